What follows belongs to an exercise in optimizing a design on an open flow for small area, a short achievable clock period and few clock cycles; a production flow would make more cautious choices. RTL that was checked went through simulation tests only; none was proved equivalent to the original. Order is by start time. A run may have started before the one above it ended, and the first run may already hold edits. Some runs may be left out. An edit can pass the tests and still lose a function that they never use. For runs 3 to 5, 7, 12, 14 to 16, 21 and 22, only the layout was checked, not whether the RTL still works. Power figures rest on the tool's default switching activity, not on a simulated workload.

## flow/config.mk

```make
export PLATFORM = sky130hd
export DESIGN_NAME = segment_allocator_with_compaction_unit
export DESIGN_NICKNAME = segment_allocator_with_compaction_unit
export VERILOG_FILES = /design/flow/design.v
export SDC_FILE = /design/flow/constraint.sdc
export NUM_CORES = 4
export LEC_CHECK = 0
export CAP_MARGIN = 20
export CORE_MARGIN = 2
export CORE_UTILIZATION = 40
export SLEW_MARGIN = 20
```

## flow/constraint.sdc

```tcl
create_clock -name core_clock -period 6.0 [get_ports {clk}]
set_input_delay 1.2000 -clock core_clock [delete_from_list [all_inputs] [get_ports {clk}]]
set_output_delay 1.2000 -clock core_clock [all_outputs]
set_load 0.01 [all_outputs]
```

## flow/design.v

```verilog
package sacu_pkg;
    localparam int STORE_BYTES_DEF  = 32;
    localparam int MAX_SEGMENTS_DEF = 16;
    localparam logic [2:0] KIND_ALLOC   = 3'd0;
    localparam logic [2:0] KIND_FREE    = 3'd1;
    localparam logic [2:0] KIND_COMPACT = 3'd2;
    localparam logic [2:0] KIND_WRITE   = 3'd3;
    localparam logic [2:0] KIND_READ    = 3'd4;
    localparam logic [2:0] ST_OK       = 3'd0;
    localparam logic [2:0] ST_OOM      = 3'd1;
    localparam logic [2:0] ST_FULL     = 3'd2;
    localparam logic [2:0] ST_NOTFOUND = 3'd3;
    localparam logic [2:0] ST_BAD      = 3'd4;
    typedef enum logic [4:0] {
        OP_NONE,
        OP_LOAD,
        OP_APPEND,
        OP_TBL_RD,
        OP_NEXT_I,
        OP_REUSE,
        OP_MARK_FREE,
        OP_ZERO_SEG,
        OP_MOVE_RD,
        OP_MOVE_WR,
        OP_SKIP_BYTE,
        OP_KEEP,
        OP_TAIL_INIT,
        OP_ZERO_TAIL,
        OP_COMPACT_END,
        OP_BYTE_WR,
        OP_BYTE_RD
    } dp_op_t;
    typedef struct packed {
        dp_op_t     op;
        logic       finish;
        logic [2:0] status;
    } dp_cmd_t;
    typedef struct packed {
        logic [2:0] kind;
        logic       size_zero;
        logic       can_append;
        logic       fits;
        logic       i_end;
        logic       alloc_hit;
        logic       free_hit;
        logic       avail;
        logic       k_end;
        logic       move_ok;
        logic       tail_end;
        logic       addr_ok;
        logic       out_busy;
    } dp_stat_t;
endpackage
module sacu_ram #(
    parameter int WIDTH = 8,
    parameter int DEPTH = 32
) (
    input  logic                     clk,
    input  logic                     wr_en,
    input  logic [$clog2(DEPTH)-1:0] wr_addr,
    input  logic [WIDTH-1:0]         wr_data,
    input  logic                     rd_en,
    input  logic [$clog2(DEPTH)-1:0] rd_addr,
    output logic [WIDTH-1:0]         rd_data
);
    logic [WIDTH-1:0] mem_reg [DEPTH];
    logic [WIDTH-1:0] rd_data_reg;
    always_ff @(posedge clk)
    begin
        if (wr_en)
        begin
            mem_reg[wr_addr] <= wr_data;
        end
        if (rd_en)
        begin
            rd_data_reg <= mem_reg[rd_addr];
        end
    end
    assign rd_data = rd_data_reg;
endmodule
import sacu_pkg::*;
module sacu_ctrl (
    input  logic               clk,
    input  logic               rst_n,
    input  logic               in_valid,
    output logic               in_ready,
    input  sacu_pkg::dp_stat_t stat,
    output sacu_pkg::dp_cmd_t  cmd
);
    typedef enum logic [3:0] {
        S_IDLE,
        S_DECODE,
        S_RD,
        S_CHK,
        S_ZERO,
        S_MOVE,
        S_MOVE_WR,
        S_TAIL,
        S_DONE
    } state_t;
    state_t     state_reg, state_next;
    logic [2:0] st_reg, st_next;
    always_comb
    begin
        state_next = state_reg;
        st_next    = st_reg;
        cmd.op     = OP_NONE;
        cmd.finish = 1'b0;
        cmd.status = st_reg;
        unique case (state_reg)
            S_IDLE:
            begin
                if (in_valid)
                begin
                    cmd.op     = OP_LOAD;
                    state_next = S_DECODE;
                end
            end
            S_DECODE:
            begin
                state_next = S_DONE;
                st_next    = ST_BAD;
                priority case (stat.kind)
                    KIND_ALLOC:
                    begin
                        if (stat.size_zero)
                        begin
                            st_next = ST_BAD;
                        end
                        else if (stat.can_append)
                        begin
                            cmd.op  = OP_APPEND;
                            st_next = ST_OK;
                        end
                        else
                        begin
                            state_next = S_RD;
                        end
                    end
                    KIND_FREE, KIND_COMPACT:
                    begin
                        state_next = S_RD;
                    end
                    KIND_WRITE:
                    begin
                        if (stat.addr_ok)
                        begin
                            cmd.op  = OP_BYTE_WR;
                            st_next = ST_OK;
                        end
                    end
                    KIND_READ:
                    begin
                        if (stat.addr_ok)
                        begin
                            cmd.op  = OP_BYTE_RD;
                            st_next = ST_OK;
                        end
                    end
                    default:
                    begin
                        st_next = ST_BAD;
                    end
                endcase
            end
            S_RD:
            begin
                if (stat.i_end)
                begin
                    if (stat.kind == KIND_ALLOC)
                    begin
                        st_next    = stat.fits ? ST_FULL : ST_OOM;
                        state_next = S_DONE;
                    end
                    else if (stat.kind == KIND_FREE)
                    begin
                        st_next    = ST_NOTFOUND;
                        state_next = S_DONE;
                    end
                    else
                    begin
                        cmd.op     = OP_TAIL_INIT;
                        state_next = S_TAIL;
                    end
                end
                else
                begin
                    cmd.op     = OP_TBL_RD;
                    state_next = S_CHK;
                end
            end
            S_CHK:
            begin
                if (stat.kind == KIND_ALLOC)
                begin
                    if (stat.alloc_hit)
                    begin
                        cmd.op     = OP_REUSE;
                        st_next    = ST_OK;
                        state_next = S_DONE;
                    end
                    else
                    begin
                        cmd.op     = OP_NEXT_I;
                        state_next = S_RD;
                    end
                end
                else if (stat.kind == KIND_FREE)
                begin
                    if (stat.free_hit)
                    begin
                        state_next = S_ZERO;
                    end
                    else
                    begin
                        cmd.op     = OP_NEXT_I;
                        state_next = S_RD;
                    end
                end
                else if (stat.avail)
                begin
                    cmd.op     = OP_NEXT_I;
                    state_next = S_RD;
                end
                else
                begin
                    state_next = S_MOVE;
                end
            end
            S_ZERO:
            begin
                if (stat.k_end)
                begin
                    cmd.op     = OP_MARK_FREE;
                    st_next    = ST_OK;
                    state_next = S_DONE;
                end
                else
                begin
                    cmd.op = OP_ZERO_SEG;
                end
            end
            S_MOVE:
            begin
                if (stat.k_end)
                begin
                    cmd.op     = OP_KEEP;
                    state_next = S_RD;
                end
                else if (stat.move_ok)
                begin
                    cmd.op     = OP_MOVE_RD;
                    state_next = S_MOVE_WR;
                end
                else
                begin
                    cmd.op = OP_SKIP_BYTE;
                end
            end
            S_MOVE_WR:
            begin
                cmd.op     = OP_MOVE_WR;
                state_next = S_MOVE;
            end
            S_TAIL:
            begin
                if (stat.tail_end)
                begin
                    cmd.op     = OP_COMPACT_END;
                    st_next    = ST_OK;
                    state_next = S_DONE;
                end
                else
                begin
                    cmd.op = OP_ZERO_TAIL;
                end
            end
            S_DONE:
            begin
                if (!stat.out_busy)
                begin
                    cmd.finish = 1'b1;
                    state_next = S_IDLE;
                end
            end
            default:
            begin
                state_next = S_IDLE;
            end
        endcase
    end
    always_ff @(posedge clk or negedge rst_n)
    begin
        if (!rst_n)
        begin
            state_reg <= S_IDLE;
            st_reg    <= ST_OK;
        end
        else
        begin
            state_reg <= state_next;
            st_reg    <= st_next;
        end
    end
    assign in_ready = (state_reg == S_IDLE);
endmodule
import sacu_pkg::*;
module sacu_dp #(
    parameter int STORE_BYTES  = 32,
    parameter int MAX_SEGMENTS = 16
) (
    input  logic              clk,
    input  logic              rst_n,
    input  logic [23:0]       in_data,
    input  sacu_pkg::dp_cmd_t cmd,
    output sacu_pkg::dp_stat_t stat,
    output logic              out_valid,
    input  logic              out_ready,
    output logic [23:0]       out_data
);
    localparam int BW   = $clog2(STORE_BYTES);
    localparam int FTW  = $clog2(STORE_BYTES + 1);
    localparam int IW   = $clog2(MAX_SEGMENTS);
    localparam int CW   = $clog2(MAX_SEGMENTS + 1);
    localparam int ENTW = 2 * FTW + 1;
    localparam int CMPW = FTW + 7;
    logic [2:0]             kind_reg;
    logic [5:0]             size_reg;
    logic [4:0]             addr_reg;
    logic [7:0]             wdata_reg;
    logic [FTW-1:0]         free_top_reg;
    logic [CW-1:0]          count_reg;
    logic [CW-1:0]          i_reg;
    logic [CW-1:0]          keep_reg;
    logic [FTW-1:0]         dst_reg;
    logic [FTW-1:0]         k_reg;
    logic [FTW-1:0]         res_addr_reg;
    logic [STORE_BYTES-1:0] bv_reg;
    logic                   bvq_reg;
    logic                   out_valid_reg;
    logic [2:0]             out_status_reg;
    logic [5:0]             out_addr_reg;
    logic [7:0]             out_rdata_reg;
    logic [ENTW-1:0] tq;
    logic [FTW-1:0]  e_start;
    logic [FTW-1:0]  e_size;
    logic            e_avail;
    logic [CMPW-1:0] src_sum;
    logic [CMPW-1:0] dst_sum;
    logic            src_ok;
    logic            t_wr;
    logic [IW-1:0]   t_waddr;
    logic [ENTW-1:0] t_wdata;
    logic            t_rd;
    logic            b_wr;
    logic [BW-1:0]   b_waddr;
    logic [7:0]      b_wdata;
    logic            b_rd;
    logic [BW-1:0]   b_raddr;
    logic [7:0]      bq;
    assign e_start = tq[FTW-1:0];
    assign e_size  = tq[2*FTW-1:FTW];
    assign e_avail = tq[2*FTW];
    assign src_sum = CMPW'(e_start) + CMPW'(k_reg);
    assign dst_sum = CMPW'(dst_reg) + CMPW'(k_reg);
    assign src_ok  = src_sum < CMPW'(STORE_BYTES);
    assign stat.kind       = kind_reg;
    assign stat.size_zero  = (size_reg == 6'd0);
    assign stat.fits       = (CMPW'(size_reg) + CMPW'(free_top_reg)) <= CMPW'(STORE_BYTES);
    assign stat.can_append = stat.fits && (CMPW'(count_reg) < CMPW'(MAX_SEGMENTS));
    assign stat.i_end      = (i_reg == count_reg);
    assign stat.alloc_hit  = e_avail && (CMPW'(e_size) == CMPW'(size_reg));
    assign stat.free_hit   = (CMPW'(e_start) == CMPW'(addr_reg));
    assign stat.avail      = e_avail;
    assign stat.k_end      = (k_reg == e_size);
    assign stat.move_ok    = src_ok && (dst_sum < CMPW'(STORE_BYTES));
    assign stat.tail_end   = (k_reg >= free_top_reg) || (CMPW'(k_reg) >= CMPW'(STORE_BYTES));
    assign stat.addr_ok    = CMPW'(addr_reg) < CMPW'(STORE_BYTES);
    assign stat.out_busy   = out_valid_reg && !out_ready;
    always_comb
    begin
        t_wr    = 1'b0;
        t_waddr = i_reg[IW-1:0];
        t_wdata = tq;
        t_rd    = 1'b0;
        b_wr    = 1'b0;
        b_waddr = dst_sum[BW-1:0];
        b_wdata = bq;
        b_rd    = 1'b0;
        b_raddr = src_sum[BW-1:0];
        unique case (cmd.op)
            OP_APPEND:
            begin
                t_wr    = 1'b1;
                t_waddr = count_reg[IW-1:0];
                t_wdata = {1'b0, FTW'(size_reg), free_top_reg};
            end
            OP_TBL_RD:
            begin
                t_rd = 1'b1;
            end
            OP_REUSE:
            begin
                t_wr    = 1'b1;
                t_wdata = {1'b0, e_size, e_start};
            end
            OP_MARK_FREE:
            begin
                t_wr    = 1'b1;
                t_wdata = {1'b1, e_size, e_start};
            end
            OP_KEEP:
            begin
                t_wr    = 1'b1;
                t_waddr = keep_reg[IW-1:0];
                t_wdata = {1'b0, e_size, dst_reg};
            end
            OP_MOVE_RD:
            begin
                b_rd = 1'b1;
            end
            OP_MOVE_WR:
            begin
                b_wr = 1'b1;
            end
            OP_BYTE_WR:
            begin
                b_wr    = 1'b1;
                b_waddr = BW'(addr_reg);
                b_wdata = wdata_reg;
            end
            OP_BYTE_RD:
            begin
                b_rd    = 1'b1;
                b_raddr = BW'(addr_reg);
            end
            default:
            begin
            end
        endcase
    end
    sacu_ram #(.WIDTH(ENTW), .DEPTH(MAX_SEGMENTS)) u_table (
        .clk     (clk),
        .wr_en   (t_wr),
        .wr_addr (t_waddr),
        .wr_data (t_wdata),
        .rd_en   (t_rd),
        .rd_addr (i_reg[IW-1:0]),
        .rd_data (tq)
    );
    sacu_ram #(.WIDTH(8), .DEPTH(STORE_BYTES)) u_store (
        .clk     (clk),
        .wr_en   (b_wr),
        .wr_addr (b_waddr),
        .wr_data (b_wdata),
        .rd_en   (b_rd),
        .rd_addr (b_raddr),
        .rd_data (bq)
    );
    always_ff @(posedge clk)
    begin
        if (cmd.op == OP_LOAD)
        begin
            kind_reg  <= in_data[2:0];
            size_reg  <= in_data[8:3];
            addr_reg  <= in_data[13:9];
            wdata_reg <= in_data[21:14];
        end
        if (b_rd)
        begin
            bvq_reg <= bv_reg[b_raddr];
        end
        if (cmd.finish)
        begin
            out_status_reg <= cmd.status;
            out_addr_reg   <= 6'(res_addr_reg);
            out_rdata_reg  <= (kind_reg == KIND_READ && cmd.status == ST_OK && bvq_reg)
                              ? bq : 8'd0;
        end
    end
    always_ff @(posedge clk or negedge rst_n)
    begin
        if (!rst_n)
        begin
            free_top_reg  <= '0;
            count_reg     <= '0;
            i_reg         <= '0;
            keep_reg      <= '0;
            dst_reg       <= '0;
            k_reg         <= '0;
            res_addr_reg  <= '0;
            bv_reg        <= '0;
            out_valid_reg <= 1'b0;
        end
        else
        begin
            if (cmd.finish)
            begin
                out_valid_reg <= 1'b1;
            end
            else if (out_ready)
            begin
                out_valid_reg <= 1'b0;
            end
            unique case (cmd.op)
                OP_LOAD:
                begin
                    i_reg        <= '0;
                    keep_reg     <= '0;
                    dst_reg      <= '0;
                    k_reg        <= '0;
                    res_addr_reg <= '0;
                end
                OP_APPEND:
                begin
                    count_reg    <= count_reg + 1'b1;
                    res_addr_reg <= free_top_reg;
                    free_top_reg <= free_top_reg + FTW'(size_reg);
                end
                OP_NEXT_I:
                begin
                    i_reg <= i_reg + 1'b1;
                    k_reg <= '0;
                end
                OP_REUSE:
                begin
                    res_addr_reg <= e_start;
                end
                OP_ZERO_SEG:
                begin
                    if (src_ok)
                    begin
                        bv_reg[src_sum[BW-1:0]] <= 1'b0;
                    end
                    k_reg <= k_reg + 1'b1;
                end
                OP_MOVE_WR:
                begin
                    bv_reg[dst_sum[BW-1:0]] <= bvq_reg;
                    k_reg <= k_reg + 1'b1;
                end
                OP_SKIP_BYTE:
                begin
                    k_reg <= k_reg + 1'b1;
                end
                OP_KEEP:
                begin
                    i_reg    <= i_reg + 1'b1;
                    keep_reg <= keep_reg + 1'b1;
                    dst_reg  <= dst_reg + e_size;
                    k_reg    <= '0;
                end
                OP_TAIL_INIT:
                begin
                    k_reg <= dst_reg;
                end
                OP_ZERO_TAIL:
                begin
                    bv_reg[k_reg[BW-1:0]] <= 1'b0;
                    k_reg <= k_reg + 1'b1;
                end
                OP_COMPACT_END:
                begin
                    count_reg    <= keep_reg;
                    free_top_reg <= dst_reg;
                    res_addr_reg <= dst_reg;
                end
                OP_BYTE_WR:
                begin
                    bv_reg[BW'(addr_reg)] <= 1'b1;
                end
                default:
                begin
                end
            endcase
        end
    end
    assign out_valid = out_valid_reg;
    assign out_data  = {7'd0, out_rdata_reg, out_addr_reg, out_status_reg};
endmodule
import sacu_pkg::*;
module segment_allocator_with_compaction_unit #(
    parameter int STORE_BYTES  = sacu_pkg::STORE_BYTES_DEF,
    parameter int MAX_SEGMENTS = sacu_pkg::MAX_SEGMENTS_DEF
) (
    input  logic        clk,
    input  logic        rst_n,
    input  logic        s_tvalid,
    output logic        s_tready,
    input  logic [23:0] s_tdata,    
    output logic        m_tvalid,
    input  logic        m_tready,
    output logic [23:0] m_tdata     
);
    sacu_pkg::dp_cmd_t  cmd;
    sacu_pkg::dp_stat_t stat;
    sacu_ctrl u_ctrl (
        .clk      (clk),
        .rst_n    (rst_n),
        .in_valid (s_tvalid),
        .in_ready (s_tready),
        .stat     (stat),
        .cmd      (cmd)
    );
    sacu_dp #(
        .STORE_BYTES  (STORE_BYTES),
        .MAX_SEGMENTS (MAX_SEGMENTS)
    ) u_dp (
        .clk       (clk),
        .rst_n     (rst_n),
        .in_data   (s_tdata),
        .cmd       (cmd),
        .stat      (stat),
        .out_valid (m_tvalid),
        .out_ready (m_tready),
        .out_data  (m_tdata)
    );
endmodule
```

## flow/run.sh

```bash
#!/bin/bash
# synth_recipe.tcl (not shown) runs the flow's synth.tcl, then flattens the netlist and writes it again
# the make line also repeats each setting of config.mk as NAME=value (left out here)
make -C /OpenROAD-flow-scripts/flow DESIGN_CONFIG=/design/flow/config.mk WORK_HOME=/design/flow/orfs CLKGATE_MAP_FILE= SYNTH_SCRIPT=/design/flow/synth_recipe.tcl finish
```

==> results of run 1 <==
==> logic make-up (layout without fill, tap and decap cells) <==
kind of cell / after synthesis / count (layout) / share of synthesized area
flip-flops: 604 / 604 / 0.637
AND/OR/NAND/NOR: 533 / 533 / 0.0892
AO/OA/AOI/OAI: 342 / 342 / 0.0800
multiplexers: 201 / 201 / 0.135
buffers and inverters: 121 / 225 / 0.0189
XOR/XNOR: 52 / 52 / 0.0163
adder cells (fa/ha/maj): 50 / 50 / 0.0235
other: 1 / 7 / 0.000135
==> power by group through the flow <==
stage | combinational, mW | clock [mW] | sequential (mW)
floorplan | 3.13 | 0 | 5.22
global placement | 4.31 | 0 | 5.38
detailed placement | 4.39 | 0 | 5.39
CTS | 4.40 | 4.07 | 5.30
global route | 4.80 | 4.24 | 5.33
finish | 4.42 | 3.98 | 5.30
==> worst max-delay path, cell delays in order, from the launching register on <==
cell and delay [ns]:
edfxtp_1 0.49, ha_1 0.26, fa_1 0.41, a211oi_1 0.37
o21ba_2 0.22, o221ai_1 0.20, a2111oi_4 0.83, buf_4 0.38
nor3_1 0.21, nand2_1 0.14, nand3_1 0.51
==> final cells by class <==
class	count	area [um2]
Timing Repair Buffer	86	851
Fill cell	5992	37200
Clock inverter	36	400
Inverter	24	90.1
Multi-Input combinational cell	1185	9710
Tap cell	931	1160
Sequential cell	604	17700
Clock buffer	79	1710
==> worst min-delay path by stage <==
stage                              start                    to  slack [ns]  depth (start not counted)
floorplan           u_dp.res_addr_reg[0]  u_dp.out_addr_reg[0]        0.42                          0
finish              u_dp.res_addr_reg[3]  u_dp.out_addr_reg[3]        0.45                          0
CTS                 u_dp.res_addr_reg[0]  u_dp.out_addr_reg[0]        0.45                          0
global route        u_dp.res_addr_reg[0]  u_dp.out_addr_reg[0]        0.47                          0
detailed placement  u_dp.res_addr_reg[0]  u_dp.out_addr_reg[0]        0.46                          0
global placement    u_dp.res_addr_reg[3]  u_dp.out_addr_reg[3]        0.46                          0
==> per-stage QoR <==
stage | power, mW | util | std cells
finish | 13.7 | 0.460 | 2945
global route | 14.4 | 0.460 | 2945
CTS | 13.8 | 0.459 | 2942
detailed placement | 9.78 | 0.428 | 2827
global placement | 9.69 | 0.428 | 2826
floorplan | 8.35 | - | 1910
==> routing by layer <==
layer / up-vias / share of wire / global-route usage
met2: 699 / 0.47 / 0.320
li1: 7567 / - / -
met4: 0 / 0.027 / 0.0608
met5: - / 0 / 0
met3: 133 / 0.064 / 0.0351
met1: 8818 / 0.43 / 0.278
==> cell usage in the layout, fill, tap and decap left out, types with 7 or more instances in the layout <==
| cell | n |
|---|---|
| a21o_1 | 16 |
| a21oi_1 | 66 |
| a221oi_1 | 10 |
| a22oi_1 | 22 |
| a31oi_1 | 12 |
| and2_1 | 18 |
| and3_1 | 8 |
| buf_4 | 37 |
| clkbuf_1 | 12 |
| clkbuf_16 | 66 |
| clkdlybuf4s50_1 | 43 |
| clkinv_1 | 10 |
| clkinv_2 | 10 |
| conb_1 | 7 |
| dfrtp_1 | 77 |
| edfxtp_1 | 525 |
| ha_1 | 46 |
| inv_1 | 23 |
| mux2_2 | 28 |
| mux2i_1 | 36 |
| mux4_2 | 137 |
| nand2_1 | 191 |
| nand2_2 | 7 |
| nand2b_1 | 8 |
| nand3_1 | 40 |
| nand4_1 | 9 |
| nor2_1 | 153 |
| nor2b_1 | 11 |
| nor3_1 | 24 |
| nor4_1 | 13 |
| o211ai_1 | 38 |
| o21ai_0 | 92 |
| o21ai_1 | 9 |
| o31ai_1 | 8 |
| or3_1 | 9 |
| xnor2_1 | 38 |
| xor2_1 | 14 |
==> results.tsv, run 1 <==
stage	metric	value	unit
synth	synth_enable_flop_cells	525	
pwr	power.density	433	nW/um2
synth	syn_inst	1904	
routing	drt_iter0_markers	1961	
sta	tightest_slew	1.13	ns
floorplan	rows	96	
pwr	cellLeakagePower	10.7	nW
pwr	power_frac_comb	0.323	
job	maxCapViolCount	0	
routing	firstDrtPassIters	6	
synth	synth_top_cell_by_area	edfxtp_1	
global_routing	globalRouteOverflowTotal	0	
cts	post_cts_buffers	0	
cts	cts_resized	0	
cts	clock_latency	0.61	ns
routing	via_per_inst	5.85	
worst_setup_path	crit_path_start_kind	flip-flop	
synth	async_flop_share	0.131	
cts	cts_max_level	3	
placed_design	gp_congestion	0.928	
pwr	peakVddDrop	0.000273	V
worst_setup_path	critPathMaxFanout	21	
sta	rsz0062_at_grt	no	
synth	syn_avg_cell_area	14.6	um2
sta	skew	0.0415	ns
sta	period_share	0.753	
sta	finalSetupTns	0	ns
cells_and_area	fin_area	31700	um2
pwr	seqPwrFrac	0.387	
pwr	p_sw_frac	0.335	
run_status	status	no timing/DRC/antenna violations	
floorplan	die_y	268	um
cts	clockRootBuffer	clkbuf_16	
cts	clockBufferDepth	3	
routing	ant_nets	0	
worst_setup_path	cp-endpoint	u_dp.u_table.mem_reg[12][0]	
synth	synth_top_area_frac	0.566	
worst_setup_path	cp-startpoint	u_dp.size_reg[0]	
worst_setup_path	rrSetupSlack	1.48	ns
global_routing	grt_start_max_net_pins	65	
pwr	power.switching	4.59	mW
routing	wl	71.3	mm
placed_design	placed_area	29500	um2
pwr	power_frac_clock	0.291	
cells_and_area	largest_register_ff_count	256	
cells_and_area	final_nets	2045	
pwr	power.internal	9.12	mW
synth	yosysMostFrequentCell	edfxtp_1	
synth	ys_seq_elements	604	
worst_setup_path	rr_worst_depth	10	
synth	synth_flop_cell	edfxtp_1	
worst_setup_path	crit_arrival	4.62	ns
sta	clock.fmax	221	MHz
hold_path	hold_path.class	reg -> reg	
global_routing	grt_pass1_vias	16800	
routing	wl_per_cell	24.2	um
sta	hold_ws	0.453	ns
floorplan	start_util	0.405	
worst_setup_path	r2r-start	u_dp.size_reg[0]	
sta	drv_slew	0	
cells_and_area	area_growth	13.7	%
sta	setup_ws	1.48	ns
worst_setup_path	cp_data_required_time	6.10	ns
placed_design	portBuffers	44	
cts	numCtsBuffers	66	
sta	finalSetupViolCount	0	
routing	drc	0	
synth	synthTopCellsByCount	edfxtp_1, nand2_1, nor2_1, mux4_2, o21ai_0	
sta	relSlewSlack	0.244	
cells_and_area	antenna_cells	0	
floorplan	die_x	268	um
global_routing	grt_first_pass_wirelength	107	mm
floorplan	ios	54	
cts	cts_tree	done	
sta	hold_viol_final	0	
placed_design	place_ws	1.48	ns
floorplan	dieArea	71800	um2
placed_design	dp_hpwl	47.0	mm
synth	synth_warnings	4	
routing	vias	17200	
sta	final.min_clock_period	4.52	ns
synth	synth_area_leaders	edfxtp_1, mux4_2, dfrtp_1	
synth	synth_cell_types	82	
cts	clk_pin_slew	0.06	ns
cells_and_area	drive_gt1_frac	0.171	
worst_setup_path	endpoint_kind	flip-flop	
synth	synth_area	27900	um2
global_routing	track_usage	0.200	
synth	ys_seq_area_frac	0.637	
floorplan	core	68800	um2
global_routing	antenna_found_initial	0	
cts	clock_sinks	604	
worst_setup_path	critPathKind	reg -> reg	
cts	ctsHoldBuffers	0	
worst_setup_path	worst_r2r_endpoint	u_dp.u_table.mem_reg[12][0]	
Testbench counts, summed over its fixed seeds: cycles 166,886.
==> inputs of run 2 (changes only) <==
==> flow/design.v (replaced) <==
package sacu_pkg;
    localparam logic [2:0] KIND_ALLOC   = 3'd0;
    localparam logic [2:0] KIND_FREE    = 3'd1;
    localparam logic [2:0] KIND_COMPACT = 3'd2;
    localparam logic [2:0] KIND_WRITE   = 3'd3;
    localparam logic [2:0] KIND_READ    = 3'd4;
    localparam logic [2:0] ST_OK       = 3'd0;
    localparam logic [2:0] ST_OOM      = 3'd1;
    localparam logic [2:0] ST_FULL     = 3'd2;
    localparam logic [2:0] ST_NOTFOUND = 3'd3;
    localparam logic [2:0] ST_BAD      = 3'd4;
endpackage
import sacu_pkg::*;
module segment_allocator_with_compaction_unit (
    input  logic        clk,
    input  logic        rst_n,
    input  logic        s_tvalid,
    output logic        s_tready,
    input  logic [23:0] s_tdata,    
    output logic        m_tvalid,
    input  logic        m_tready,
    output logic [23:0] m_tdata     
);
    function automatic logic [31:0] pfx_or(input logic [31:0] v);
        logic [31:0] r;
        r = v;
        r = r | (r << 1);
        r = r | (r << 2);
        r = r | (r << 4);
        r = r | (r << 8);
        r = r | (r << 16);
        pfx_or = r;
    endfunction
    logic        in_full;
    logic [2:0]  in_kind;
    logic [5:0]  in_sz;
    logic [5:0]  in_m;         
    logic [4:0]  in_a;
    logic [7:0]  in_wd;
    logic        out_valid;
    logic [2:0]  out_st;
    logic [5:0]  out_ra;
    logic [7:0]  out_rd;
    logic [7:0]  mem [32];
    logic [31:0] vld;
    logic [31:0] seg_s;
    logic [31:0] seg_f;
    logic [5:0]  top;
    logic [4:0]  cnt;
    logic [4:0]  nfr;
    logic [32:0] below;        
    logic [31:0] hot_top;      
    logic [31:0] hot_a;        
    logic [31:0] ge_a;         
    always_comb
    begin
        for (int p = 0; p < 32; p++)
        begin
            below[p]   = (6'(p) < top);
            hot_top[p] = (6'(p) == top);
            hot_a[p]   = (5'(p) == in_a);
            ge_a[p]    = (5'(p) >= in_a);
        end
        below[32] = 1'b0;
    end
    logic        sz_zero;
    logic        fits;
    logic        can_append;
    logic [32:0] cont;         
    logic [31:0] a1, a2, a4, a8, a16;
    logic [31:0] r0, r1, r2, r3, r4, r5;
    logic [31:0] match;
    logic [31:0] ge_match;
    logic [31:0] first;
    logic        hit;
    logic [4:0]  hit_pos;
    assign sz_zero    = (in_sz == 6'd0);
    assign fits       = (7'(top) + 7'(in_sz)) <= 7'd32;
    assign can_append = fits && !cnt[4];
    always_comb
    begin
        cont = {1'b0, ~seg_s & below[31:0]};
        a1  = cont[32:1];
        a2  = a1 & (a1 >> 1);
        a4  = a2 & (a2 >> 2);
        a8  = a4 & (a4 >> 4);
        a16 = a8 & (a8 >> 8);
        r0 = ~cont[32:1];
        r1 = in_m[0] ? (a1  & (r0 >> 1))  : r0;
        r2 = in_m[1] ? (a2  & (r1 >> 2))  : r1;
        r3 = in_m[2] ? (a4  & (r2 >> 4))  : r2;
        r4 = in_m[3] ? (a8  & (r3 >> 8))  : r3;
        r5 = in_m[4] ? (a16 & (r4 >> 16)) : r4;
        match    = in_m[5] ? 32'd0 : (seg_s & seg_f & r5);
        ge_match = pfx_or(match);
        first    = match & ~(ge_match << 1);
        hit      = ge_match[31];
        hit_pos  = '0;
        for (int p = 0; p < 32; p++)
            if (first[p]) hit_pos = hit_pos | 5'(p);
    end
    logic        found;
    logic        was_free;
    logic [31:0] free_mask;
    assign found    = |(seg_s & hot_a);
    assign was_free = |(seg_f & hot_a);
    assign free_mask = ge_a & ~pfx_or(seg_s & (ge_a << 1)) & below[31:0];
    logic [31:0] ge_f;
    logic [31:0] low_hot;
    logic [31:0] shift;
    logic        any_f;
    logic        tail_run;
    logic [4:0]  low_f;
    always_comb
    begin
        ge_f     = pfx_or(seg_f);
        any_f    = ge_f[31];
        low_hot  = seg_f & ~(ge_f << 1);
        shift    = ge_f & below[31:0];
        tail_run = !(|(seg_s & ~seg_f & ge_f));
        low_f    = '0;
        for (int p = 0; p < 32; p++)
            if (low_hot[p]) low_f = low_f | 5'(p);
    end
    logic       go;            
    logic       done;          
    logic       op_append, op_reuse, op_free, op_write, op_step, op_tail, op_cend;
    logic [2:0] res_st;
    logic [5:0] res_ra;
    logic [7:0] res_rd;
    assign go = in_full && (!out_valid || m_tready);
    always_comb
    begin
        op_append = 1'b0;
        op_reuse  = 1'b0;
        op_free   = 1'b0;
        op_write  = 1'b0;
        op_step   = 1'b0;
        op_tail   = 1'b0;
        op_cend   = 1'b0;
        done      = go;
        res_st    = ST_BAD;
        res_ra    = '0;
        res_rd    = '0;
        case (in_kind)
            KIND_ALLOC:
            begin
                if (!sz_zero)
                begin
                    if (can_append)
                    begin
                        op_append = go;
                        res_st    = ST_OK;
                        res_ra    = top;
                    end
                    else if (hit)
                    begin
                        op_reuse = go;
                        res_st   = ST_OK;
                        res_ra   = 6'(hit_pos);
                    end
                    else
                    begin
                        res_st = fits ? ST_FULL : ST_OOM;
                    end
                end
            end
            KIND_FREE:
            begin
                op_free = go && found;
                res_st  = found ? ST_OK : ST_NOTFOUND;
            end
            KIND_COMPACT:
            begin
                res_st = ST_OK;
                if (!any_f)
                begin
                    res_ra  = top;
                    op_cend = go;
                end
                else if (tail_run)
                begin
                    res_ra  = 6'(low_f);
                    op_tail = go;
                    op_cend = go;
                end
                else
                begin
                    op_step = go;
                    done    = 1'b0;
                end
            end
            KIND_WRITE:
            begin
                op_write = go;
                res_st   = ST_OK;
            end
            KIND_READ:
            begin
                res_st = ST_OK;
                for (int p = 0; p < 32; p++)
                    res_rd = res_rd | (mem[p] & {8{hot_a[p] && vld[p]}});
            end
            default:
            begin
            end
        endcase
    end
    assign s_tready = !in_full || done;
    always_ff @(posedge clk or negedge rst_n)
    begin
        if (!rst_n)
        begin
            in_full   <= 1'b0;
            out_valid <= 1'b0;
        end
        else
        begin
            if (s_tvalid && s_tready)
                in_full <= 1'b1;
            else if (done)
                in_full <= 1'b0;
            if (done)
                out_valid <= 1'b1;
            else if (m_tready)
                out_valid <= 1'b0;
        end
    end
    always_ff @(posedge clk)
    begin
        if (s_tvalid && s_tready)
        begin
            in_kind <= s_tdata[2:0];
            in_sz   <= s_tdata[8:3];
            in_m    <= s_tdata[8:3] - 6'd1;
            in_a    <= s_tdata[13:9];
            in_wd   <= s_tdata[21:14];
        end
        if (done)
        begin
            out_st <= res_st;
            out_ra <= res_ra;
            out_rd <= res_rd;
        end
    end
    assign m_tvalid = out_valid;
    assign m_tdata  = {7'd0, out_rd, out_ra, out_st};
    always_ff @(posedge clk)
    begin
        for (int p = 0; p < 32; p++)
            if (op_write && hot_a[p])
                mem[p] <= in_wd;
        for (int p = 0; p < 31; p++)
            if (op_step && shift[p])
                mem[p] <= mem[p + 1];
    end
    always_ff @(posedge clk or negedge rst_n)
    begin
        if (!rst_n)
        begin
            vld   <= '0;
            seg_s <= '0;
            seg_f <= '0;
            top   <= '0;
            cnt   <= '0;
            nfr   <= '0;
        end
        else
        begin
            for (int p = 0; p < 32; p++)
            begin
                if (op_write && hot_a[p])
                    vld[p] <= 1'b1;
                else if ((op_free && free_mask[p]) || (op_tail && shift[p]))
                    vld[p] <= 1'b0;
                else if (op_step && shift[p])
                    vld[p] <= (p < 31) ? (vld[p < 31 ? p + 1 : p] && below[p + 1]) : 1'b0;
                if (op_append && hot_top[p])
                    seg_s[p] <= 1'b1;
                else if (op_tail && shift[p])
                    seg_s[p] <= 1'b0;
                else if (op_step && shift[p])
                    seg_s[p] <= (p < 31) ? ((low_hot[p] || seg_s[p < 31 ? p + 1 : p]) && below[p + 1]) : 1'b0;
                if (op_free && hot_a[p])
                    seg_f[p] <= 1'b1;
                else if ((op_reuse && first[p]) || (op_tail && shift[p]))
                    seg_f[p] <= 1'b0;
                else if (op_step && shift[p])
                    seg_f[p] <= (p < 31) ? ((low_hot[p] && !seg_s[p < 31 ? p + 1 : p]) || seg_f[p < 31 ? p + 1 : p]) && below[p + 1] : 1'b0;
            end
            if (op_append)
            begin
                top <= top + in_sz;
                cnt <= cnt + 5'd1;
            end
            if (op_reuse)
                nfr <= nfr - 5'd1;
            if (op_free && !was_free)
                nfr <= nfr + 5'd1;
            if (op_step)
                top <= top - 6'd1;
            if (op_tail)
                top <= {1'b0, low_f};
            if (op_cend)
            begin
                cnt <= cnt - nfr;
                nfr <= '0;
            end
        end
    end
endmodule
==> results.tsv, run 2 <==
stage	metric	value	unit
worst_setup_path	endpoint_kind	primary output	
cells_and_area	largest_register_ff_count	256	
worst_setup_path	critPathKind	reg -> out	
worst_setup_path	critPathMaxFanout	9	
cts	cts_max_level	2	
synth	syn_avg_cell_area	9.03	um2
pwr	p_sw_frac	0.462	
synth	ys_seq_elements	415	
cells_and_area	post-route-util	0.468	
floorplan	rows	98	
floorplan	ios	54	
cells_and_area	nFillCells	6959	
pwr	power.density	391	nW/um2
cells_and_area	drive_gt1_frac	0.196	
sta	finalSetupTns	0	ns
cells_and_area	final_cell_mix	nand2_1, edfxtp_1, buf_4, nor2_1, mux2_2	
floorplan	start_util	0.405	
pwr	cellLeakagePower	12.5	nW
floorplan	die_x	273	um
routing	drt_iter0_markers	5537	
pwr	power.total	13.1	mW
placed_design	dp_hpwl	127	mm
sta	final.min_clock_period	5.89	ns
synth	synth_top_cell_by_area	edfxtp_1	
cts	clockRootBuffer	clkbuf_16	
cells_and_area	layout_commonest_cell	nand2_1	
floorplan	dieArea	74700	um2
synth	synth_area	29000	um2
cts	clock_sinks	415	
pwr	power_frac_clock	0.244	
routing	wl_per_cell	37.2	um
worst_setup_path	crit_arrival	4.69	ns
synth	syn_inst	3213	
synth	yosysMostFrequentCell	nand2_1	
placed_design	placed_area	31700	um2
synth	async_flop_share	0.275	
routing	wl	161	mm
worst_setup_path	cp_data_required_time	4.80	ns
global_routing	antenna_found_initial	11	
floorplan	die_y	273	um
pwr	seqPwrFrac	0.288	
pwr	power.switching	6.05	mW
global_routing	grt_pass1_vias	28700	
global_routing	track_usage	0.422	
cts	clk_pin_slew	0.06	ns
run_status	status	no timing/DRC/antenna violations	
sta	rsz0062_at_grt	no	
cells_and_area	multi_input_area	15700	um2
synth	ys_seq_area_frac	0.410	
cells_and_area	final_nets	3379	
cells_and_area	seq_area	11900	um2
sta	drv_slew	0	
cts	numCtsBuffers	50	
routing	firstDrtPassIters	8	
sta	hold_ws	0.509	ns
cts	post_cts_buffers	0	
sta	clock.fmax	170	MHz
synth	synth_enable_flop_cells	301	
global_routing	grt_start_max_net_pins	43	
placed_design	portBuffers	44	
job	maxCapViolCount	0	
worst_setup_path	crit_path_start_kind	flip-flop	
synth	synth_cell_types	106	
cells_and_area	area_growth	15.4	%
hold_path	hold_path.class	reg -> reg	
pwr	power.internal	7.05	mW
sta	hold_viol_final	0	
placed_design	gp_congestion	1.09	
routing	ant_nets	0	
cts	cts_tree	done	
cells_and_area	fin_area	33500	um2
routing	vias	30900	
cts	clockBufferDepth	3	
worst_setup_path	rrSetupSlack	0.34	ns
pwr	peakVddDrop	0.000306	V
cts	clock_latency	0.64	ns
routing	via_per_inst	7.15	
sta	period_share	0.981	
sta	tightest_slew	1.23	ns
sta	relSlewSlack	0.170	
sta	skew	0.0439	ns
floorplan	core	71600	um2
pwr	power_frac_comb	0.468	
routing	drc	0	
synth	synth_warnings	2	
synth	synth_flop_cell	edfxtp_1	
global_routing	globalRouteOverflowTotal	0	
sta	finalSetupViolCount	0	
synth	synth_top_area_frac	0.311	
synth	synthTopCellsByCount	nand2_1, edfxtp_1, nor2_1, mux2_2, clkbuf_1	
global_routing	grt_first_pass_wirelength	223	mm
synth	synth_area_leaders	edfxtp_1, dfrtp_1, mux2_2	
run 2: power groups by stage:
stage	Clock, mW	Combinational, mW	Sequential, mW
2_1_floorplan	0	3.33	3.53
3_3_place_gp	0	5.71	3.79
3_5_place_dp	0	5.74	3.80
4_1_cts	3.22	5.77	3.74
5_1_grt	3.33	6.31	3.78
6_report	3.20	6.12	3.77
run 2: final timing paths:
path	from	to	depth (start not counted)
hold reg to reg	nfr[0]	nfr[0]	1
hold / removal	nfr[0]	nfr[0]	1
setup / recovery	seg_f[13]	s_tready	9
max in group asynchronous	rst_n	seg_f[2]	2
min in group asynchronous	rst_n	vld[27]	1
setup reg to reg	top[0]	out_ra[3]	16
run 2: cells by family after synthesis:
kind of cell               count (synthesis)  synth area share
AOI/OAI and AO/OA                        929             0.223
DFF                                      415             0.410
buffers and inverters                    353            0.0544
muxes                                    217            0.0835
adders and majority gates                 21           0.00983
other                                      1          0.000129
xor gates and xnor gates                  15           0.00453
and+or+nand+nor                         1262             0.215
run 2: routing by layer:
layer / track usage / up-vias / wire length, um / part of all wire
li1: - / 12500 / - / -
met1: 0.606 / 15500 / 66700 / 0.41
met2: 0.573 / 2587 / 63400 / 0.39
met3: 0.176 / 348 / 25600 / 0.16
met4: 0.120 / 8 / 5080 / 0.032
met5: 0 / - / 55 / 0.00034
run 2: what timing repair did:
action | CTS | global route
hold buffers | 0 | 0
resized for setup | 0 | 3
setup endpoints to repair | 0 | 2
run 2: layout make-up:
type | instances | area share
Multi-Input combinational cell | 2451 | 0.468
Sequential cell | 415 | 0.355
Timing Repair Buffer | 343 | 0.0824
Clock buffer | 56 | 0.0380
Tap cell | 950 | 0.0355
Clock inverter | 37 | 0.0128
Inverter | 69 | 0.00774
Antenna cell | 4 | 0.000299
run 2: worst max-delay path: stages, from the launching register on:
cell and delay, ns:
dfrtp_1 0.53, nor4_1 0.65, and4_1 0.59, nand2_1 0.36
o2bb2ai_1 0.22, a2111o_1 0.41, nor4b_4 0.38, o21ai_0 0.20
nand2_1 0.18, clkdlybuf4s50_1 0.55
run 2: per-stage QoR:
stage	setup slack, ns	std cells
2_1_floorplan	1.34	3219
3_3_place_gp	0.481	4226
3_5_place_dp	0.478	4226
4_1_cts	0.157	4319
5_1_grt	0.0653	4321
6_report	0.112	4325
Testbench counts for the RTL of run 2, summed over its fixed seeds: cycles 16,342.
==> inputs of run 3 (changes only) <==
==> flow/design.v (replaced) <==
package sacu_pkg;
    localparam logic [2:0] KIND_ALLOC   = 3'd0;
    localparam logic [2:0] KIND_FREE    = 3'd1;
    localparam logic [2:0] KIND_COMPACT = 3'd2;
    localparam logic [2:0] KIND_WRITE   = 3'd3;
    localparam logic [2:0] KIND_READ    = 3'd4;
    localparam logic [2:0] ST_OK       = 3'd0;
    localparam logic [2:0] ST_OOM      = 3'd1;
    localparam logic [2:0] ST_FULL     = 3'd2;
    localparam logic [2:0] ST_NOTFOUND = 3'd3;
    localparam logic [2:0] ST_BAD      = 3'd4;
endpackage
import sacu_pkg::*;
module segment_allocator_with_compaction_unit (
    input  logic        clk,
    input  logic        rst_n,
    input  logic        s_tvalid,
    output logic        s_tready,
    input  logic [23:0] s_tdata,    
    output logic        m_tvalid,
    input  logic        m_tready,
    output logic [23:0] m_tdata     
);
    function automatic logic [31:0] pfx_or(input logic [31:0] v);
        logic [31:0] r;
        r = v;
        r = r | (r << 1);
        r = r | (r << 2);
        r = r | (r << 4);
        r = r | (r << 8);
        r = r | (r << 16);
        pfx_or = r;
    endfunction
    function automatic logic [32:0] therm(input logic [5:0] t);
        for (int q = 0; q < 33; q++)
            therm[q] = (6'(q) < t);
    endfunction
    typedef struct packed {
        logic       k_alloc;
        logic       k_free;
        logic       k_comp;
        logic       k_write;
        logic       k_read;
        logic       sz_zero;
        logic       sz_big;    
        logic [5:0] sz;
        logic [4:0] m;         
        logic [4:0] a;
        logic [7:0] wd;
    } req_t;
    logic        q0_full, q1_full;
    req_t        q0, q1;
    logic        o0_full, o1_full;
    logic [16:0] o0, o1;       
    logic [7:0]  mem [32];
    logic [31:0] seg_s;
    logic [31:0] seg_f;
    logic [5:0]  top;
    logic [32:0] below;
    logic [4:0]  cnt;
    req_t       din;           
    logic [5:0] din_m;
    always_comb
    begin
        din_m       = s_tdata[8:3] - 6'd1;
        din.k_alloc = (s_tdata[2:0] == KIND_ALLOC);
        din.k_free  = (s_tdata[2:0] == KIND_FREE);
        din.k_comp  = (s_tdata[2:0] == KIND_COMPACT);
        din.k_write = (s_tdata[2:0] == KIND_WRITE);
        din.k_read  = (s_tdata[2:0] == KIND_READ);
        din.sz_zero = (s_tdata[8:3] == 6'd0);
        din.sz_big  = din_m[5];
        din.sz      = s_tdata[8:3];
        din.m       = din_m[4:0];
        din.a       = s_tdata[13:9];
        din.wd      = s_tdata[21:14];
    end
    logic [31:0] hot_top;      
    logic [31:0] hot_a;        
    logic [31:0] ge_a;         
    always_comb
    begin
        for (int p = 0; p < 32; p++)
        begin
            hot_top[p] = below[p] ^ (p == 0 ? 1'b1 : below[p == 0 ? 0 : p - 1]);
            hot_a[p]   = (5'(p) == q0.a);
            ge_a[p]    = (5'(p) >= q0.a);
        end
    end
    logic        fits;
    logic        can_append;
    logic [32:0] cont;         
    logic [31:0] a1, a2, a4, a8, a16;
    logic [31:0] r0, r1, r2, r3, r4, r5;
    logic [31:0] match;
    logic [31:0] ge_match;
    logic [31:0] first;
    logic        hit;
    logic [4:0]  hit_pos;
    assign fits       = (7'(top) + 7'(q0.sz)) <= 7'd32;
    assign can_append = fits && !cnt[4];
    always_comb
    begin
        cont = {1'b0, ~seg_s & below[31:0]};
        a1  = cont[32:1];
        a2  = a1 & (a1 >> 1);
        a4  = a2 & (a2 >> 2);
        a8  = a4 & (a4 >> 4);
        a16 = a8 & (a8 >> 8);
        r0 = ~cont[32:1];
        r1 = q0.m[0] ? (a1  & (r0 >> 1))  : r0;
        r2 = q0.m[1] ? (a2  & (r1 >> 2))  : r1;
        r3 = q0.m[2] ? (a4  & (r2 >> 4))  : r2;
        r4 = q0.m[3] ? (a8  & (r3 >> 8))  : r3;
        r5 = q0.m[4] ? (a16 & (r4 >> 16)) : r4;
        match    = q0.sz_big ? 32'd0 : (seg_s & seg_f & r5);
        ge_match = pfx_or(match);
        first    = match & ~(ge_match << 1);
        hit      = ge_match[31];
        hit_pos  = '0;
        for (int p = 0; p < 32; p++)
            if (first[p]) hit_pos = hit_pos | 5'(p);
    end
    logic        found;
    logic [31:0] free_mask;
    assign found     = |(seg_s & hot_a);
    assign free_mask = ge_a & ~pfx_or(seg_s & (ge_a << 1)) & below[31:0];
    logic [31:0] ge_f;
    logic [31:0] low_hot;
    logic [31:0] shift;
    logic        any_f;
    logic [4:0]  n_seg;
    always_comb
    begin
        ge_f    = pfx_or(seg_f);
        any_f   = |seg_f;
        low_hot = seg_f & ~(ge_f << 1);
        shift   = ge_f & below[31:0];
        n_seg   = '0;
        for (int p = 0; p < 32; p++)
            n_seg = n_seg + 5'(seg_s[p]);
    end
    logic        go;           
    logic        done;         
    logic        op_append, op_reuse, op_free, op_write, op_step, op_cend;
    logic [2:0]  res_st;
    logic [5:0]  res_ra;
    logic [7:0]  res_rd;
    assign go = q0_full && !o1_full;
    always_comb
    begin
        op_append = go && q0.k_alloc && !q0.sz_zero && can_append;
        op_reuse  = go && q0.k_alloc && !q0.sz_zero && !can_append && hit;
        op_free   = go && q0.k_free && found;
        op_write  = go && q0.k_write;
        op_step   = go && q0.k_comp;
        op_cend   = go && q0.k_comp && !any_f;
        done      = go && !(q0.k_comp && any_f);
        res_st = ST_BAD;
        res_ra = '0;
        res_rd = '0;
        if (q0.k_alloc && !q0.sz_zero)
        begin
            if (can_append)
            begin
                res_st = ST_OK;
                res_ra = top;
            end
            else if (hit)
            begin
                res_st = ST_OK;
                res_ra = 6'(hit_pos);
            end
            else
                res_st = fits ? ST_FULL : ST_OOM;
        end
        if (q0.k_free)
            res_st = found ? ST_OK : ST_NOTFOUND;
        if (q0.k_comp)
        begin
            res_st = ST_OK;
            res_ra = top;
        end
        if (q0.k_write)
            res_st = ST_OK;
        if (q0.k_read)
        begin
            res_st = ST_OK;
            for (int p = 0; p < 32; p++)
                res_rd = res_rd | (mem[p] & {8{hot_a[p]}});
        end
    end
    logic take;
    assign s_tready = !q1_full;
    assign take     = s_tvalid && !q1_full;
    always_ff @(posedge clk or negedge rst_n)
    begin
        if (!rst_n)
        begin
            q0_full <= 1'b0;
            q1_full <= 1'b0;
            o0_full <= 1'b0;
            o1_full <= 1'b0;
        end
        else
        begin
            if (!q0_full || done)
            begin
                q0_full <= q1_full || take;
                q1_full <= 1'b0;
            end
            else if (take)
                q1_full <= 1'b1;
            if (!o0_full || m_tready)
            begin
                o0_full <= o1_full || done;
                o1_full <= 1'b0;
            end
            else if (done)
                o1_full <= 1'b1;
        end
    end
    always_ff @(posedge clk)
    begin
        if (!q0_full || done)
            q0 <= q1_full ? q1 : din;
        if (!q1_full)
            q1 <= din;
        if (!o0_full || m_tready)
            o0 <= o1_full ? o1 : {res_rd, res_ra, res_st};
        if (!o1_full)
            o1 <= {res_rd, res_ra, res_st};
    end
    assign m_tvalid = o0_full;
    assign m_tdata  = {7'd0, o0};
    logic [31:0] m_we, m_sh, m_keep;
    always_comb
    begin
        for (int p = 0; p < 32; p++)
        begin
            m_we[p]   = op_write && hot_a[p];
            m_sh[p]   = op_step && shift[p] && below[p + 1];
            m_keep[p] = !(m_we[p] || (op_step && shift[p]) || (op_free && free_mask[p]));
        end
    end
    always_ff @(posedge clk or negedge rst_n)
    begin
        if (!rst_n)
        begin
            for (int p = 0; p < 32; p++)
                mem[p] <= 8'd0;
        end
        else
        begin
            for (int p = 0; p < 32; p++)
                mem[p] <= ({8{m_we[p]}} & q0.wd)
                        | ({8{m_sh[p]}} & ((p < 31) ? mem[p < 31 ? p + 1 : p] : 8'd0))
                        | ({8{m_keep[p]}} & mem[p]);
        end
    end
    logic [5:0] top_next;
    always_comb
    begin
        top_next = top;
        if (op_append)
            top_next = top + q0.sz;
        if (op_step && any_f)
            top_next = top - 6'd1;
    end
    always_ff @(posedge clk or negedge rst_n)
    begin
        if (!rst_n)
        begin
            seg_s <= '0;
            seg_f <= '0;
            top   <= '0;
            below <= '0;
            cnt   <= '0;
        end
        else
        begin
            for (int p = 0; p < 32; p++)
            begin
                if (op_append && hot_top[p])
                    seg_s[p] <= 1'b1;
                else if (op_step && shift[p])
                    seg_s[p] <= (p < 31) ? ((low_hot[p] || seg_s[p < 31 ? p + 1 : p]) && below[p + 1]) : 1'b0;
                if (op_free && hot_a[p])
                    seg_f[p] <= 1'b1;
                else if (op_reuse && first[p])
                    seg_f[p] <= 1'b0;
                else if (op_step && shift[p])
                    seg_f[p] <= (p < 31) ? ((low_hot[p] && !seg_s[p < 31 ? p + 1 : p]) || seg_f[p < 31 ? p + 1 : p]) && below[p + 1] : 1'b0;
            end
            top   <= top_next;
            below <= therm(top_next);
            if (op_append)
                cnt <= cnt + 5'd1;
            if (op_cend)
                cnt <= n_seg;
        end
    end
endmodule
--- a/flow/config.mk
+++ b/flow/config.mk
@@ -8,4 +8,5 @@
 export CAP_MARGIN = 20
 export CORE_MARGIN = 2
 export CORE_UTILIZATION = 40
+export SETUP_SLACK_MARGIN = 2.5
 export SLEW_MARGIN = 20
==> results.tsv, run 3 <==
stage	metric	value	unit
run_status	status	no timing/DRC/antenna violations	
sta	finalSetupTns	0	ns
cts	clock_sinks	462	
pwr	p_sw_frac	0.502	
placed_design	portBuffers	44	
sta	drv_slew	0	
routing	via_per_inst	7.01	
cells_and_area	fin_cells	4443	
cts	clk_pin_slew	0.06	ns
pwr	power.internal	12.2	mW
synth	synth_top_cell_by_area	dfrtp_1	
global_routing	grt_pass1_vias	29000	
synth	synth_area	28500	um2
sta	skew	0.0141	ns
pwr	power.total	24.5	mW
placed_design	gp_congestion	1.09	
sta	final.min_clock_period	4.90	ns
routing	wl_per_cell	33.5	um
floorplan	rows	97	
sta	period_share	0.816	
cells_and_area	final_cell_mix	dfrtp_1, inv_1, nand2_1, buf_4, a222oi_1	
cells_and_area	fin_area	37300	um2
synth	syn_inst	3204	
sta	relSlewSlack	0.169	
synth	synth_warnings	2	
pwr	power.density	656	nW/um2
global_routing	globalRouteOverflowTotal	0	
synth	synthTopCellsByCount	dfrtp_1, nand2_1, inv_1, nor2_1, a222oi_1	
cells_and_area	largest_register_ff_count	256	
floorplan	start_util	0.406	
floorplan	die_x	271	um
worst_setup_path	path_delay_family	adder cells	
cts	clockBufferDepth	3	
synth	synth_cell_types	104	
cells_and_area	drive_gt1_frac	0.263	
worst_setup_path	crit_path_start_kind	flip-flop	
worst_setup_path	critPathKind	reg -> reg	
routing	ant_nets	0	
worst_setup_path	crit_arrival	5.46	ns
global_routing	grt_start_max_net_pins	127	
routing	wl	149	mm
cells_and_area	area_growth	30.8	%
routing	vias	31100	
sta	rsz0062_at_grt	yes	
synth	async_flop_share	0.792	
cts	numCtsBuffers	54	
pwr	peakVddDrop	0.000701	V
floorplan	dieArea	73500	um2
global_routing	grt_first_pass_wirelength	209	mm
cts	cts_max_level	2	
worst_setup_path	path_buf_inv	4	
routing	drt_iter0_markers	5951	
worst_setup_path	endpoint_kind	flip-flop	
worst_setup_path	cp_data_required_time	6.56	ns
synth	yosysMostFrequentCell	dfrtp_1	
floorplan	core	70300	um2
routing	firstDrtPassIters	11	
synth	ys_seq_elements	462	
worst_setup_path	critPathMaxFanout	8	
cells_and_area	final_nets	3526	
pwr	seqPwrFrac	0.225	
synth	synth_top_area_frac	0.321	
synth	synth_flop_cell	dfrtp_1	
hold_path	hold_path.class	reg -> reg	
routing	drc	0	
worst_setup_path	slowest_stage	dfrtp_1	
placed_design	placed_area	30300	um2
sta	hold_viol_final	0	
synth	ys_seq_area_frac	0.405	
cts	cts_tree	done	
synth	synth_area_leaders	dfrtp_1, a222oi_1, edfxtp_1	
sta	finalSetupViolCount	0	
floorplan	ios	54	
synth	syn_avg_cell_area	8.90	um2
placed_design	dp_hpwl	106	mm
placed_design	dp_cells	4091	
cts	clock_latency	0.63	ns
synth	synth_enable_flop_cells	48	
global_routing	antenna_found_initial	5	
worst_setup_path	cp_common_cell	fa_1	
cells_and_area	layout_commonest_cell	dfrtp_1	
pwr	power.switching	12.3	mW
sta	clock.fmax	204	MHz
worst_setup_path	cpPeakStageDelay	0.58	ns
floorplan	die_y	271	um
pwr	power_frac_clock	0.147	
placed_design	place_ws	0.847	ns
cts	clockRootBuffer	clkbuf_16	
job	maxCapViolCount	0	
sta	setup_ws	1.10	ns
worst_setup_path	cp_cell_sequence	fa_1 > fa_1 > inv_1 > fa_1 > fa_1 > fa_1 > fa_2 > inv_2 > ha_4 > inv_2 > fa_2 > inv_1 > a21o_1 > a21oi_2 > xnor2_2 > nand2_1 > o21ai_1	
sta	tightest_slew	1.24	ns
cts	ctsHoldBuffers	0	
pwr	cellLeakagePower	16.7	nW
global_routing	track_usage	0.387	
pwr	power_frac_comb	0.628	
-- run 3: cell count changes after synthesis, moves of 29 or more --
cell | before | now
nand2_1 | 408 | 310
clkbuf_1 | 186 | 139
edfxtp_1 | 301 | 48
a22oi_1 | 84 | 55
a222oi_1 | 2 | 219
mux2_2 | 202 | 19
dfrtp_1 | 114 | 366
a21oi_1 | 148 | 97
inv_1 | 64 | 299
dfxtp_1 | 0 | 48
-- run 3: path summary, 6_finish.rpt --
kind | start | end | slack, ns | cells past startpoint
max reg2reg | seg_s[15] | cnt[4] | 1.10 | 17
min in group asynchronous | rst_n | cnt[1] | 0.58 | 1
min reg2reg | q1[26] | q1[26] | 0.45 | 2
max in group asynchronous | rst_n | seg_f[2] | 3.97 | 2
min | q1[26] | q1[26] | 0.45 | 2
max | seg_s[15] | cnt[4] | 1.10 | 17
-- run 3: power by group through the flow --
stage / Combinational [mW] / Clock, mW / Sequential, mW
after floorplan: 6.94 / 0 / 4.74
after global placement: 10.9 / 0 / 5.50
after detailed placement: 11.0 / 0 / 5.53
after CTS: 13.7 / 3.63 / 5.42
after global routing: 15.9 / 3.76 / 5.53
final: 15.4 / 3.61 / 5.51
-- run 3: cell type report --
class	instances	area (um2)
diodes	2	5.00
well taps	940	1180
flip-flops and latches	462	11600
clock inverters	25	408
multi-input cells	2220	17200
fillers	6374	33000
repair buffers	415	4220
inverters	303	1170
clock buffers	76	1520
-- run 3: logic make-up (layout without fill, tap and decap cells) --
kind of cell,after synthesis,count (layout),synth area share
xor gates and xnor gates,42,42,0.0129
adders and majority gates,42,42,0.0250
and+or+nand+nor,1111,1112,0.200
AOI/OAI and AO/OA,988,990,0.272
muxes,27,27,0.0103
buffers and inverters,531,819,0.0753
DFF,462,462,0.405
other,1,9,0.000131
-- run 3: timing repair --
action,in CTS,in global routing
pin swaps,142,225
resized for setup,458,198
cloned,12,5
setup endpoints to repair,400,375
setup buffers,165,65
-- run 3: worst reg2reg max path, delay by kind of cell, from the launching register on --
family	cells	cell delay, ns
adders and majority gates	8	3.44
DFF	1	0.58
AOI/OAI and AO/OA	3	0.26
buffers and inverters	4	0.23
xor gates and xnor gates	1	0.23
and+or+nand+nor	1	0.09
-- run 3: layer usage --
layer | track usage | vias up | share of wire
li1 | - | 12700 | -
met1 | 0.544 | 15600 | 0.41
met2 | 0.548 | 2432 | 0.41
met3 | 0.157 | 410 | 0.15
met4 | 0.0989 | 8 | 0.031
met5 | 0 | - | 0.0016
-- run 3: metrics by stage --
step,hold WS [ns],utilization
floorplan,0.417,-
global placement,0.445,0.431
detailed placement,0.440,0.432
CTS,0.453,0.509
global route,0.468,0.531
finish,0.448,0.531
==> inputs of run 4 (changes only) <==
--- a/flow/config.mk
+++ b/flow/config.mk
@@ -8,5 +8,4 @@
 export CAP_MARGIN = 20
 export CORE_MARGIN = 2
 export CORE_UTILIZATION = 40
-export SETUP_SLACK_MARGIN = 2.5
 export SLEW_MARGIN = 20
==> results.tsv, run 4 <==
stage	metric	value	unit
synth	synthTopCellsByCount	dfrtp_1, nand2_1, inv_1, nor2_1, a222oi_1	
cts	numCtsBuffers	53	
floorplan	die_x	271	um
routing	vias	29400	
cells_and_area	seq_area	11600	um2
synth	synth_top_area_frac	0.321	
cells_and_area	largest_register_ff_count	256	
worst_setup_path	path_buf_inv	2	
synth	synth_warnings	2	
global_routing	grt_start_max_net_pins	158	
cells_and_area	final_nets	3308	
cts	clock_latency	0.64	ns
worst_setup_path	rr_worst_depth	12	
sta	relSlewSlack	0.140	
global_routing	met3_usage	0.141	
cells_and_area	multi_input_area	14900	um2
floorplan	start_util	0.406	
sta	drv_slew	0	
cells_and_area	nFillCells	6705	
pwr	cellLeakagePower	14.8	nW
sta	skew	0.0226	ns
worst_setup_path	cpPeakStageDelay	0.72	ns
pwr	peakVddDrop	0.000872	V
floorplan	rows	97	
synth	ys_seq_area_frac	0.405	
cts	cts_max_level	2	
job	maxCapViolCount	0	
synth	synth_area	28500	um2
synth	synth_flop_cell	dfrtp_1	
sta	clock.fmax	187	MHz
floorplan	die_y	271	um
routing	firstDrtPassIters	13	
synth	yosysMostFrequentCell	dfrtp_1	
sta	finalSetupViolCount	0	
synth	syn_avg_cell_area	8.90	um2
worst_setup_path	slowest_stage	a221oi_1	
routing	via_per_inst	6.97	
synth	ys_seq_elements	462	
cells_and_area	final_cell_mix	dfrtp_1, nand2_1, inv_1, nor2_1, a222oi_1	
worst_setup_path	cp_cell_sequence	buf_4 > nand2b_1 > nor3_1 > a221oi_1 > a211oi_1 > o22ai_1 > o41a_1 > nand3_1 > or3_1 > buf_4 > or4_4 > a41oi_1	
synth	syn_inst	3204	
synth	synth_top_cell_by_area	dfrtp_1	
global_routing	use_met1	0.561	
pwr	power.density	631	nW/um2
worst_setup_path	cp_common_cell	buf_4	
routing	drt_iter0_markers	5790	
cts	clockBufferDepth	3	
cts	post_cts_buffers	0	
worst_setup_path	r2r-start	q0[14]	
worst_setup_path	path_delay_family	compound AO/OA/AOI/OAI gates	
sta	tightest_slew	1.28	ns
floorplan	dieArea	73500	um2
placed_design	dp_hpwl	111	mm
cts	clockRootBuffer	clkbuf_16	
global_routing	grt_pass1_vias	27200	
floorplan	core	70300	um2
cells_and_area	layout_commonest_cell	dfrtp_1	
worst_setup_path	critPathKind	reg -> reg	
routing	ant_nets	0	
synth	async_flop_share	0.792	
hold_path	hold_path.class	in -> async	
worst_setup_path	critPathMaxFanout	33	
sta	final.min_clock_period	5.34	ns
sta	rsz0062_at_grt	no	
global_routing	met2_usage	0.530	
global_routing	antenna_found_initial	6	
cts	cts_resized	0	
routing	wl_per_cell	34.0	um
cts	ctsHoldBuffers	0	
placed_design	gp_congestion	1.04	
routing	wl	144	mm
routing	drc	0	
floorplan	ios	54	
pwr	power.total	20.4	mW
global_routing	top_usage_layer	met1	
cts	cts_tree	done	
cells_and_area	area_growth	13.3	%
placed_design	portBuffers	44	
global_routing	track_usage	0.381	
synth	synth_area_leaders	dfrtp_1, a222oi_1, edfxtp_1	
global_routing	grt_first_pass_wirelength	203	mm
worst_setup_path	crit_path_start_kind	flip-flop	
cells_and_area	drive_gt1_frac	0.102	
synth	synth_cell_types	104	
worst_setup_path	endpoint_kind	flip-flop	
worst_setup_path	crit_arrival	5.69	ns
sta	period_share	0.890	
run_status	status	no timing/DRC/antenna violations	
worst_setup_path	worst-path-stages	12	
synth	synth_enable_flop_cells	48	
worst_setup_path	cp-startpoint	q0[14]	
cts	clock_sinks	462	
global_routing	globalRouteOverflowTotal	0	
sta	finalSetupTns	0	ns
sta	hold_viol_final	0	
cts	clk_pin_slew	0.06	ns
worst_setup_path	cp_data_required_time	6.35	ns
## run 4: final cells by class
| cell class | instances | share of cell area |
|---|---|---|
| inverter | 303 | 0.0352 |
| multi-input combinational | 2217 | 0.462 |
| sequential | 462 | 0.358 |
| clock buffer | 70 | 0.0452 |
| timing repair buffer | 201 | 0.0530 |
| antenna | 2 | 0.000155 |
| tap | 940 | 0.0364 |
| clock inverter | 27 | 0.0104 |
## run 4: stage by stage
| step | hold WS, ns | instance area [um2] | setup slack [ns] | std cells | utilization |
|---|---|---|---|---|---|
| final | 0.456 | 32300 | 0.659 | 4222 | 0.460 |
| after global routing | 0.482 | 32300 | 0.486 | 4220 | 0.460 |
| after CTS | 0.463 | 32300 | 0.780 | 4218 | 0.459 |
| after detailed placement | 0.441 | 30500 | 0.785 | 4121 | 0.433 |
| after global placement | 0.447 | 30400 | 0.799 | 4121 | 0.433 |
| after floorplan | 0.417 | 28600 | 0.907 | 3210 | - |
## run 4: worst paths after layout
| check | to | slack, ns |
|---|---|---|
| hold reg to reg | o1[2] | 0.46 |
| setup reg to reg | o0[3] | 0.66 |
| min in group core_clock | o1[2] | 0.46 |
| max in group asynchronous | mem[3][4] | 4.24 |
| setup / recovery | o0[3] | 0.66 |
| hold / removal | q1_full | 0.46 |
## run 4: cells by family (layout without fill, tap and decap cells)
family                     after synthesis  after routing  share of synthesized area
xor gates and xnor gates                42             42                     0.0129
DFF                                    462            462                      0.405
adders and majority gates               42             42                     0.0250
and+or+nand+nor                       1111           1111                      0.200
buffers and inverters                  531            601                     0.0753
muxes                                   27             27                     0.0103
AOI/OAI and AO/OA                      988            988                      0.272
other                                    1              9                   0.000131
## run 4: worst register-to-register path, delay by kind of cell (launching register included)
kind / cells / cell delay (ns)
flip-flops: 1 / 0.70
buffers and inverters: 2 / 0.65
AO/OA/AOI/OAI: 5 / 1.96
AND/OR/NAND/NOR: 5 / 1.76
## run 4: power by group
group / switching, mW / total [mW] / leakage [nW] / internal (mW)
Combinational: 7.88 / 11.5 / 8.19 / 3.58
Sequential: 1.40 / 5.54 / 5.70 / 4.14
Clock: 1.43 / 3.40 / 0.876 / 1.98
Total: 10.7 / 20.4 / 14.8 / 9.70
## run 4: routing by layer
layer,wire length [um],up-vias
met4,2840,6
met5,80,-
met2,57900,2079
met1,62800,14900
met3,20000,224
li1,-,12300
==> inputs of run 5 (changes only) <==
--- a/flow/design.v
+++ b/flow/design.v
@@ -42,38 +42,40 @@
         logic       k_write;
         logic       k_read;
         logic       sz_zero;
-        logic       sz_big;    
-        logic [5:0] sz;
-        logic [4:0] m;         
+        logic [5:0] m;         
         logic [4:0] a;
         logic [7:0] wd;
     } req_t;
     logic        q0_full, q1_full;
-    req_t        q0, q1;
-    logic        o0_full, o1_full;
-    logic [16:0] o0, o1;       
+    req_t        q0;
+    logic [21:0] q1;
+    logic        r_full;       
+    logic        r_search;     
+    logic        r_fits;
+    logic        r_hit;        
+    logic [31:0] r_data;       
+    logic        o0_full;
+    logic [16:0] o0;           
     logic [7:0]  mem [32];
     logic [31:0] seg_s;
     logic [31:0] seg_f;
     logic [5:0]  top;
     logic [32:0] below;
     logic [4:0]  cnt;
-    req_t       din;           
-    logic [5:0] din_m;
+    logic [21:0] q_in;         
+    req_t        din;
     always_comb
     begin
-        din_m       = s_tdata[8:3] - 6'd1;
-        din.k_alloc = (s_tdata[2:0] == KIND_ALLOC);
-        din.k_free  = (s_tdata[2:0] == KIND_FREE);
-        din.k_comp  = (s_tdata[2:0] == KIND_COMPACT);
-        din.k_write = (s_tdata[2:0] == KIND_WRITE);
-        din.k_read  = (s_tdata[2:0] == KIND_READ);
-        din.sz_zero = (s_tdata[8:3] == 6'd0);
-        din.sz_big  = din_m[5];
-        din.sz      = s_tdata[8:3];
-        din.m       = din_m[4:0];
-        din.a       = s_tdata[13:9];
-        din.wd      = s_tdata[21:14];
+        q_in        = q1_full ? q1 : s_tdata[21:0];
+        din.k_alloc = (q_in[2:0] == KIND_ALLOC);
+        din.k_free  = (q_in[2:0] == KIND_FREE);
+        din.k_comp  = (q_in[2:0] == KIND_COMPACT);
+        din.k_write = (q_in[2:0] == KIND_WRITE);
+        din.k_read  = (q_in[2:0] == KIND_READ);
+        din.sz_zero = (q_in[8:3] == 6'd0);
+        din.m       = q_in[8:3] - 6'd1;
+        din.a       = q_in[13:9];
+        din.wd      = q_in[21:14];
     end
     logic [31:0] hot_top;      
     logic [31:0] hot_a;        
@@ -93,11 +95,7 @@
     logic [31:0] a1, a2, a4, a8, a16;
     logic [31:0] r0, r1, r2, r3, r4, r5;
     logic [31:0] match;
-    logic [31:0] ge_match;
-    logic [31:0] first;
-    logic        hit;
-    logic [4:0]  hit_pos;
-    assign fits       = (7'(top) + 7'(q0.sz)) <= 7'd32;
+    assign fits       = (7'(top) + 7'(q0.m)) <= 7'd31;
     assign can_append = fits && !cnt[4];
     always_comb
     begin
@@ -113,13 +111,7 @@
         r3 = q0.m[2] ? (a4  & (r2 >> 4))  : r2;
         r4 = q0.m[3] ? (a8  & (r3 >> 8))  : r3;
         r5 = q0.m[4] ? (a16 & (r4 >> 16)) : r4;
-        match    = q0.sz_big ? 32'd0 : (seg_s & seg_f & r5);
-        ge_match = pfx_or(match);
-        first    = match & ~(ge_match << 1);
-        hit      = ge_match[31];
-        hit_pos  = '0;
-        for (int p = 0; p < 32; p++)
-            if (first[p]) hit_pos = hit_pos | 5'(p);
+        match = q0.m[5] ? 32'd0 : (seg_s & seg_f & r5);
     end
     logic        found;
     logic [31:0] free_mask;
@@ -129,50 +121,43 @@
     logic [31:0] low_hot;
     logic [31:0] shift;
     logic        any_f;
-    logic [4:0]  n_seg;
+    logic        seg_gone;     
     always_comb
     begin
-        ge_f    = pfx_or(seg_f);
-        any_f   = |seg_f;
-        low_hot = seg_f & ~(ge_f << 1);
-        shift   = ge_f & below[31:0];
-        n_seg   = '0;
-        for (int p = 0; p < 32; p++)
-            n_seg = n_seg + 5'(seg_s[p]);
-    end
+        ge_f     = pfx_or(seg_f);
+        any_f    = |seg_f;
+        low_hot  = seg_f & ~(ge_f << 1);
+        shift    = ge_f & below[31:0];
+        seg_gone = |(low_hot & ({1'b1, seg_s[31:1]} | ~below[32:1]));
+    end
+    logic        r_move;       
+    logic        r_clear;      
+    logic        stall;
     logic        go;           
     logic        done;         
-    logic        op_append, op_reuse, op_free, op_write, op_step, op_cend;
+    logic        op_append, op_free, op_write, op_step;
     logic [2:0]  res_st;
     logic [5:0]  res_ra;
     logic [7:0]  res_rd;
-    assign go = q0_full && !o1_full;
+    logic        x_search;
+    assign r_move = r_full && (!o0_full || m_tready);
+    assign stall  = r_full && r_search && r_hit && (q0.k_alloc || q0.k_comp);
+    assign go     = q0_full && (!r_full || r_move) && !stall;
     always_comb
     begin
+        x_search  = q0.k_alloc && !q0.sz_zero && !can_append;
         op_append = go && q0.k_alloc && !q0.sz_zero && can_append;
-        op_reuse  = go && q0.k_alloc && !q0.sz_zero && !can_append && hit;
         op_free   = go && q0.k_free && found;
         op_write  = go && q0.k_write;
         op_step   = go && q0.k_comp;
-        op_cend   = go && q0.k_comp && !any_f;
         done      = go && !(q0.k_comp && any_f);
         res_st = ST_BAD;
         res_ra = '0;
         res_rd = '0;
-        if (q0.k_alloc && !q0.sz_zero)
+        if (q0.k_alloc && !q0.sz_zero && can_append)
         begin
-            if (can_append)
-            begin
-                res_st = ST_OK;
-                res_ra = top;
-            end
-            else if (hit)
-            begin
-                res_st = ST_OK;
-                res_ra = 6'(hit_pos);
-            end
-            else
-                res_st = fits ? ST_FULL : ST_OOM;
+            res_st = ST_OK;
+            res_ra = top;
         end
         if (q0.k_free)
             res_st = found ? ST_OK : ST_NOTFOUND;
@@ -190,6 +175,30 @@
                 res_rd = res_rd | (mem[p] & {8{hot_a[p]}});
         end
     end
+    logic [31:0] ge_match;
+    logic [31:0] first;
+    logic        hit;
+    logic [4:0]  hit_pos;
+    logic [16:0] res;
+    always_comb
+    begin
+        ge_match = pfx_or(r_data);
+        first    = r_data & ~(ge_match << 1);
+        hit      = ge_match[31];
+        hit_pos  = '0;
+        for (int p = 0; p < 32; p++)
+            if (first[p]) hit_pos = hit_pos | 5'(p);
+        if (r_search)
+        begin
+            if (r_hit)
+                res = {8'd0, 1'b0, hit_pos, ST_OK};
+            else
+                res = {8'd0, 6'd0, r_fits ? ST_FULL : ST_OOM};
+        end
+        else
+            res = r_data[16:0];
+    end
+    assign r_clear = r_move && r_search && r_hit;
     logic take;
     assign s_tready = !q1_full;
     assign take     = s_tvalid && !q1_full;
@@ -199,8 +208,8 @@
         begin
             q0_full <= 1'b0;
             q1_full <= 1'b0;
+            r_full  <= 1'b0;
             o0_full <= 1'b0;
-            o1_full <= 1'b0;
         end
         else
         begin
@@ -211,25 +220,29 @@
             end
             else if (take)
                 q1_full <= 1'b1;
+            if (done)
+                r_full <= 1'b1;
+            else if (r_move)
+                r_full <= 1'b0;
             if (!o0_full || m_tready)
-            begin
-                o0_full <= o1_full || done;
-                o1_full <= 1'b0;
-            end
-            else if (done)
-                o1_full <= 1'b1;
+                o0_full <= r_move;
         end
     end
     always_ff @(posedge clk)
     begin
         if (!q0_full || done)
-            q0 <= q1_full ? q1 : din;
+            q0 <= din;
         if (!q1_full)
-            q1 <= din;
+            q1 <= s_tdata[21:0];
+        if (done)
+        begin
+            r_search <= x_search;
+            r_fits   <= fits;
+            r_hit    <= |match;
+            r_data   <= x_search ? match : {15'd0, res_rd, res_ra, res_st};
+        end
         if (!o0_full || m_tready)
-            o0 <= o1_full ? o1 : {res_rd, res_ra, res_st};
-        if (!o1_full)
-            o1 <= {res_rd, res_ra, res_st};
+            o0 <= res;
     end
     assign m_tvalid = o0_full;
     assign m_tdata  = {7'd0, o0};
@@ -263,7 +276,7 @@
     begin
         top_next = top;
         if (op_append)
-            top_next = top + q0.sz;
+            top_next = top + q0.m + 6'd1;
         if (op_step && any_f)
             top_next = top - 6'd1;
     end
@@ -287,7 +300,7 @@
                     seg_s[p] <= (p < 31) ? ((low_hot[p] || seg_s[p < 31 ? p + 1 : p]) && below[p + 1]) : 1'b0;
                 if (op_free && hot_a[p])
                     seg_f[p] <= 1'b1;
-                else if (op_reuse && first[p])
+                else if (r_clear && first[p])
                     seg_f[p] <= 1'b0;
                 else if (op_step && shift[p])
                     seg_f[p] <= (p < 31) ? ((low_hot[p] && !seg_s[p < 31 ? p + 1 : p]) || seg_f[p < 31 ? p + 1 : p]) && below[p + 1] : 1'b0;
@@ -296,8 +309,8 @@
             below <= therm(top_next);
             if (op_append)
                 cnt <= cnt + 5'd1;
-            if (op_cend)
-                cnt <= n_seg;
+            if (op_step && seg_gone)
+                cnt <= cnt - 5'd1;
         end
     end
 endmodule
--- a/flow/config.mk
+++ b/flow/config.mk
@@ -8,4 +8,5 @@
 export CAP_MARGIN = 20
 export CORE_MARGIN = 2
 export CORE_UTILIZATION = 40
+export SETUP_SLACK_MARGIN = 3.0
 export SLEW_MARGIN = 20
==> results.tsv, run 5 <==
stage	metric	value	unit
global_routing	top_usage_layer	met1	
worst_setup_path	critPathMaxFanout	9	
cells_and_area	final_cell_mix	dfrtp_1, nand2_1, buf_4, nor2_1, and3_1	
global_routing	use_met1	0.606	
hold_path	hold_path.class	reg -> reg	
synth	ys_seq_area_frac	0.404	
pwr	peakVddDrop	0.000457	V
synth	synth_area	29500	um2
sta	relSlewSlack	0.170	
synth	syn_inst	3296	
pwr	power_frac_clock	0.133	
placed_design	gp_congestion	1.06	
pwr	power_frac_comb	0.594	
cts	clockRootBuffer	clkbuf_16	
sta	hold_viol_final	0	
cts	clock_sinks	465	
synth	ys_seq_elements	465	
run_status	status	no timing/DRC/antenna violations	
sta	rsz0062_at_grt	yes	
global_routing	antenna_found_initial	13	
global_routing	met2_usage	0.575	
cells_and_area	post-route-util	0.531	
sta	tightest_slew	1.24	ns
synth	synth_cell_types	118	
sta	period_share	0.563	
worst_setup_path	endpoint_kind	flip-flop	
synth	synth_top_area_frac	0.311	
synth	synth_area_leaders	dfrtp_1, edfxtp_1, nand2_1	
synth	async_flop_share	0.787	
pwr	p_sw_frac	0.522	
sta	skew	0.0306	ns
placed_design	dp_hpwl	119	mm
worst_setup_path	critPathKind	reg -> reg	
sta	finalSetupTns	0	ns
sta	final.min_clock_period	3.38	ns
pwr	power.density	681	nW/um2
global_routing	met3_usage	0.193	
worst_setup_path	crit_path_start_kind	flip-flop	
routing	firstDrtPassIters	9	
global_routing	grt_start_max_net_pins	139	
routing	ant_nets	0	
cts	cts_tree	done	
cts	clock_latency	0.64	ns
cells_and_area	area_growth	31.3	%
floorplan	die_y	276	um
routing	drt_iter0_markers	5000	
worst_setup_path	cp_data_required_time	6.36	ns
cells_and_area	final_nets	3561	
sta	finalSetupViolCount	0	
placed_design	portBuffers	44	
sta	drv_slew	0	
synth	synth_enable_flop_cells	77	
cells_and_area	largest_register_ff_count	256	
synth	synth_flop_cell	dfrtp_1	
floorplan	rows	99	
synth	yosysMostFrequentCell	dfrtp_1	
synth	synth_warnings	2	
synth	syn_avg_cell_area	8.95	um2
routing	via_per_inst	7.11	
floorplan	start_util	0.404	
sta	clock.fmax	296	MHz
pwr	power.internal	12.6	mW
global_routing	track_usage	0.425	
floorplan	die_x	276	um
synth	synthTopCellsByCount	dfrtp_1, nand2_1, nor2_1, clkbuf_1, o21ai_0	
pwr	seqPwrFrac	0.273	
routing	wl	166	mm
cells_and_area	layout_commonest_cell	dfrtp_1	
floorplan	core	73000	um2
worst_setup_path	rr_worst_depth	9	
worst_setup_path	crit_arrival	3.74	ns
pwr	power.switching	13.8	mW
synth	synth_top_cell_by_area	dfrtp_1	
cts	ctsHoldBuffers	0	
routing	vias	32200	
job	maxCapViolCount	0	
global_routing	globalRouteOverflowTotal	0	
cts	cts_max_level	2	
routing	drc	0	
global_routing	grt_first_pass_wirelength	229	mm
cells_and_area	drive_gt1_frac	0.290	
routing	wl_per_cell	36.7	um
floorplan	dieArea	75900	um2
global_routing	grt_pass1_vias	29700	
cts	clockBufferDepth	3	
cts	clk_pin_slew	0.07	ns
cts	numCtsBuffers	54	
pwr	cellLeakagePower	16.4	nW
hold_path	whs_path_depth	1	
floorplan	ios	54	
==> run 5: cell types whose count changed in the layout (fill, tap and decap cells not counted), moves of 38 or more <==
| cell | change |
|---|---|
| o21ai_2 | +38 |
| buf_6 | +60 |
| nor2_1 | -83 |
| a222oi_1 | -211 |
| inv_1 | -210 |
| and3_1 | +89 |
| buf_4 | +94 |
| a221o_1 | +100 |
| buf_12 | +40 |
| dfrtp_2 | +50 |
| dfrtp_1 | -58 |
| a21o_1 | +65 |
| nand2_2 | +41 |
==> run 5: kinds of logic after synthesis <==
kind of cell / synth area share
AOI/OAI and AO/OA: 0.286
xor gates and xnor gates: 0.0119
adders and majority gates: 0.00755
buffers and inverters: 0.0510
DFF: 0.404
muxes: 0.0140
other: 0.000127
and+or+nand+nor: 0.226
==> run 5: area by class of cell <==
| class | instances | area (um2) |
|---|---|---|
| Sequential cell | 465 | 12000 |
| Multi-Input combinational cell | 2474 | 18900 |
| Tap cell | 959 | 1200 |
| Clock inverter | 24 | 328 |
| Timing Repair inverter | 1 | 5.00 |
| Inverter | 106 | 457 |
| Antenna cell | 4 | 10.0 |
| Clock buffer | 76 | 1520 |
| Timing Repair Buffer | 415 | 4270 |
| Fill cell | 6576 | 34200 |
==> run 5: power by group through the flow <==
stage	Clock, mW	Combinational [mW]	Sequential (mW)
6_report	3.50	15.7	7.20
4_1_cts	3.51	13.3	7.02
3_3_place_gp	0	10.4	7.06
3_5_place_dp	0	10.5	7.10
5_1_grt	3.65	16.2	7.20
2_1_floorplan	0	7.11	5.45
==> run 5: worst paths after layout <==
| kind | start | endpoint | slack (ns) |
|---|---|---|---|
| hold / removal | q1[19] | q1[19] | 0.47 |
| max in group asynchronous | rst_n | below[13] | 4.15 |
| min in group asynchronous | rst_n | mem[12][0] | 0.49 |
| setup / recovery | below[12] | r_hit | 2.62 |
| setup reg to reg | below[12] | r_hit | 2.62 |
| hold reg to reg | q1[19] | q1[19] | 0.47 |
==> run 5: stage by stage <==
step / hold WS, ns / instance area, um2 / setup WS [ns] / power, mW / cells
2_1_floorplan: 0.446 / 29600 / 2.88 / 12.6 / 3302
3_3_place_gp: 0.452 / 31000 / 1.25 / 17.5 / 4141
3_5_place_dp: 0.459 / 31000 / 1.12 / 17.6 / 4141
4_1_cts: 0.472 / 36500 / 2.74 / 23.8 / 4416
5_1_grt: 0.493 / 38700 / 2.59 / 27.0 / 4523
6_report: 0.471 / 38700 / 2.62 / 26.4 / 4524
==> run 5: what timing repair did <==
| item | CTS | global route |
|---|---|---|
| setup endpoints to repair | 463 | 347 |
| setup buffers | 164 | 97 |
| resized for setup | 479 | 343 |
| pin swaps | 105 | 248 |
| gates cloned | 11 | 4 |
==> run 5: critical path: stages (launching register included) <==
cell and delay [ns]:
dfrtp_4 0.59, nor2b_2 0.38, nor2_1 0.14, o21ai_0 0.27, a2bb2oi_1 0.25, o22ai_1 0.17, a41oi_1 0.65, o41ai_2 0.14
a21oi_1 0.36, nand4_1 0.13
==> run 5: layer usage <==
layer	vias to the layer above	part of all wire
li1	13100	-
met1	16200	0.41
met2	2422	0.39
met3	375	0.16
met4	12	0.034
met5	-	0.0026
==> inputs of run 6 (changes only) <==
--- a/flow/design.v
+++ b/flow/design.v
@@ -52,10 +52,9 @@
     logic        r_full;       
     logic        r_search;     
     logic        r_fits;
-    logic        r_hit;        
     logic [31:0] r_data;       
-    logic        o0_full;
-    logic [16:0] o0;           
+    logic        o0_full, o1_full;
+    logic [16:0] o0, o1;       
     logic [7:0]  mem [32];
     logic [31:0] seg_s;
     logic [31:0] seg_f;
@@ -140,9 +139,9 @@
     logic [5:0]  res_ra;
     logic [7:0]  res_rd;
     logic        x_search;
-    assign r_move = r_full && (!o0_full || m_tready);
-    assign stall  = r_full && r_search && r_hit && (q0.k_alloc || q0.k_comp);
-    assign go     = q0_full && (!r_full || r_move) && !stall;
+    assign r_move = r_full && !o1_full;
+    assign stall  = r_full && r_search && (|r_data) && (q0.k_alloc || q0.k_comp);
+    assign go     = q0_full && (!r_full || !o1_full) && !stall;
     always_comb
     begin
         x_search  = q0.k_alloc && !q0.sz_zero && !can_append;
@@ -190,7 +189,7 @@
             if (first[p]) hit_pos = hit_pos | 5'(p);
         if (r_search)
         begin
-            if (r_hit)
+            if (hit)
                 res = {8'd0, 1'b0, hit_pos, ST_OK};
             else
                 res = {8'd0, 6'd0, r_fits ? ST_FULL : ST_OOM};
@@ -198,7 +197,7 @@
         else
             res = r_data[16:0];
     end
-    assign r_clear = r_move && r_search && r_hit;
+    assign r_clear = r_move && r_search && hit;
     logic take;
     assign s_tready = !q1_full;
     assign take     = s_tvalid && !q1_full;
@@ -210,6 +209,7 @@
             q1_full <= 1'b0;
             r_full  <= 1'b0;
             o0_full <= 1'b0;
+            o1_full <= 1'b0;
         end
         else
         begin
@@ -225,7 +225,12 @@
             else if (r_move)
                 r_full <= 1'b0;
             if (!o0_full || m_tready)
-                o0_full <= r_move;
+            begin
+                o0_full <= o1_full || r_move;
+                o1_full <= 1'b0;
+            end
+            else if (r_move)
+                o1_full <= 1'b1;
         end
     end
     always_ff @(posedge clk)
@@ -238,11 +243,12 @@
         begin
             r_search <= x_search;
             r_fits   <= fits;
-            r_hit    <= |match;
             r_data   <= x_search ? match : {15'd0, res_rd, res_ra, res_st};
         end
         if (!o0_full || m_tready)
-            o0 <= res;
+            o0 <= o1_full ? o1 : res;
+        if (!o1_full)
+            o1 <= res;
     end
     assign m_tvalid = o0_full;
     assign m_tdata  = {7'd0, o0};
==> results.tsv, run 6 <==
stage	metric	value	unit
run_status	status	no timing/DRC/antenna violations	
sta	relSlewSlack	0.359	
placed_design	gp_congestion	1.06	
global_routing	globalRouteOverflowTotal	0	
pwr	peakVddDrop	0.000442	V
synth	synth_flop_cell	dfrtp_1	
worst_setup_path	critPathKind	reg -> reg	
floorplan	die_x	271	um
synth	syn_avg_cell_area	9.19	um2
worst_setup_path	cp-startpoint	r_data[0]	
cells_and_area	largest_register_ff_count	256	
sta	finalSetupTns	0	ns
sta	finalSetupViolCount	0	
floorplan	start_util	0.402	
global_routing	grt_pass1_vias	28200	
synth	synthTopCellsByCount	dfrtp_1, nor2_1, nand2_1, o21ai_0, a22o_1	
cts	numCtsBuffers	55	
hold_path	hold_start	o1[7]	
synth	ys_seq_area_frac	0.429	
cells_and_area	layout_commonest_cell	dfrtp_1	
worst_setup_path	endpoint_kind	flip-flop	
synth	yosysMostFrequentCell	dfrtp_1	
routing	drt_iter0_markers	5324	
sta	final.min_clock_period	3.43	ns
pwr	power.density	653	nW/um2
global_routing	grt_first_pass_wirelength	209	mm
hold_path	hold_path.class	reg -> reg	
synth	synth_area	28600	um2
synth	synth_top_area_frac	0.321	
routing	wl	152	mm
cts	clk_pin_slew	0.07	ns
synth	synth_warnings	2	
worst_setup_path	r2r-start	r_data[0]	
placed_design	portBuffers	44	
sta	rsz0062_at_grt	yes	
cts	clockBufferDepth	3	
synth	ys_seq_elements	482	
placed_design	dp_hpwl	107	mm
floorplan	dieArea	73600	um2
global_routing	antenna_found_initial	9	
routing	firstDrtPassIters	7	
cells_and_area	area_growth	37.5	%
cells_and_area	drive_gt1_frac	0.327	
worst_setup_path	cp_data_required_time	6.51	ns
sta	skew	0.0344	ns
cts	clock_sinks	482	
sta	drv_slew	0	
floorplan	rows	98	
routing	via_per_inst	7.00	
routing	drc	0	
global_routing	track_usage	0.391	
routing	ant_nets	0	
worst_setup_path	crit_path_start_kind	flip-flop	
pwr	cellLeakagePower	16.6	nW
cells_and_area	nFillCells	6202	
job	maxCapViolCount	0	
global_routing	grt_start_max_net_pins	110	
cts	clock_latency	0.65	ns
routing	vias	30800	
synth	synth_cell_types	96	
synth	synth_enable_flop_cells	76	
sta	period_share	0.572	
placed_design	place_ws	1.37	ns
floorplan	ios	54	
sta	hold_viol_final	0	
synth	async_flop_share	0.761	
cts	cts_max_level	2	
worst_setup_path	crit_arrival	3.95	ns
cells_and_area	final_nets	3447	
synth	synth_top_cell_by_area	dfrtp_1	
synth	synth_area_leaders	dfrtp_1, edfxtp_1, a22o_1	
sta	tightest_slew	0.962	ns
floorplan	die_y	271	um
cells_and_area	final_cell_mix	dfrtp_1, buf_4, nand2_1, a22o_1, nor2_1	
cts	ctsHoldBuffers	0	
worst_setup_path	critPathMaxFanout	8	
routing	wl_per_cell	34.6	um
cts	cts_tree	done	
sta	setup_ws	2.57	ns
synth	syn_inst	3108	
floorplan	core	71100	um2
sta	clock.fmax	291	MHz
cts	clockRootBuffer	clkbuf_16	
run 6: critical path: stages, from the launching register on:
cell and delay, ns:
edfxtp_1 0.61, nor4_4 0.36, and3_2 0.35, and4_4 0.38, nor2_4 0.09, a211o_4 0.43
or3b_4 0.48, o311a_4 0.39, a21o_1 0.18
run 6: final timing paths:
path / depth (start not counted) / endpoint / slack (ns)
setup / recovery: 8 / mem[9][4] / 2.57
hold / removal: 2 / o1[7] / 0.46
max in group asynchronous: 2 / mem[6][0] / 3.92
min in group asynchronous: 1 / mem[10][2] / 0.64
setup reg to reg: 8 / mem[9][4] / 2.57
hold reg to reg: 2 / o1[7] / 0.46
run 6: power breakdown:
group / internal, mW / switching, mW
sequential: 4.79 / 2.22
combinational: 5.90 / 9.19
clock: 2.03 / 1.53
run 6: cell type report:
type / count / area, um2 / share of cell area
antenna: 1 / 2.50 / 0.0000637
multi-input combinational: 2291 / 18700 / 0.477
inverter: 140 / 552 / 0.0140
clock inverter: 35 / 372 / 0.00946
clock buffer: 69 / 1520 / 0.0387
timing repair inverter: 1 / 7.51 / 0.000191
tap: 950 / 1190 / 0.0303
sequential: 482 / 12300 / 0.314
timing repair buffer: 432 / 4570 / 0.116
run 6: kinds of logic after synthesis:
logic type	share of synthesized area
compound gates	0.304
xor+xnor	0.0126
fa+ha+maj	0.00779
buf+inv	0.0481
flops	0.429
mux	0.0211
other cells	0.000131
simple gates	0.177
run 6: stage by stage:
step           instances   util  hold WS (ns)  cell area [um2]  total power, mW
5_1_grt             4400  0.552         0.481            39300             26.3
3_5_place_dp        4004  0.426         0.451            30300             16.3
2_1_floorplan       3114      -         0.427            28700             11.9
6_report            4401  0.552         0.455            39300             25.7
4_1_cts             4284  0.513         0.460            36500             22.9
3_3_place_gp        4004  0.426         0.448            30300             16.1
run 6: repair_timing:
| item | 4_1_cts | 5_1_grt |
|---|---|---|
| cloned | 8 | 7 |
| pin swaps | 172 | 169 |
| setup endpoints to repair | 465 | 429 |
| setup buffers | 168 | 109 |
| resized for setup | 626 | 408 |
run 6: layer usage:
metal | GRT usage | vias to the layer above | share of wire
met4 | 0.117 | 8 | 0.041
met1 | 0.554 | 15500 | 0.40
met2 | 0.554 | 2336 | 0.41
li1 | - | 12600 | -
met3 | 0.146 | 424 | 0.14
met5 | 0 | - | 0.00086
Testbench counts for the RTL of run 6, summed over its fixed seeds: cycles 16,880.
==> inputs of run 7 (changes only) <==
==> flow/design.v: back to that of run 5 <==
--- a/flow/config.mk
+++ b/flow/config.mk
@@ -8,5 +8,5 @@
 export CAP_MARGIN = 20
 export CORE_MARGIN = 2
 export CORE_UTILIZATION = 40
-export SETUP_SLACK_MARGIN = 3.0
+export SETUP_SLACK_MARGIN = 2.0
 export SLEW_MARGIN = 20
==> results.tsv, run 7 <==
stage	metric	value	unit
cts	clockBufferDepth	3	
pwr	seqPwrFrac	0.314	
placed_design	place_ws	1.10	ns
hold_path	hold_start	q1[19]	
cts	numCtsBuffers	55	
synth	synth_cell_types	118	
placed_design	gp_congestion	1.02	
cells_and_area	multi_input_area	16500	um2
global_routing	grt_first_pass_wirelength	219	mm
pwr	p_sw_frac	0.534	
worst_setup_path	rr_worst_depth	9	
routing	firstDrtPassIters	6	
pwr	power.internal	10.4	mW
synth	ys_seq_area_frac	0.404	
sta	clock.fmax	244	MHz
routing	wl_met2	61.8	mm
cts	clockRootBuffer	clkbuf_16	
routing	drt_iter0_markers	4796	
pwr	power_frac_clock	0.166	
global_routing	antenna_found_initial	9	
synth	syn_avg_cell_area	8.95	um2
global_routing	grt_pass1_vias	28300	
synth	synth_flop_cell	dfrtp_1	
pwr	cellLeakagePower	14.4	nW
synth	synth_top_cell_by_area	dfrtp_1	
worst_setup_path	r2r-start	q0[11]	
cts	clock_latency	0.64	ns
worst_setup_path	crit_arrival	4.45	ns
routing	wl	157	mm
worst_setup_path	endpoint_kind	flip-flop	
synth	yosysMostFrequentCell	dfrtp_1	
cts	ctsHoldBuffers	0	
cells_and_area	area_growth	13.9	%
sta	hold_viol_final	0	
cells_and_area	post-route-util	0.460	
cells_and_area	final_cell_mix	dfrtp_1, nand2_1, o21ai_0, nor2_1, and3_1	
synth	synth_enable_flop_cells	77	
synth	synth_area	29500	um2
worst_setup_path	cp_data_required_time	6.35	ns
routing	maxUsedRoutingLayer	met5	
cts	cts_max_level	2	
sta	final.min_clock_period	4.11	ns
routing	vias	30600	
global_routing	track_usage	0.405	
sta	skew	0.0322	ns
sta	finalSetupTns	0	ns
synth	syn_inst	3296	
cells_and_area	drive_gt1_frac	0.123	
placed_design	portBuffers	44	
sta	finalSetupViolCount	0	
pwr	power_frac_comb	0.520	
sta	drv_slew	0	
synth	async_flop_share	0.787	
global_routing	grt_start_max_net_pins	143	
cells_and_area	final_nets	3326	
sta	rsz0062_at_grt	yes	
global_routing	globalRouteOverflowTotal	0	
synth	ys_seq_elements	465	
routing	wl_met1	67.5	mm
floorplan	die_y	276	um
synth	synth_top_area_frac	0.311	
cts	clk_pin_slew	0.06	ns
routing	ant_nets	0	
run_status	status	no timing/DRC/antenna violations	
worst_setup_path	critPathKind	reg -> reg	
synth	synthTopCellsByCount	dfrtp_1, nand2_1, nor2_1, clkbuf_1, o21ai_0	
routing	dr_wl_met3	22.6	mm
worst_setup_path	worst_r2r_endpoint	r_data[15]	
cells_and_area	layout_commonest_cell	dfrtp_1	
cts	cts_tree	done	
placed_design	dp_hpwl	119	mm
sta	period_share	0.684	
cts	clock_sinks	465	
worst_setup_path	critPathMaxFanout	20	
floorplan	die_x	276	um
synth	synth_area_leaders	dfrtp_1, edfxtp_1, nand2_1	
cells_and_area	seq_area	11900	um2
hold_path	whs_path_depth	1	
hold_path	hold_path.class	reg -> reg	
floorplan	ios	54	
hold_path	min_to	q1[19]	
cells_and_area	largest_register_ff_count	256	
floorplan	dieArea	75900	um2
cells_and_area	nFillCells	7132	
job	maxCapViolCount	0	
floorplan	rows	99	
floorplan	start_util	0.404	
pwr	power.density	667	nW/um2
pwr	peakVddDrop	0.000929	V
worst_setup_path	rrSetupSlack	1.89	ns
routing	wl_per_cell	36.5	um
pwr	power.total	22.4	mW
floorplan	core	73000	um2
routing	via_per_inst	7.13	
sta	relSlewSlack	0.132	
pwr	power.switching	12.0	mW
routing	drc	0	
synth	synth_warnings	2	
sta	setup_ws	1.89	ns
sta	tightest_slew	1.30	ns
worst_setup_path	crit_path_start_kind	flip-flop	
run 7: cell types whose count changed after synthesis, sizes merged, moves of 34 or more:
cell / delta
a21o: -61
nand2: +127
inv: -40
a221oi: +34
nor3: +39
a22oi: -75
clkbuf: +39
a22o: -84
a221o: +70
a32oi: +48
o22ai: -41
and3: +79
run 7: worst max path at each step:
stage	from	end	slack [ns]	cells past startpoint
final	q0[11]	r_data[15]	1.89	9
after floorplan	m_tready	cnt[3]	2.63	12
after global placement	m_tready	cnt[4]	1.20	13
after detailed placement	m_tready	mem[27][2]	1.10	9
after global routing	below[11]	cnt[4]	1.80	13
after CTS	q0[13]	r_hit	1.88	9
run 7: layout make-up:
class / instances / share of cell area
multi-input combinational: 2467 / 0.490
sequential: 465 / 0.355
timing repair buffer: 187 / 0.0478
clock buffer: 69 / 0.0462
tap: 959 / 0.0357
clock inverter: 35 / 0.0127
inverter: 106 / 0.0122
antenna: 6 / 0.000447
run 7: metal layers:
metal	track usage	vias up
met3	0.165	285
met4	0.104	8
met1	0.591	15500
li1	-	12600
met5	0	-
met2	0.548	2169
run 7: logic make-up after synthesis:
| family | after synthesis | share of synthesized area |
|---|---|---|
| buf+inv | 370 | 0.0510 |
| mux | 39 | 0.0140 |
| xor+xnor | 40 | 0.0119 |
| simple gates | 1261 | 0.226 |
| other cells | 1 | 0.000127 |
| flops | 465 | 0.404 |
| fa+ha+maj | 16 | 0.00755 |
| compound gates | 1104 | 0.286 |
run 7: power by group through the flow:
stage | Combinational (mW) | Sequential, mW | Clock [mW]
6_report | 11.7 | 7.04 | 3.71
2_1_floorplan | 7.06 | 5.45 | 0
5_1_grt | 12.2 | 7.06 | 3.85
4_1_cts | 10.8 | 6.89 | 3.74
3_5_place_dp | 10.7 | 6.97 | 0
3_3_place_gp | 10.6 | 6.93 | 0
run 7: timing repair:
item                       in CTS  in global routing
setup buffers                   4                 14
pin swaps                       1                  5
gates resized for setup        27                 49
setup endpoints to repair     203                231
run 7: worst max-delay path, stage by stage, from the launching register on:
cell and delay [ns]:
edfxtp_1 0.59, buf_4 0.35, nor2_1 0.26, and3_1 0.56
a22o_1 0.33, a221oi_1 0.56, nand3_1 0.28, o311ai_1 0.52
buf_4 0.26, o21ai_0 0.09
run 7: metrics by stage:
step                      instance area, um2  cells  hold slack (ns)
final                                  33600   4294            0.472
after detailed placement               31100   4164            0.461
after floorplan                        29500   3302            0.446
after global routing                   33600   4288            0.491
after global placement                 31100   4163            0.451
after CTS                              33200   4272            0.475
==> inputs of run 8 (changes only) <==
--- a/flow/design.v
+++ b/flow/design.v
@@ -122,6 +122,7 @@
     logic [31:0] shift;
     logic        any_f;
     logic        seg_gone;     
+    logic        c_last;       
     always_comb
     begin
         ge_f     = pfx_or(seg_f);
@@ -129,6 +130,7 @@
         low_hot  = seg_f & ~(ge_f << 1);
         shift    = ge_f & below[31:0];
         seg_gone = |(low_hot & ({1'b1, seg_s[31:1]} | ~below[32:1]));
+        c_last   = seg_gone && !(|(seg_f & ~low_hot));
     end
     logic        r_move;       
     logic        r_clear;      
@@ -150,7 +152,7 @@
         op_free   = go && q0.k_free && found;
         op_write  = go && q0.k_write;
         op_step   = go && q0.k_comp;
-        done      = go && !(q0.k_comp && any_f);
+        done      = go && !(q0.k_comp && any_f && !c_last);
         res_st = ST_BAD;
         res_ra = '0;
         res_rd = '0;
@@ -164,7 +166,7 @@
         if (q0.k_comp)
         begin
             res_st = ST_OK;
-            res_ra = top;
+            res_ra = any_f ? top - 6'd1 : top;
         end
         if (q0.k_write)
             res_st = ST_OK;
--- a/flow/config.mk
+++ b/flow/config.mk
@@ -8,5 +8,5 @@
 export CAP_MARGIN = 20
 export CORE_MARGIN = 2
 export CORE_UTILIZATION = 40
-export SETUP_SLACK_MARGIN = 2.0
+export SETUP_SLACK_MARGIN = 3.0
 export SLEW_MARGIN = 20
==> results.tsv, run 8 <==
stage	metric	value	unit
routing	firstDrtPassIters	10	
global_routing	grt_start_max_net_pins	172	
sta	drv_slew	0	
cells_and_area	final_cell_mix	dfrtp_1, nand2_1, buf_4, inv_1, nor2_1	
sta	finalSetupViolCount	0	
worst_setup_path	crit_path_start_kind	flip-flop	
routing	via_per_inst	7.03	
worst_setup_path	critPathMaxFanout	9	
synth	syn_avg_cell_area	8.79	um2
worst_setup_path	rrSetupSlack	2.09	ns
synth	synthTopCellsByCount	nand2_1, dfrtp_1, nor2_1, inv_1, clkbuf_1	
synth	synth_top_cell_by_area	dfrtp_1	
placed_design	gp_congestion	1.04	
global_routing	antenna_found_initial	4	
cts	clock_latency	0.64	ns
worst_setup_path	critPathKind	reg -> reg	
global_routing	top_usage_layer	met1	
cts	clk_pin_slew	0.06	ns
sta	hold_viol_final	0	
worst_setup_path	path_buf_inv	2	
global_routing	grt_pass1_vias	29800	
cells_and_area	layout_commonest_cell	dfrtp_1	
pwr	peakVddDrop	0.000521	V
pwr	power.total	27.2	mW
floorplan	die_x	272	um
floorplan	rows	98	
sta	relSlewSlack	0.250	
global_routing	met2_usage	0.570	
floorplan	start_util	0.403	
synth	synth_cell_types	117	
sta	tightest_slew	1.12	ns
cts	clockBufferDepth	3	
floorplan	core	71200	um2
routing	vias	31900	
cts	clockRootBuffer	clkbuf_16	
pwr	cellLeakagePower	16.9	nW
cells_and_area	area_growth	36.5	%
synth	ys_seq_elements	465	
floorplan	dieArea	73900	um2
global_routing	met3_usage	0.162	
synth	syn_inst	3265	
sta	skew	0.0241	ns
placed_design	dp_hpwl	112	mm
worst_setup_path	crit_arrival	4.42	ns
cells_and_area	antenna_cells	0	
worst_setup_path	cp_common_cell	o21ai_1	
synth	synth_warnings	2	
routing	drc	0	
cells_and_area	largest_register_ff_count	256	
synth	yosysMostFrequentCell	nand2_1	
worst_setup_path	cp_cell_sequence	buf_4 > or3_1 > nor2_1 > a32o_1 > a311o_1 > a31oi_1 > nand4_1 > or3_4 > nand2_4 > inv_2 > ha_4 > nor2b_1 > o21ai_1 > nand2b_1 > nand2_2 > nor2_2 > o21ai_1 > nand2_1 > o221ai_2	
routing	wl_per_cell	34.7	um
routing	wl	158	mm
cts	numCtsBuffers	55	
hold_path	hold_path.class	reg -> reg	
placed_design	place_ws	1.17	ns
cts	cts_tree	done	
sta	rsz0062_at_grt	yes	
cells_and_area	drive_gt1_frac	0.325	
cts	cts_max_level	2	
cts	clock_sinks	465	
floorplan	die_y	272	um
sta	period_share	0.652	
cts	ctsHoldBuffers	0	
synth	synth_enable_flop_cells	77	
placed_design	portBuffers	44	
synth	synth_top_area_frac	0.319	
synth	ys_seq_area_frac	0.415	
synth	synth_flop_cell	dfrtp_1	
global_routing	globalRouteOverflowTotal	0	
pwr	power.density	693	nW/um2
floorplan	ios	54	
global_routing	grt_first_pass_wirelength	222	mm
synth	async_flop_share	0.787	
sta	final.min_clock_period	3.91	ns
worst_setup_path	endpoint_kind	flip-flop	
global_routing	use_met1	0.590	
sta	clock.fmax	256	MHz
sta	setup_ws	2.09	ns
worst_setup_path	cp_data_required_time	6.51	ns
run_status	status	no timing/DRC/antenna violations	
synth	synth_area_leaders	dfrtp_1, edfxtp_1, nand2_1	
routing	ant_nets	0	
worst_setup_path	slowest_stage	or3_4	
global_routing	track_usage	0.413	
job	maxCapViolCount	0	
worst_setup_path	cpPeakStageDelay	0.56	ns
sta	finalSetupTns	0	ns
cells_and_area	final_nets	3594	
worst_setup_path	path_delay_family	simple AND/OR/NAND/NOR gates	
routing	drt_iter0_markers	6097	
synth	synth_area	28700	um2
[run 8: changes by cell type in the layout (fill, tap and decap cells not counted), moves of 41 or more]
| cell | delta |
|---|---|
| a21o_1 | -44 |
| a221o_1 | -102 |
| a222oi_1 | +107 |
| and3_1 | -97 |
| buf_12 | +47 |
| buf_4 | +119 |
| buf_6 | +90 |
| dfrtp_1 | -45 |
| dfrtp_2 | +43 |
| inv_1 | +109 |
| nand2_1 | -83 |
| nand2_2 | +92 |
| o21ai_0 | -110 |
| o21ai_2 | +41 |
[run 8: kinds of logic (layout without fill, tap and decap cells)]
kind of cell             count (synthesis)  count (layout)  synth area share
AO/OA/AOI/OAI                         1027            1027             0.273
flip-flops                             465             465             0.415
adder cells (fa/ha/maj)                 18              18           0.00846
XOR/XNOR                                46              46            0.0140
other                                    1               7          0.000131
buffers and inverters                  459             772            0.0631
multiplexers                            38              38            0.0143
AND/OR/NAND/NOR                       1211            1219             0.212
[run 8: cell type report]
type / instances / area [um2]
fill: 6302 / 32100
clock buffer: 74 / 1540
tap: 950 / 1190
sequential: 465 / 12000
multi-input combinational: 2355 / 18400
clock inverter: 25 / 473
inverter: 220 / 865
timing repair buffer: 452 / 4700
timing repair inverter: 1 / 7.51
[run 8: per-stage QoR]
stage / utilization / cells / instance area (um2) / hold WS [ns]
6_report: 0.550 / 4542 / 39200 / 0.470
5_1_grt: 0.550 / 4542 / 39200 / 0.481
4_1_cts: 0.527 / 4473 / 37600 / 0.473
3_5_place_dp: 0.427 / 4130 / 30400 / 0.458
3_3_place_gp: 0.427 / 4130 / 30400 / 0.452
2_1_floorplan: - / 3271 / 28900 / 0.446
[run 8: path summary, 6_finish.rpt]
check	cells past startpoint	endpoint	from
max in group asynchronous	2	mem[31][1]	rst_n
worst max register to register	19	cnt[4]	seg_f[2]
worst max-delay path	19	cnt[4]	seg_f[2]
worst min-delay path	1	q1[18]	q1[18]
min in group asynchronous	1	top[0]	rst_n
worst min register to register	1	q1[18]	q1[18]
[run 8: power breakdown]
part           internal [mW]  total, mW  switching [mW]  leakage, nW
Sequential              4.59       6.96            2.37         5.70
Clock                   2.32       3.81            1.49        0.969
Combinational           6.22       16.4            10.2         10.3
[run 8: routing by layer]
layer  part of all wire  vias up
met5            0.00015        -
met4              0.036        4
met3               0.16      384
met2               0.40     2582
met1               0.40    16000
li1                   -    13000
[run 8: what timing repair did]
action,in CTS,in global routing
resized for setup,707,292
gates cloned,16,1
pin swaps,178,182
hold endpoints to repair,0,0
setup buffers,228,67
setup endpoints to repair,464,434
Testbench counts for the RTL of run 8, summed over its fixed seeds: cycles 16,279.
==> inputs of run 9 (changes only) <==
--- a/flow/config.mk
+++ b/flow/config.mk
@@ -10,3 +10,4 @@
 export CORE_UTILIZATION = 40
 export SETUP_SLACK_MARGIN = 3.0
 export SLEW_MARGIN = 20
+export TNS_END_PERCENT = 0
==> results.tsv, run 9 <==
stage	metric	value	unit
run_status	status	no timing/DRC/antenna violations	
cts	clockBufferDepth	3	
routing	drc	0	
cells_and_area	drive_gt1_frac	0.146	
cts	clockRootBuffer	clkbuf_16	
synth	synth_top_area_frac	0.319	
cells_and_area	nFillCells	6862	
routing	wl	153	mm
placed_design	dp_hpwl	117	mm
cells_and_area	fin_cells	4341	
global_routing	grt_first_pass_wirelength	215	mm
synth	synth_flop_cell	dfrtp_1	
cells_and_area	final_cell_mix	nand2_1, dfrtp_1, nor2_1, inv_1, buf_4	
cells_and_area	post-route-util	0.473	
cts	cts_tree	done	
routing	via_per_inst	6.94	
synth	syn_inst	3265	
routing	wl_per_cell	35.2	um
floorplan	ios	54	
pwr	power.total	22.6	mW
worst_setup_path	critPathKind	reg -> reg	
pwr	peakVddDrop	0.000404	V
floorplan	start_util	0.403	
synth	async_flop_share	0.787	
pwr	power_frac_clock	0.153	
global_routing	antenna_found_initial	10	
placed_design	dp_cells	4170	
job	maxCapViolCount	0	
sta	rsz0062_at_grt	yes	
synth	synth_warnings	2	
placed_design	portBuffers	44	
pwr	seqPwrFrac	0.307	
floorplan	dieArea	73900	um2
worst_setup_path	cp_cell_sequence	buf_4 > nor4_4 > buf_4 > nand3_1 > or3_4 > o31a_1 > o32ai_2 > nand4_1 > nor4_2 > buf_4 > nand3_4 > nand2_8	
global_routing	grt_pass1_vias	28100	
worst_setup_path	endpoint_kind	flip-flop	
worst_setup_path	cpPeakStageDelay	0.44	ns
synth	synth_top_cell_by_area	dfrtp_1	
routing	maxUsedRoutingLayer	met5	
synth	yosysMostFrequentCell	nand2_1	
sta	relSlewSlack	0.229	
worst_setup_path	cp_data_required_time	6.29	ns
worst_setup_path	cp_common_cell	buf_4	
routing	firstDrtPassIters	10	
floorplan	die_y	272	um
routing	wl_met1	64.8	mm
worst_setup_path	slowest_stage	or3_4	
pwr	cellLeakagePower	14.7	nW
hold_path	hold_path.class	in -> async	
synth	syn_avg_cell_area	8.79	um2
routing	wl_met2	61.2	mm
floorplan	rows	98	
synth	ys_seq_area_frac	0.415	
sta	finalSetupViolCount	0	
sta	finalSetupTns	0	ns
worst_setup_path	crit_arrival	4.19	ns
sta	skew	0.0296	ns
sta	drv_slew	0	
sta	tightest_slew	1.16	ns
sta	hold_ws	0.472	ns
floorplan	die_x	272	um
cts	clk_pin_slew	0.06	ns
cts	numCtsBuffers	55	
placed_design	gp_congestion	1.04	
synth	synth_cell_types	117	
cells_and_area	area_growth	17.5	%
pwr	power.density	669	nW/um2
cts	cts_max_level	2	
sta	hold_viol_final	0	
pwr	power.switching	12.1	mW
worst_setup_path	rr_worst_depth	12	
worst_setup_path	crit_path_start_kind	flip-flop	
cts	clock_latency	0.64	ns
routing	ant_nets	0	
cells_and_area	largest_register_ff_count	256	
floorplan	core	71200	um2
synth	synth_area	28700	um2
synth	synthTopCellsByCount	nand2_1, dfrtp_1, nor2_1, inv_1, clkbuf_1	
routing	drt_iter0_markers	5490	
cts	clock_sinks	465	
global_routing	grt_start_max_net_pins	139	
global_routing	globalRouteOverflowTotal	0	
pwr	power_frac_comb	0.539	
synth	synth_enable_flop_cells	77	
synth	synth_area_leaders	dfrtp_1, edfxtp_1, nand2_1	
cells_and_area	layout_commonest_cell	nand2_1	
sta	period_share	0.650	
pwr	p_sw_frac	0.535	
pwr	power.internal	10.5	mW
sta	clock.fmax	257	MHz
synth	ys_seq_elements	465	
routing	dr_wl_met3	21.9	mm
routing	vias	30100	
sta	final.min_clock_period	3.90	ns
worst_setup_path	critPathMaxFanout	37	
global_routing	track_usage	0.405	
cells_and_area	final_nets	3389	
## run 9: cell counts after synthesis
Identical to the previous run, type by type.
## run 9: power by group through the flow
stage | Clock [mW] | Sequential (mW) | Combinational, mW
floorplan | 0 | 5.31 | 7.01
global placement | 0 | 6.83 | 10.5
detailed placement | 0 | 6.86 | 10.6
CTS | 3.48 | 6.74 | 11.3
global route | 3.60 | 6.92 | 12.8
finish | 3.46 | 6.93 | 12.2
## run 9: logic make-up (layout without fill, tap and decap cells)
family	count (synthesis)	count (layout)	synth area share
simple gates	1211	1211	0.212
compound gates	1027	1027	0.273
flops	465	465	0.415
buf+inv	459	577	0.0631
xor+xnor	46	46	0.0140
mux	38	38	0.0143
fa+ha+maj	18	18	0.00846
other cells	1	9	0.000131
## run 9: final cells by class
cell class                 count  area [um2]  area share
antenna                        2        5.00    0.000148
clock inverter                23         255     0.00757
tap                          950        1190      0.0352
timing repair buffer         256        2270      0.0673
multi-input combinational   2347       15600       0.463
inverter                     220         833      0.0247
sequential                   465       11900       0.354
clock buffer                  78        1600      0.0473
## run 9: timing repair
| item | in CTS | in global routing |
|---|---|---|
| setup endpoints to repair | 464 | 464 |
| setup buffers | 41 | 25 |
| cloned | 1 | 0 |
| hold buffers | 0 | 0 |
| resized for setup | 107 | 36 |
| pin swaps | 26 | 17 |
## run 9: critical path: cells and delay by family (launching register included)
family          cells  cell delay (ns)
compound gates      2             0.61
buf+inv             3             0.56
simple gates        7             1.90
flops               1             0.41
## run 9: path summary, 6_finish.rpt
| kind | from | endpoint | slack [ns] |
|---|---|---|---|
| worst max-delay path | seg_f[2] | r_hit | 2.10 |
| worst max register to register | seg_f[2] | r_hit | 2.10 |
| worst min register to register | q1[14] | q1[14] | 0.47 |
| worst min-delay path | rst_n | mem[23][1] | 0.47 |
| max in group asynchronous | rst_n | below[30] | 4.22 |
| min in group core_clock | q1[14] | q1[14] | 0.47 |
## run 9: through the flow
step | area [um2] | worst slack, ns
after floorplan | 28800 | 2.61
after global placement | 30600 | 1.05
after detailed placement | 30600 | 1.04
after CTS | 33300 | 2.29
after global routing | 33700 | 2.11
final | 33700 | 2.10
## run 9: layer usage
layer / global-route usage / vias to the layer above
met1: 0.588 / 15100
met2: 0.559 / 2158
met4: 0.105 / 8
met5: 0 / -
li1: - / 12500
met3: 0.153 / 290
==> inputs of run 10 (changes only) <==
--- a/flow/design.v
+++ b/flow/design.v
@@ -53,6 +53,7 @@
     logic        r_search;     
     logic        r_fits;
     logic        r_hit;        
+    logic        r_comp;       
     logic [31:0] r_data;       
     logic        o0_full;
     logic [16:0] o0;           
@@ -122,7 +123,6 @@
     logic [31:0] shift;
     logic        any_f;
     logic        seg_gone;     
-    logic        c_last;       
     always_comb
     begin
         ge_f     = pfx_or(seg_f);
@@ -130,7 +130,6 @@
         low_hot  = seg_f & ~(ge_f << 1);
         shift    = ge_f & below[31:0];
         seg_gone = |(low_hot & ({1'b1, seg_s[31:1]} | ~below[32:1]));
-        c_last   = seg_gone && !(|(seg_f & ~low_hot));
     end
     logic        r_move;       
     logic        r_clear;      
@@ -142,7 +141,7 @@
     logic [5:0]  res_ra;
     logic [7:0]  res_rd;
     logic        x_search;
-    assign r_move = r_full && (!o0_full || m_tready);
+    assign r_move = r_full && (!o0_full || m_tready) && !(r_comp && any_f);
     assign stall  = r_full && r_search && r_hit && (q0.k_alloc || q0.k_comp);
     assign go     = q0_full && (!r_full || r_move) && !stall;
     always_comb
@@ -151,8 +150,8 @@
         op_append = go && q0.k_alloc && !q0.sz_zero && can_append;
         op_free   = go && q0.k_free && found;
         op_write  = go && q0.k_write;
-        op_step   = go && q0.k_comp;
-        done      = go && !(q0.k_comp && any_f && !c_last);
+        op_step   = any_f && ((go && q0.k_comp) || (r_full && r_comp));
+        done      = go;
         res_st = ST_BAD;
         res_ra = '0;
         res_rd = '0;
@@ -241,8 +240,11 @@
             r_search <= x_search;
             r_fits   <= fits;
             r_hit    <= |match;
+            r_comp   <= q0.k_comp;
             r_data   <= x_search ? match : {15'd0, res_rd, res_ra, res_st};
         end
+        else if (op_step)
+            r_data[8:3] <= top - 6'd1;
         if (!o0_full || m_tready)
             o0 <= res;
     end
==> results.tsv, run 10 <==
stage	metric	value	unit
global_routing	track_usage	0.421	
synth	synth_area_leaders	dfrtp_1, edfxtp_1, o21ai_0	
pwr	power.switching	13.4	mW
worst_setup_path	cp_cell_sequence	buf_6 > buf_12 > buf_4 > nor2b_2 > and2_1 > a22o_1 > a221oi_1 > nand4_1 > o21ai_2 > o21ai_2	
global_routing	antenna_found_initial	17	
cts	clk_pin_slew	0.06	ns
worst_setup_path	rr_worst_depth	10	
cts	clockRootBuffer	clkbuf_16	
pwr	p_sw_frac	0.542	
routing	via_per_inst	7.13	
sta	skew	0.0514	ns
synth	ys_seq_elements	466	
routing	drt_iter0_markers	5325	
sta	rsz0062_at_grt	yes	
worst_setup_path	slowest_stage	and2_1	
floorplan	rows	98	
sta	finalSetupTns	0	ns
sta	relSlewSlack	0.226	
cts	cts_tree	done	
pwr	peakVddDrop	0.000548	V
worst_setup_path	rrSetupSlack	2.35	ns
sta	clock.fmax	274	MHz
worst_setup_path	worst_r2r_endpoint	r_data[9]	
pwr	power.total	24.8	mW
worst_setup_path	critPathKind	reg -> reg	
global_routing	grt_first_pass_wirelength	226	mm
cts	ctsHoldBuffers	0	
worst_setup_path	crit_path_start_kind	flip-flop	
synth	synth_top_cell_by_area	dfrtp_1	
synth	synth_area	29200	um2
floorplan	ios	54	
cells_and_area	layout_commonest_cell	dfrtp_1	
pwr	seqPwrFrac	0.268	
synth	synth_cell_types	98	
worst_setup_path	critPathMaxFanout	8	
synth	synth_flop_cell	dfrtp_1	
synth	syn_inst	3284	
cells_and_area	final_nets	3427	
routing	ant_nets	0	
worst_setup_path	cp_common_cell	o21ai_2	
job	maxCapViolCount	0	
floorplan	dieArea	75100	um2
worst_setup_path	path_buf_inv	3	
sta	tightest_slew	1.16	ns
routing	firstDrtPassIters	10	
cts	clockBufferDepth	3	
floorplan	die_y	274	um
worst_setup_path	crit_arrival	4.06	ns
cells_and_area	post-route-util	0.489	
pwr	power.density	707	nW/um2
placed_design	place_ws	1.06	ns
synth	async_flop_share	0.785	
placed_design	portBuffers	44	
sta	hold_viol_final	0	
sta	finalSetupViolCount	0	
sta	period_share	0.608	
placed_design	gp_congestion	1.07	
synth	syn_avg_cell_area	8.88	um2
pwr	power_frac_clock	0.143	
cells_and_area	drive_gt1_frac	0.176	
cells_and_area	area_growth	20.5	%
sta	drv_slew	0	
pwr	cellLeakagePower	14.7	nW
sta	setup_ws	2.35	ns
global_routing	globalRouteOverflowTotal	0	
cts	cts_max_level	2	
worst_setup_path	cp-startpoint	q0[9]	
pwr	power_frac_comb	0.589	
synth	yosysMostFrequentCell	dfrtp_1	
placed_design	dp_hpwl	122	mm
hold_path	hold_path.class	reg -> reg	
worst_setup_path	path_delay_family	simple AND/OR/NAND/NOR gates	
cts	clock_latency	0.66	ns
placed_design	placed_area	30900	um2
pwr	power.internal	11.4	mW
run_status	status	no timing/DRC/antenna violations	
cells_and_area	final_cell_mix	dfrtp_1, nand2_1, o21ai_0, buf_4, inv_1	
worst_setup_path	worst-path-stages	10	
global_routing	grt_pass1_vias	29300	
routing	vias	31200	
synth	synth_enable_flop_cells	78	
cells_and_area	largest_register_ff_count	256	
cts	numCtsBuffers	55	
synth	synth_top_area_frac	0.314	
synth	ys_seq_area_frac	0.410	
global_routing	grt_start_max_net_pins	132	
cells_and_area	fin_area	35100	um2
worst_setup_path	endpoint_kind	flip-flop	
floorplan	core	71900	um2
routing	wl_per_cell	36.7	um
worst_setup_path	cp_data_required_time	6.41	ns
synth	synthTopCellsByCount	dfrtp_1, nand2_1, o21ai_0, nor2_1, inv_1	
sta	final.min_clock_period	3.65	ns
worst_setup_path	r2r-start	q0[9]	
synth	synth_warnings	2	
floorplan	die_x	274	um
worst_setup_path	cp-endpoint	r_data[9]	
cts	clock_sinks	466	
routing	wl	161	mm
worst_setup_path	cpPeakStageDelay	0.70	ns
floorplan	start_util	0.406	
routing	drc	0	
run 10: stage by stage:
step | hold WS (ns) | std cells
global placement | 0.452 | 4170
CTS | 0.476 | 4363
floorplan | 0.446 | 3290
finish | 0.474 | 4382
detailed placement | 0.462 | 4170
global route | 0.487 | 4377
run 10: repair_timing:
item,4_1_cts,5_1_grt
cloned,4,1
setup buffers,88,12
pin swaps,52,17
gates resized for setup,294,39
endpoints found under the setup margin,464,447
run 10: layer usage:
metal | GRT usage | part of all wire | routed length, um
met3 | 0.193 | 0.16 | 25300
met4 | 0.102 | 0.031 | 4910
met2 | 0.584 | 0.40 | 64100
met1 | 0.589 | 0.41 | 66300
met5 | 0 | 0.00088 | 141
run 10: kinds of logic after synthesis:
group,after synthesis,share of synthesized area
compound gates,1115,0.282
xor+xnor,45,0.0135
fa+ha+maj,16,0.00764
buf+inv,428,0.0575
flops,466,0.410
mux,40,0.0146
other cells,1,0.000129
simple gates,1173,0.215
run 10: power by group through the flow:
stage               Clock [mW]  Combinational, mW  Sequential [mW]
CTS                       3.56               13.7             6.48
detailed placement           0               11.8             6.59
global route              3.69               15.1             6.68
global placement             0               11.6             6.56
floorplan                    0               7.55             5.39
finish                    3.56               14.6             6.65
run 10: cell type report:
class | instances | area [um2]
clock buffers | 84 | 1640
diodes | 5 | 12.5
clock inverters | 17 | 248
inverters | 197 | 768
repair inverters | 1 | 7.51
flip-flops and latches | 466 | 12000
well taps | 950 | 1190
repair buffers | 265 | 2390
multi-input cells | 2397 | 16900
fillers | 6894 | 36700
run 10: worst reg2reg max path: stages, from the launching register on:
cell	delay [ns]
edfxtp_1	0.57
buf_6	0.21
buf_12	0.13
buf_4	0.15
nor2b_2	0.36
and2_1	0.70
a22o_1	0.46
a221oi_1	0.14
nand4_1	0.23
o21ai_2	0.18
o21ai_2	0.31
run 10: worst min path at each step:
| stage | from | to | slack [ns] | cells after the start |
|---|---|---|---|---|
| global route | q1[16] | q1[16] | 0.49 | 1 |
| floorplan | q1[10] | q1[10] | 0.45 | 1 |
| detailed placement | q1[14] | q1[14] | 0.46 | 1 |
| global placement | q1[19] | q1[19] | 0.45 | 1 |
| finish | q1[14] | q1[14] | 0.47 | 1 |
| CTS | q1[14] | q1[14] | 0.48 | 1 |
Testbench counts for the RTL of run 10, summed over its fixed seeds: cycles 16,279.
==> inputs of run 11 (changes only) <==
--- a/flow/design.v
+++ b/flow/design.v
@@ -54,6 +54,7 @@
     logic        r_fits;
     logic        r_hit;        
     logic        r_comp;       
+    logic        r_read;       
     logic [31:0] r_data;       
     logic        o0_full;
     logic [16:0] o0;           
@@ -139,7 +140,6 @@
     logic        op_append, op_free, op_write, op_step;
     logic [2:0]  res_st;
     logic [5:0]  res_ra;
-    logic [7:0]  res_rd;
     logic        x_search;
     assign r_move = r_full && (!o0_full || m_tready) && !(r_comp && any_f);
     assign stall  = r_full && r_search && r_hit && (q0.k_alloc || q0.k_comp);
@@ -154,7 +154,6 @@
         done      = go;
         res_st = ST_BAD;
         res_ra = '0;
-        res_rd = '0;
         if (q0.k_alloc && !q0.sz_zero && can_append)
         begin
             res_st = ST_OK;
@@ -170,11 +169,7 @@
         if (q0.k_write)
             res_st = ST_OK;
         if (q0.k_read)
-        begin
             res_st = ST_OK;
-            for (int p = 0; p < 32; p++)
-                res_rd = res_rd | (mem[p] & {8{hot_a[p]}});
-        end
     end
     logic [31:0] ge_match;
     logic [31:0] first;
@@ -197,7 +192,13 @@
                 res = {8'd0, 6'd0, r_fits ? ST_FULL : ST_OOM};
         end
         else
+        begin
             res = r_data[16:0];
+            res[16:9] = '0;
+            if (r_read)
+                for (int p = 0; p < 32; p++)
+                    res[16:9] = res[16:9] | (mem[p] & {8{r_data[13:9] == 5'(p)}});
+        end
     end
     assign r_clear = r_move && r_search && r_hit;
     logic take;
@@ -241,7 +242,8 @@
             r_fits   <= fits;
             r_hit    <= |match;
             r_comp   <= q0.k_comp;
-            r_data   <= x_search ? match : {15'd0, res_rd, res_ra, res_st};
+            r_read   <= q0.k_read;
+            r_data   <= x_search ? match : {18'd0, q0.a, res_ra, res_st};
         end
         else if (op_step)
             r_data[8:3] <= top - 6'd1;
==> results.tsv, run 11 <==
stage	metric	value	unit
cts	ctsHoldBuffers	0	
routing	wl	158	mm
synth	syn_inst	3219	
cells_and_area	largest_register_ff_count	256	
hold_path	hold_start	q0[20]	
worst_setup_path	cp-endpoint	mem[19][4]	
sta	period_share	0.673	
cts	clock_sinks	467	
synth	async_flop_share	0.784	
run_status	status	no timing/DRC/antenna violations	
floorplan	die_x	272	um
worst_setup_path	slowest_stage	a211oi_1	
cells_and_area	final_cell_mix	dfrtp_1, nand2_1, inv_1, nor2_1, buf_4	
sta	final.min_clock_period	4.04	ns
worst_setup_path	rrSetupSlack	1.96	ns
cts	numCtsBuffers	56	
worst_setup_path	r2r-start	q0[10]	
floorplan	ios	54	
pwr	power_frac_clock	0.144	
global_routing	track_usage	0.418	
placed_design	gp_congestion	1.10	
pwr	power.switching	13.9	mW
synth	synthTopCellsByCount	dfrtp_1, nand2_1, nor2_1, inv_1, clkbuf_1	
synth	synth_flop_cell	dfrtp_1	
global_routing	antenna_found_initial	10	
cts	clockBufferDepth	3	
sta	finalSetupViolCount	0	
worst_setup_path	critPathKind	reg -> reg	
pwr	p_sw_frac	0.549	
synth	synth_warnings	2	
cts	clockRootBuffer	clkbuf_16	
worst_setup_path	worst_r2r_endpoint	mem[19][4]	
worst_setup_path	crit_arrival	4.58	ns
cts	clock_latency	0.66	ns
worst_setup_path	cp_cell_sequence	buf_4 > or3_1 > a21oi_1 > a211oi_1 > and3_1 > o21ai_2 > nor2_2 > a41oi_2 > a222oi_1 > inv_1	
pwr	power.density	755	nW/um2
routing	drc	0	
floorplan	die_y	272	um
synth	ys_seq_area_frac	0.417	
routing	vias	30600	
synth	ys_seq_elements	467	
sta	finalSetupTns	0	ns
routing	drt_iter0_markers	5819	
sta	clock.fmax	247	MHz
synth	synth_enable_flop_cells	79	
synth	synth_top_area_frac	0.319	
cells_and_area	drive_gt1_frac	0.148	
synth	synth_area	28700	um2
floorplan	rows	98	
job	maxCapViolCount	0	
cts	clk_pin_slew	0.07	ns
sta	hold_viol_final	0	
synth	synth_cell_types	106	
global_routing	grt_first_pass_wirelength	221	mm
worst_setup_path	cp_data_required_time	6.54	ns
global_routing	globalRouteOverflowTotal	0	
worst_setup_path	critPathMaxFanout	22	
cts	cts_max_level	2	
pwr	cellLeakagePower	14.5	nW
synth	yosysMostFrequentCell	dfrtp_1	
cells_and_area	final_nets	3327	
sta	tightest_slew	1.31	ns
worst_setup_path	cpPeakStageDelay	0.71	ns
cells_and_area	post-route-util	0.470	
global_routing	grt_pass1_vias	28600	
synth	synth_top_cell_by_area	dfrtp_1	
cells_and_area	layout_commonest_cell	dfrtp_1	
routing	via_per_inst	7.15	
floorplan	start_util	0.403	
hold_path	hold_path.class	reg -> reg	
global_routing	grt_start_max_net_pins	129	
cells_and_area	fin_area	33500	um2
cts	cts_tree	done	
floorplan	core	71200	um2
synth	syn_avg_cell_area	8.93	um2
pwr	power.internal	11.4	mW
sta	skew	0.0647	ns
pwr	seqPwrFrac	0.278	
placed_design	portBuffers	44	
worst_setup_path	crit_path_start_kind	flip-flop	
routing	firstDrtPassIters	11	
worst_setup_path	endpoint_kind	flip-flop	
routing	ant_nets	0	
pwr	peakVddDrop	0.000572	V
worst_setup_path	rr_worst_depth	10	
worst_setup_path	cp-startpoint	q0[10]	
routing	wl_per_cell	36.8	um
placed_design	placed_area	30600	um2
pwr	power_frac_comb	0.578	
placed_design	dp_hpwl	122	mm
cells_and_area	area_growth	16.6	%
sta	rsz0062_at_grt	yes	
sta	relSlewSlack	0.123	
floorplan	dieArea	74000	um2
pwr	power.total	25.3	mW
sta	drv_slew	0	
synth	synth_area_leaders	dfrtp_1, edfxtp_1, a222oi_1	
[run 11: worst min-delay path by stage]
stage | to | cells past startpoint
after floorplan | r_comp | 0
after global placement | r_read | 0
after detailed placement | q1[13] | 1
after CTS | q1[12] | 1
after global routing | q1[12] | 1
final | r_read | 0
[run 11: metal layers]
metal  vias up  wire length [um]  global-route usage
met5         -                52                   0
met1     15400             66300               0.607
li1      12500                 -                   -
met2      2439             61100               0.558
met4         8              4990               0.114
met3       368             25200               0.178
[run 11: cell families (layout without fill, tap and decap cells)]
group / count (synthesis) / after routing / share of synthesized area
other: 1 / 10 / 0.000131
xor gates and xnor gates: 44 / 44 / 0.0134
DFF: 467 / 467 / 0.417
adders and majority gates: 16 / 16 / 0.00775
buffers and inverters: 458 / 564 / 0.0632
AOI/OAI and AO/OA: 1055 / 1055 / 0.279
and+or+nand+nor: 1139 / 1139 / 0.205
muxes: 39 / 39 / 0.0149
[run 11: metrics by stage]
step                worst slack [ns]  hold WS [ns]  cells
floorplan                       2.55         0.424   3225
global placement               0.896         0.445   4126
detailed placement              1.00         0.456   4126
CTS                             2.14         0.475   4271
global route                    2.06         0.482   4281
finish                          1.96         0.470   4284
[run 11: layout make-up]
class	instances	area, um2
Fill cell	6923	37700
Clock buffer	81	1650
Antenna cell	3	7.51
Inverter	234	886
Sequential cell	467	12000
Multi-Input combinational cell	2300	15600
Clock inverter	25	307
Timing Repair Buffer	224	1870
Tap cell	950	1190
[run 11: timing repair]
action,in CTS,in global routing
setup buffers,39,10
resized for setup,107,56
pin swaps,18,13
endpoints found under the setup margin,468,468
[run 11: worst max-delay path, delay by kind of cell (launching register included)]
kind / cells / cell delay [ns]
compound gates: 5 / 1.93
simple gates: 3 / 1.01
flops: 1 / 0.54
buf+inv: 2 / 0.41
[run 11: power by group through the flow]
stage / registers, mW / logic [mW] / clock network, mW
final: 7.04 / 14.6 / 3.64
after global routing: 7.02 / 15.3 / 3.78
after CTS: 6.81 / 13.6 / 3.65
after detailed placement: 6.91 / 12.8 / 0
after global placement: 6.88 / 12.6 / 0
after floorplan: 5.46 / 8.36 / 0
Testbench counts for the RTL of run 11, summed over its fixed seeds: cycles 16,279.
==> inputs of run 12 (changes only) <==
--- a/flow/design.v
+++ b/flow/design.v
@@ -46,9 +46,8 @@
         logic [4:0] a;
         logic [7:0] wd;
     } req_t;
-    logic        q0_full, q1_full;
+    logic        q0_full;
     req_t        q0;
-    logic [21:0] q1;
     logic        r_full;       
     logic        r_search;     
     logic        r_fits;
@@ -68,7 +67,7 @@
     req_t        din;
     always_comb
     begin
-        q_in        = q1_full ? q1 : s_tdata[21:0];
+        q_in        = s_tdata[21:0];
         din.k_alloc = (q_in[2:0] == KIND_ALLOC);
         din.k_free  = (q_in[2:0] == KIND_FREE);
         din.k_comp  = (q_in[2:0] == KIND_COMPACT);
@@ -202,26 +201,20 @@
     end
     assign r_clear = r_move && r_search && r_hit;
     logic take;
-    assign s_tready = !q1_full;
-    assign take     = s_tvalid && !q1_full;
+    assign s_tready = !q0_full || done;
+    assign take     = s_tvalid && s_tready;
     always_ff @(posedge clk or negedge rst_n)
     begin
         if (!rst_n)
         begin
             q0_full <= 1'b0;
-            q1_full <= 1'b0;
             r_full  <= 1'b0;
             o0_full <= 1'b0;
         end
         else
         begin
             if (!q0_full || done)
-            begin
-                q0_full <= q1_full || take;
-                q1_full <= 1'b0;
-            end
-            else if (take)
-                q1_full <= 1'b1;
+                q0_full <= take;
             if (done)
                 r_full <= 1'b1;
             else if (r_move)
@@ -234,8 +227,6 @@
     begin
         if (!q0_full || done)
             q0 <= din;
-        if (!q1_full)
-            q1 <= s_tdata[21:0];
         if (done)
         begin
             r_search <= x_search;
--- a/flow/config.mk
+++ b/flow/config.mk
@@ -5,9 +5,11 @@
 export SDC_FILE = /design/flow/constraint.sdc
 export NUM_CORES = 4
 export LEC_CHECK = 0
+export ABC_AREA = 1
 export CAP_MARGIN = 20
 export CORE_MARGIN = 2
 export CORE_UTILIZATION = 40
+export CTS_BUF_LIST = sky130_fd_sc_hd__clkbuf_4 sky130_fd_sc_hd__clkbuf_8
 export SETUP_SLACK_MARGIN = 3.0
 export SLEW_MARGIN = 20
 export TNS_END_PERCENT = 0
==> results.tsv, run 12 <==
stage	metric	value	unit
run_status	status	no timing/DRC/antenna violations	
synth	async_flop_share	0.822	
synth	yosysMostFrequentCell	nand2_1	
floorplan	ios	54	
routing	ant_nets	0	
hold_path	whs_path_depth	0	
routing	drt_iter0_markers	4684	
cells_and_area	final_cell_mix	nand2_1, inv_1, nand3_1, nor2_1, dfrtp_1	
cts	clk_pin_slew	0.06	ns
floorplan	die_y	277	um
cts	clock_sinks	444	
synth	synth_top_cell_by_area	dfrtp_1	
synth	synth_area	29900	um2
job	maxCapViolCount	0	
floorplan	die_x	277	um
floorplan	start_util	0.402	
synth	synth_flop_cell	dfrtp_1	
routing	drc	0	
sta	final.min_clock_period	3.65	ns
synth	ys_seq_elements	444	
worst_setup_path	rrSetupSlack	2.35	ns
pwr	power.density	591	nW/um2
synth	synth_warnings	2	
worst_setup_path	cp_data_required_time	6.63	ns
sta	finalSetupViolCount	0	
placed_design	portBuffers	44	
synth	synth_top_area_frac	0.306	
sta	hold_viol_final	0	
cts	ctsHoldBuffers	0	
sta	period_share	0.609	
cells_and_area	area_growth	13.6	%
floorplan	core	74200	um2
sta	rsz0062_at_grt	yes	
cells_and_area	layout_commonest_cell	nand2_1	
cells_and_area	drive_gt1_frac	0.102	
cells_and_area	largest_register_ff_count	256	
sta	skew	0.0377	ns
sta	tightest_slew	1.10	ns
worst_setup_path	critPathKind	reg -> reg	
synth	syn_avg_cell_area	7.02	um2
sta	clock.fmax	274	MHz
global_routing	globalRouteOverflowTotal	0	
cts	clockBufferDepth	3	
routing	firstDrtPassIters	8	
worst_setup_path	rr_worst_depth	15	
global_routing	antenna_found_initial	3	
routing	via_per_inst	6.06	
pwr	cellLeakagePower	15.4	nW
hold_path	hold_path.class	reg -> reg	
global_routing	grt_start_max_net_pins	123	
synth	synth_cell_types	63	
cts	cts_max_level	3	
placed_design	dp_hpwl	105	mm
sta	drv_slew	0	
cells_and_area	nFillCells	7651	
sta	hold_ws	0.486	ns
global_routing	track_usage	0.352	
worst_setup_path	crit_path_start_kind	flip-flop	
cts	clock_latency	0.72	ns
synth	synth_area_leaders	dfrtp_1, nand2_1, nand3_1	
synth	synth_enable_flop_cells	79	
floorplan	dieArea	76800	um2
cts	cts_tree	done	
routing	wl_per_cell	25.9	um
floorplan	rows	100	
synth	synthTopCellsByCount	nand2_1, inv_1, nand3_1, nor2_1, dfrtp_1	
worst_setup_path	critPathMaxFanout	15	
pwr	peakVddDrop	0.000569	V
cts	clockRootBuffer	clkbuf_8	
worst_setup_path	crit_arrival	4.28	ns
global_routing	grt_pass1_vias	29800	
cts	numCtsBuffers	86	
sta	relSlewSlack	0.266	
routing	wl	139	mm
cells_and_area	final_nets	4369	
placed_design	gp_congestion	1.04	
synth	syn_inst	4255	
synth	ys_seq_area_frac	0.385	
routing	vias	32500	
global_routing	grt_first_pass_wirelength	202	mm
sta	finalSetupTns	0	ns
worst_setup_path	endpoint_kind	flip-flop	
[run 12: cell count changes after synthesis, sizes merged, moves of 94 or more]
| cell | before | now |
|---|---|---|
| a222oi | 115 | 0 |
| nor2 | 249 | 441 |
| nand4 | 49 | 269 |
| nand3 | 119 | 512 |
| inv | 232 | 525 |
| nand2 | 270 | 1119 |
| a22oi | 103 | 9 |
[run 12: repair_timing]
action / in CTS / in global routing
endpoints found under the setup margin: 411 / 393
gates cloned: 1 / 1
resized for setup: 59 / 69
setup buffers: 27 / 21
pin swaps: 11 / 15
[run 12: cells by family (layout without fill, tap and decap cells)]
logic type | count (synthesis) | count (layout) | share of synthesized area
AO/OA/AOI/OAI | 584 | 584 | 0.123
XOR/XNOR | 46 | 46 | 0.0135
adder cells (fa/ha/maj) | 16 | 16 | 0.00746
buffers and inverters | 705 | 833 | 0.0938
flip-flops | 444 | 444 | 0.385
other | 1 | 9 | 0.000126
AND/OR/NAND/NOR | 2459 | 2461 | 0.376
[run 12: area by class of cell]
cell class                      count  area (um2)  area share
Sequential cell                   444       11500       0.340
Antenna cell                        2        5.00    0.000148
Clock buffer                      136        1680      0.0497
Tap cell                          969        1210      0.0357
Timing Repair Buffer              146        1330      0.0391
Clock inverter                     18         146     0.00432
Multi-Input combinational cell   3114       16000       0.472
Inverter                          533        2020      0.0595
[run 12: report_power, final]
group | total (mW) | internal, mW | switching (mW)
Combinational | 10.7 | 2.69 | 7.98
Clock | 3.32 | 1.83 | 1.49
Sequential | 6.06 | 4.51 | 1.55
Total | 20.1 | 9.03 | 11.0
[run 12: worst paths after layout]
check | start | to
hold reg to reg | q0[20] | r_read
setup / recovery | q0[11] | mem[29][1]
hold / removal | q0[20] | r_read
min in group asynchronous | rst_n | mem[23][6]
setup reg to reg | q0[11] | mem[29][1]
max in group asynchronous | rst_n | seg_f[29]
[run 12: metal layers]
metal / track usage / up-vias / part of all wire
met5: 0 / - / 0.000094
met4: 0.148 / 2 / 0.045
met3: 0.0968 / 339 / 0.13
met2: 0.500 / 2068 / 0.41
met1: 0.500 / 15500 / 0.41
li1: - / 14600 / -
[run 12: worst max-delay path, stage by stage, from the launching register on]
cell      delay [ns]
edfxtp_1        0.58
buf_4           0.23
nand2_1         0.25
inv_1           0.14
nand3_1         0.21
o22ai_1         0.11
nor2_1          0.22
nand2_1         0.12
nor2_1          0.37
nand2_1         0.15
inv_2           0.25
nor2_8          0.05
buf_12          0.16
nand2_1         0.07
nand3_1         0.36
o21bai_1        0.29
[run 12: stage by stage]
stage / cell area, um2 / power (mW) / utilization / worst slack, ns / cells
6_report: 33900 / 20.1 / 0.457 / 2.35 / 5362
2_1_floorplan: 29900 / 11.8 / - / 2.64 / 4261
3_5_place_dp: 31200 / 15.7 / 0.420 / 1.45 / 5156
3_3_place_gp: 31200 / 15.7 / 0.420 / 1.47 / 5156
5_1_grt: 33900 / 21.0 / 0.457 / 2.34 / 5361
4_1_cts: 33400 / 19.3 / 0.451 / 2.39 / 5338
==> inputs of run 13 (changes only) <==
==> flow/design.v: back to that of run 10 <==
--- a/flow/config.mk
+++ b/flow/config.mk
@@ -9,7 +9,6 @@
 export CAP_MARGIN = 20
 export CORE_MARGIN = 2
 export CORE_UTILIZATION = 40
-export CTS_BUF_LIST = sky130_fd_sc_hd__clkbuf_4 sky130_fd_sc_hd__clkbuf_8
 export SETUP_SLACK_MARGIN = 3.0
 export SLEW_MARGIN = 20
 export TNS_END_PERCENT = 0
==> results.tsv, run 13 <==
stage	metric	value	unit
cts	ctsHoldBuffers	0	
sta	finalSetupTns	0	ns
sta	rsz0062_at_grt	yes	
cells_and_area	drive_gt1_frac	0.148	
floorplan	ios	54	
synth	syn_inst	4251	
cts	clockBufferDepth	3	
worst_setup_path	crit_path_start_kind	flip-flop	
sta	final.min_clock_period	3.22	ns
cells_and_area	fin_area	36600	um2
worst_setup_path	cp_data_required_time	6.36	ns
global_routing	track_usage	0.402	
pwr	power.density	648	nW/um2
cts	clock_sinks	466	
hold_path	hold_path.class	reg -> reg	
sta	skew	0.0492	ns
placed_design	gp_congestion	1.08	
cts	numCtsBuffers	58	
routing	drc	0	
cts	clk_pin_slew	0.06	ns
worst_setup_path	critPathKind	reg -> reg	
worst_setup_path	r2r-start	q0[9]	
placed_design	portBuffers	44	
worst_setup_path	critPathMaxFanout	17	
pwr	power_frac_clock	0.165	
hold_path	whs_path_depth	2	
synth	synth_area	29900	um2
pwr	power.total	23.7	mW
global_routing	grt_first_pass_wirelength	223	mm
sta	tightest_slew	1.21	ns
worst_setup_path	worst_r2r_endpoint	r_data[14]	
synth	yosysMostFrequentCell	nand2_1	
synth	syn_avg_cell_area	7.03	um2
placed_design	dp_hpwl	124	mm
cts	clockRootBuffer	clkbuf_16	
cells_and_area	final_cell_mix	nand2_1, inv_1, nand3_1, dfrtp_1, nor2_1	
sta	clock.fmax	311	MHz
pwr	cellLeakagePower	16.2	nW
floorplan	start_util	0.403	
routing	firstDrtPassIters	8	
global_routing	globalRouteOverflowTotal	0	
routing	wl	160	mm
placed_design	place_ws	1.41	ns
synth	synth_enable_flop_cells	78	
pwr	p_sw_frac	0.545	
worst_setup_path	cpPeakStageDelay	0.42	ns
routing	drt_iter0_markers	4809	
worst_setup_path	slowest_stage	edfxtp_1	
hold_path	min_to	q1[20]	
placed_design	placed_area	31400	um2
sta	finalSetupViolCount	0	
synth	synth_flop_cell	dfrtp_1	
synth	synth_area_leaders	dfrtp_1, nand2_1, edfxtp_1	
sta	drv_slew	0	
worst_setup_path	cp_common_cell	nand2_1	
routing	ant_nets	0	
worst_setup_path	endpoint_kind	flip-flop	
synth	synthTopCellsByCount	nand2_1, inv_1, nand3_1, nor2_1, dfrtp_1	
job	maxCapViolCount	0	
synth	ys_seq_elements	466	
routing	vias	33400	
floorplan	dieArea	76900	um2
routing	wl_per_cell	29.5	um
sta	hold_viol_final	0	
floorplan	core	74200	um2
worst_setup_path	path_delay_family	simple AND/OR/NAND/NOR gates	
global_routing	grt_start_max_net_pins	96	
synth	async_flop_share	0.785	
synth	ys_seq_area_frac	0.400	
synth	synth_top_cell_by_area	dfrtp_1	
cells_and_area	final_nets	4444	
floorplan	rows	100	
synth	synth_top_area_frac	0.306	
synth	synth_warnings	2	
sta	period_share	0.537	
floorplan	die_y	277	um
global_routing	antenna_found_initial	3	
worst_setup_path	rrSetupSlack	2.78	ns
cts	cts_max_level	2	
cells_and_area	layout_commonest_cell	nand2_1	
pwr	power.internal	10.8	mW
worst_setup_path	crit_arrival	3.58	ns
cells_and_area	area_growth	22.4	%
worst_setup_path	path_buf_inv	4	
cts	clock_latency	0.68	ns
floorplan	die_x	277	um
pwr	seqPwrFrac	0.279	
worst_setup_path	cp_cell_sequence	buf_12 > buf_12 > buf_4 > nand2_2 > nor2_1 > nand2_1 > clkinv_4 > nand2_1 > o2111ai_1 > nor4_2 > nand3_2 > nand2_1 > o21ai_0	
cts	cts_tree	done	
pwr	peakVddDrop	0.000541	V
sta	relSlewSlack	0.192	
worst_setup_path	rr_worst_depth	13	
synth	synth_cell_types	60	
cells_and_area	nFillCells	7562	
routing	via_per_inst	6.15	
pwr	power.switching	12.9	mW
hold_path	hold_start	q1[20]	
sta	setup_ws	2.78	ns
cells_and_area	largest_register_ff_count	256	
global_routing	grt_pass1_vias	29800	
run_status	status	no timing/DRC/antenna violations	
pwr	power_frac_comb	0.557	
## run 13: cell count changes after synthesis, sizes merged, moves of 27 or more
cell	delta
a21oi	-27
inv	+45
nand2	-62
nand3	-33
nand4	-57
o211ai	+28
o21ai	+58
o22ai	+47
## run 13: worst max path at each step
stage               cells after the start          to     start  slack, ns
finish                                 13  r_data[14]     q0[9]       2.78
global route                           20   below[25]    q0[17]       2.76
CTS                                    12  r_data[14]    q0[11]       2.81
detailed placement                     12    seg_s[3]  m_tready       1.41
global placement                       12    seg_s[3]  m_tready       1.43
floorplan                              19      cnt[4]  m_tready       2.70
## run 13: worst min-delay path, cell delays in order, from the launching register on
cell,delay (ns)
dfxtp_1,0.30
nand2_1,0.05
nand2_1,0.06
## run 13: metal layers
metal  wire length [um]  GRT usage  up-vias
met5                  0          0        -
met4               7140      0.149        0
met3              21200      0.116      309
met2              64600      0.560     2126
met1              67200      0.584    16200
li1                   -          -    14700
## run 13: layout make-up
cell class	instances	area, um2	area share
Antenna cell	2	5.00	0.000137
Clock buffer	82	1700	0.0466
Clock inverter	28	392	0.0107
Inverter	586	2330	0.0637
Multi-Input combinational cell	3052	16700	0.455
Sequential cell	466	12000	0.327
Tap cell	969	1210	0.0332
Timing Repair Buffer	236	2320	0.0634
## run 13: cell families (layout without fill, tap and decap cells)
family | after synthesis | after routing | share of synthesized area
AOI/OAI and AO/OA | 676 | 676 | 0.141
xor gates and xnor gates | 35 | 35 | 0.0103
adders and majority gates | 16 | 16 | 0.00745
buffers and inverters | 741 | 932 | 0.0973
DFF | 466 | 466 | 0.400
muxes | 1 | 1 | 0.000335
other | 1 | 9 | 0.000125
and+or+nand+nor | 2315 | 2317 | 0.344
## run 13: repair_timing
item	in CTS	in global routing
setup endpoints to repair	401	374
cloned	1	3
setup buffers	55	71
pin swaps	25	62
gates resized for setup	241	245
## run 13: per-stage QoR
| step | hold slack (ns) | util | instances |
|---|---|---|---|
| 2_1_floorplan | 0.414 | - | 4257 |
| 3_3_place_gp | 0.430 | 0.423 | 5179 |
| 3_5_place_dp | 0.433 | 0.423 | 5179 |
| 4_1_cts | 0.452 | 0.471 | 5345 |
| 5_1_grt | 0.470 | 0.493 | 5419 |
| 6_report | 0.454 | 0.493 | 5421 |
## run 13: power by group through the flow
| stage | clock network [mW] | logic [mW] | registers (mW) |
|---|---|---|---|
| floorplan | 0 | 6.65 | 5.47 |
| global placement | 0 | 10.6 | 6.53 |
| detailed placement | 0 | 10.6 | 6.52 |
| CTS | 3.92 | 11.6 | 6.43 |
| global route | 4.03 | 13.9 | 6.63 |
| finish | 3.90 | 13.2 | 6.60 |
Testbench counts for the RTL of run 13, summed over its fixed seeds: cycles 16,279.
==> inputs of run 14 (changes only) <==
--- a/flow/design.v
+++ b/flow/design.v
@@ -43,7 +43,7 @@
         logic       k_read;
         logic       sz_zero;
         logic [5:0] m;         
-        logic [4:0] a;
+        logic [31:0] ge;       
         logic [7:0] wd;
     } req_t;
     logic        q0_full, q1_full;
@@ -75,7 +75,8 @@
         din.k_read  = (q_in[2:0] == KIND_READ);
         din.sz_zero = (q_in[8:3] == 6'd0);
         din.m       = q_in[8:3] - 6'd1;
-        din.a       = q_in[13:9];
+        for (int p = 0; p < 32; p++)
+            din.ge[p] = (5'(p) >= q_in[13:9]);
         din.wd      = q_in[21:14];
     end
     logic [31:0] hot_top;      
@@ -86,8 +87,8 @@
         for (int p = 0; p < 32; p++)
         begin
             hot_top[p] = below[p] ^ (p == 0 ? 1'b1 : below[p == 0 ? 0 : p - 1]);
-            hot_a[p]   = (5'(p) == q0.a);
-            ge_a[p]    = (5'(p) >= q0.a);
+            hot_a[p]   = q0.ge[p] && !(p > 0 && q0.ge[p > 0 ? p - 1 : 0]);
+            ge_a[p]    = q0.ge[p];
         end
     end
     logic        fits;
==> results.tsv, run 14 <==
stage	metric	value	unit
run_status	status	no timing/DRC/antenna violations	
hold_path	whs_path_depth	2	
routing	wl_per_cell	24.6	um
worst_setup_path	critPathMaxFanout	6	
pwr	power_frac_comb	0.565	
synth	synth_area_leaders	dfrtp_1, nand2_1, edfxtp_1	
global_routing	track_usage	0.320	
cts	clk_pin_slew	0.06	ns
cells_and_area	largest_register_ff_count	256	
global_routing	antenna_found_initial	3	
cts	clock_latency	0.65	ns
synth	async_flop_share	0.744	
sta	skew	0.0241	ns
synth	synth_warnings	2	
synth	synth_top_area_frac	0.305	
cells_and_area	final_cell_mix	nand2_1, inv_1, dfrtp_1, o21ai_0, nor2_1	
cts	clock_sinks	492	
cells_and_area	final_nets	4195	
cts	cts_max_level	2	
sta	period_share	0.552	
floorplan	rows	100	
floorplan	die_y	278	um
worst_setup_path	cp_data_required_time	6.36	ns
cts	clockBufferDepth	3	
synth	synthTopCellsByCount	nand2_1, inv_1, dfrtp_1, nor2_1, o21ai_0	
floorplan	dieArea	77300	um2
synth	synth_cell_types	57	
routing	ant_nets	0	
sta	setup_ws	2.69	ns
cells_and_area	layout_commonest_cell	nand2_1	
pwr	power.density	657	nW/um2
floorplan	ios	54	
cells_and_area	area_growth	16.3	%
pwr	power.switching	12.3	mW
global_routing	met3_usage	0.0803	
synth	yosysMostFrequentCell	nand2_1	
worst_setup_path	rr_worst_depth	11	
floorplan	die_x	278	um
floorplan	core	74400	um2
global_routing	grt_pass1_vias	28000	
cts	ctsHoldBuffers	0	
cells_and_area	fin_area	35000	um2
synth	ys_seq_area_frac	0.423	
sta	drv_slew	0	
pwr	power.total	23.0	mW
global_routing	use_met1	0.446	
pwr	power.internal	10.7	mW
routing	via_per_inst	5.90	
floorplan	start_util	0.404	
cells_and_area	multi_input_area	15500	um2
placed_design	portBuffers	44	
routing	wl	127	mm
pwr	power_frac_clock	0.152	
synth	synth_flop_cell	dfrtp_1	
cells_and_area	nFillCells	7518	
synth	syn_inst	4075	
global_routing	grt_start_max_net_pins	121	
sta	finalSetupViolCount	0	
synth	synth_top_cell_by_area	dfrtp_1	
cts	clockRootBuffer	clkbuf_16	
pwr	cellLeakagePower	15.2	nW
pwr	peakVddDrop	0.000433	V
cts	numCtsBuffers	56	
sta	rsz0062_at_grt	yes	
worst_setup_path	crit_arrival	3.67	ns
routing	firstDrtPassIters	6	
synth	syn_avg_cell_area	7.38	um2
global_routing	met2_usage	0.481	
synth	synth_enable_flop_cells	104	
placed_design	place_ws	1.32	ns
synth	synth_area	30100	um2
sta	finalSetupTns	0	ns
placed_design	placed_area	31600	um2
global_routing	globalRouteOverflowTotal	0	
job	maxCapViolCount	0	
placed_design	gp_congestion	1.01	
placed_design	dp_hpwl	96.7	mm
sta	clock.fmax	302	MHz
synth	ys_seq_elements	492	
cells_and_area	post-route-util	0.470	
cells_and_area	drive_gt1_frac	0.0972	
routing	drt_iter0_markers	3837	
hold_path	hold_path.class	reg -> reg	
sta	final.min_clock_period	3.31	ns
worst_setup_path	critPathKind	reg -> reg	
sta	tightest_slew	1.07	ns
routing	drc	0	
pwr	p_sw_frac	0.534	
routing	vias	30500	
worst_setup_path	crit_path_start_kind	flip-flop	
global_routing	top_usage_layer	met2	
cts	cts_tree	done	
sta	hold_viol_final	0	
global_routing	grt_first_pass_wirelength	186	mm
pwr	seqPwrFrac	0.283	
worst_setup_path	endpoint_kind	flip-flop	
cells_and_area	seq_area	12700	um2
sta	relSlewSlack	0.281	
run 14: changes by cell type after synthesis, sizes merged, moves of 53 or more:
| cell | previous run | this run |
|---|---|---|
| nand3 | 479 | 296 |
| o21bai | 50 | 130 |
| o21ai | 267 | 342 |
| nand4 | 212 | 144 |
| nor2 | 440 | 380 |
| nand2 | 1057 | 1004 |
run 14: power groups by stage:
| stage | clock [mW] | combinational, mW | sequential [mW] |
|---|---|---|---|
| 6_report | 3.49 | 13.0 | 6.49 |
| 5_1_grt | 3.65 | 13.9 | 6.58 |
| 4_1_cts | 3.51 | 12.2 | 6.39 |
| 3_5_place_dp | 0 | 11.4 | 6.43 |
| 3_3_place_gp | 0 | 11.3 | 6.43 |
| 2_1_floorplan | 0 | 7.55 | 5.76 |
run 14: critical path, cell delays in order, from the launching register on:
cell and delay [ns]:
edfxtp_1 0.43, inv_1 0.09, nand2_1 0.31, inv_1 0.23, nand2_1 0.17, o21ai_0 0.13, nor2_1 0.32, o2111ai_2 0.32
nor4_2 0.44, nand2_1 0.32, nand3_1 0.14, o21ai_0 0.11
run 14: kinds of logic after synthesis:
| kind of cell | count (synthesis) | synth area share |
|---|---|---|
| flops | 492 | 0.423 |
| fa+ha+maj | 15 | 0.00699 |
| simple gates | 1950 | 0.285 |
| other cells | 1 | 0.000125 |
| mux | 2 | 0.000666 |
| xor+xnor | 45 | 0.0131 |
| compound gates | 868 | 0.180 |
| buf+inv | 702 | 0.0904 |
run 14: worst paths after layout:
path                       slack (ns)          to  startpoint
max                              2.69  r_data[11]      q0[10]
min                              0.45      q1[21]      q1[21]
max reg2reg                      2.69  r_data[11]      q0[10]
min reg2reg                      0.45      q1[21]      q1[21]
max in group asynchronous        4.07   seg_s[27]       rst_n
min in group asynchronous        0.54     o0_full       rst_n
run 14: repair_timing:
item                                    CTS  global route
setup buffers                            35            26
pin swaps                                22            24
gates cloned                              3             3
gates resized for setup                 115            86
endpoints found under the setup margin  431           365
run 14: metrics by stage:
| step | hold WS, ns | instances |
|---|---|---|
| detailed placement | 0.436 | 4996 |
| floorplan | 0.414 | 4081 |
| global route | 0.476 | 5165 |
| finish | 0.447 | 5166 |
| CTS | 0.449 | 5136 |
| global placement | 0.431 | 4996 |
run 14: per-layer routing:
metal | wire length (um) | vias up
met5 | 22 | -
met4 | 5420 | 4
met3 | 14100 | 297
met2 | 54300 | 1599
met1 | 53300 | 14600
li1 | - | 14000
run 14: final cells by class:
| cell class | count | share of cell area |
|---|---|---|
| multi-input combinational | 2888 | 0.442 |
| sequential | 492 | 0.364 |
| inverter | 561 | 0.0615 |
| clock buffer | 85 | 0.0481 |
| timing repair buffer | 152 | 0.0451 |
| tap | 969 | 0.0347 |
| clock inverter | 17 | 0.00440 |
| timing repair inverter | 1 | 0.000143 |
| antenna | 1 | 0.0000716 |
==> inputs of run 15 (changes only) <==
--- a/flow/design.v
+++ b/flow/design.v
@@ -54,6 +54,7 @@
     logic        r_fits;
     logic        r_hit;        
     logic        r_comp;       
+    logic        r_read;       
     logic [31:0] r_data;       
     logic        o0_full;
     logic [16:0] o0;           
@@ -140,7 +141,6 @@
     logic        op_append, op_free, op_write, op_step;
     logic [2:0]  res_st;
     logic [5:0]  res_ra;
-    logic [7:0]  res_rd;
     logic        x_search;
     assign r_move = r_full && (!o0_full || m_tready) && !(r_comp && any_f);
     assign stall  = r_full && r_search && r_hit && (q0.k_alloc || q0.k_comp);
@@ -155,7 +155,6 @@
         done      = go;
         res_st = ST_BAD;
         res_ra = '0;
-        res_rd = '0;
         if (q0.k_alloc && !q0.sz_zero && can_append)
         begin
             res_st = ST_OK;
@@ -171,11 +170,7 @@
         if (q0.k_write)
             res_st = ST_OK;
         if (q0.k_read)
-        begin
             res_st = ST_OK;
-            for (int p = 0; p < 32; p++)
-                res_rd = res_rd | (mem[p] & {8{hot_a[p]}});
-        end
     end
     logic [31:0] ge_match;
     logic [31:0] first;
@@ -197,6 +192,12 @@
             else
                 res = {8'd0, 6'd0, r_fits ? ST_FULL : ST_OOM};
         end
+        else if (r_read)
+        begin
+            res = {8'd0, 6'd0, ST_OK};
+            for (int p = 0; p < 32; p++)
+                res[16:9] = res[16:9] | (mem[p] & {8{r_data[p]}});
+        end
         else
             res = r_data[16:0];
     end
@@ -242,7 +243,8 @@
             r_fits   <= fits;
             r_hit    <= |match;
             r_comp   <= q0.k_comp;
-            r_data   <= x_search ? match : {15'd0, res_rd, res_ra, res_st};
+            r_read   <= q0.k_read;
+            r_data   <= x_search ? match : q0.k_read ? hot_a : {23'd0, res_ra, res_st};
         end
         else if (op_step)
             r_data[8:3] <= top - 6'd1;
--- a/flow/config.mk
+++ b/flow/config.mk
@@ -9,6 +9,7 @@
 export CAP_MARGIN = 20
 export CORE_MARGIN = 2
 export CORE_UTILIZATION = 40
+export CTS_BUF_LIST = sky130_fd_sc_hd__clkbuf_4 sky130_fd_sc_hd__clkbuf_8
 export SETUP_SLACK_MARGIN = 3.0
 export SLEW_MARGIN = 20
 export TNS_END_PERCENT = 0
==> results.tsv, run 15 <==
stage	metric	value	unit
cts	clockBufferDepth	3	
worst_setup_path	crit_path_start_kind	flip-flop	
cells_and_area	fin_area	36000	um2
cells_and_area	layout_commonest_cell	nand2_1	
cts	cts_tree	done	
worst_setup_path	endpoint_kind	flip-flop	
sta	final.min_clock_period	3.16	ns
cells_and_area	final_cell_mix	nand2_1, inv_1, dfrtp_1, nor2_1, o21ai_0	
routing	firstDrtPassIters	6	
sta	finalSetupViolCount	0	
cells_and_area	seq_area	12800	um2
global_routing	grt_first_pass_wirelength	195	mm
pwr	peakVddDrop	0.000368	V
floorplan	rows	101	
worst_setup_path	rrSetupSlack	2.84	ns
global_routing	grt_pass1_vias	30000	
synth	ys_seq_area_frac	0.412	
sta	period_share	0.527	
sta	finalSetupTns	0	ns
worst_setup_path	cpPeakStageDelay	0.57	ns
floorplan	core	76200	um2
sta	rsz0062_at_grt	yes	
placed_design	placed_area	32300	um2
worst_setup_path	cp_cell_sequence	inv_1 > nand3_1 > nor2_1 > nand2_1 > nor3_1 > nand2_1 > nor2_4 > nand2_1 > nand2_1 > and3b_1 > nand3_1 > nand2_1 > nand2_1	
worst_setup_path	worst-path-stages	13	
floorplan	die_y	282	um
sta	setup_ws	2.84	ns
worst_setup_path	cp_common_cell	nand2_1	
routing	wl_per_cell	24.6	um
worst_setup_path	cp_data_required_time	6.53	ns
cells_and_area	final_nets	4353	
synth	synth_area_leaders	dfrtp_1, nand2_1, edfxtp_1	
worst_setup_path	critPathKind	reg -> reg	
sta	relSlewSlack	0.246	
routing	drt_iter0_markers	4378	
job	maxCapViolCount	0	
cts	clock_sinks	493	
routing	wl	133	mm
worst_setup_path	worst_r2r_endpoint	o0[7]	
synth	synth_flop_cell	dfrtp_1	
cells_and_area	nFillCells	7806	
worst_setup_path	r2r-start	r_data[8]	
hold_path	hold_path.class	reg -> reg	
run_status	status	no timing/DRC/antenna violations	
cells_and_area	post-route-util	0.472	
sta	skew	0.0355	ns
cts	numCtsBuffers	93	
synth	synth_cell_types	64	
cells_and_area	area_growth	16.3	%
worst_setup_path	cp-startpoint	r_data[8]	
global_routing	track_usage	0.331	
synth	synth_top_cell_by_area	dfrtp_1	
sta	hold_ws	0.448	ns
worst_setup_path	slowest_stage	edfxtp_1	
cts	clock_latency	0.74	ns
placed_design	dp_hpwl	101	mm
cells_and_area	largest_register_ff_count	256	
synth	async_flop_share	0.742	
worst_setup_path	path_delay_family	simple AND/OR/NAND/NOR gates	
cts	clk_pin_slew	0.06	ns
sta	tightest_slew	1.13	ns
global_routing	grt_start_max_net_pins	137	
routing	drc	0	
synth	syn_avg_cell_area	7.37	um2
worst_setup_path	path_buf_inv	1	
hold_path	whs_path_depth	2	
synth	synthTopCellsByCount	nand2_1, inv_1, dfrtp_1, nor2_1, o21ai_0	
worst_setup_path	rr_worst_depth	13	
placed_design	gp_congestion	1.04	
synth	yosysMostFrequentCell	nand2_1	
worst_setup_path	cp-endpoint	o0[7]	
floorplan	ios	54	
sta	clock.fmax	316	MHz
placed_design	place_ws	1.72	ns
synth	synth_warnings	2	
worst_setup_path	critPathMaxFanout	6	
cts	clockRootBuffer	clkbuf_8	
cells_and_area	multi_input_area	16000	um2
synth	synth_top_area_frac	0.296	
synth	ys_seq_elements	493	
floorplan	dieArea	79600	um2
floorplan	die_x	282	um
synth	syn_inst	4199	
floorplan	start_util	0.406	
routing	via_per_inst	5.89	
routing	vias	31900	
global_routing	antenna_found_initial	6	
sta	drv_slew	0	
pwr	cellLeakagePower	15.6	nW
routing	ant_nets	0	
sta	hold_viol_final	0	
placed_design	portBuffers	44	
pwr	power.density	662	nW/um2
global_routing	globalRouteOverflowTotal	0	
cts	cts_max_level	3	
synth	synth_area	30900	um2
cells_and_area	drive_gt1_frac	0.127	
worst_setup_path	crit_arrival	3.69	ns
synth	synth_enable_flop_cells	105	
## run 15: where the power goes
| part | total, mW | internal, mW | leakage (nW) | switching (mW) |
|---|---|---|---|---|
| clock network | 3.62 | 2.05 | 1.05 | 1.56 |
| registers | 6.57 | 5.04 | 6.00 | 1.53 |
| logic | 13.6 | 3.88 | 8.52 | 9.76 |
| total | 23.8 | 11.0 | 15.6 | 12.8 |
## run 15: worst register-to-register path, delay by kind of cell, from the launching register on
kind | cells | cell delay, ns
flip-flops | 1 | 0.57
buffers and inverters | 1 | 0.28
AND/OR/NAND/NOR | 12 | 2.11
## run 15: worst min-delay path by stage
stage                     startpoint  endpoint  slack (ns)
after global placement        q0[49]    r_comp        0.43
after detailed placement      q0[49]    r_comp        0.43
final                         q1[15]    q1[15]        0.45
after floorplan               q1[20]    q1[20]        0.41
after global routing          q0[49]    r_comp        0.46
after CTS                     q0[49]    r_comp        0.45
## run 15: kinds of logic (layout without fill, tap and decap cells)
| family | count (synthesis) | count (layout) | share of synthesized area |
|---|---|---|---|
| multiplexers | 2 | 2 | 0.000647 |
| flip-flops | 493 | 493 | 0.412 |
| AND/OR/NAND/NOR | 1960 | 1967 | 0.288 |
| adder cells (fa/ha/maj) | 15 | 15 | 0.00679 |
| XOR/XNOR | 37 | 37 | 0.0105 |
| AO/OA/AOI/OAI | 923 | 923 | 0.185 |
| buffers and inverters | 768 | 941 | 0.0970 |
| other | 1 | 8 | 0.000121 |
## run 15: per-stage QoR
| step | cells | power (mW) |
|---|---|---|
| floorplan | 4205 | 13.8 |
| global placement | 5161 | 18.3 |
| detailed placement | 5161 | 18.3 |
| CTS | 5381 | 22.8 |
| global route | 5416 | 25.1 |
| finish | 5416 | 23.8 |
## run 15: area by class of cell
type                    instances  share of cell area
clock inverters                25             0.00710
repair buffers                154              0.0433
clock buffers                 145              0.0483
repair inverters                1            0.000139
diodes                          1           0.0000696
inverters                     616              0.0660
well taps                    1030              0.0358
multi-input cells            2951               0.444
flip-flops and latches        493               0.355
## run 15: what timing repair did
item / in CTS / in global routing
cloned: 6 / 4
pin swaps: 26 / 23
setup buffers: 44 / 29
resized for setup: 131 / 106
hold endpoints to repair: 0 / 0
endpoints found under the setup margin: 467 / 374
hold buffers: 0 / 0
## run 15: per-layer routing
metal / wire length, um / global-route usage / vias to the layer above / part of all wire
met2: 56200 / 0.489 / 1735 / 0.42
met4: 7160 / 0.147 / 2 / 0.054
met5: 10 / 0 / - / 0.000075
met1: 57200 / 0.468 / 15400 / 0.43
met3: 12700 / 0.0663 / 348 / 0.096
li1: - / - / 14500 / -
==> inputs of run 16 (changes only) <==
--- a/flow/design.v
+++ b/flow/design.v
@@ -124,14 +124,25 @@
     logic [31:0] low_hot;
     logic [31:0] shift;
     logic        any_f;
-    logic        seg_gone;     
+    logic        two;          
+    logic        gone1;        
+    logic        gone2;        
+    logic [31:0] s1, s2, f1, f2, b1, b2;    
     always_comb
     begin
-        ge_f     = pfx_or(seg_f);
-        any_f    = |seg_f;
-        low_hot  = seg_f & ~(ge_f << 1);
-        shift    = ge_f & below[31:0];
-        seg_gone = |(low_hot & ({1'b1, seg_s[31:1]} | ~below[32:1]));
+        s1 = {1'b0, seg_s[31:1]};
+        s2 = {2'b0, seg_s[31:2]};
+        f1 = {1'b0, seg_f[31:1]};
+        f2 = {2'b0, seg_f[31:2]};
+        b1 = below[32:1];
+        b2 = {1'b0, below[32:2]};
+        ge_f    = pfx_or(seg_f);
+        any_f   = |seg_f;
+        low_hot = seg_f & ~(ge_f << 1);
+        shift   = ge_f & below[31:0];
+        two     = !(|(seg_f & ~(b1 & (~s1 | f1))));
+        gone1   = |(low_hot & (s1 | ~b1));
+        gone2   = |(low_hot & (s2 | ~b2));
     end
     logic        r_move;       
     logic        r_clear;      
@@ -165,7 +176,7 @@
         if (q0.k_comp)
         begin
             res_st = ST_OK;
-            res_ra = any_f ? top - 6'd1 : top;
+            res_ra = !any_f ? top : two ? top - 6'd2 : top - 6'd1;
         end
         if (q0.k_write)
             res_st = ST_OK;
@@ -247,20 +258,25 @@
             r_data   <= x_search ? match : q0.k_read ? hot_a : {23'd0, res_ra, res_st};
         end
         else if (op_step)
-            r_data[8:3] <= top - 6'd1;
+            r_data[8:3] <= two ? top - 6'd2 : top - 6'd1;
         if (!o0_full || m_tready)
             o0 <= res;
     end
     assign m_tvalid = o0_full;
     assign m_tdata  = {7'd0, o0};
-    logic [31:0] m_we, m_sh, m_keep;
+    logic [31:0] m_we, m_sh1, m_sh2, m_keep;
+    logic [7:0]  mem1 [32];    
+    logic [7:0]  mem2 [32];    
     always_comb
     begin
         for (int p = 0; p < 32; p++)
         begin
             m_we[p]   = op_write && hot_a[p];
-            m_sh[p]   = op_step && shift[p] && below[p + 1];
+            m_sh1[p]  = op_step && !two && shift[p] && b1[p];
+            m_sh2[p]  = op_step && two && shift[p] && b2[p];
             m_keep[p] = !(m_we[p] || (op_step && shift[p]) || (op_free && free_mask[p]));
+            mem1[p]   = (p < 31) ? mem[p < 31 ? p + 1 : 0] : 8'd0;
+            mem2[p]   = (p < 30) ? mem[p < 30 ? p + 2 : 0] : 8'd0;
         end
     end
     always_ff @(posedge clk or negedge rst_n)
@@ -274,7 +290,8 @@
         begin
             for (int p = 0; p < 32; p++)
                 mem[p] <= ({8{m_we[p]}} & q0.wd)
-                        | ({8{m_sh[p]}} & ((p < 31) ? mem[p < 31 ? p + 1 : p] : 8'd0))
+                        | ({8{m_sh1[p]}} & mem1[p])
+                        | ({8{m_sh2[p]}} & mem2[p])
                         | ({8{m_keep[p]}} & mem[p]);
         end
     end
@@ -284,8 +301,8 @@
         top_next = top;
         if (op_append)
             top_next = top + q0.m + 6'd1;
-        if (op_step && any_f)
-            top_next = top - 6'd1;
+        if (op_step)
+            top_next = two ? top - 6'd2 : top - 6'd1;
     end
     always_ff @(posedge clk or negedge rst_n)
     begin
@@ -304,20 +321,22 @@
                 if (op_append && hot_top[p])
                     seg_s[p] <= 1'b1;
                 else if (op_step && shift[p])
-                    seg_s[p] <= (p < 31) ? ((low_hot[p] || seg_s[p < 31 ? p + 1 : p]) && below[p + 1]) : 1'b0;
+                    seg_s[p] <= two ? ((low_hot[p] || s2[p]) && b2[p])
+                                    : ((low_hot[p] || s1[p]) && b1[p]);
                 if (op_free && hot_a[p])
                     seg_f[p] <= 1'b1;
                 else if (r_clear && first[p])
                     seg_f[p] <= 1'b0;
                 else if (op_step && shift[p])
-                    seg_f[p] <= (p < 31) ? ((low_hot[p] && !seg_s[p < 31 ? p + 1 : p]) || seg_f[p < 31 ? p + 1 : p]) && below[p + 1] : 1'b0;
+                    seg_f[p] <= two ? (((low_hot[p] && !s2[p]) || f2[p]) && b2[p])
+                                    : (((low_hot[p] && !s1[p]) || f1[p]) && b1[p]);
             end
             top   <= top_next;
             below <= therm(top_next);
             if (op_append)
                 cnt <= cnt + 5'd1;
-            if (op_step && seg_gone)
-                cnt <= cnt - 5'd1;
+            if (op_step)
+                cnt <= cnt - 5'(gone1) - 5'(two && gone2);
         end
     end
 endmodule
==> results.tsv, run 16 <==
stage	metric	value	unit
sta	relSlewSlack	0.175	
hold_path	hold_path.class	reg -> reg	
sta	rsz0062_at_grt	yes	
synth	synthTopCellsByCount	nand2_1, nor2_1, nand3_1, inv_1, dfrtp_1	
routing	maxUsedRoutingLayer	met5	
floorplan	die_y	297	um
global_routing	antenna_found_initial	8	
synth	synth_enable_flop_cells	105	
routing	drt_iter0_markers	5495	
synth	synth_area	34300	um2
synth	syn_inst	5120	
sta	finalSetupTns	0	ns
synth	async_flop_share	0.743	
cells_and_area	drive_gt1_frac	0.127	
pwr	power.density	681	nW/um2
worst_setup_path	endpoint_kind	flip-flop	
job	maxCapViolCount	0	
floorplan	die_x	297	um
sta	finalSetupViolCount	0	
sta	skew	0.0456	ns
synth	ys_seq_elements	494	
cts	cts_tree	done	
sta	hold_viol_final	0	
synth	synth_flop_cell	dfrtp_1	
pwr	peakVddDrop	0.000574	V
cells_and_area	largest_register_ff_count	256	
sta	tightest_slew	1.23	ns
routing	via_per_inst	6.09	
cells_and_area	post-route-util	0.474	
floorplan	rows	107	
global_routing	grt_first_pass_wirelength	241	mm
cells_and_area	layout_commonest_cell	nand2_1	
sta	period_share	0.560	
synth	ys_seq_area_frac	0.372	
worst_setup_path	critPathMaxFanout	14	
synth	syn_avg_cell_area	6.70	um2
synth	synth_cell_types	63	
synth	synth_top_cell_by_area	dfrtp_1	
floorplan	core	85100	um2
global_routing	grt_pass1_vias	36500	
synth	synth_top_area_frac	0.268	
floorplan	start_util	0.403	
cts	clock_sinks	494	
routing	drc	0	
worst_setup_path	critPathKind	reg -> reg	
cts	clockRootBuffer	clkbuf_8	
sta	final.min_clock_period	3.36	ns
routing	firstDrtPassIters	6	
synth	yosysMostFrequentCell	nand2_1	
sta	drv_slew	0	
worst_setup_path	crit_arrival	4.03	ns
cts	clock_latency	0.78	ns
placed_design	dp_hpwl	122	mm
sta	clock.fmax	297	MHz
placed_design	portBuffers	44	
floorplan	ios	54	
routing	wl_met2	69.3	mm
global_routing	globalRouteOverflowTotal	0	
floorplan	dieArea	88200	um2
routing	wl	165	mm
routing	wl_met1	63.7	mm
global_routing	grt_start_max_net_pins	98	
global_routing	track_usage	0.362	
cells_and_area	area_growth	17.7	%
run_status	status	no timing/DRC/antenna violations	
synth	synth_warnings	4	
cts	cts_max_level	3	
routing	vias	39400	
cts	clk_pin_slew	0.06	ns
cts	numCtsBuffers	94	
placed_design	gp_congestion	1.10	
cells_and_area	final_nets	5289	
worst_setup_path	cp_data_required_time	6.66	ns
worst_setup_path	crit_path_start_kind	flip-flop	
sta	hold_ws	0.452	ns
routing	ant_nets	0	
routing	dr_wl_met3	21.0	mm
cts	clockBufferDepth	3	
synth	synth_area_leaders	dfrtp_1, nand2_1, edfxtp_1	
pwr	cellLeakagePower	18.2	nW
cells_and_area	final_cell_mix	nand2_1, nor2_1, nand3_1, inv_1, dfrtp_1	
routing	wl_per_cell	25.6	um
run 16: area by class of cell:
class / count / area [um2]
clock buffers: 139 / 1710
diodes: 2 / 5.00
multi-input cells: 3951 / 20000
flip-flops and latches: 494 / 12800
fillers: 8853 / 44800
inverters: 488 / 1890
well taps: 1144 / 1430
repair buffers: 212 / 2160
clock inverters: 34 / 318
repair inverters: 3 / 18.8
run 16: worst paths after layout:
| path | start | endpoint | slack (ns) | cells past startpoint |
|---|---|---|---|---|
| worst min-delay path | q1[19] | q1[19] | 0.45 | 2 |
| max in group asynchronous | rst_n | mem[28][7] | 4.19 | 2 |
| worst max-delay path | q0[19] | mem[30][3] | 2.64 | 14 |
| min in group asynchronous | rst_n | r_full | 0.46 | 1 |
| worst max register to register | q0[19] | mem[30][3] | 2.64 | 14 |
| worst min register to register | q1[19] | q1[19] | 0.45 | 2 |
run 16: what timing repair did:
item / CTS / global route
hold buffers: 0 / 0
setup buffers: 64 / 43
cloned: 7 / 6
resized for setup: 218 / 119
endpoints found under the setup margin: 473 / 420
pin swaps: 40 / 38
run 16: critical path, stage by stage (launching register included):
cell and delay [ns]:
edfxtp_1 0.66, nor2_1 0.23, nand2_1 0.09, o21ai_0 0.10, nor2_1 0.24, nand2_1 0.16
nor2_2 0.30, a21oi_2 0.08, buf_4 0.24, nand2_4 0.22, clkinv_8 0.19, buf_4 0.25
nand2_1 0.09, nand3_2 0.17, o21ai_0 0.21
run 16: cell families after synthesis:
logic type | Yosys count | share of synthesized area
AOI/OAI and AO/OA | 703 | 0.122
other | 1 | 0.000109
DFF | 494 | 0.372
muxes | 2 | 0.000583
xor gates and xnor gates | 42 | 0.0107
adders and majority gates | 17 | 0.00685
buffers and inverters | 687 | 0.0790
and+or+nand+nor | 3174 | 0.409
run 16: metrics by stage:
stage | cell area, um2 | power (mW) | cells | setup slack [ns]
after global placement | 35800 | 21.0 | 6171 | 1.54
after detailed placement | 35800 | 21.1 | 6171 | 1.52
after floorplan | 34400 | 15.3 | 5126 | 2.95
final | 40400 | 27.5 | 6467 | 2.64
after CTS | 39500 | 26.1 | 6415 | 2.83
after global routing | 40400 | 28.8 | 6466 | 2.69
run 16: metal layers:
layer / global-route usage / vias up
li1: - / 17600
met1: 0.482 / 18700
met2: 0.531 / 2516
met3: 0.0918 / 528
met4: 0.208 / 8
met5: 0 / -
run 16: power by group:
group,internal [mW],total (mW),switching [mW]
combinational,4.52,16.2,11.6
sequential,5.27,7.64,2.37
clock,2.02,3.70,1.68
==> inputs of run 17 (changes only) <==
==> flow/design.v: back to that of run 11 <==
==> results.tsv, run 17 <==
stage	metric	value	unit
worst_setup_path	endpoint_kind	flip-flop	
worst_setup_path	cp_data_required_time	6.67	ns
synth	syn_avg_cell_area	7.11	um2
pwr	power.density	620	nW/um2
sta	skew	0.0422	ns
cells_and_area	area_growth	17.9	%
synth	yosysMostFrequentCell	nand2_1	
floorplan	dieArea	76500	um2
floorplan	start_util	0.406	
sta	finalSetupTns	0	ns
job	maxCapViolCount	0	
synth	ys_seq_elements	467	
sta	hold_ws	0.446	ns
synth	synth_area	29700	um2
cts	clk_pin_slew	0.07	ns
global_routing	grt_pass1_vias	29500	
global_routing	use_met1	0.500	
cells_and_area	post-route-util	0.478	
synth	synth_top_cell_by_area	dfrtp_1	
sta	rsz0062_at_grt	yes	
sta	final.min_clock_period	3.25	ns
worst_setup_path	cp-startpoint	seg_f[19]	
floorplan	die_x	277	um
synth	syn_inst	4178	
synth	ys_seq_area_frac	0.403	
global_routing	grt_start_max_net_pins	110	
worst_setup_path	crit_path_start_kind	flip-flop	
synth	async_flop_share	0.784	
worst_setup_path	critPathKind	reg -> reg	
worst_setup_path	critPathMaxFanout	12	
global_routing	globalRouteOverflowTotal	0	
routing	via_per_inst	5.96	
cts	clockRootBuffer	clkbuf_8	
synth	synth_warnings	2	
cells_and_area	nFillCells	7565	
hold_path	hold_path.class	in -> async	
placed_design	portBuffers	44	
sta	finalSetupViolCount	0	
global_routing	top_usage_layer	met2	
placed_design	dp_hpwl	107	mm
sta	tightest_slew	1.12	ns
sta	hold_viol_final	0	
synth	synth_enable_flop_cells	79	
floorplan	core	73200	um2
synth	synth_cell_types	55	
synth	synth_flop_cell	dfrtp_1	
routing	vias	32000	
floorplan	rows	99	
synth	synthTopCellsByCount	nand2_1, inv_1, nor2_1, dfrtp_1, o21ai_0	
floorplan	ios	54	
run_status	status	no timing/DRC/antenna violations	
synth	synth_top_area_frac	0.308	
routing	drc	0	
cells_and_area	final_cell_mix	nand2_1, inv_1, nor2_1, dfrtp_1, o21ai_0	
floorplan	die_y	277	um
cts	clock_latency	0.74	ns
sta	setup_ws	2.75	ns
worst_setup_path	r2r-start	seg_f[19]	
routing	wl_per_cell	26.0	um
cts	clock_sinks	467	
cts	ctsHoldBuffers	0	
cells_and_area	final_nets	4368	
pwr	power.total	21.7	mW
sta	period_share	0.542	
routing	firstDrtPassIters	8	
global_routing	antenna_found_initial	6	
cts	clockBufferDepth	3	
sta	clock.fmax	308	MHz
routing	ant_nets	0	
routing	wl	139	mm
cells_and_area	largest_register_ff_count	256	
placed_design	place_ws	1.52	ns
sta	relSlewSlack	0.250	
cts	numCtsBuffers	86	
worst_setup_path	crit_arrival	3.92	ns
sta	drv_slew	0	
routing	drt_iter0_markers	4204	
placed_design	gp_congestion	1.06	
pwr	cellLeakagePower	15.5	nW
pwr	peakVddDrop	0.000372	V
global_routing	met2_usage	0.526	
synth	synth_area_leaders	dfrtp_1, nand2_1, edfxtp_1	
cells_and_area	layout_commonest_cell	nand2_1	
cells_and_area	drive_gt1_frac	0.129	
cts	cts_max_level	3	
global_routing	grt_first_pass_wirelength	202	mm
cts	cts_tree	done	
global_routing	track_usage	0.354	
global_routing	met3_usage	0.0831	
-- run 17: cells by family after synthesis --
kind of cell    share of synthesized area
buf+inv                             0.100
simple gates                        0.294
compound gates                      0.185
fa+ha+maj                         0.00750
flops                               0.403
other cells                      0.000126
xor+xnor                           0.0103
-- run 17: final timing paths --
| path | to | slack, ns | cells past startpoint |
|---|---|---|---|
| worst max-delay path | mem[30][2] | 2.75 | 14 |
| worst min-delay path | seg_s[28] | 0.45 | 1 |
| worst max register to register | mem[30][2] | 2.75 | 14 |
| worst min register to register | q1[14] | 0.45 | 2 |
| max in group asynchronous | mem[14][0] | 4.31 | 2 |
| min in group core_clock | q1[14] | 0.45 | 2 |
-- run 17: where the power goes --
| group | switching [mW] | total [mW] | leakage [nW] | internal, mW |
|---|---|---|---|---|
| Sequential | 1.44 | 6.25 | 5.82 | 4.81 |
| Combinational | 8.83 | 12.2 | 8.70 | 3.34 |
| Clock | 1.54 | 3.28 | 0.943 | 1.75 |
| Total | 11.8 | 21.7 | 15.5 | 9.89 |
-- run 17: routing by layer --
layer / vias to the layer above / routed length, um
li1: 14300 / -
met1: 15400 / 58800
met2: 1909 / 59000
met3: 357 / 15700
met4: 8 / 5730
met5: - / 50
-- run 17: what timing repair did --
| action | 4_1_cts | 5_1_grt |
|---|---|---|
| pin swaps | 21 | 40 |
| resized for setup | 212 | 94 |
| endpoints found under the setup margin | 445 | 370 |
| cloned | 2 | 1 |
| setup buffers | 39 | 35 |
-- run 17: through the flow --
stage | instances | cell area [um2]
floorplan | 4184 | 29800
global placement | 5116 | 31300
detailed placement | 5117 | 31300
CTS | 5318 | 34300
global route | 5357 | 35000
finish | 5361 | 35000
-- run 17: area by class of cell --
class / instances / area, um2 / area share
clock buffer: 126 / 1540 / 0.0440
clock inverter: 34 / 250 / 0.00715
inverter: 639 / 2440 / 0.0696
antenna: 6 / 15.0 / 0.000429
sequential: 467 / 12000 / 0.342
multi-input combinational: 2954 / 15900 / 0.453
tap: 959 / 1200 / 0.0343
timing repair buffer: 176 / 1740 / 0.0496
-- run 17: critical path, cell delays in order, from the launching register on --
cell	delay (ns)
dfrtp_1	0.48
nor2_2	0.20
nand2_2	0.12
nor2_4	0.20
nand2_4	0.14
nor2_4	0.27
nand3b_1	0.25
nand2_4	0.13
buf_12	0.15
bufbuf_16	0.28
nand2_1	0.16
inv_1	0.19
a21oi_4	0.40
nand3_1	0.14
nand2_1	0.08
Testbench counts for the RTL of run 17, summed over its fixed seeds: cycles 16,279.
==> inputs of run 18 (changes only) <==
--- a/flow/config.mk
+++ b/flow/config.mk
@@ -10,6 +10,6 @@
 export CORE_MARGIN = 2
 export CORE_UTILIZATION = 40
 export CTS_BUF_LIST = sky130_fd_sc_hd__clkbuf_4 sky130_fd_sc_hd__clkbuf_8
-export SETUP_SLACK_MARGIN = 3.0
+export SETUP_SLACK_MARGIN = 3.5
 export SLEW_MARGIN = 20
 export TNS_END_PERCENT = 0
==> results.tsv, run 18 <==
stage	metric	value	unit
cts	clk_pin_slew	0.07	ns
cells_and_area	final_cell_mix	nand2_1, inv_1, nor2_1, dfrtp_1, o21ai_0	
cells_and_area	drive_gt1_frac	0.131	
worst_setup_path	slowest_stage	edfxtp_1	
worst_setup_path	critPathKind	reg -> reg	
cts	clockBufferDepth	3	
routing	wl_per_cell	26.2	um
placed_design	gp_congestion	1.06	
worst_setup_path	crit_path_start_kind	flip-flop	
synth	synth_comb_area_leader	simple AND/OR/NAND/NOR gates	
sta	clock.fmax	306	MHz
synth	synth_area	29700	um2
routing	wl	140	mm
cells_and_area	layout_commonest_cell	nand2_1	
global_routing	antenna_found_initial	4	
pwr	power_frac_clock	0.151	
cts	clock_sinks	467	
pwr	seqPwrFrac	0.286	
cts	ctsHoldBuffers	0	
placed_design	placed_area	31300	um2
cts	clock_latency	0.74	ns
synth	synth_cell_types	55	
synth	synth_fa_ha_area_frac	0.00750	
sta	drv_slew	0	
floorplan	ios	54	
routing	drc	0	
synth	synth_warnings	2	
cells_and_area	multi_input_area	16000	um2
sta	relSlewSlack	0.222	
synth	synth_flop_cell	dfrtp_1	
synth	ys_seq_elements	467	
placed_design	portBuffers	44	
routing	via_per_inst	5.95	
cells_and_area	nFillCells	7553	
pwr	power_frac_comb	0.563	
global_routing	globalRouteOverflowTotal	0	
worst_setup_path	endpoint_kind	flip-flop	
worst_setup_path	cp_data_required_time	6.45	ns
worst_setup_path	cpPeakStageDelay	0.50	ns
synth	synth_compound_area_frac	0.185	
floorplan	start_util	0.406	
synth	ys_seq_area_frac	0.403	
worst_setup_path	critPathMaxFanout	5	
cells_and_area	fin_cells	5354	
cells_and_area	area_growth	18.3	%
synth	synth_enable_flop_cells	79	
routing	ant_nets	0	
pwr	p_sw_frac	0.545	
global_routing	grt_pass1_vias	29900	
pwr	power.density	620	nW/um2
sta	finalSetupViolCount	0	
cts	numCtsBuffers	86	
placed_design	dp_hpwl	107	mm
synth	syn_inst	4178	
synth	synth_area_leaders	dfrtp_1, nand2_1, edfxtp_1	
placed_design	dp_cells	5117	
pwr	peakVddDrop	0.000371	V
floorplan	dieArea	76500	um2
sta	period_share	0.544	
floorplan	die_y	277	um
synth	synthTopCellsByCount	nand2_1, inv_1, nor2_1, dfrtp_1, o21ai_0	
pwr	power.internal	9.91	mW
routing	vias	31900	
sta	tightest_slew	1.16	ns
global_routing	grt_first_pass_wirelength	204	mm
synth	yosysMostFrequentCell	nand2_1	
routing	drt_iter0_markers	4456	
global_routing	track_usage	0.360	
synth	syn_avg_cell_area	7.11	um2
cts	clockRootBuffer	clkbuf_8	
worst_setup_path	crit_arrival	3.72	ns
sta	finalSetupTns	0	ns
synth	synth_top_cell_by_area	dfrtp_1	
synth	synth_top_area_frac	0.308	
synth	async_flop_share	0.784	
floorplan	rows	99	
global_routing	grt_start_max_net_pins	110	
synth	synth-simple-area-share	0.294	
pwr	power.switching	11.9	mW
worst_setup_path	cp_common_cell	inv_1	
cells_and_area	seq_area	12000	um2
pwr	cellLeakagePower	15.5	nW
synth	synth_mux_area_frac	0	
cts	cts_max_level	3	
sta	hold_viol_final	0	
cells_and_area	fin_area	35100	um2
job	maxCapViolCount	0	
synth	synth_xor_area_frac	0.0103	
floorplan	die_x	277	um
cts	cts_tree	done	
cells_and_area	largest_register_ff_count	256	
hold_path	hold_path.class	in -> async	
run_status	status	no timing/DRC/antenna violations	
cells_and_area	final_nets	4363	
floorplan	core	73200	um2
routing	firstDrtPassIters	6	
sta	rsz0062_at_grt	yes	
worst_setup_path	cp_cell_sequence	inv_1 > nor2_1 > inv_1 > nor2_2 > nand2_1 > inv_1 > nand2_1 > o221ai_1 > a2111oi_2 > a41oi_1	
sta	skew	0.0402	ns
sta	final.min_clock_period	3.26	ns
[run 18: cell types whose count changed in the layout (fill, tap and decap cells not counted), sizes merged]
cell           change
buf                -6
bufbuf             +2
clkbuf             -1
clkdlybuf4s50      -1
diode              -2
dlygate4sd2        +1
[run 18: cell families (layout without fill, tap and decap cells)]
family | count (synthesis) | count (layout)
and+or+nand+nor | 2005 | 2006
AOI/OAI and AO/OA | 890 | 890
buffers and inverters | 764 | 970
DFF | 467 | 467
xor gates and xnor gates | 35 | 35
adders and majority gates | 16 | 16
other | 1 | 11
[run 18: timing repair]
item | 4_1_cts | 5_1_grt
setup buffers | 67 | 1
endpoints found under the setup margin | 493 | 475
cloned | 5 | 0
gates resized for setup | 334 | 7
pin swaps | 54 | 3
[run 18: worst paths after layout]
path,startpoint,endpoint,slack [ns],cells past startpoint
min reg2reg,q1[12],q1[12],0.45,2
min,rst_n,seg_s[28],0.42,1
min in group core_clock,q1[12],q1[12],0.45,2
max,r_data[9],o0[13],2.74,10
max reg2reg,r_data[9],o0[13],2.74,10
max in group asynchronous,rst_n,below[10],4.30,2
[run 18: power by group through the flow]
| stage | registers (mW) | clock network, mW | logic [mW] |
|---|---|---|---|
| floorplan | 5.52 | 0 | 6.81 |
| global placement | 6.29 | 0 | 10.4 |
| detailed placement | 6.29 | 0 | 10.4 |
| CTS | 6.15 | 3.31 | 11.8 |
| global route | 6.31 | 3.45 | 13.0 |
| finish | 6.23 | 3.29 | 12.3 |
[run 18: area by class of cell]
class                           count  share of cell area
Antenna cell                        4            0.000285
Clock buffer                      126              0.0439
Clock inverter                     34             0.00712
Inverter                          639              0.0696
Multi-Input combinational cell   2954               0.454
Sequential cell                   467               0.341
Tap cell                          959              0.0342
Timing Repair Buffer              171              0.0494
[run 18: metrics by stage]
stage / setup slack (ns) / util / power [mW] / hold slack (ns)
final: 2.74 / 0.480 / 21.8 / 0.415
after global routing: 2.71 / 0.480 / 22.8 / 0.436
after CTS: 2.98 / 0.479 / 21.3 / 0.440
after detailed placement: 1.52 / 0.428 / 16.7 / 0.437
after global placement: 1.59 / 0.428 / 16.7 / 0.432
after floorplan: 2.86 / - / 12.3 / 0.414
[run 18: critical path, delay by kind of cell, from the launching register on]
family                 cells  cell delay (ns)
AO/OA/AOI/OAI              3             0.70
flip-flops                 1             0.50
AND/OR/NAND/NOR            4             1.09
buffers and inverters      3             0.69
[run 18: per-layer routing]
metal  global-route usage  vias to the layer above  share of wire
met5                    0                        -        0.00019
met4                0.142                        4          0.044
met3               0.0886                      360           0.12
met2                0.532                     1934           0.42
met1                0.504                    15300           0.42
li1                     -                    14300              -
==> inputs of run 19 (changes only) <==
--- a/flow/config.mk
+++ b/flow/config.mk
@@ -8,8 +8,8 @@
 export ABC_AREA = 1
 export CAP_MARGIN = 20
 export CORE_MARGIN = 2
-export CORE_UTILIZATION = 40
+export CORE_UTILIZATION = 50
 export CTS_BUF_LIST = sky130_fd_sc_hd__clkbuf_4 sky130_fd_sc_hd__clkbuf_8
-export SETUP_SLACK_MARGIN = 3.5
+export SETUP_SLACK_MARGIN = 3.0
 export SLEW_MARGIN = 20
 export TNS_END_PERCENT = 0
==> results.tsv, run 19 <==
stage	metric	value	unit
run_status	status	no timing/DRC/antenna violations	
cts	clock_latency	0.75	ns
global_routing	track_usage	0.441	
synth	ys_seq_elements	467	
sta	tightest_slew	1.08	ns
worst_setup_path	rrSetupSlack	2.79	ns
worst_setup_path	critPathMaxFanout	12	
routing	wl_per_cell	26.5	um
pwr	cellLeakagePower	15.5	nW
cells_and_area	largest_register_ff_count	256	
synth	ys_seq_area_frac	0.403	
floorplan	rows	89	
synth	synth_warnings	2	
floorplan	core	58900	um2
cts	cts_tree	done	
cells_and_area	post-route-util	0.594	
worst_setup_path	endpoint_kind	flip-flop	
worst_setup_path	worst-path-stages	13	
cts	numCtsBuffers	87	
sta	setup_ws	2.79	ns
sta	clock.fmax	312	MHz
placed_design	portBuffers	44	
worst_setup_path	cp_cell_sequence	nor2_4 > nand2_2 > nor2_4 > nand2_4 > o21ai_4 > nand2_4 > nand2_8 > nand3_4 > nand2_8 > bufbuf_16 > nand4_1 > o22ai_1 > o21bai_1	
synth	synthTopCellsByCount	nand2_1, inv_1, nor2_1, dfrtp_1, o21ai_0	
cells_and_area	final_nets	4371	
synth	synth_enable_flop_cells	79	
sta	finalSetupViolCount	0	
worst_setup_path	critPathKind	reg -> reg	
global_routing	grt_start_max_net_pins	149	
placed_design	dp_hpwl	102	mm
job	maxCapViolCount	0	
sta	hold_viol_final	0	
worst_setup_path	cp-endpoint	mem[11][0]	
worst_setup_path	cp_data_required_time	6.65	ns
global_routing	grt_first_pass_wirelength	198	mm
floorplan	dieArea	61400	um2
cts	clockRootBuffer	clkbuf_8	
worst_setup_path	r2r-start	seg_f[17]	
sta	relSlewSlack	0.277	
sta	finalSetupTns	0	ns
hold_path	hold_path.class	in -> async	
worst_setup_path	slowest_stage	dfrtp_2	
cells_and_area	final_cell_mix	nand2_1, inv_1, nor2_1, dfrtp_1, o21ai_0	
routing	vias	32500	
synth	synth_top_cell_by_area	dfrtp_1	
sta	final.min_clock_period	3.21	ns
synth	syn_avg_cell_area	7.11	um2
cts	clk_pin_slew	0.07	ns
synth	yosysMostFrequentCell	nand2_1	
routing	ant_nets	0	
floorplan	start_util	0.504	
routing	drc	0	
worst_setup_path	cp-startpoint	seg_f[17]	
sta	drv_slew	0	
cells_and_area	layout_commonest_cell	nand2_1	
worst_setup_path	crit_arrival	3.86	ns
cts	ctsHoldBuffers	0	
sta	skew	0.0545	ns
worst_setup_path	crit_path_start_kind	flip-flop	
cells_and_area	area_growth	17.7	%
cts	cts_max_level	3	
floorplan	ios	54	
global_routing	antenna_found_initial	3	
synth	synth_flop_cell	dfrtp_1	
worst_setup_path	worst_r2r_endpoint	mem[11][0]	
placed_design	place_ws	1.21	ns
routing	via_per_inst	6.29	
routing	firstDrtPassIters	6	
placed_design	gp_congestion	1.08	
sta	hold_ws	0.379	ns
cells_and_area	drive_gt1_frac	0.128	
cts	clockBufferDepth	3	
synth	synth_area_leaders	dfrtp_1, nand2_1, edfxtp_1	
sta	period_share	0.535	
worst_setup_path	cpPeakStageDelay	0.49	ns
global_routing	grt_pass1_vias	30400	
global_routing	globalRouteOverflowTotal	0	
routing	drt_iter0_markers	3917	
worst_setup_path	path_buf_inv	1	
pwr	power.total	21.9	mW
pwr	power.density	627	nW/um2
floorplan	die_x	248	um
sta	rsz0062_at_grt	yes	
worst_setup_path	rr_worst_depth	13	
worst_setup_path	path_delay_family	simple AND/OR/NAND/NOR gates	
floorplan	die_y	248	um
synth	synth_cell_types	55	
pwr	peakVddDrop	0.000685	V
routing	wl	137	mm
synth	syn_inst	4178	
synth	synth_top_area_frac	0.308	
cts	clock_sinks	467	
synth	synth_area	29700	um2
synth	async_flop_share	0.784	
[run 19: through the flow]
stage               area, um2  instances
global placement        31000       4925
finish                  35000       5170
detailed placement      31000       4925
CTS                     34400       5141
global route            35000       5168
floorplan               29800       4184
[run 19: worst min-delay path by stage]
| stage | startpoint | to | slack, ns | cells past startpoint |
|---|---|---|---|---|
| 4_1_cts | rst_n | mem[22][7] | 0.39 | 1 |
| 3_5_place_dp | q1[11] | q1[11] | 0.44 | 2 |
| 5_1_grt | rst_n | mem[21][3] | 0.41 | 1 |
| 6_report | rst_n | mem[22][4] | 0.38 | 1 |
| 3_3_place_gp | q1[11] | q1[11] | 0.43 | 2 |
| 2_1_floorplan | q1[11] | q1[11] | 0.41 | 2 |
[run 19: layout make-up]
cell class / instances / area, um2
diodes: 3 / 7.51
clock buffers: 127 / 1610
clock inverters: 29 / 263
fillers: 5700 / 23900
inverters: 639 / 2460
multi-input cells: 2956 / 15800
flip-flops and latches: 467 / 12000
well taps: 773 / 967
repair buffers: 175 / 1830
repair inverters: 1 / 5.00
[run 19: what timing repair did]
action | CTS | global route
gates cloned | 7 | 2
gates resized for setup | 186 | 94
setup buffers | 53 | 24
pin swaps | 22 | 18
setup endpoints to repair | 439 | 351
[run 19: kinds of logic (layout without fill, tap and decap cells)]
family | count (synthesis) | after routing | synth area share
buffers and inverters | 764 | 971 | 0.100
other | 1 | 10 | 0.000126
AO/OA/AOI/OAI | 890 | 890 | 0.185
XOR/XNOR | 35 | 35 | 0.0103
adder cells (fa/ha/maj) | 16 | 16 | 0.00750
flip-flops | 467 | 467 | 0.403
AND/OR/NAND/NOR | 2005 | 2008 | 0.294
[run 19: metal layers]
| metal | track usage | routed length, um |
|---|---|---|
| met3 | 0.0971 | 15100 |
| met4 | 0.332 | 12300 |
| met5 | 0 | 0 |
| met2 | 0.659 | 58600 |
| met1 | 0.559 | 50700 |
[run 19: power breakdown]
part	internal [mW]	switching, mW
sequential	4.81	1.41
combinational	3.42	8.90
clock	1.87	1.52
total	10.1	11.8
==> inputs of run 20 (changes only) <==
--- a/flow/config.mk
+++ b/flow/config.mk
@@ -8,8 +8,9 @@
 export ABC_AREA = 1
 export CAP_MARGIN = 20
 export CORE_MARGIN = 2
-export CORE_UTILIZATION = 50
+export CORE_UTILIZATION = 40
 export CTS_BUF_LIST = sky130_fd_sc_hd__clkbuf_4 sky130_fd_sc_hd__clkbuf_8
+export PLACE_DENSITY = 0.7
 export SETUP_SLACK_MARGIN = 3.0
 export SLEW_MARGIN = 20
 export TNS_END_PERCENT = 0
==> results.tsv, run 20 <==
stage	metric	value	unit
synth	synth_top_cell_by_area	dfrtp_1	
sta	relSlewSlack	0.239	
worst_setup_path	cp_data_required_time	6.43	ns
global_routing	met2_usage	0.507	
global_routing	grt_start_max_net_pins	123	
floorplan	rows	99	
global_routing	track_usage	0.347	
floorplan	dieArea	76500	um2
synth	synthTopCellsByCount	nand2_1, inv_1, nor2_1, dfrtp_1, o21ai_0	
hold_path	hold_path.class	reg -> reg	
global_routing	antenna_found_initial	14	
sta	period_share	0.561	
pwr	peakVddDrop	0.000332	V
cells_and_area	post-route-util	0.485	
global_routing	top_usage_layer	met2	
worst_setup_path	cp_cell_sequence	inv_2 > nand2_1 > o22ai_1 > a221oi_1 > nand2_1 > nor2_1 > a21oi_1	
synth	ys_seq_elements	467	
cts	cts_max_level	3	
synth	synth_cell_types	55	
synth	syn_inst	4178	
worst_setup_path	critPathMaxFanout	19	
global_routing	grt_pass1_vias	30500	
floorplan	die_x	277	um
cells_and_area	drive_gt1_frac	0.136	
cells_and_area	fin_cells	5380	
routing	via_per_inst	6.10	
placed_design	gp_congestion	1.08	
job	maxCapViolCount	0	
pwr	power.density	623	nW/um2
sta	drv_slew	0	
run_status	status	no timing/DRC/antenna violations	
global_routing	grt_first_pass_wirelength	199	mm
sta	hold_viol_final	0	
worst_setup_path	crit_arrival	3.80	ns
global_routing	use_met1	0.465	
placed_design	place_ws	1.02	ns
sta	final.min_clock_period	3.37	ns
routing	drt_iter0_markers	5114	
cts	clockBufferDepth	3	
worst_setup_path	rr_worst_depth	7	
pwr	cellLeakagePower	15.7	nW
cts	cts_tree	done	
synth	synth_flop_cell	dfrtp_1	
routing	firstDrtPassIters	9	
cts	clockRootBuffer	clkbuf_8	
synth	synth_area	29700	um2
synth	ys_seq_area_frac	0.403	
synth	syn_avg_cell_area	7.11	um2
cells_and_area	final_nets	4387	
floorplan	ios	54	
cells_and_area	final_cell_mix	nand2_1, inv_1, nor2_1, dfrtp_1	
cells_and_area	layout_commonest_cell	nand2_1	
floorplan	start_util	0.406	
cells_and_area	area_growth	19.5	%
synth	synth_top_area_frac	0.308	
sta	clock.fmax	297	MHz
placed_design	dp_hpwl	102	mm
routing	wl_per_cell	25.7	um
synth	synth_area_leaders	dfrtp_1, nand2_1, edfxtp_1	
global_routing	met3_usage	0.107	
placed_design	placed_area	31200	um2
placed_design	portBuffers	44	
worst_setup_path	critPathKind	reg -> reg	
cells_and_area	nFillCells	7268	
worst_setup_path	cpPeakStageDelay	0.71	ns
worst_setup_path	endpoint_kind	flip-flop	
sta	tightest_slew	1.14	ns
routing	ant_nets	0	
cts	clock_latency	0.74	ns
sta	rsz0062_at_grt	yes	
cts	clk_pin_slew	0.07	ns
sta	setup_ws	2.63	ns
routing	vias	32800	
hold_path	whs_path_depth	2	
sta	finalSetupViolCount	0	
cells_and_area	fin_area	35500	um2
placed_design	dp_cells	5105	
routing	wl	138	mm
synth	synth_enable_flop_cells	79	
sta	finalSetupTns	0	ns
cts	numCtsBuffers	85	
global_routing	globalRouteOverflowTotal	0	
floorplan	core	73200	um2
worst_setup_path	slowest_stage	o22ai_1	
synth	synth_warnings	2	
routing	drc	0	
synth	yosysMostFrequentCell	nand2_1	
floorplan	die_y	277	um
synth	async_flop_share	0.784	
cts	clock_sinks	467	
sta	skew	0.0443	ns
worst_setup_path	crit_path_start_kind	flip-flop	
cells_and_area	largest_register_ff_count	256	
worst_setup_path	cp_common_cell	nand2_1	
## run 20: cell counts after synthesis
No cell type changed its count.
## run 20: layout make-up
class,instances,area (um2),share of cell area
repair inverters,1,5.00,0.000141
multi-input cells,2954,16000,0.451
repair buffers,195,1930,0.0545
flip-flops and latches,467,12000,0.338
clock inverters,30,294,0.00829
diodes,5,12.5,0.000353
well taps,959,1200,0.0338
inverters,639,2440,0.0689
clock buffers,130,1600,0.0451
## run 20: critical path, delay by kind of cell (launching register included)
kind / cells / cell delay [ns]
AO/OA/AOI/OAI: 3 / 1.51
AND/OR/NAND/NOR: 3 / 0.69
buffers and inverters: 1 / 0.38
flip-flops: 1 / 0.47
## run 20: power breakdown
| group | leakage, nW | switching, mW | total (mW) | internal (mW) |
|---|---|---|---|---|
| combinational | 8.84 | 9.01 | 12.4 | 3.43 |
| clock | 1.01 | 1.54 | 3.48 | 1.93 |
| sequential | 5.83 | 1.40 | 6.21 | 4.81 |
## run 20: timing repair
action / in CTS / in global routing
hold buffers: 0 / 0
setup endpoints to repair: 451 / 377
resized for setup: 197 / 154
setup buffers: 49 / 53
cloned: 3 / 5
pin swaps: 17 / 52
endpoints found under the hold margin: 0 / 0
## run 20: worst paths after layout
kind,startpoint,endpoint,slack (ns)
max reg2reg,r_data[13],o0[9],2.63
min reg2reg,q1[18],q1[18],0.45
max,r_data[13],o0[9],2.63
max in group asynchronous,rst_n,mem[2][2],4.15
min in group asynchronous,rst_n,below[20],0.50
min,q1[18],q1[18],0.45
## run 20: kinds of logic after synthesis
kind of cell / synth area share
compound gates: 0.185
flops: 0.403
simple gates: 0.294
fa+ha+maj: 0.00750
buf+inv: 0.100
xor+xnor: 0.0103
other cells: 0.000126
## run 20: routing by layer
layer  vias to the layer above  share of wire
met3                       534           0.14
met1                     15500           0.39
li1                      14400              -
met5                         -        0.00062
met4                        14          0.057
met2                      2371           0.41
## run 20: through the flow
step | hold slack [ns] | power (mW)
after detailed placement | 0.439 | 16.5
final | 0.449 | 22.1
after global routing | 0.489 | 23.0
after CTS | 0.456 | 20.8
after floorplan | 0.414 | 12.3
after global placement | 0.432 | 16.4
==> inputs of run 21 (changes only) <==
--- a/flow/design.v
+++ b/flow/design.v
@@ -252,14 +252,18 @@
     end
     assign m_tvalid = o0_full;
     assign m_tdata  = {7'd0, o0};
-    logic [31:0] m_we, m_sh, m_keep;
+    logic [31:0] m_we, m_sh, m_clr;
+    logic [7:0]  m_up   [32];
+    logic [7:0]  m_stay [32];
     always_comb
     begin
         for (int p = 0; p < 32; p++)
         begin
             m_we[p]   = op_write && hot_a[p];
-            m_sh[p]   = op_step && shift[p] && below[p + 1];
-            m_keep[p] = !(m_we[p] || (op_step && shift[p]) || (op_free && free_mask[p]));
+            m_sh[p]   = op_step && shift[p];
+            m_clr[p]  = op_free && free_mask[p];
+            m_up[p]   = (p < 31) ? (mem[p < 31 ? p + 1 : p] & {8{below[p + 1]}}) : 8'd0;
+            m_stay[p] = m_we[p] ? q0.wd : (m_clr[p] ? 8'd0 : mem[p]);
         end
     end
     always_ff @(posedge clk or negedge rst_n)
@@ -272,9 +276,7 @@
         else
         begin
             for (int p = 0; p < 32; p++)
-                mem[p] <= ({8{m_we[p]}} & q0.wd)
-                        | ({8{m_sh[p]}} & ((p < 31) ? mem[p < 31 ? p + 1 : p] : 8'd0))
-                        | ({8{m_keep[p]}} & mem[p]);
+                mem[p] <= m_sh[p] ? m_up[p] : m_stay[p];
         end
     end
     logic [5:0] top_next;
--- a/flow/config.mk
+++ b/flow/config.mk
@@ -10,7 +10,6 @@
 export CORE_MARGIN = 2
 export CORE_UTILIZATION = 40
 export CTS_BUF_LIST = sky130_fd_sc_hd__clkbuf_4 sky130_fd_sc_hd__clkbuf_8
-export PLACE_DENSITY = 0.7
 export SETUP_SLACK_MARGIN = 3.0
 export SLEW_MARGIN = 20
 export TNS_END_PERCENT = 0
==> results.tsv, run 21 <==
stage	metric	value	unit
worst_setup_path	r2r-start	r_data[13]	
sta	final.min_clock_period	3.42	ns
cts	clk_pin_slew	0.07	ns
worst_setup_path	cp-startpoint	r_data[13]	
synth	synth_top_cell_by_area	dfrtp_1	
pwr	power_frac_clock	0.157	
floorplan	core	77200	um2
routing	wl	145	mm
global_routing	grt_start_max_net_pins	122	
routing	firstDrtPassIters	8	
pwr	seqPwrFrac	0.275	
worst_setup_path	slowest_stage	edfxtp_1	
sta	drv_slew	0	
synth	synth_flop_cell	dfrtp_1	
cts	clock_sinks	467	
synth	synth_enable_flop_cells	79	
placed_design	portBuffers	44	
routing	drt_iter0_markers	4479	
pwr	power_frac_comb	0.568	
worst_setup_path	rr_worst_depth	9	
sta	skew	0.0606	ns
cells_and_area	layout_commonest_cell	nand2_1	
sta	finalSetupViolCount	0	
floorplan	start_util	0.403	
pwr	p_sw_frac	0.554	
worst_setup_path	cp_data_required_time	6.45	ns
cts	clockRootBuffer	clkbuf_8	
routing	via_per_inst	6.01	
pwr	power.density	613	nW/um2
placed_design	dp_hpwl	109	mm
worst_setup_path	crit_arrival	3.87	ns
pwr	peakVddDrop	0.000486	V
sta	clock.fmax	292	MHz
floorplan	rows	102	
cells_and_area	final_cell_mix	nand2_1, nand3_1, inv_1, nor2_1, dfrtp_1	
global_routing	antenna_found_initial	6	
pwr	power.internal	9.99	mW
synth	synthTopCellsByCount	nand2_1, nand3_1, inv_1, nor2_1, dfrtp_1	
pwr	power.total	22.4	mW
worst_setup_path	cp_cell_sequence	buf_8 > clkinv_2 > nand3_1 > inv_1 > a22o_1 > a211oi_4 > nand4_1 > nor2_1 > a21oi_1	
floorplan	ios	54	
pwr	power.switching	12.4	mW
synth	synth_cell_types	63	
synth	ys_seq_elements	467	
cells_and_area	largest_register_ff_count	256	
global_routing	track_usage	0.360	
cts	numCtsBuffers	88	
cts	cts_max_level	3	
worst_setup_path	crit_path_start_kind	flip-flop	
sta	rsz0062_at_grt	yes	
cts	cts_tree	done	
synth	synth_area	31100	um2
worst_setup_path	rrSetupSlack	2.58	ns
floorplan	die_y	283	um
floorplan	dieArea	80000	um2
worst_setup_path	cpPeakStageDelay	0.53	ns
run_status	status	no timing/DRC/antenna violations	
routing	drc	0	
sta	finalSetupTns	0	ns
global_routing	grt_first_pass_wirelength	212	mm
sta	hold_ws	0.434	ns
global_routing	grt_pass1_vias	32300	
worst_setup_path	critPathMaxFanout	34	
synth	async_flop_share	0.784	
routing	vias	34600	
sta	hold_viol_final	0	
worst_setup_path	critPathKind	reg -> reg	
hold_path	hold_path.class	in -> async	
sta	period_share	0.570	
synth	syn_avg_cell_area	6.87	um2
routing	wl_per_cell	25.3	um
synth	yosysMostFrequentCell	nand2_1	
synth	synth_top_area_frac	0.295	
worst_setup_path	cp-endpoint	o0[11]	
sta	tightest_slew	1.18	ns
placed_design	gp_congestion	1.01	
synth	syn_inst	4523	
floorplan	die_x	283	um
placed_design	place_ws	1.46	ns
synth	ys_seq_area_frac	0.385	
cts	ctsHoldBuffers	0	
cells_and_area	final_nets	4688	
cells_and_area	area_growth	17.3	%
worst_setup_path	endpoint_kind	flip-flop	
global_routing	globalRouteOverflowTotal	0	
synth	synth_warnings	4	
job	maxCapViolCount	0	
synth	synth_area_leaders	dfrtp_1, nand2_1, nand3_1	
routing	ant_nets	0	
sta	relSlewSlack	0.213	
cells_and_area	drive_gt1_frac	0.126	
worst_setup_path	worst_r2r_endpoint	o0[11]	
sta	setup_ws	2.58	ns
cts	clockBufferDepth	3	
pwr	cellLeakagePower	16.9	nW
cts	clock_latency	0.77	ns
==> run 21: cell count changes in the layout (fill, tap and decap cells not counted), sizes merged, moves of 15 or more <==
cell,delta
nand3,+346
nand2,+176
nand4,+149
o22ai,-140
o21bai,-125
o21ai,-88
inv,-60
nor2,+34
a21oi,-15
==> run 21: power by group through the flow <==
stage	Sequential (mW)	Clock, mW	Combinational (mW)
6_report	6.14	3.51	12.7
5_1_grt	6.23	3.68	13.5
4_1_cts	6.05	3.55	11.5
3_5_place_dp	6.14	0	10.7
3_3_place_gp	6.15	0	10.6
2_1_floorplan	5.39	0	7.26
==> run 21: per-layer routing <==
metal | track usage | wire, um | vias up
met3 | 0.101 | 16800 | 499
met4 | 0.177 | 8040 | 12
met1 | 0.466 | 57100 | 16500
met5 | 0 | 78 | -
met2 | 0.553 | 63400 | 2026
li1 | - | - | 15500
==> run 21: final cells by class <==
cell class,instances,area [um2]
Antenna cell,2,5.00
Clock buffer,139,1680
Clock inverter,22,248
Fill cell,8061,40700
Inverter,578,2230
Multi-Input combinational cell,3323,17300
Sequential cell,467,12000
Tap cell,1040,1300
Timing Repair Buffer,184,1710
Timing Repair inverter,2,22.5
==> run 21: worst max-delay path: cells and delay by family, from the launching register on <==
| family | cells | cell delay [ns] |
|---|---|---|
| AOI/OAI and AO/OA | 3 | 0.95 |
| buffers and inverters | 3 | 0.88 |
| and+or+nand+nor | 3 | 0.73 |
| DFF | 1 | 0.53 |
==> run 21: repair_timing <==
| action | 4_1_cts | 5_1_grt |
|---|---|---|
| pin swaps | 15 | 40 |
| cloned | 5 | 0 |
| endpoints found under the setup margin | 433 | 385 |
| setup buffers | 34 | 49 |
| resized for setup | 169 | 139 |
| endpoints found under the hold margin | 0 | 0 |
==> run 21: worst min-delay path by stage <==
stage,endpoint,slack [ns],from,cells after the start
final,cnt[2],0.43,rst_n,1
after global routing,r_read,0.47,q0[20],0
after CTS,q1_full,0.45,rst_n,1
after detailed placement,q1[18],0.44,q1[18],2
after global placement,q1[18],0.43,q1[18],2
after floorplan,q1[10],0.42,q1[10],2
==> run 21: cell families after synthesis <==
kind of cell / count (synthesis) / synth area share
AO/OA/AOI/OAI: 538 / 0.107
XOR/XNOR: 36 / 0.0101
adder cells (fa/ha/maj): 16 / 0.00716
buffers and inverters: 742 / 0.0947
flip-flops: 467 / 0.385
other: 1 / 0.000121
AND/OR/NAND/NOR: 2723 / 0.396
==> run 21: through the flow <==
step                instance area, um2   util  instances
CTS                              35500  0.460       5706
detailed placement               32500  0.422       5506
global route                     36500  0.472       5756
finish                           36500  0.472       5757
floorplan                        31100      -       4529
global placement                 32500  0.421       5506
==> inputs of run 22 (changes only) <==
--- a/flow/config.mk
+++ b/flow/config.mk
@@ -8,7 +8,7 @@
 export ABC_AREA = 1
 export CAP_MARGIN = 20
 export CORE_MARGIN = 2
-export CORE_UTILIZATION = 40
+export CORE_UTILIZATION = 50
 export CTS_BUF_LIST = sky130_fd_sc_hd__clkbuf_4 sky130_fd_sc_hd__clkbuf_8
 export SETUP_SLACK_MARGIN = 3.0
 export SLEW_MARGIN = 20
==> results.tsv, run 22 <==
stage	metric	value	unit
sta	period_share	0.566	
synth	synth_top_area_frac	0.295	
routing	firstDrtPassIters	9	
sta	clock.fmax	294	MHz
global_routing	grt_first_pass_wirelength	209	mm
cells_and_area	area_growth	16.1	%
synth	ys_seq_elements	467	
synth	async_flop_share	0.784	
global_routing	grt_pass1_vias	32100	
worst_setup_path	cp_cell_sequence	inv_2 > nand2_1 > nor2_1 > nand2_1 > o22ai_1 > a21oi_1 > o2111ai_1 > nor3_1 > a41oi_1	
worst_setup_path	critPathMaxFanout	7	
cells_and_area	fin_area	36100	um2
synth	ys_seq_area_frac	0.385	
run_status	status	no timing/DRC/antenna violations	
worst_setup_path	cp_data_required_time	6.38	ns
worst_setup_path	worst_r2r_endpoint	o0[14]	
job	maxCapViolCount	0	
global_routing	top_usage_layer	met2	
cells_and_area	seq_area	12000	um2
pwr	power.internal	9.91	mW
sta	skew	0.0281	ns
floorplan	die_x	253	um
cells_and_area	drive_gt1_frac	0.121	
sta	relSlewSlack	0.170	
sta	final.min_clock_period	3.40	ns
worst_setup_path	slowest_stage	nor3_1	
routing	wl_per_cell	26.0	um
cells_and_area	nFillCells	6154	
synth	synth_enable_flop_cells	79	
synth	synth_top_cell_by_area	dfrtp_1	
placed_design	gp_congestion	1.06	
pwr	peakVddDrop	0.000427	V
cells_and_area	multi_input_area	17200	um2
synth	synth_area	31100	um2
sta	drv_slew	0	
cts	clockRootBuffer	clkbuf_8	
worst_setup_path	crit_path_start_kind	flip-flop	
cts	clk_pin_slew	0.06	ns
pwr	seqPwrFrac	0.276	
routing	drc	0	
global_routing	antenna_found_initial	7	
pwr	power_frac_clock	0.154	
synth	synth_warnings	4	
cells_and_area	final_cell_mix	nand2_1, nand3_1, inv_1, nor2_1, dfrtp_1	
worst_setup_path	cpPeakStageDelay	0.78	ns
worst_setup_path	cp_common_cell	nand2_1	
worst_setup_path	rr_worst_depth	9	
placed_design	dp_hpwl	107	mm
synth	syn_avg_cell_area	6.87	um2
synth	synth_cell_types	63	
synth	synthTopCellsByCount	nand2_1, nand3_1, inv_1, nor2_1, dfrtp_1	
pwr	power_frac_comb	0.570	
sta	rsz0062_at_grt	yes	
sta	hold_viol_final	0	
routing	ant_nets	0	
worst_setup_path	endpoint_kind	flip-flop	
worst_setup_path	cp-startpoint	r_data[11]	
placed_design	placed_area	32200	um2
pwr	p_sw_frac	0.557	
cts	cts_max_level	3	
floorplan	start_util	0.505	
global_routing	use_met1	0.587	
routing	vias	34900	
global_routing	met2_usage	0.645	
synth	synth_area_leaders	dfrtp_1, nand2_1, nand3_1	
cts	ctsHoldBuffers	0	
cells_and_area	layout_commonest_cell	nand2_1	
sta	tightest_slew	1.24	ns
floorplan	ios	54	
worst_setup_path	critPathKind	reg -> reg	
global_routing	track_usage	0.441	
floorplan	dieArea	64200	um2
floorplan	rows	91	
sta	finalSetupViolCount	0	
placed_design	portBuffers	44	
cts	cts_tree	done	
global_routing	met3_usage	0.129	
pwr	power.density	620	nW/um2
pwr	power.switching	12.5	mW
cts	clock_latency	0.73	ns
global_routing	grt_start_max_net_pins	144	
routing	drt_iter0_markers	5645	
routing	wl	144	mm
worst_setup_path	rrSetupSlack	2.60	ns
hold_path	hold_path.class	in -> async	
synth	syn_inst	4523	
synth	synth_flop_cell	dfrtp_1	
cells_and_area	final_nets	4685	
worst_setup_path	r2r-start	r_data[11]	
global_routing	globalRouteOverflowTotal	0	
cells_and_area	largest_register_ff_count	256	
sta	finalSetupTns	0	ns
worst_setup_path	cp-endpoint	o0[14]	
cts	clock_sinks	467	
synth	yosysMostFrequentCell	nand2_1	
cts	numCtsBuffers	89	
routing	via_per_inst	6.29	
floorplan	die_y	253	um
worst_setup_path	crit_arrival	3.78	ns
pwr	cellLeakagePower	16.7	nW
floorplan	core	61600	um2
cts	clockBufferDepth	3	
==> run 22: cell counts after synthesis <==
No cell type changed its count.
==> run 22: repair_timing <==
item                       4_1_cts  5_1_grt
setup buffers                   44       39
pin swaps                       20       30
resized for setup              183       90
setup endpoints to repair      409      391
cloned                           3        3
==> run 22: power by group through the flow <==
stage / Clock (mW) / Combinational [mW] / Sequential [mW]
6_report: 3.45 / 12.8 / 6.18
5_1_grt: 3.58 / 13.4 / 6.24
4_1_cts: 3.45 / 11.6 / 6.07
3_5_place_dp: 0 / 10.7 / 6.16
3_3_place_gp: 0 / 10.6 / 6.14
2_1_floorplan: 0 / 7.26 / 5.39
==> run 22: layout make-up <==
| cell class | instances | area share |
|---|---|---|
| Clock buffer | 142 | 0.0474 |
| Inverter | 578 | 0.0619 |
| Sequential cell | 467 | 0.332 |
| Antenna cell | 3 | 0.000208 |
| Clock inverter | 22 | 0.00527 |
| Timing Repair inverter | 3 | 0.000693 |
| Tap cell | 837 | 0.0290 |
| Timing Repair Buffer | 179 | 0.0478 |
| Multi-Input combinational cell | 3323 | 0.476 |
==> run 22: per-layer routing <==
layer	part of all wire	vias to the layer above	routed length (um)
li1	-	15500	-
met1	0.39	16400	55900
met2	0.42	2511	60000
met3	0.13	530	19200
met4	0.064	10	9220
met5	0.0010	-	145
==> run 22: cells by family (layout without fill, tap and decap cells) <==
kind of cell | Yosys count | in the layout | synth area share
and+or+nand+nor | 2723 | 2726 | 0.396
buffers and inverters | 742 | 924 | 0.0947
AOI/OAI and AO/OA | 538 | 538 | 0.107
DFF | 467 | 467 | 0.385
xor gates and xnor gates | 36 | 36 | 0.0101
adders and majority gates | 16 | 16 | 0.00716
other | 1 | 10 | 0.000121
==> run 22: worst min path at each step <==
stage	cells past startpoint	startpoint	slack, ns	to
after floorplan	2	q1[10]	0.42	q1[10]
after global placement	2	q1[17]	0.43	q1[17]
after detailed placement	2	q1[20]	0.44	q1[20]
after CTS	1	rst_n	0.43	seg_s[5]
after global routing	1	rst_n	0.45	seg_s[5]
final	1	rst_n	0.42	seg_s[5]
==> run 22: stage by stage <==
stage	setup WS [ns]	instances	hold WS [ns]	power [mW]	util
floorplan	2.83	4529	0.418	12.6	-
global placement	1.55	5298	0.430	16.7	0.524
detailed placement	1.58	5298	0.435	16.8	0.524
CTS	2.79	5509	0.432	21.1	0.574
global route	2.67	5553	0.453	23.3	0.586
finish	2.60	5554	0.424	22.4	0.586
==> run 22: worst max-delay path: cells and delay by family, from the launching register on <==
kind | cells | cell delay [ns]
compound gates | 4 | 0.78
buf+inv | 1 | 0.15
flops | 1 | 0.54
simple gates | 4 | 1.57
==> inputs of run 23 (changes only) <==
--- a/flow/design.v
+++ b/flow/design.v
@@ -252,18 +252,14 @@
     end
     assign m_tvalid = o0_full;
     assign m_tdata  = {7'd0, o0};
-    logic [31:0] m_we, m_sh, m_clr;
-    logic [7:0]  m_up   [32];
-    logic [7:0]  m_stay [32];
+    logic [31:0] m_we, m_sh, m_keep;
     always_comb
     begin
         for (int p = 0; p < 32; p++)
         begin
             m_we[p]   = op_write && hot_a[p];
-            m_sh[p]   = op_step && shift[p];
-            m_clr[p]  = op_free && free_mask[p];
-            m_up[p]   = (p < 31) ? (mem[p < 31 ? p + 1 : p] & {8{below[p + 1]}}) : 8'd0;
-            m_stay[p] = m_we[p] ? q0.wd : (m_clr[p] ? 8'd0 : mem[p]);
+            m_sh[p]   = op_step && shift[p] && below[p + 1];
+            m_keep[p] = !(m_we[p] || (op_step && shift[p]) || (op_free && free_mask[p]));
         end
     end
     always_ff @(posedge clk or negedge rst_n)
@@ -276,7 +272,9 @@
         else
         begin
             for (int p = 0; p < 32; p++)
-                mem[p] <= m_sh[p] ? m_up[p] : m_stay[p];
+                mem[p] <= ({8{m_we[p]}} & q0.wd)
+                        | ({8{m_sh[p]}} & ((p < 31) ? mem[p < 31 ? p + 1 : p] : 8'd0))
+                        | ({8{m_keep[p]}} & mem[p]);
         end
     end
     logic [5:0] top_next;
--- a/flow/config.mk
+++ b/flow/config.mk
@@ -8,8 +8,8 @@
 export ABC_AREA = 1
 export CAP_MARGIN = 20
 export CORE_MARGIN = 2
-export CORE_UTILIZATION = 50
+export CORE_UTILIZATION = 40
 export CTS_BUF_LIST = sky130_fd_sc_hd__clkbuf_4 sky130_fd_sc_hd__clkbuf_8
-export SETUP_SLACK_MARGIN = 3.0
+export SETUP_SLACK_MARGIN = 2.7
 export SLEW_MARGIN = 20
 export TNS_END_PERCENT = 0
==> results.tsv, run 23 <==
stage	metric	value	unit
worst_setup_path	rr_worst_depth	10	
synth	synth_area_leaders	dfrtp_1, nand2_1, edfxtp_1	
floorplan	ios	54	
hold_path	whs_path_depth	2	
global_routing	track_usage	0.343	
worst_setup_path	critPathMaxFanout	5	
sta	tightest_slew	1.02	ns
cells_and_area	nFillCells	7517	
cts	clockBufferDepth	3	
pwr	power.density	622	nW/um2
sta	finalSetupTns	0	ns
worst_setup_path	crit_arrival	4.00	ns
synth	ys_seq_area_frac	0.403	
pwr	peakVddDrop	0.000368	V
cells_and_area	multi_input_area	15500	um2
cells_and_area	layout_commonest_cell	nand2_1	
routing	wl	135	mm
floorplan	dieArea	76500	um2
worst_setup_path	rrSetupSlack	2.42	ns
global_routing	grt_first_pass_wirelength	196	mm
cts	clock_sinks	467	
global_routing	globalRouteOverflowTotal	0	
synth	async_flop_share	0.784	
synth	synth_warnings	2	
global_routing	grt_start_max_net_pins	109	
cts	cts_max_level	3	
sta	clock.fmax	279	MHz
routing	wl_per_cell	25.3	um
global_routing	antenna_found_initial	9	
placed_design	dp_hpwl	103	mm
cells_and_area	final_cell_mix	nand2_1, inv_1, nor2_1, dfrtp_1, o21ai_0	
floorplan	core	73200	um2
global_routing	use_met1	0.474	
sta	hold_viol_final	0	
cells_and_area	seq_area	12000	um2
synth	synth_top_area_frac	0.308	
routing	via_per_inst	6.01	
global_routing	top_usage_layer	met2	
synth	ys_seq_elements	467	
sta	skew	0.0505	ns
sta	period_share	0.597	
pwr	cellLeakagePower	15.3	nW
cts	clk_pin_slew	0.06	ns
hold_path	hold_path.class	reg -> reg	
worst_setup_path	r2r-start	r_data[9]	
cells_and_area	largest_register_ff_count	256	
floorplan	die_y	277	um
floorplan	rows	99	
worst_setup_path	cp_data_required_time	6.41	ns
worst_setup_path	worst_r2r_endpoint	o0[16]	
sta	drv_slew	0	
routing	ant_nets	0	
worst_setup_path	crit_path_start_kind	flip-flop	
routing	drt_iter0_markers	4549	
cells_and_area	drive_gt1_frac	0.114	
worst_setup_path	endpoint_kind	flip-flop	
cts	cts_tree	done	
synth	synth_area	29700	um2
synth	synth_flop_cell	dfrtp_1	
synth	synth_cell_types	55	
cts	clockRootBuffer	clkbuf_8	
global_routing	met2_usage	0.513	
synth	syn_avg_cell_area	7.11	um2
hold_path	min_to	q1[14]	
sta	final.min_clock_period	3.58	ns
cells_and_area	area_growth	16.1	%
cells_and_area	fin_cells	5346	
placed_design	dp_cells	5116	
job	maxCapViolCount	0	
placed_design	place_ws	1.40	ns
sta	setup_ws	2.42	ns
synth	yosysMostFrequentCell	nand2_1	
routing	vias	32200	
floorplan	start_util	0.406	
worst_setup_path	critPathKind	reg -> reg	
global_routing	met3_usage	0.0789	
placed_design	portBuffers	44	
synth	synthTopCellsByCount	nand2_1, inv_1, nor2_1, dfrtp_1, o21ai_0	
global_routing	grt_pass1_vias	29500	
cts	numCtsBuffers	88	
run_status	status	no timing/DRC/antenna violations	
cts	clock_latency	0.73	ns
synth	synth_top_cell_by_area	dfrtp_1	
cells_and_area	final_nets	4357	
synth	syn_inst	4178	
hold_path	hold_start	q1[14]	
pwr	power.total	21.4	mW
routing	firstDrtPassIters	9	
sta	finalSetupViolCount	0	
floorplan	die_x	277	um
routing	drc	0	
sta	rsz0062_at_grt	yes	
sta	relSlewSlack	0.321	
synth	synth_enable_flop_cells	79	
placed_design	gp_congestion	1.08	
## run 23: worst max path at each step
stage	startpoint	depth (start not counted)	end	slack, ns
finish	r_data[9]	10	o0[16]	2.42
global route	seg_f[17]	14	mem[15][7]	2.55
CTS	seg_f[0]	20	cnt[4]	2.49
detailed placement	m_tready	14	mem[21][4]	1.40
global placement	m_tready	14	mem[21][3]	1.40
floorplan	m_tready	17	cnt[4]	2.30
## run 23: power by group
part	switching (mW)	internal, mW	total (mW)
clock network	1.50	1.90	3.40
registers	1.40	4.80	6.21
logic	8.66	3.16	11.8
## run 23: cell families after synthesis
kind of cell    count (synthesis)  share of synthesized area
compound gates                890                      0.185
xor+xnor                       35                     0.0103
fa+ha+maj                      16                    0.00750
buf+inv                       764                      0.100
flops                         467                      0.403
other cells                     1                   0.000126
simple gates                 2005                      0.294
## run 23: area by class of cell
type	instances	area share
timing repair buffer	161	0.0424
antenna	2	0.000145
clock inverter	20	0.00417
multi-input combinational	2956	0.450
inverter	639	0.0703
tap	959	0.0348
sequential	467	0.347
clock buffer	142	0.0509
## run 23: critical path, stage by stage, from the launching register on
cell	delay, ns
edfxtp_1	0.53
inv_1	0.18
nor2_1	0.33
inv_1	0.11
nor2_1	0.51
nand2_1	0.47
inv_1	0.36
a221oi_1	0.12
nand2_1	0.08
nor2_1	0.04
a21oi_1	0.55
## run 23: what timing repair did
item | CTS | global route
hold buffers | 0 | 0
setup buffers | 27 | 35
gates cloned | 1 | 2
pin swaps | 5 | 15
hold endpoints to repair | 0 | 0
resized for setup | 58 | 137
endpoints found under the setup margin | 374 | 358
## run 23: metal layers
metal	share of wire	vias to the layer above	wire [um]
met2	0.42	2059	57000
met4	0.054	8	7310
met1	0.41	15400	55200
met3	0.12	391	15700
li1	-	14300	-
met5	0.00069	-	93
## run 23: metrics by stage
stage / util / cell area, um2 / hold WS [ns]
floorplan: - / 29700 / 0.414
global placement: 0.427 / 31200 / 0.433
detailed placement: 0.427 / 31200 / 0.437
CTS: 0.459 / 33600 / 0.453
global route: 0.471 / 34500 / 0.470
finish: 0.471 / 34500 / 0.447
Testbench counts for the RTL of run 23, summed over its fixed seeds: cycles 16,279.

## static timing again, ports no longer ideal
The results above use ideal ports. As a check the final layouts listed here were re-extracted and re-timed, cells and wires unchanged. Step 1, drivers: a clkbuf_16 drives clk and a buf_2 each remaining input, both assumed. Step 2, shift: input delay + t, output delay - t, t = (earliest + latest rising clock arrival at the registers) / 2. This alone moves slack from input paths to output paths. a / b / c = ideal ports / drivers / drivers and shift; a / b = the first two.
run | shift t [ns] | setup slack, ns | worst setup path at the end
run 1 | 0.655 | 1.485 / 1.485 / 1.435 | input to register
run 2 | 0.678 | 0.112 / 0.047 / 0.338 | register to register
run 3 | 0.692 | 1.102 / 1.102 / 1.102 | register to register
run 4 | 0.685 | 0.659 / 0.659 / 0.659 | register to register
run 5 | 0.698 | 2.619 / 2.619 / 2.283 | input to register
run 6 | 0.690 | 2.569 / 2.569 / 2.569 | register to register
run 7 | 0.692 | 1.893 / 1.893 / 1.422 | input to register
run 8 | 0.695 | 2.088 / 2.088 / 1.897 | input to register
run 9 | 0.686 | 2.102 / 2.102 / 1.581 | input to register
run 10 | 0.700 | 2.351 / 2.351 / 1.832 | input to register
run 11 | 0.699 | 1.959 / 1.959 / 1.775 | input to register
run 12 | 0.764 | 2.345 / 2.341 / 1.783 | input to register
run 13 | 0.732 | 2.780 / 2.780 / 2.237 | input to register
run 14 | 0.700 | 2.691 / 2.691 / 2.309 | input to register
run 15 | 0.780 | 2.835 / 2.835 / 2.265 | input to register
run 16 | 0.818 | 2.638 / 2.638 / 2.114 | input to register
run 17 | 0.778 | 2.749 / 2.749 / 2.140 | input to register
run 18 | 0.778 | 2.735 / 2.735 / 2.213 | input to register
run 19 | 0.782 | 2.791 / 2.791 / 2.192 | input to register
run 20 | 0.776 | 2.634 / 2.634 / 2.179 | input to register
run 21 | 0.809 | 2.581 / 2.581 / 2.149 | input to register
run 22 | 0.774 | 2.604 / 2.604 / 2.122 | input to register
run 23 | 0.768 | 2.416 / 2.416 / 2.180 | input to register
After both steps setup and hold are still met in every run listed. The setup slack of run 17, which loses most, moves by 0.000 ns with the drivers and by -0.609 ns with both steps.
